Source: an optimization exercise on an open RTL-to-GDS flow (aim: a short achievable clock period and few clock cycles per item). Production flows keep margins and buffers that such runs may drop. In this exercise RTL edits were held to simulation tests only and were not proved equivalent to the original. Runs are listed by start time; runs that overlapped did not see each other's results, and the first one shown may already differ from the original design. The series may have gaps, and a smaller design here may also do less where the tests do not look. No driver is modelled on the clock port, so clocking that relies on it looks cheaper here than on a real chip.

`design/flow/design.v`:
```
`default_nettype none
package swt16_pkg;
   localparam int word_width    = 16;
   localparam int reg_idx_width = 4;
   localparam int num_regs      = 16;
   localparam int opcode_width  = 4;
   localparam int imm_width     = 8;
   localparam int shamt_width   = 4;
   typedef logic [word_width-1:0]    word_t;
   typedef logic [word_width-1:0]    instr_t;
   typedef logic [reg_idx_width-1:0] reg_idx_t;
   typedef logic [imm_width-1:0]     imm_t;
   typedef enum logic [opcode_width-1:0] {
      op_nop = 4'd0,
      op_ldi = 4'd1,
      op_add = 4'd2,
      op_sub = 4'd3,
      op_and = 4'd4,
      op_or  = 4'd5,
      op_xor = 4'd6,
      op_sll = 4'd7,
      op_srl = 4'd8,
      op_sra = 4'd9
   } opcode_t;
   typedef enum logic [3:0] {
      alu_pass_imm,
      alu_add,
      alu_sub,
      alu_and,
      alu_or,
      alu_xor,
      alu_sll,
      alu_srl,
      alu_sra
   } alu_op_t;
endpackage
`default_nettype wire
`timescale 1ns/1ps
`default_nettype none
module regfile (
   input  wire           clock,
   input  wire           rst,
   input  wire           write,
   input  wire swt16_pkg::reg_idx_t write_idx,
   input  wire swt16_pkg::word_t    write_data,
   input  wire swt16_pkg::reg_idx_t rd1_idx,
   input  wire swt16_pkg::reg_idx_t rd2_idx,
   output swt16_pkg::word_t         rd1_data,
   output swt16_pkg::word_t         rd2_data
);
   swt16_pkg::word_t regs [swt16_pkg::num_regs];
   always_ff @(posedge clock) begin
      if (rst) begin
         for (int i = 0; i < swt16_pkg::num_regs; i++) begin
            regs[i] <= '0;
         end
      end else if (write) begin
         regs[write_idx] <= write_data;
      end
   end
   assign rd1_data = regs[rd1_idx];
   assign rd2_data = regs[rd2_idx];
endmodule
`default_nettype wire
`timescale 1ns/1ps
`default_nettype none
module decode_stage (
   input  wire         clock,
   input  wire         rst,
   input  wire         instr_valid,
   input  wire swt16_pkg::instr_t instr,
   output logic        instr_ready,
   output logic        op_valid,
   input  wire         op_ready,
   output swt16_pkg::alu_op_t     op_alu_op,
   output swt16_pkg::reg_idx_t    op_dst_idx,
   output swt16_pkg::reg_idx_t    op_src1_idx,
   output swt16_pkg::reg_idx_t    op_src2_idx,
   output swt16_pkg::imm_t        op_imm
);
   swt16_pkg::opcode_t  opcode;
   swt16_pkg::reg_idx_t dst_idx;
   swt16_pkg::reg_idx_t src1_idx;
   swt16_pkg::reg_idx_t src2_idx;
   swt16_pkg::imm_t     imm;
   swt16_pkg::alu_op_t  dec_alu_op;
   logic     dec_valid;
   assign opcode   = swt16_pkg::opcode_t'(instr[15:12]);
   assign dst_idx  = instr[11:8];
   assign src1_idx = instr[7:4];
   assign src2_idx = instr[3:0];
   assign imm      = instr[swt16_pkg::imm_width-1:0];
   always_comb begin
      dec_valid  = 1'b1;
      dec_alu_op = swt16_pkg::alu_pass_imm;
      case (opcode)
         swt16_pkg::op_ldi:  dec_alu_op = swt16_pkg::alu_pass_imm;
         swt16_pkg::op_add:  dec_alu_op = swt16_pkg::alu_add;
         swt16_pkg::op_sub:  dec_alu_op = swt16_pkg::alu_sub;
         swt16_pkg::op_and:  dec_alu_op = swt16_pkg::alu_and;
         swt16_pkg::op_or:   dec_alu_op = swt16_pkg::alu_or;
         swt16_pkg::op_xor:  dec_alu_op = swt16_pkg::alu_xor;
         swt16_pkg::op_sll:  dec_alu_op = swt16_pkg::alu_sll;
         swt16_pkg::op_srl:  dec_alu_op = swt16_pkg::alu_srl;
         swt16_pkg::op_sra:  dec_alu_op = swt16_pkg::alu_sra;
         default: dec_valid = 1'b0;
      endcase
   end
   assign instr_ready = !op_valid || op_ready;
   always_ff @(posedge clock) begin
      if (rst) begin
         op_valid    <= 1'b0;
         op_alu_op   <= swt16_pkg::alu_pass_imm;
         op_dst_idx  <= '0;
         op_src1_idx <= '0;
         op_src2_idx <= '0;
         op_imm      <= '0;
      end else if (instr_ready) begin
         op_valid <= instr_valid && dec_valid;
         if (instr_valid && dec_valid) begin
            op_alu_op   <= dec_alu_op;
            op_dst_idx  <= dst_idx;
            op_src1_idx <= src1_idx;
            op_src2_idx <= src2_idx;
            op_imm      <= imm;
         end
      end
   end
endmodule
`default_nettype wire
`timescale 1ns/1ps
`default_nettype none
module exec_stage (
   input  wire        clock,
   input  wire        rst,
   input  wire        op_valid,
   output logic       op_ready,
   input  swt16_pkg::alu_op_t    op_alu_op,
   input  swt16_pkg::reg_idx_t   op_dst_idx,
   input  swt16_pkg::reg_idx_t   op_src1_idx,
   input  swt16_pkg::reg_idx_t   op_src2_idx,
   input  swt16_pkg::imm_t       op_imm,
   output swt16_pkg::reg_idx_t   rd1_idx,
   output swt16_pkg::reg_idx_t   rd2_idx,
   input  wire swt16_pkg::word_t rd1_data,
   input  wire swt16_pkg::word_t rd2_data,
   output logic       res_valid,
   input  wire        res_ready,
   output swt16_pkg::reg_idx_t   res_dst_idx,
   output swt16_pkg::word_t      res_data
);
   swt16_pkg::word_t                  src1;
   swt16_pkg::word_t                  src2;
   swt16_pkg::word_t                  neg_src2;
   swt16_pkg::word_t                  alu_res;
   logic [swt16_pkg::shamt_width-1:0] shamt;
   logic                   byp1;
   logic                   byp2;
   assign rd1_idx = op_src1_idx;
   assign rd2_idx = op_src2_idx;
   assign byp1 = res_valid && (res_dst_idx == op_src1_idx);
   assign byp2 = res_valid && (res_dst_idx == op_src2_idx);
   assign src1 = byp1 ? res_data : rd1_data;
   assign src2 = byp2 ? res_data : rd2_data;
   assign shamt    = src2[swt16_pkg::shamt_width-1:0];
   assign neg_src2 = ~src2 + swt16_pkg::word_t'(1);
   always_comb begin
      case (op_alu_op)
         swt16_pkg::alu_pass_imm: alu_res = swt16_pkg::word_t'(op_imm);
         swt16_pkg::alu_add:      alu_res = src1 + src2;
         swt16_pkg::alu_sub:      alu_res = src1 + neg_src2;
         swt16_pkg::alu_and:      alu_res = src1 & src2;
         swt16_pkg::alu_or:       alu_res = src1 | src2;
         swt16_pkg::alu_xor:      alu_res = src1 ^ src2;
         swt16_pkg::alu_sll:      alu_res = src1 << shamt;
         swt16_pkg::alu_srl:      alu_res = src1 >> shamt;
         swt16_pkg::alu_sra:      alu_res = swt16_pkg::word_t'($signed(src1) >>> shamt);
         default:      alu_res = '0;
      endcase
   end
   assign op_ready = !res_valid || res_ready;
   always_ff @(posedge clock) begin
      if (rst) begin
         res_valid   <= 1'b0;
         res_dst_idx <= '0;
         res_data    <= '0;
      end else if (op_ready) begin
         res_valid <= op_valid;
         if (op_valid) begin
            res_dst_idx <= op_dst_idx;
            res_data    <= alu_res;
         end
      end
   end
endmodule
`default_nettype wire
`timescale 1ns/1ps
`default_nettype none
module writeback_stage (
   input  wire  clock,
   input  wire  rst,
   input  wire      res_valid,
   output logic     res_ready,
   input  swt16_pkg::reg_idx_t res_dst_idx,
   input  swt16_pkg::word_t    res_data,
   output logic reg_write,
   output swt16_pkg::reg_idx_t reg_write_idx,
   output swt16_pkg::word_t    reg_write_data,
   output logic     wb_valid,
   input  wire      wb_ready,
   output swt16_pkg::reg_idx_t wb_reg_idx,
   output swt16_pkg::word_t    wb_data
);
   assign res_ready = !wb_valid || wb_ready;
   assign reg_write      = res_valid && res_ready;
   assign reg_write_idx  = res_dst_idx;
   assign reg_write_data = res_data;
   always_ff @(posedge clock) begin
      if (rst) begin
         wb_valid   <= 1'b0;
         wb_reg_idx <= '0;
         wb_data    <= '0;
      end else if (res_ready) begin
         wb_valid <= res_valid;
         if (res_valid) begin
            wb_reg_idx <= res_dst_idx;
            wb_data    <= res_data;
         end
      end
   end
endmodule
`default_nettype wire
`timescale 1ns/1ps
`default_nettype none
module swt16_top (
   input  wire        clock,
   input  wire        rst,
   input  wire        instr_valid,
   input  wire [15:0] instr,
   output wire        instr_ready,
   output wire        wb_valid,
   input  wire        wb_ready,
   output wire [3:0]  wb_reg_idx,
   output wire [15:0] wb_data
);
   logic     reg_write;
   swt16_pkg::reg_idx_t reg_write_idx;
   swt16_pkg::word_t    reg_write_data;
   swt16_pkg::reg_idx_t rd1_idx;
   swt16_pkg::reg_idx_t rd2_idx;
   swt16_pkg::word_t    rd1_data;
   swt16_pkg::word_t    rd2_data;
   logic     op_valid;
   logic     op_ready;
   swt16_pkg::alu_op_t  op_alu_op;
   swt16_pkg::reg_idx_t op_dst_idx;
   swt16_pkg::reg_idx_t op_src1_idx;
   swt16_pkg::reg_idx_t op_src2_idx;
   swt16_pkg::imm_t     op_imm;
   logic     res_valid;
   logic     res_ready;
   swt16_pkg::reg_idx_t res_dst_idx;
   swt16_pkg::word_t    res_data;
   regfile regfile_i (
      .clock      (clock),
      .rst        (rst),
      .write      (reg_write),
      .write_idx  (reg_write_idx),
      .write_data (reg_write_data),
      .rd1_idx    (rd1_idx),
      .rd2_idx    (rd2_idx),
      .rd1_data   (rd1_data),
      .rd2_data   (rd2_data)
   );
   decode_stage decode_stage_i (
      .clock       (clock),
      .rst         (rst),
      .instr_valid (instr_valid),
      .instr       (instr),
      .instr_ready (instr_ready),
      .op_valid    (op_valid),
      .op_ready    (op_ready),
      .op_alu_op   (op_alu_op),
      .op_dst_idx  (op_dst_idx),
      .op_src1_idx (op_src1_idx),
      .op_src2_idx (op_src2_idx),
      .op_imm      (op_imm)
   );
   exec_stage exec_stage_i (
      .clock    (clock),
      .rst      (rst),
      .op_valid    (op_valid),
      .op_ready    (op_ready),
      .op_alu_op   (op_alu_op),
      .op_dst_idx  (op_dst_idx),
      .op_src1_idx (op_src1_idx),
      .op_src2_idx (op_src2_idx),
      .op_imm      (op_imm),
      .rd1_idx  (rd1_idx),
      .rd2_idx  (rd2_idx),
      .rd1_data (rd1_data),
      .rd2_data (rd2_data),
      .res_valid   (res_valid),
      .res_ready   (res_ready),
      .res_dst_idx (res_dst_idx),
      .res_data    (res_data)
   );
   writeback_stage writeback_stage_i (
      .clock          (clock),
      .rst            (rst),
      .res_valid   (res_valid),
      .res_ready   (res_ready),
      .res_dst_idx (res_dst_idx),
      .res_data    (res_data),
      .reg_write      (reg_write),
      .reg_write_idx  (reg_write_idx),
      .reg_write_data (reg_write_data),
      .wb_valid       (wb_valid),
      .wb_ready       (wb_ready),
      .wb_reg_idx     (wb_reg_idx),
      .wb_data        (wb_data)
   );
endmodule
`default_nettype wire
```
`design/flow/run.sh`:
```
#!/bin/bash
# synth_recipe.tcl (not shown) runs the flow's synth.tcl, then flattens the netlist and writes it again
# the make line also repeats each setting of config.mk as NAME=value (left out here)
make -C /OpenROAD-flow-scripts/flow DESIGN_CONFIG=/design/flow/config.mk WORK_HOME=/design/flow/orfs CLKGATE_MAP_FILE= SYNTH_SCRIPT=/design/flow/synth_recipe.tcl finish
```
`design/flow/config.mk`:
```
export PLATFORM = sky130hd
export DESIGN_NAME = swt16_top
export DESIGN_NICKNAME = swt16_top
export VERILOG_FILES = /design/flow/design.v
export SDC_FILE = /design/flow/constraint.sdc
export NUM_CORES = 4
export LEC_CHECK = 0
export CAP_MARGIN = 20
export CORE_MARGIN = 2
export CORE_UTILIZATION = 40
export SETUP_SLACK_MARGIN = 1.0
export SLEW_MARGIN = 20
```
`design/flow/constraint.sdc`:
```
create_clock -name core_clock -period 4.6 [get_ports {clock}]
set_input_delay 0.9200 -clock core_clock [delete_from_list [all_inputs] [get_ports {clock}]]
set_output_delay 0.9200 -clock core_clock [all_outputs]
set_load 0.01 [all_outputs]
```
==> flow_metrics.py, run 1 <==
metrics = {
    "status": {
        "status": "no timing/DRC/antenna violations",
    },
    "critical_path": {
        "max_stage_delay_ps": 510,
        "setup.worst_path.end_class": "register",
        "rrSetupSlack_ps": 230,
        "critPathRequiredTime_ps": 5030,
        "start_kind": "register",
        "critPathKind": "reg2reg",
        "r2r_end": "exec_stage_i.res_data[13]",
        "path_delay_family": "compound AO/OA/AOI/OAI gates",
        "crit_chain": "buf_16, buf_12, mux4_2, mux4_2, mux2_4, ha_4, or3_4, a311oi_4, o311ai_2, o41a_1, a31oi_2, xnor2_1, a221oi_1, a31oi_1",
        "critPathBufInv": 2,
        "cpMaxStageDelayCell": "mux4_2",
        "crit_fanout": 8,
        "rr_worst_depth": 14,
        "cpMostUsedCell": "mux4_2",
        "critical_path_arrival_ps": 4800,
    },
    "cts": {
        "root_buffer": "clkbuf_16",
        "cts_hold_buf": 0,
        "clk_pin_slew_ps": 60,
        "clock_insertion_delay_worst_skew_ps": 570,
        "htree_levels": 2,
        "numCtsBuffers": 37,
        "cts.sink_count": 323,
        "tritoncts": "done",
        "cts.path.max_buffers": 3,
    },
    "place": {
        "place.gp.congestion": 0.997,
        "post-dp-hpwl_mm": 45.3,
        "pre_cts_ws_ps": 111,
        "placed_cell_area_um2": 21700,
        "numPortBuffers": 41,
    },
    "sta": {
        "hold_violations": 0,
        "fin_tns_setup_ps": 0,
        "worst_slew_pin_slew_ps": 1050,
        "hold_slack_ps": 450,
        "period_share_pct": 95.0,
        "rsz0062_at_grt": "true",
        "setup_viol": 0,
        "finClkSkew_ps": 21.9,
        "fin_crit_ps": 4370,
        "timing.fmax_ghz": 0.229,
        "final.setup.worst_slack_ps": 232,
        "finalMaxSlewViolations": 0,
        "max-slew-margin-rel_pct": 29.1,
    },
    "global_route": {
        "grt_pass1_vias": 15800,
        "grt_first_pass_wirelength_mm": 103,
        "grt_max_degree": 50,
        "antenna_found_initial": 1,
        "grt_use_total_pct": 26.2,
        "gr-total-overflow": 0,
    },
    "synthesis": {
        "synth-seq-cells": 323,
        "syn_inst": 1750,
        "synthFlopType": "edfxtp_1",
        "ys_seq_area_share_pct": 44.7,
        "ys_warn_count": 4,
        "synthTopCellsByCount": "edfxtp_1, nor3_1, mux4_2",
        "synth_edf_count": 256,
        "syn-cell-area_um2": 20200,
        "synth_nets": 1827,
        "syn_area_per_cell_um2": 11.5,
        "yosysTopAreaCellShare_pct": 38.1,
        "yosysMostFrequentCell": "edfxtp_1",
        "synthArstFlopShare_pct": 0,
        "synthTopCellsByArea": "edfxtp_1, mux4_2, dfxtp_1",
        "synth_top_cell_by_area": "edfxtp_1",
        "synth_cell_types": 72,
    },
    "worst_hold_path": {
        "holdPathStages": 2,
        "holdPathEnd": "writeback_stage_i.wb_data[8]",
        "hold_path.class": "reg2reg",
        "hp-start": "writeback_stage_i.wb_data[8]",
    },
    "floorplanning": {
        "rows": 82,
        "die_height_um": 229,
        "coreArea_um2": 50000,
        "io_pins": 42,
        "start_util_pct": 40.4,
        "chipWidth_um": 229,
        "die_area_um2": 52300,
    },
    "drt": {
        "drt_iter0_drc": 1846,
        "drc_errors": 0,
        "num_vias": 16000,
        "ant_nets": 0,
        "drtPass1Iterations": 5,
        "wire_per_inst_um": 27.8,
        "wl_mm": 69.6,
        "drt-vias-per-instance": 6.36,
    },
    "finish": {
        "multiInputGateArea_um2": 10800,
        "drive_above_1_share_pct": 27.8,
        "fillCellCount": 4467,
        "seqCellArea_um2": 9040,
        "fin_area_um2": 23900,
        "antenna_cells": 0,
        "fin_nets": 1885,
        "syn_to_final_growth_pct": 18.5,
    },
    "flow_run": {
        "maxCapViolCount": 0,
    },
}
kinds of logic after synthesis:
family                     after synthesis  share of synthesized area [%]
and+or+nand+nor                        590                           14.7
DFF                                    323                           44.7
muxes                                  268                           23.1
AOI/OAI and AO/OA                      264                           8.79
buffers and inverters                  238                           4.73
adders and majority gates               57                           3.60
xor gates and xnor gates                10                          0.434
per-layer routing:
metal / up-vias / wire, um / GRT usage [%]
li1: 6811 / - / -
met1: 7962 / 27200 / 34.3
met2: 952 / 32400 / 42.4
met3: 225 / 5980 / 4.44
met4: 0 / 4020 / 12.7
met5: - / 0 / 0
area by class of cell:
type | count | share of cell area (%)
Inverter | 63 | 1.01
Sequential cell | 323 | 37.8
Clock buffer | 43 | 4.09
Tap cell | 672 | 3.51
Clock inverter | 22 | 0.836
Timing Repair Buffer | 194 | 7.70
Multi-Input combinational cell | 1189 | 45.1
tightest hold or removal path, stage by stage (launching register included):
cell and delay, ps:
dfxtp_1 300, nand2_1 50, a21oi_1 50
sequential cells by signal, summed over array words and instances (netlist names), named ones only:
signal,count
regfile_i.regs,256
decode_stage_i.op_valid,1
writeback_stage_i.wb_valid,1
decode_stage_i.op_dst_idx,4
decode_stage_i.op_imm,7
decode_stage_i.op_alu_op,4
writeback_stage_i.wb_data,16
writeback_stage_i.wb_reg_idx,4
exec_stage_i.res_dst_idx,4
decode_stage_i.op_src1_idx,1
exec_stage_i.res_valid,1
exec_stage_i.res_data,16
what timing repair did:
action,CTS,global route
cloned,2,2
endpoints found under the setup margin,16,16
setup buffers,24,30
pin swaps,16,36
gates resized for setup,52,53
per-stage QoR:
step,utilization (%),instances
CTS,46.8,2474
detailed placement,43.4,2383
global placement,43.3,2382
global route,47.9,2506
floorplan,-,1750
finish,47.9,2506
cell usage in the layout (no fill, tap or decap), drive strengths merged, types with 5 or more instances in the layout:
cell type | synthesis | layout
buf | 38 | 150
clkdlybuf4s50 | 0 | 40
o211ai | 15 | 15
a21oi | 77 | 77
nand2b | 11 | 11
a32oi | 5 | 5
mux2 | 31 | 31
mux2i | 83 | 83
a211oi | 10 | 10
a221oi | 18 | 18
mux4 | 154 | 154
edfxtp | 256 | 256
or3 | 8 | 8
clkinv | 0 | 13
dfxtp | 67 | 67
a22oi | 13 | 13
o21ai | 38 | 38
nand3 | 23 | 23
o2111ai | 7 | 7
inv | 63 | 65
xor2 | 7 | 7
o21a | 5 | 5
nor2 | 91 | 91
a31oi | 16 | 16
o22ai | 7 | 7
and2 | 100 | 100
ha | 55 | 55
nor2b | 11 | 11
nor3 | 173 | 173
nand2 | 114 | 114
clkbuf | 137 | 45
nor4 | 24 | 24
a21o | 8 | 8
or2 | 19 | 19
how the worst max path moves through the flow:
stage	endpoint	start	cells after the start	slack [ps]
2_1_floorplan	exec_stage_i.res_data[14]	register	19	380
3_3_place_gp	exec_stage_i.res_data[13]	register	13	160
3_5_place_dp	exec_stage_i.res_data[13]	register	13	110
4_1_cts	exec_stage_i.res_data[13]	register	14	320
5_1_grt	exec_stage_i.res_data[15]	register	15	150
6_report	exec_stage_i.res_data[13]	register	14	230
Testbench counts, summed over its fixed seeds: cycles 40,024, items 40,000.
Power of run 1 is not shown: the default activity estimate is doubtful for this run.
==> run 2: changes to the inputs <==
==> design/flow/design.v (replaced) <==
`default_nettype none
package swt16_pkg;
   localparam int word_width    = 16;
   localparam int reg_idx_width = 4;
   localparam int num_regs      = 16;
   localparam int opcode_width  = 4;
   localparam int imm_width     = 8;
   localparam int shamt_width   = 4;
   typedef logic [word_width-1:0]    word_t;
   typedef logic [word_width-1:0]    instr_t;
   typedef logic [reg_idx_width-1:0] reg_idx_t;
   typedef logic [imm_width-1:0]     imm_t;
   typedef enum logic [opcode_width-1:0] {
      op_nop = 4'd0,
      op_ldi = 4'd1,
      op_add = 4'd2,
      op_sub = 4'd3,
      op_and = 4'd4,
      op_or  = 4'd5,
      op_xor = 4'd6,
      op_sll = 4'd7,
      op_srl = 4'd8,
      op_sra = 4'd9
   } opcode_t;
   typedef enum logic [3:0] {
      alu_pass_imm,
      alu_add,
      alu_sub,
      alu_and,
      alu_or,
      alu_xor,
      alu_sll,
      alu_srl,
      alu_sra
   } alu_op_t;
endpackage
`default_nettype wire
`timescale 1ns/1ps
`default_nettype none
module swt16_top (
   input  wire        clock,
   input  wire        rst,
   input  wire        instr_valid,
   input  wire [15:0] instr,
   output wire        instr_ready,
   output wire        wb_valid,
   input  wire        wb_ready,
   output wire [3:0]  wb_reg_idx,
   output wire [15:0] wb_data
);
   localparam int QD = 8;    
   logic        rdy_q;
   logic        f_v;
   logic [15:0] f_ins;
   logic        acc_res;
   assign acc_res = instr_valid && rdy_q &&
                    (instr[15:12] != 4'd0) && (instr[15:12] <= 4'd9);
   always_ff @(posedge clock) begin
      f_ins <= instr;
      if (rst) f_v <= 1'b0;
      else     f_v <= acc_res;
   end
   wire [3:0] f_op  = f_ins[15:12];
   wire [3:0] f_rd  = f_ins[11:8];
   wire [3:0] f_rs1 = f_ins[7:4];
   wire [3:0] f_rs2 = f_ins[3:0];
   wire       f_ldi = (f_op == 4'd1);
   logic        d_v;
   logic [3:0]  d_rd;
   logic [7:0]  d_imm;
   logic        d_ldi, d_add, d_sub, d_and, d_or, d_xor, d_sll, d_sr, d_sra;
   logic [15:0] d_s1oh, d_s2oh;
   logic        d_byE1, d_byE2;    
   logic        d_byR1, d_byR2;    
   logic        e_v;
   logic [3:0]  e_rd;
   logic        e_add, e_sub, e_and, e_or, e_xor, e_sll, e_sr, e_sra;
   logic [15:0] e_a, e_b;
   logic        e_bp1p, e_bp1n, e_bp2;
   logic        r_v;
   logic [3:0]  r_rd;
   logic [15:0] r_q;
   always_ff @(posedge clock) begin
      if (rst) d_v <= 1'b0;
      else     d_v <= f_v;
      d_rd   <= f_rd;
      d_imm  <= f_ins[7:0];
      d_ldi  <= f_ldi;
      d_add  <= (f_op == 4'd2) || (f_op == 4'd3);
      d_sub  <= (f_op == 4'd3);
      d_and  <= (f_op == 4'd4);
      d_or   <= (f_op == 4'd5) || f_ldi;
      d_xor  <= (f_op == 4'd6);
      d_sll  <= (f_op == 4'd7);
      d_sr   <= (f_op == 4'd8) || (f_op == 4'd9);
      d_sra  <= (f_op == 4'd9);
      for (int j = 0; j < 16; j++) begin
         d_s1oh[j] <= (f_rs1 == 4'(j));
         d_s2oh[j] <= (f_rs2 == 4'(j));
      end
      d_byE1 <= !f_ldi && d_v && (d_rd == f_rs1);
      d_byE2 <= !f_ldi && d_v && (d_rd == f_rs2);
      d_byR1 <= e_v && (e_rd == f_rs1);
      d_byR2 <= e_v && (e_rd == f_rs2);
   end
   logic [15:0] regs [16];
   always_ff @(posedge clock) begin
      for (int j = 0; j < 16; j++) begin
         if (rst)                             regs[j] <= '0;
         else if (r_v && (r_rd == 4'(j)))     regs[j] <= r_q;
      end
   end
   logic [15:0] rf1, rf2, a_val, b_val;
   always_comb begin
      rf1 = '0;
      rf2 = '0;
      for (int j = 0; j < 16; j++) begin
         rf1 = rf1 | (regs[j] & {16{d_s1oh[j]}});
         rf2 = rf2 | (regs[j] & {16{d_s2oh[j]}});
      end
      if (d_ldi)       a_val = {8'h00, d_imm};
      else if (d_byR1) a_val = r_q;
      else             a_val = rf1;
      if (d_ldi)       b_val = '0;
      else if (d_byR2) b_val = r_q;
      else             b_val = rf2;
   end
   always_ff @(posedge clock) begin
      if (rst) e_v <= 1'b0;
      else     e_v <= d_v;
      e_rd   <= d_rd;
      e_add  <= d_add;
      e_sub  <= d_sub;
      e_and  <= d_and;
      e_or   <= d_or;
      e_xor  <= d_xor;
      e_sll  <= d_sll;
      e_sr   <= d_sr;
      e_sra  <= d_sra;
      e_a    <= d_byE1 ? 16'h0000 : (d_sub ? ~a_val : a_val);
      e_b    <= d_byE2 ? 16'h0000 : b_val;
      e_bp1p <= d_byE1 && !d_sub;
      e_bp1n <= d_byE1 && d_sub;
      e_bp2  <= d_byE2;
   end
   wire [15:0] src1 = (r_q & {16{e_bp1p}}) | (~r_q & {16{e_bp1n}}) | e_a;
   wire [15:0] src2 = (r_q & {16{e_bp2}}) | e_b;
   wire [15:0] g = src1 & src2;
   wire [15:0] p = src1 ^ src2;
   logic [15:0] gk [5];
   logic [15:0] pk [5];
   always_comb begin
      gk[0] = g;
      pk[0] = p;
      for (int l = 0; l < 4; l++) begin
         for (int i = 0; i < 16; i++) begin
            if (i >= (1 << l)) begin
               gk[l+1][i] = gk[l][i] | (pk[l][i] & gk[l][i - (1 << l)]);
               pk[l+1][i] = pk[l][i] & pk[l][i - (1 << l)];
            end else begin
               gk[l+1][i] = gk[l][i];
               pk[l+1][i] = pk[l][i];
            end
         end
      end
   end
   wire [15:0] carry = {gk[4][14:0], 1'b0};
   wire [15:0] sum   = (p ^ {16{e_sub}}) ^ carry;
   wire [3:0]  shamt = src2[3:0];
   wire [15:0] shl   = src1 << shamt;
   wire [15:0] shr   = 16'($signed({e_sra & src1[15], src1}) >>> shamt);
   wire [15:0] alu_res = (sum & {16{e_add}})
                       | (g   & {16{e_and}})
                       | ((g | p) & {16{e_or}})
                       | (p   & {16{e_xor}})
                       | (shl & {16{e_sll}})
                       | (shr & {16{e_sr}});
   always_ff @(posedge clock) begin
      if (rst) r_v <= 1'b0;
      else     r_v <= e_v;
      r_rd <= e_rd;
      r_q  <= alu_res;
   end
   logic [19:0]  q_mem [QD];
   logic [2:0]   q_wp, q_rp;
   logic [3:0]   q_cnt;
   logic [3:0]   owed;          
   logic         o_v;
   logic [19:0]  o_q;
   wire [19:0] head_data = (q_cnt == 4'd0) ? {r_rd, r_q} : q_mem[q_rp];
   wire        head_av   = (q_cnt != 4'd0) || r_v;
   wire        o_load    = !o_v || wb_ready;
   wire        mv        = o_load && head_av;
   wire rdy_up   = (owed <= 4'(QD - 2));
   wire rdy_same = (owed <= 4'(QD - 1));
   wire rdy_next = (acc_res && !mv) ? rdy_up : ((!acc_res && mv) ? 1'b1 : rdy_same);
   always_ff @(posedge clock) begin
      if (r_v) q_mem[q_wp] <= {r_rd, r_q};
      if (o_load) o_q <= head_data;
      if (rst) begin
         q_wp  <= '0;
         q_rp  <= '0;
         q_cnt <= '0;
         owed  <= '0;
         o_v   <= 1'b0;
         rdy_q <= 1'b1;
      end else begin
         q_wp  <= q_wp + 3'(r_v);
         q_rp  <= q_rp + 3'(mv);
         q_cnt <= q_cnt + 4'(r_v) - 4'(mv);
         owed  <= owed + 4'(acc_res) - 4'(mv);
         if (o_load) o_v <= head_av;
         rdy_q <= rdy_next;
      end
   end
   assign instr_ready = rdy_q;
   assign wb_valid    = o_v;
   assign wb_reg_idx  = o_q[19:16];
   assign wb_data     = o_q[15:0];
endmodule
`default_nettype wire
--- a/design/flow/config.mk
+++ b/design/flow/config.mk
@@ -7,2 +7,3 @@
 export LEC_CHECK = 0
+export ABC_CLOCK_PERIOD_IN_PS = 1500
 export CAP_MARGIN = 20
@@ -10,3 +11,3 @@
 export CORE_UTILIZATION = 40
-export SETUP_SLACK_MARGIN = 1.0
+export SETUP_SLACK_MARGIN = 2.5
 export SLEW_MARGIN = 20
==> run 2 against run 1 <==
  * Largest cell class is now sequential cells
  * Via count is 48% higher
  * Non-clock buffer count is 45 higher
  * Cell count is 50% higher
  * Design area is 35% higher
  * Sequential share of layout area is 5.1 points higher
  * Synthesized cell count is 59% higher
  * Global-route usage is 4.5 points higher
  * Setup slack better by 1700 ps
  * First-iteration DRC count is 93% higher
  * Wire length is 54% higher
  * Utilization is 1.1 points higher
==> flow_metrics.py, run 2 <==
metrics = {
    "sta": {
        "finClkSkew_ps": 16.3,
        "timing.fmax_ghz": 0.376,
        "max-slew-margin-rel_pct": 31.1,
        "fin_tns_setup_ps": 0,
        "setup_viol": 0,
        "worst_slew_pin_slew_ps": 1030,
        "fin_crit_ps": 2660,
        "period_share_pct": 57.9,
        "rsz0062_at_grt": "true",
        "hold_violations": 0,
        "finalMaxSlewViolations": 0,
    },
    "place": {
        "place.gp.congestion": 0.993,
        "placed_cell_area_um2": 28200,
        "numPortBuffers": 41,
        "post-dp-hpwl_mm": 61.1,
    },
    "finish": {
        "reg_top3": "regs (256), q_mem (160), o_q (20)",
        "seqCellArea_um2": 13800,
        "top_register": "regs",
        "syn_to_final_growth_pct": 21.4,
        "fillCellCount": 6015,
        "fin_nets": 2918,
        "largest_reg_flops": 256,
        "drive_above_1_share_pct": 20.0,
        "utilization_pct": 49.0,
        "antenna_cells": 0,
        "layout_common_cells": "nand2_1, dfxtp_1, a21oi_1, edfxtp_1, buf_4",
        "layout_commonest_cell": "nand2_1",
        "multiInputGateArea_um2": 12800,
        "fin_area_um2": 32300,
    },
    "floorplanning": {
        "chipWidth_um": 262,
        "die_area_um2": 68600,
        "die_height_um": 262,
        "io_pins": 42,
        "start_util_pct": 40.4,
        "rows": 94,
        "coreArea_um2": 65900,
    },
    "global_route": {
        "met2_usage_pct": 46.3,
        "use_met1_pct": 39.5,
        "grt_first_pass_wirelength_mm": 154,
        "met3_usage_pct": 9.08,
        "gr-total-overflow": 0,
        "antenna_found_initial": 2,
        "top_usage_layer": "met2",
        "grt_max_degree": 128,
        "grt_use_total_pct": 30.7,
        "grt_pass1_vias": 22500,
    },
    "synthesis": {
        "synth_top_cell_by_area": "dfxtp_1",
        "synthTopCellsByCount": "nand2_1, dfxtp_1, a21oi_1",
        "synth_comb_area_leader": "compound AO/OA/AOI/OAI gates",
        "synthTopCellsByArea": "dfxtp_1, edfxtp_1, nand2_1",
        "ys_seq_area_share_pct": 51.6,
        "syn_inst": 2780,
        "yosysMostFrequentCell": "nand2_1",
        "synth-simple-area-share_pct": 15.0,
        "syn_area_per_cell_um2": 9.57,
        "synth_compound_area_share_pct": 18.0,
        "synth_cell_types": 71,
        "synthXorXnorAreaFrac_pct": 1.91,
        "synth_edf_count": 180,
        "synth-seq-cells": 596,
        "yosysTopAreaCellShare_pct": 31.3,
        "synthArstFlopShare_pct": 0,
        "synthAdderAreaFrac_pct": 2.36,
        "synth_nets": 2849,
        "synthMuxAreaShare_pct": 6.79,
        "ys_warn_count": 4,
        "syn-cell-area_um2": 26600,
        "synthFlopType": "dfxtp_1",
    },
    "flow_run": {
        "maxCapViolCount": 0,
    },
    "critical_path": {
        "start_kind": "register",
        "critPathKind": "reg2reg",
        "crit_fanout": 7,
        "critPathRequiredTime_ps": 5140,
        "rrSetupSlack_ps": 1940,
        "setup.worst_path.end_class": "register",
        "critical_path_arrival_ps": 3200,
    },
    "drt": {
        "drtPass1Iterations": 9,
        "wl_mm": 107,
        "wire_per_inst_um": 28.5,
        "ant_nets": 0,
        "num_vias": 23700,
        "drt-vias-per-instance": 6.30,
        "drt_iter0_drc": 3555,
        "drc_errors": 0,
    },
    "cts": {
        "cts.sink_count": 596,
        "cts_hold_buf": 0,
        "cts.path.max_buffers": 3,
        "htree_levels": 2,
        "clk_pin_slew_ps": 70,
        "numCtsBuffers": 60,
        "tritoncts": "done",
        "clock_insertion_delay_worst_skew_ps": 660,
        "root_buffer": "clkbuf_16",
    },
    "status": {
        "status": "no timing/DRC/antenna violations",
    },
    "worst_hold_path": {
        "hold_path.class": "reg2reg",
    },
}
-- run 2: cell count changes after synthesis, moves of 76 or more --
cell,before,now
and2_1,99,9
mux4_2,154,43
a22oi_1,13,117
nand2_1,114,622
a21oi_1,76,306
dfxtp_1,67,416
edfxtp_1,256,180
nor3_1,173,44
-- run 2: kinds of logic (layout without fill, tap and decap cells) --
| logic type | count (synthesis) | in the layout |
|---|---|---|
| XOR/XNOR | 58 | 58 |
| multiplexers | 124 | 124 |
| adder cells (fa/ha/maj) | 49 | 49 |
| AO/OA/AOI/OAI | 727 | 727 |
| flip-flops | 596 | 596 |
| AND/OR/NAND/NOR | 936 | 936 |
| buffers and inverters | 290 | 408 |
-- run 2: per-stage QoR --
step / setup slack, ps / std cells / hold WS [ps]
floorplan: 2030 / 2780 / 310
global placement: 1060 / 3552 / 317
detailed placement: 984 / 3554 / 313
CTS: 2060 / 3732 / 328
global route: 1810 / 3762 / 330
finish: 1940 / 3762 / 328
-- run 2: critical path, cell delays in order (launching register included) --
cell      delay (ps)
dfxtp_4          370
buf_6            140
nor2b_1          120
a211o_1          290
ha_4             290
nor2_1           270
o22ai_2          130
nand3_2          100
nand3_4          120
a221oi_4         330
xnor2_1          100
a221o_1          280
-- run 2: what timing repair did --
item / 4_1_cts / 5_1_grt
setup buffers: 60 / 30
setup endpoints to repair: 272 / 122
pin swaps: 48 / 61
resized for setup: 280 / 93
gates cloned: 7 / 0
-- run 2: final cells by class --
| class | count | area share (%) |
|---|---|---|
| multi-input cells | 1894 | 39.6 |
| well taps | 864 | 3.35 |
| inverters | 58 | 0.813 |
| flip-flops and latches | 596 | 42.8 |
| clock buffers | 81 | 5.23 |
| repair buffers | 239 | 6.88 |
| clock inverters | 30 | 1.29 |
-- run 2: final timing paths --
check               from       to  cells past startpoint
setup / recovery  e_bp1n  r_q[15]                     11
hold / removal     d_and    e_and                      0
setup reg to reg  e_bp1n  r_q[15]                     11
hold reg to reg    d_and    e_and                      0
-- run 2: layer usage --
layer / routed length, um / share of wire, %
met5: 22 / 0.021
met4: 7080 / 6.6
met3: 13500 / 13
met2: 46100 / 43
met1: 40700 / 38
Testbench counts for the RTL of run 2, summed over its fixed seeds: cycles 40,040, items 40,000.
Power of run 2 is not shown: the default activity estimate is doubtful for this run.
==> run 3: changes to the inputs <==
--- a/design/flow/design.v
+++ b/design/flow/design.v
@@ -72,4 +72,4 @@
    logic [15:0] d_s1oh, d_s2oh;
-   logic        d_byE1, d_byE2;    
    logic        d_byR1, d_byR2;    
+   logic        d_sa_p, d_sa_n, d_sa_d, d_sb_p, d_sb_d;    
    logic        e_v;
@@ -78,3 +78,2 @@
    logic [15:0] e_a, e_b;
-   logic        e_bp1p, e_bp1n, e_bp2;
    logic        r_v;
@@ -100,6 +99,9 @@
       end
-      d_byE1 <= !f_ldi && d_v && (d_rd == f_rs1);
-      d_byE2 <= !f_ldi && d_v && (d_rd == f_rs2);
       d_byR1 <= e_v && (e_rd == f_rs1);
       d_byR2 <= e_v && (e_rd == f_rs2);
+      d_sa_p <=   !f_ldi && d_v && (d_rd == f_rs1) && (f_op != 4'd3);
+      d_sa_n <=   !f_ldi && d_v && (d_rd == f_rs1) && (f_op == 4'd3);
+      d_sa_d <= !(!f_ldi && d_v && (d_rd == f_rs1));
+      d_sb_p <=   !f_ldi && d_v && (d_rd == f_rs2);
+      d_sb_d <= !(!f_ldi && d_v && (d_rd == f_rs2));
    end
@@ -113,2 +115,3 @@
    logic [15:0] rf1, rf2, a_val, b_val;
+   logic [15:0] alu_res;
    always_comb begin
@@ -139,10 +142,8 @@
       e_sra  <= d_sra;
-      e_a    <= d_byE1 ? 16'h0000 : (d_sub ? ~a_val : a_val);
-      e_b    <= d_byE2 ? 16'h0000 : b_val;
-      e_bp1p <= d_byE1 && !d_sub;
-      e_bp1n <= d_byE1 && d_sub;
-      e_bp2  <= d_byE2;
-   end
-   wire [15:0] src1 = (r_q & {16{e_bp1p}}) | (~r_q & {16{e_bp1n}}) | e_a;
-   wire [15:0] src2 = (r_q & {16{e_bp2}}) | e_b;
+      e_a    <= (alu_res & {16{d_sa_p}}) | (~alu_res & {16{d_sa_n}})
+              | ((d_sub ? ~a_val : a_val) & {16{d_sa_d}});
+      e_b    <= (alu_res & {16{d_sb_p}}) | (b_val & {16{d_sb_d}});
+   end
+   wire [15:0] src1 = e_a;
+   wire [15:0] src2 = e_b;
    wire [15:0] g = src1 & src2;
@@ -171,3 +172,3 @@
    wire [15:0] shr   = 16'($signed({e_sra & src1[15], src1}) >>> shamt);
-   wire [15:0] alu_res = (sum & {16{e_add}})
+   assign alu_res = (sum & {16{e_add}})
                        | (g   & {16{e_and}})
==> run 3 against run 2 <==
  * Sequential share of layout area shrank 0.33 points
  * Cell count grew 0.56%
  * Critical path depth decreased by 1
  * Count of clock-buffer cells in the layout up 1
  * Die area rose by 0.42%
  * Hold slack lost 9.5 ps
  * Utilization is 0.47 points higher
  * Largest cell class unchanged
==> flow_metrics.py, run 3 <==
metrics = {
    "synthesis": {
        "syn_inst": 2773,
        "synthTopCellsByCount": "nand2_1, dfxtp_1, a21oi_1",
        "ys_seq_area_share_pct": 51.4,
        "synth_compound_area_share_pct": 18.3,
        "synth_nets": 2842,
        "synth_edf_count": 180,
        "ys_warn_count": 4,
        "synth-seq-cells": 596,
        "yosysTopAreaCellShare_pct": 31.2,
        "syn_area_per_cell_um2": 9.64,
        "synthArstFlopShare_pct": 0,
        "synthXorXnorAreaFrac_pct": 1.47,
        "synth-simple-area-share_pct": 14.4,
        "synthMuxAreaShare_pct": 7.82,
        "syn-cell-area_um2": 26700,
        "synth_comb_area_leader": "compound AO/OA/AOI/OAI gates",
        "synth_top_cell_by_area": "dfxtp_1",
        "yosysMostFrequentCell": "nand2_1",
        "synthAdderAreaFrac_pct": 2.35,
        "synthTopCellsByArea": "dfxtp_1, edfxtp_1, nand2_1",
        "synthFlopType": "dfxtp_1",
        "synth_cell_types": 74,
    },
    "sta": {
        "setup_viol": 0,
        "rsz0062_at_grt": "true",
        "finalMaxSlewViolations": 0,
        "timing.fmax_ghz": 0.404,
        "fin_crit_ps": 2470,
        "max-slew-margin-rel_pct": 18.9,
        "period_share_pct": 53.8,
        "hold_violations": 0,
        "finClkSkew_ps": 34.4,
        "fin_tns_setup_ps": 0,
        "worst_slew_pin_slew_ps": 1210,
    },
    "global_route": {
        "antenna_found_initial": 2,
        "grt_pass1_vias": 23000,
        "gr-total-overflow": 0,
        "grt_use_total_pct": 29.2,
        "grt_max_degree": 117,
        "grt_first_pass_wirelength_mm": 151,
    },
    "critical_path": {
        "setup.worst_path.end_class": "register",
        "crit_fanout": 4,
        "start_kind": "register",
        "critical_path_arrival_ps": 2970,
        "critPathRequiredTime_ps": 5100,
        "critPathKind": "reg2reg",
    },
    "finish": {
        "layout_common_cells": "nand2_1, dfxtp_1, a21oi_1, edfxtp_1, buf_4",
        "top_register": "regs",
        "syn_to_final_growth_pct": 22.3,
        "drive_above_1_share_pct": 22.8,
        "layout_commonest_cell": "nand2_1",
        "fillCellCount": 5919,
        "reg_top3": "regs (256), q_mem (160), o_q (20)",
        "fin_nets": 2937,
        "largest_reg_flops": 256,
    },
    "cts": {
        "cts.sink_count": 596,
        "root_buffer": "clkbuf_16",
        "clock_insertion_delay_worst_skew_ps": 660,
        "tritoncts": "done",
        "cts_hold_buf": 0,
        "clk_pin_slew_ps": 70,
        "htree_levels": 2,
        "cts.path.max_buffers": 3,
        "numCtsBuffers": 61,
    },
    "place": {
        "place.gp.congestion": 0.985,
        "post-dp-hpwl_mm": 61.0,
        "numPortBuffers": 41,
    },
    "drt": {
        "wl_mm": 104,
        "drt-vias-per-instance": 6.34,
        "num_vias": 24000,
        "drt_iter0_drc": 3405,
        "wire_per_inst_um": 27.6,
        "drtPass1Iterations": 9,
        "drc_errors": 0,
        "ant_nets": 0,
    },
    "floorplanning": {
        "die_area_um2": 68900,
        "io_pins": 42,
        "chipWidth_um": 262,
        "die_height_um": 262,
        "rows": 94,
        "coreArea_um2": 66000,
        "start_util_pct": 40.5,
    },
    "status": {
        "status": "no timing/DRC/antenna violations",
    },
    "flow_run": {
        "maxCapViolCount": 0,
    },
    "worst_hold_path": {
        "hold_path.class": "reg2reg",
    },
}
==> run 3: cell types whose count changed in the layout (fill, tap and decap cells not counted), moves of 14 or more <==
cell	previous run	this run
nor2b_1	39	16
o21ai_1	37	16
mux2i_1	65	51
mux4_2	43	58
a221oi_1	45	28
o21ai_0	24	59
buf_4	155	179
a22oi_1	117	137
dfxtp_1	380	362
==> run 3: stage by stage <==
stage	util [%]	hold WS [ps]	setup slack, ps	area [um^2]	instances
2_1_floorplan	-	310	2020	27000	2773
3_3_place_gp	42.7	313	1400	28200	3526
4_1_cts	48.4	317	2100	31900	3741
6_report	49.5	318	2130	32700	3783
5_1_grt	49.5	321	2030	32700	3782
3_5_place_dp	42.7	315	1450	28200	3526
==> run 3: cells by family (layout without fill, tap and decap cells) <==
kind of cell             Yosys count  count (layout)
AO/OA/AOI/OAI                    739             739
AND/OR/NAND/NOR                  917             917
other                              0               1
adder cells (fa/ha/maj)           49              49
XOR/XNOR                          45              45
multiplexers                     134             134
buffers and inverters            293             438
flip-flops                       596             596
==> run 3: worst paths after layout <==
check             to  slack, ps  cells past startpoint    from
min reg2reg    e_add        320                      0   d_add
max          e_a[12]       2130                     10  e_a[3]
min            e_add        320                      0   d_add
max reg2reg  e_a[12]       2130                     10  e_a[3]
==> run 3: layer usage <==
layer  part of all wire (%)  wire, um  global-route usage (%)  up-vias
met3                     11     11700                    7.09      494
met1                     38     39400                    37.4    11500
li1                       -         -                       -    10200
met4                    6.8      7080                    17.1        2
met2                     44     46000                    45.0     1701
met5                  0.012        12                       0        -
==> run 3: timing repair <==
item                       in CTS  in global routing
setup endpoints to repair     391                214
setup buffers                  97                 41
cloned                          5                  0
pin swaps                      57                 45
gates resized for setup       349                 94
==> run 3: worst max-delay path, stage by stage (launching register included) <==
cell	delay, ps
dfxtp_4	410
inv_4	50
ha_4	240
a21o_4	220
a2111oi_4	290
buf_4	190
a21oi_4	80
or4_4	500
a21oi_4	140
or2_4	150
o211ai_1	70
==> run 3: area by class of cell <==
cell class | count | area [um^2] | share of cell area [%]
Clock inverter | 31 | 284 | 0.869
Inverter | 62 | 254 | 0.777
Clock buffer | 82 | 1710 | 5.22
Multi-Input combinational cell | 1884 | 13100 | 40.0
Antenna cell | 1 | 2.50 | 0.00766
Sequential cell | 596 | 13900 | 42.5
Timing Repair Buffer | 263 | 2380 | 7.29
Tap cell | 864 | 1080 | 3.31
Testbench counts for the RTL of run 3, summed over its fixed seeds: cycles 40,040, items 40,000.
Power of run 3 is not shown: the default activity estimate is doubtful for this run.
==> run 4: changes to the inputs <==
--- a/design/flow/design.v
+++ b/design/flow/design.v
@@ -50,3 +50,3 @@
 );
-   localparam int QD = 8;    
+   localparam int QD = 6;    
    logic        rdy_q;
@@ -184,23 +184,32 @@
    end
-   logic [19:0]  q_mem [QD];
-   logic [2:0]   q_wp, q_rp;
-   logic [3:0]   q_cnt;
-   logic [3:0]   owed;          
-   logic         o_v;
-   logic [19:0]  o_q;
-   wire [19:0] head_data = (q_cnt == 4'd0) ? {r_rd, r_q} : q_mem[q_rp];
-   wire        head_av   = (q_cnt != 4'd0) || r_v;
+   logic [19:0]   q_mem [QD];
+   logic [QD-1:0] q_wp, q_rp;     
+   logic [QD-1:0] q_th;           
+   logic [QD-1:0] ow_th;          
+   logic          o_v;
+   logic [19:0]   o_q;
+   logic [19:0] q_head;
+   always_comb begin
+      q_head = '0;
+      for (int i = 0; i < QD; i++) q_head = q_head | (q_mem[i] & {20{q_rp[i]}});
+   end
+   wire [19:0] head_data = q_th[0] ? q_head : {r_rd, r_q};
+   wire        head_av   = q_th[0] || r_v;
    wire        o_load    = !o_v || wb_ready;
    wire        mv        = o_load && head_av;
-   wire rdy_up   = (owed <= 4'(QD - 2));
-   wire rdy_same = (owed <= 4'(QD - 1));
-   wire rdy_next = (acc_res && !mv) ? rdy_up : ((!acc_res && mv) ? 1'b1 : rdy_same);
-   always_ff @(posedge clock) begin
-      if (r_v) q_mem[q_wp] <= {r_rd, r_q};
+   wire [QD-1:0] ow_up = {ow_th[QD-2:0], 1'b1};
+   wire [QD-1:0] ow_dn = {1'b0, ow_th[QD-1:1]};
+   wire [QD-1:0] q_up  = {q_th[QD-2:0], 1'b1};
+   wire [QD-1:0] q_dn  = {1'b0, q_th[QD-1:1]};
+   wire rdy_next = (acc_res && !mv) ? !ow_th[QD-2] : ((!acc_res && mv) ? 1'b1 : !ow_th[QD-1]);
+   always_ff @(posedge clock) begin
+      for (int i = 0; i < QD; i++) begin
+         if (r_v && q_wp[i]) q_mem[i] <= {r_rd, r_q};
+      end
       if (o_load) o_q <= head_data;
       if (rst) begin
-         q_wp  <= '0;
-         q_rp  <= '0;
-         q_cnt <= '0;
-         owed  <= '0;
+         q_wp  <= QD'(1);
+         q_rp  <= QD'(1);
+         q_th  <= '0;
+         ow_th <= '0;
          o_v   <= 1'b0;
@@ -208,6 +217,8 @@
       end else begin
-         q_wp  <= q_wp + 3'(r_v);
-         q_rp  <= q_rp + 3'(mv);
-         q_cnt <= q_cnt + 4'(r_v) - 4'(mv);
-         owed  <= owed + 4'(acc_res) - 4'(mv);
+         if (r_v) q_wp <= {q_wp[QD-2:0], q_wp[QD-1]};
+         if (mv)  q_rp <= {q_rp[QD-2:0], q_rp[QD-1]};
+         if (r_v && !mv)      q_th <= q_up;
+         else if (!r_v && mv) q_th <= q_dn;
+         if (acc_res && !mv)      ow_th <= ow_up;
+         else if (!acc_res && mv) ow_th <= ow_dn;
          if (o_load) o_v <= head_av;
==> run 4 against run 3 <==
  * Still clean
  * Count of clock-buffer cells in the layout shrank 8
  * Design area down 7.9%
  * Register-to-register slack better by 50 ps
  * Critical path type unchanged
==> flow_metrics.py, run 4 <==
metrics = {
    "synthesis": {
        "synthTopCellsByArea": "dfxtp_1, edfxtp_1, nand2_1",
        "synth-seq-cells": 566,
        "synthTopCellsByCount": "nand2_1, dfxtp_1, a21oi_1",
        "yosysTopAreaCellShare_pct": 34.1,
        "synth_cell_types": 66,
        "synth_top_cell_by_area": "dfxtp_1",
        "syn_area_per_cell_um2": 9.14,
        "syn_inst": 2737,
        "synthArstFlopShare_pct": 0,
        "synthFlopType": "dfxtp_1",
        "ys_warn_count": 5,
        "syn-cell-area_um2": 25000,
        "synth_edf_count": 140,
        "synth_nets": 2793,
        "ys_seq_area_share_pct": 50.9,
        "yosysMostFrequentCell": "nand2_1",
    },
    "cts": {
        "root_buffer": "clkbuf_16",
        "cts.path.max_buffers": 3,
        "clk_pin_slew_ps": 60,
        "cts.sink_count": 566,
        "tritoncts": "done",
        "cts_hold_buf": 0,
        "numCtsBuffers": 59,
        "htree_levels": 2,
        "clock_insertion_delay_worst_skew_ps": 640,
    },
    "finish": {
        "fin_cells": 3666,
        "layout_commonest_cell": "nand2_1",
        "utilization_pct": 48.8,
        "reg_top3": "regs (256), q_mem (120), o_q (20)",
        "fin_area_um2": 30100,
        "layout_common_cells": "nand2_1, dfxtp_1, a21oi_1, a22oi_1, edfxtp_1",
        "top_register": "regs",
        "fin_nets": 2835,
        "largest_reg_flops": 256,
        "syn_to_final_growth_pct": 20.3,
        "drive_above_1_share_pct": 17.9,
        "antenna_cells": 0,
    },
    "critical_path": {
        "start_kind": "register",
        "critical_path_arrival_ps": 2930,
        "setup.worst_path.end_class": "register",
        "crit_fanout": 7,
        "rr_worst_depth": 9,
        "critPathRequiredTime_ps": 5110,
        "critPathKind": "reg2reg",
    },
    "sta": {
        "period_share_pct": 52.6,
        "timing.fmax_ghz": 0.413,
        "worst_slew_pin_slew_ps": 1190,
        "rsz0062_at_grt": "true",
        "finClkSkew_ps": 13.3,
        "hold_violations": 0,
        "finalMaxSlewViolations": 0,
        "fin_tns_setup_ps": 0,
        "max-slew-margin-rel_pct": 20.4,
        "fin_crit_ps": 2420,
        "setup_viol": 0,
    },
    "place": {
        "place.gp.congestion": 0.960,
        "post-dp-hpwl_mm": 56.9,
        "dp_cells": 3471,
        "placed_cell_area_um2": 26400,
        "numPortBuffers": 41,
    },
    "floorplanning": {
        "chipWidth_um": 254,
        "io_pins": 42,
        "start_util_pct": 40.5,
        "die_height_um": 254,
        "rows": 91,
        "coreArea_um2": 61700,
        "die_area_um2": 64500,
    },
    "flow_run": {
        "maxCapViolCount": 0,
    },
    "drt": {
        "drt_iter0_drc": 3818,
        "drc_errors": 0,
        "drtPass1Iterations": 9,
        "wl_mm": 98.6,
        "num_vias": 23200,
        "drt-vias-per-instance": 6.32,
        "wire_per_inst_um": 26.9,
        "ant_nets": 0,
    },
    "worst_hold_path": {
        "holdPathStages": 0,
        "hold_path.class": "reg2reg",
    },
    "global_route": {
        "grt_pass1_vias": 21600,
        "gr-total-overflow": 0,
        "grt_max_degree": 137,
        "antenna_found_initial": 0,
        "grt_first_pass_wirelength_mm": 142,
        "grt_use_total_pct": 29.7,
    },
    "status": {
        "status": "no timing/DRC/antenna violations",
    },
}
-- run 4: changes by cell type after synthesis, sizes merged, moves of 9 or more --
| cell | change |
|---|---|
| a22oi | +62 |
| edfxtp | -40 |
| nor2 | +37 |
| mux4 | -30 |
| nand2 | -24 |
| a41oi | +20 |
| o21ai | -17 |
| and2 | +11 |
| ha | -11 |
| mux2 | -11 |
| dfxtp | +10 |
| inv | -9 |
-- run 4: worst max-delay path, cell delays in order (launching register included) --
cell,delay (ps)
dfxtp_4,380
inv_1,70
ha_4,250
a21o_1,210
a31oi_4,230
o221ai_2,130
a221o_1,280
or4_4,570
nand2_2,90
o211ai_2,90
-- run 4: logic make-up after synthesis --
group | count (synthesis) | share of synthesized area (%)
AO/OA/AOI/OAI | 796 | 21.2
buffers and inverters | 291 | 4.46
adder cells (fa/ha/maj) | 36 | 1.80
AND/OR/NAND/NOR | 924 | 15.4
flip-flops | 566 | 50.9
XOR/XNOR | 39 | 1.37
multiplexers | 85 | 4.85
-- run 4: stage by stage --
| stage | hold slack (ps) | setup slack [ps] |
|---|---|---|
| after floorplan | 310 | 2110 |
| after global placement | 312 | 1540 |
| after detailed placement | 313 | 1500 |
| after CTS | 325 | 2180 |
| after global routing | 332 | 2100 |
| final | 326 | 2180 |
-- run 4: timing repair --
item / 4_1_cts / 5_1_grt
endpoints found under the setup margin: 307 / 218
cloned: 2 / 2
pin swaps: 35 / 47
resized for setup: 256 / 137
setup buffers: 37 / 43
-- run 4: area by class of cell --
class	instances	area (um^2)
tap	837	1050
inverter	55	234
timing repair buffer	216	1940
clock inverter	37	338
clock buffer	74	1620
sequential	566	12800
fill	5684	31600
multi-input combinational	1881	12100
-- run 4: worst paths after layout --
kind | start | end | slack [ps]
setup / recovery | e_a[8] | e_a[15] | 2180
hold reg to reg | d_xor | e_xor | 330
setup reg to reg | e_a[8] | e_a[15] | 2180
hold / removal | d_xor | e_xor | 330
-- run 4: per-layer routing --
layer | vias to the layer above | GRT usage (%) | share of wire [%]
li1 | 9987 | - | -
met1 | 11000 | 38.1 | 38
met2 | 1755 | 45.5 | 44
met3 | 428 | 8.93 | 13
met4 | 2 | 14.6 | 5.5
met5 | - | 0 | 0.041
Testbench counts for the RTL of run 4, summed over its fixed seeds: cycles 40,040, items 40,000.
Power of run 4 is not shown: the default activity estimate is doubtful for this run.
==> run 5: changes to the inputs <==
--- a/design/flow/design.v
+++ b/design/flow/design.v
@@ -73,6 +73,6 @@
    logic        d_byR1, d_byR2;    
-   logic        d_sa_p, d_sa_n, d_sa_d, d_sb_p, d_sb_d;    
+   logic        d_sa_p, d_sa_n, d_sb_p;    
    logic        e_v;
    logic [3:0]  e_rd;
-   logic        e_add, e_sub, e_and, e_or, e_xor, e_sll, e_sr, e_sra;
+   logic        e_add, e_sub, e_enp, e_eng, e_sll, e_sr, e_sra;
    logic [15:0] e_a, e_b;
@@ -103,11 +103,10 @@
       d_sa_n <=   !f_ldi && d_v && (d_rd == f_rs1) && (f_op == 4'd3);
-      d_sa_d <= !(!f_ldi && d_v && (d_rd == f_rs1));
       d_sb_p <=   !f_ldi && d_v && (d_rd == f_rs2);
-      d_sb_d <= !(!f_ldi && d_v && (d_rd == f_rs2));
    end
    logic [15:0] regs [16];
-   always_ff @(posedge clock) begin
-      for (int j = 0; j < 16; j++) begin
-         if (rst)                             regs[j] <= '0;
-         else if (r_v && (r_rd == 4'(j)))     regs[j] <= r_q;
+   logic [15:0] r_we;    
+   always_ff @(posedge clock) begin
+      for (int j = 0; j < 16; j++) begin
+         if (rst)          regs[j] <= '0;
+         else if (r_we[j]) regs[j] <= r_q;
       end
@@ -115,3 +114,2 @@
    logic [15:0] rf1, rf2, a_val, b_val;
-   logic [15:0] alu_res;
    always_comb begin
@@ -130,22 +128,4 @@
    end
-   always_ff @(posedge clock) begin
-      if (rst) e_v <= 1'b0;
-      else     e_v <= d_v;
-      e_rd   <= d_rd;
-      e_add  <= d_add;
-      e_sub  <= d_sub;
-      e_and  <= d_and;
-      e_or   <= d_or;
-      e_xor  <= d_xor;
-      e_sll  <= d_sll;
-      e_sr   <= d_sr;
-      e_sra  <= d_sra;
-      e_a    <= (alu_res & {16{d_sa_p}}) | (~alu_res & {16{d_sa_n}})
-              | ((d_sub ? ~a_val : a_val) & {16{d_sa_d}});
-      e_b    <= (alu_res & {16{d_sb_p}}) | (b_val & {16{d_sb_d}});
-   end
-   wire [15:0] src1 = e_a;
-   wire [15:0] src2 = e_b;
-   wire [15:0] g = src1 & src2;
-   wire [15:0] p = src1 ^ src2;
+   wire [15:0] g = e_a & e_b;
+   wire [15:0] p = e_a ^ e_b;
    logic [15:0] gk [5];
@@ -168,12 +148,50 @@
    wire [15:0] carry = {gk[4][14:0], 1'b0};
-   wire [15:0] sum   = (p ^ {16{e_sub}}) ^ carry;
-   wire [3:0]  shamt = src2[3:0];
-   wire [15:0] shl   = src1 << shamt;
-   wire [15:0] shr   = 16'($signed({e_sra & src1[15], src1}) >>> shamt);
-   assign alu_res = (sum & {16{e_add}})
-                       | (g   & {16{e_and}})
-                       | ((g | p) & {16{e_or}})
-                       | (p   & {16{e_xor}})
-                       | (shl & {16{e_sll}})
-                       | (shr & {16{e_sr}});
+   wire [3:0] sh_lo = 4'b0001 << e_b[1:0];
+   wire [3:0] sh_hi = 4'b0001 << e_b[3:2];
+   wire       fill  = e_sra & e_a[15];
+   logic [15:0] tl, tr, shl, shr;
+   always_comb begin
+      for (int i = 0; i < 16; i++) begin
+         tl[i] = 1'b0;
+         tr[i] = 1'b0;
+         for (int k = 0; k < 4; k++) begin
+            if (i - k >= 0) tl[i] = tl[i] | (e_a[i - k] & sh_lo[k]);
+            tr[i] = tr[i] | (((i + k <= 15) ? e_a[i + k] : fill) & sh_lo[k]);
+         end
+      end
+      for (int i = 0; i < 16; i++) begin
+         shl[i] = 1'b0;
+         shr[i] = 1'b0;
+         for (int m = 0; m < 4; m++) begin
+            if (i - 4 * m >= 0) shl[i] = shl[i] | (tl[i - 4 * m] & sh_hi[m]);
+            shr[i] = shr[i] | (((i + 4 * m <= 15) ? tr[i + 4 * m] : fill) & sh_hi[m]);
+         end
+      end
+   end
+   wire ba = d_sa_p || d_sa_n;
+   wire bb = d_sb_p;
+   wire [15:0] pe = p & {16{e_enp}};
+   wire [15:0] x_r = pe ^ {16{e_sub}};
+   wire [15:0] x_a = ba ? (pe ^ {16{e_sub ^ d_sa_n}}) : (d_sub ? ~a_val : a_val);
+   wire [15:0] x_b = bb ? (pe ^ {16{e_sub}}) : b_val;
+   wire [15:0] y_r = (carry & {16{e_add}}) | (g & {16{e_eng}})
+                   | (shl & {16{e_sll}}) | (shr & {16{e_sr}});
+   wire [15:0] y_a = (carry & {16{e_add & ba}}) | (g & {16{e_eng & ba}})
+                   | (shl & {16{e_sll & ba}}) | (shr & {16{e_sr & ba}});
+   wire [15:0] y_b = (carry & {16{e_add & bb}}) | (g & {16{e_eng & bb}})
+                   | (shl & {16{e_sll & bb}}) | (shr & {16{e_sr & bb}});
+   always_ff @(posedge clock) begin
+      if (rst) e_v <= 1'b0;
+      else     e_v <= d_v;
+      e_rd   <= d_rd;
+      e_add  <= d_add;
+      e_sub  <= d_sub;
+      e_enp  <= d_add || d_xor || d_or;
+      e_eng  <= d_and || d_or;
+      e_sll  <= d_sll;
+      e_sr   <= d_sr;
+      e_sra  <= d_sra;
+      e_a    <= x_a ^ y_a;
+      e_b    <= x_b ^ y_b;
+   end
    always_ff @(posedge clock) begin
@@ -181,4 +199,8 @@
       else     r_v <= e_v;
+      for (int j = 0; j < 16; j++) begin
+         if (rst) r_we[j] <= 1'b0;
+         else     r_we[j] <= e_v && (e_rd == 4'(j));
+      end
       r_rd <= e_rd;
-      r_q  <= alu_res;
+      r_q  <= x_r ^ y_r;
    end
@@ -208,3 +230,2 @@
       end
-      if (o_load) o_q <= head_data;
       if (rst) begin
@@ -215,4 +236,6 @@
          o_v   <= 1'b0;
+         o_q   <= '0;
          rdy_q <= 1'b1;
       end else begin
+         if (o_load) o_q <= head_data;
          if (r_v) q_wp <= {q_wp[QD-2:0], q_wp[QD-1]};
==> design/flow/flow/run.sh (new file) <==
#!/bin/bash
# Standard ORFS layout (standard.sh, all steps), with slow complex
# cells (4-input and/or stacks, mux4, a2111/o2111, ...) added to the
# don't-use list so that synthesis and repair build the logic from faster
# gates. Registers are unaffected: only combinational cells are listed.
set -euo pipefail
here=$(cd "$(dirname "$0")" && pwd)
echo "export DONT_USE_CELLS = $(cat "$here/dont_use.txt")" >> config.mk
bash standard.sh > standard.log 2>&1
==> design/flow/flow/dont_use.txt (new file) <==
sky130_fd_sc_hd__a2111oi_0 sky130_fd_sc_hd__a2111oi_1 sky130_fd_sc_hd__a2111oi_2 sky130_fd_sc_hd__a2111oi_4 sky130_fd_sc_hd__a2111o_1 sky130_fd_sc_hd__a2111o_2 sky130_fd_sc_hd__a2111o_4 sky130_fd_sc_hd__o2111ai_1 sky130_fd_sc_hd__o2111ai_2 sky130_fd_sc_hd__o2111ai_4 sky130_fd_sc_hd__o2111a_1 sky130_fd_sc_hd__o2111a_2 sky130_fd_sc_hd__o2111a_4 sky130_fd_sc_hd__mux4_1 sky130_fd_sc_hd__mux4_2 sky130_fd_sc_hd__mux4_4 sky130_fd_sc_hd__or4_1 sky130_fd_sc_hd__or4_2 sky130_fd_sc_hd__or4_4 sky130_fd_sc_hd__or4b_1 sky130_fd_sc_hd__or4b_2 sky130_fd_sc_hd__or4b_4 sky130_fd_sc_hd__or4bb_1 sky130_fd_sc_hd__or4bb_2 sky130_fd_sc_hd__or4bb_4 sky130_fd_sc_hd__nor4_1 sky130_fd_sc_hd__nor4_2 sky130_fd_sc_hd__nor4_4 sky130_fd_sc_hd__nor4b_1 sky130_fd_sc_hd__nor4b_2 sky130_fd_sc_hd__nor4b_4 sky130_fd_sc_hd__nor4bb_1 sky130_fd_sc_hd__nor4bb_2 sky130_fd_sc_hd__nor4bb_4 sky130_fd_sc_hd__or3_1 sky130_fd_sc_hd__or3_2 sky130_fd_sc_hd__or3_4 sky130_fd_sc_hd__or3b_1 sky130_fd_sc_hd__or3b_2 sky130_fd_sc_hd__or3b_4 sky130_fd_sc_hd__a222oi_1 sky130_fd_sc_hd__and4_0 sky130_fd_sc_hd__and4_1 sky130_fd_sc_hd__and4_2 sky130_fd_sc_hd__and4_4 sky130_fd_sc_hd__and4b_0 sky130_fd_sc_hd__and4b_1 sky130_fd_sc_hd__and4b_2 sky130_fd_sc_hd__and4b_4 sky130_fd_sc_hd__and4bb_0 sky130_fd_sc_hd__and4bb_1 sky130_fd_sc_hd__and4bb_2 sky130_fd_sc_hd__and4bb_4 sky130_fd_sc_hd__nand4_0 sky130_fd_sc_hd__nand4_1 sky130_fd_sc_hd__nand4_2 sky130_fd_sc_hd__nand4_4 sky130_fd_sc_hd__nand4b_0 sky130_fd_sc_hd__nand4b_1 sky130_fd_sc_hd__nand4b_2 sky130_fd_sc_hd__nand4b_4 sky130_fd_sc_hd__nand4bb_0 sky130_fd_sc_hd__nand4bb_1 sky130_fd_sc_hd__nand4bb_2 sky130_fd_sc_hd__nand4bb_4 sky130_fd_sc_hd__a311oi_0 sky130_fd_sc_hd__a311oi_1 sky130_fd_sc_hd__a311oi_2 sky130_fd_sc_hd__a311oi_4 sky130_fd_sc_hd__a311o_0 sky130_fd_sc_hd__a311o_1 sky130_fd_sc_hd__a311o_2 sky130_fd_sc_hd__a311o_4 sky130_fd_sc_hd__o311ai_0 sky130_fd_sc_hd__o311ai_1 sky130_fd_sc_hd__o311ai_2 sky130_fd_sc_hd__o311ai_4 sky130_fd_sc_hd__o311a_0 sky130_fd_sc_hd__o311a_1 sky130_fd_sc_hd__o311a_2 sky130_fd_sc_hd__o311a_4 sky130_fd_sc_hd__a41oi_0 sky130_fd_sc_hd__a41oi_1 sky130_fd_sc_hd__a41oi_2 sky130_fd_sc_hd__a41oi_4 sky130_fd_sc_hd__a41o_0 sky130_fd_sc_hd__a41o_1 sky130_fd_sc_hd__a41o_2 sky130_fd_sc_hd__a41o_4 sky130_fd_sc_hd__o41ai_0 sky130_fd_sc_hd__o41ai_1 sky130_fd_sc_hd__o41ai_2 sky130_fd_sc_hd__o41ai_4 sky130_fd_sc_hd__o41a_0 sky130_fd_sc_hd__o41a_1 sky130_fd_sc_hd__o41a_2 sky130_fd_sc_hd__o41a_4 sky130_fd_sc_hd__a2bb2oi_0 sky130_fd_sc_hd__a2bb2oi_1 sky130_fd_sc_hd__a2bb2oi_2 sky130_fd_sc_hd__a2bb2oi_4 sky130_fd_sc_hd__o2bb2ai_0 sky130_fd_sc_hd__o2bb2ai_1 sky130_fd_sc_hd__o2bb2ai_2 sky130_fd_sc_hd__o2bb2ai_4 sky130_fd_sc_hd__a221oi_0 sky130_fd_sc_hd__a221oi_1 sky130_fd_sc_hd__a221oi_2 sky130_fd_sc_hd__a221oi_4 sky130_fd_sc_hd__o221ai_0 sky130_fd_sc_hd__o221ai_1 sky130_fd_sc_hd__o221ai_2 sky130_fd_sc_hd__o221ai_4 sky130_fd_sc_hd__a32oi_0 sky130_fd_sc_hd__a32oi_1 sky130_fd_sc_hd__a32oi_2 sky130_fd_sc_hd__a32oi_4 sky130_fd_sc_hd__o32ai_0 sky130_fd_sc_hd__o32ai_1 sky130_fd_sc_hd__o32ai_2 sky130_fd_sc_hd__o32ai_4 sky130_fd_sc_hd__and3b_0 sky130_fd_sc_hd__and3b_1 sky130_fd_sc_hd__and3b_2 sky130_fd_sc_hd__and3b_4 sky130_fd_sc_hd__nor3b_0 sky130_fd_sc_hd__nor3b_1 sky130_fd_sc_hd__nor3b_2 sky130_fd_sc_hd__nor3b_4 sky130_fd_sc_hd__or2b_0 sky130_fd_sc_hd__or2b_1 sky130_fd_sc_hd__or2b_2 sky130_fd_sc_hd__or2b_4 
==> design/flow/standard.sh (new file) <==
#!/bin/bash
# synth_recipe.tcl (not shown) runs the flow's synth.tcl, then flattens the netlist and writes it again
# the make line also repeats each setting of config.mk as NAME=value (left out here)
make -C /OpenROAD-flow-scripts/flow DESIGN_CONFIG=/design/flow/config.mk WORK_HOME=/design/flow/orfs CLKGATE_MAP_FILE= SYNTH_SCRIPT=/design/flow/synth_recipe.tcl "${@:-finish}"
--- a/design/flow/config.mk
+++ b/design/flow/config.mk
@@ -7,3 +7,2 @@
 export LEC_CHECK = 0
-export ABC_CLOCK_PERIOD_IN_PS = 1500
 export CAP_MARGIN = 20
@@ -13 +12,2 @@
 export SLEW_MARGIN = 20
+export DONT_USE_CELLS = sky130_fd_sc_hd__a2111oi_0 sky130_fd_sc_hd__a2111oi_1 sky130_fd_sc_hd__a2111oi_2 sky130_fd_sc_hd__a2111oi_4 sky130_fd_sc_hd__a2111o_1 sky130_fd_sc_hd__a2111o_2 sky130_fd_sc_hd__a2111o_4 sky130_fd_sc_hd__o2111ai_1 sky130_fd_sc_hd__o2111ai_2 sky130_fd_sc_hd__o2111ai_4 sky130_fd_sc_hd__o2111a_1 sky130_fd_sc_hd__o2111a_2 sky130_fd_sc_hd__o2111a_4 sky130_fd_sc_hd__mux4_1 sky130_fd_sc_hd__mux4_2 sky130_fd_sc_hd__mux4_4 sky130_fd_sc_hd__or4_1 sky130_fd_sc_hd__or4_2 sky130_fd_sc_hd__or4_4 sky130_fd_sc_hd__or4b_1 sky130_fd_sc_hd__or4b_2 sky130_fd_sc_hd__or4b_4 sky130_fd_sc_hd__or4bb_1 sky130_fd_sc_hd__or4bb_2 sky130_fd_sc_hd__or4bb_4 sky130_fd_sc_hd__nor4_1 sky130_fd_sc_hd__nor4_2 sky130_fd_sc_hd__nor4_4 sky130_fd_sc_hd__nor4b_1 sky130_fd_sc_hd__nor4b_2 sky130_fd_sc_hd__nor4b_4 sky130_fd_sc_hd__nor4bb_1 sky130_fd_sc_hd__nor4bb_2 sky130_fd_sc_hd__nor4bb_4 sky130_fd_sc_hd__or3_1 sky130_fd_sc_hd__or3_2 sky130_fd_sc_hd__or3_4 sky130_fd_sc_hd__or3b_1 sky130_fd_sc_hd__or3b_2 sky130_fd_sc_hd__or3b_4 sky130_fd_sc_hd__a222oi_1 sky130_fd_sc_hd__and4_0 sky130_fd_sc_hd__and4_1 sky130_fd_sc_hd__and4_2 sky130_fd_sc_hd__and4_4 sky130_fd_sc_hd__and4b_0 sky130_fd_sc_hd__and4b_1 sky130_fd_sc_hd__and4b_2 sky130_fd_sc_hd__and4b_4 sky130_fd_sc_hd__and4bb_0 sky130_fd_sc_hd__and4bb_1 sky130_fd_sc_hd__and4bb_2 sky130_fd_sc_hd__and4bb_4 sky130_fd_sc_hd__nand4_0 sky130_fd_sc_hd__nand4_1 sky130_fd_sc_hd__nand4_2 sky130_fd_sc_hd__nand4_4 sky130_fd_sc_hd__nand4b_0 sky130_fd_sc_hd__nand4b_1 sky130_fd_sc_hd__nand4b_2 sky130_fd_sc_hd__nand4b_4 sky130_fd_sc_hd__nand4bb_0 sky130_fd_sc_hd__nand4bb_1 sky130_fd_sc_hd__nand4bb_2 sky130_fd_sc_hd__nand4bb_4 sky130_fd_sc_hd__a311oi_0 sky130_fd_sc_hd__a311oi_1 sky130_fd_sc_hd__a311oi_2 sky130_fd_sc_hd__a311oi_4 sky130_fd_sc_hd__a311o_0 sky130_fd_sc_hd__a311o_1 sky130_fd_sc_hd__a311o_2 sky130_fd_sc_hd__a311o_4 sky130_fd_sc_hd__o311ai_0 sky130_fd_sc_hd__o311ai_1 sky130_fd_sc_hd__o311ai_2 sky130_fd_sc_hd__o311ai_4 sky130_fd_sc_hd__o311a_0 sky130_fd_sc_hd__o311a_1 sky130_fd_sc_hd__o311a_2 sky130_fd_sc_hd__o311a_4 sky130_fd_sc_hd__a41oi_0 sky130_fd_sc_hd__a41oi_1 sky130_fd_sc_hd__a41oi_2 sky130_fd_sc_hd__a41oi_4 sky130_fd_sc_hd__a41o_0 sky130_fd_sc_hd__a41o_1 sky130_fd_sc_hd__a41o_2 sky130_fd_sc_hd__a41o_4 sky130_fd_sc_hd__o41ai_0 sky130_fd_sc_hd__o41ai_1 sky130_fd_sc_hd__o41ai_2 sky130_fd_sc_hd__o41ai_4 sky130_fd_sc_hd__o41a_0 sky130_fd_sc_hd__o41a_1 sky130_fd_sc_hd__o41a_2 sky130_fd_sc_hd__o41a_4 sky130_fd_sc_hd__a2bb2oi_0 sky130_fd_sc_hd__a2bb2oi_1 sky130_fd_sc_hd__a2bb2oi_2 sky130_fd_sc_hd__a2bb2oi_4 sky130_fd_sc_hd__o2bb2ai_0 sky130_fd_sc_hd__o2bb2ai_1 sky130_fd_sc_hd__o2bb2ai_2 sky130_fd_sc_hd__o2bb2ai_4 sky130_fd_sc_hd__a221oi_0 sky130_fd_sc_hd__a221oi_1 sky130_fd_sc_hd__a221oi_2 sky130_fd_sc_hd__a221oi_4 sky130_fd_sc_hd__o221ai_0 sky130_fd_sc_hd__o221ai_1 sky130_fd_sc_hd__o221ai_2 sky130_fd_sc_hd__o221ai_4 sky130_fd_sc_hd__a32oi_0 sky130_fd_sc_hd__a32oi_1 sky130_fd_sc_hd__a32oi_2 sky130_fd_sc_hd__a32oi_4 sky130_fd_sc_hd__o32ai_0 sky130_fd_sc_hd__o32ai_1 sky130_fd_sc_hd__o32ai_2 sky130_fd_sc_hd__o32ai_4 sky130_fd_sc_hd__and3b_0 sky130_fd_sc_hd__and3b_1 sky130_fd_sc_hd__and3b_2 sky130_fd_sc_hd__and3b_4 sky130_fd_sc_hd__nor3b_0 sky130_fd_sc_hd__nor3b_1 sky130_fd_sc_hd__nor3b_2 sky130_fd_sc_hd__nor3b_4 sky130_fd_sc_hd__or2b_0 sky130_fd_sc_hd__or2b_1 sky130_fd_sc_hd__or2b_2 sky130_fd_sc_hd__or2b_4 
removed: design/flow/run.sh
==> run 5 against run 4 <==
  * Still clean
  * First-iteration DRC count shrank 25%
  * Clock skew grew 26 ps
  * Synthesized cell count shrank 2.6%
  * Design area grew 0.23%
  * Via count shrank 8.1%
  * Non-clock buffer count shrank 65
  * Setup slack gained 21 ps
  * Sequential share of layout area grew 0.16 points
  * Critical path depth is the same
==> flow_metrics.py, run 5 <==
metrics = {
    "critical_path": {
        "setup.worst_path.end_class": "register",
        "critPathKind": "reg2reg",
        "crit_start": "e_b[0]",
        "crit_chain": "buf_12, buf_12, nor2b_1, o22ai_2, o211ai_1, o211ai_1, a211oi_2, xnor3_1, a32o_1",
        "crit_fanout": 5,
        "path_delay_family": "compound AO/OA/AOI/OAI gates",
        "critPathRequiredTime_ps": 5120,
        "critical_path_arrival_ps": 2920,
        "r2r_end": "e_b[5]",
        "start_kind": "register",
        "rr_worst_depth": 9,
        "critPathBufInv": 2,
        "cpMaxStageDelayCell": "dfxtp_4",
        "rrSetupSlack_ps": 2200,
        "max_stage_delay_ps": 390,
        "timing.rr.start": "e_b[0]",
    },
    "drt": {
        "drtPass1Iterations": 6,
        "ant_nets": 0,
        "num_vias": 21300,
        "drt_iter0_drc": 2861,
        "wire_per_inst_um": 25.5,
        "wl_mm": 90.6,
        "drt-vias-per-instance": 6.00,
        "drc_errors": 0,
    },
    "place": {
        "place.gp.congestion": 0.943,
        "numPortBuffers": 41,
        "post-dp-hpwl_mm": 53.5,
    },
    "sta": {
        "setup_viol": 0,
        "timing.fmax_ghz": 0.417,
        "finClkSkew_ps": 39.2,
        "period_share_pct": 52.1,
        "fin_crit_ps": 2400,
        "max-slew-margin-rel_pct": 20.4,
        "hold_violations": 0,
        "finalMaxSlewViolations": 0,
        "rsz0062_at_grt": "true",
        "fin_tns_setup_ps": 0,
        "worst_slew_pin_slew_ps": 1190,
    },
    "floorplanning": {
        "die_area_um2": 66700,
        "chipWidth_um": 258,
        "start_util_pct": 40.3,
        "rows": 93,
        "die_height_um": 258,
        "coreArea_um2": 64200,
        "io_pins": 42,
    },
    "worst_hold_path": {
        "hold_path.class": "reg2reg",
        "hp-start": "d_sra",
        "holdPathStages": 0,
        "holdPathEnd": "e_sra",
    },
    "global_route": {
        "grt_first_pass_wirelength_mm": 134,
        "grt_max_degree": 134,
        "gr-total-overflow": 0,
        "antenna_found_initial": 1,
        "grt_pass1_vias": 20700,
        "grt_use_total_pct": 26.6,
    },
    "synthesis": {
        "syn_inst": 2666,
        "synth_cell_types": 52,
        "syn_area_per_cell_um2": 9.70,
        "synth_top_cell_by_area": "dfxtp_1",
        "synthArstFlopShare_pct": 0,
        "yosysMostFrequentCell": "dfxtp_1",
        "synth-seq-cells": 579,
        "synthTopCellsByArea": "dfxtp_1, edfxtp_1, mux2i_1",
        "synthTopCellsByCount": "dfxtp_1, nor2_1, mux2i_1",
        "syn-cell-area_um2": 25900,
        "ys_seq_area_share_pct": 49.5,
        "yosysTopAreaCellShare_pct": 35.5,
        "synthFlopType": "dfxtp_1",
        "synth_edf_count": 120,
        "synth_nets": 2705,
        "ys_warn_count": 5,
    },
    "finish": {
        "drive_above_1_share_pct": 16.0,
        "largest_reg_flops": 256,
        "syn_to_final_growth_pct": 16.6,
        "top_register": "regs",
        "fillCellCount": 5965,
        "reg_top3": "regs (256), q_mem (120), o_q (20)",
        "fin_nets": 2683,
        "antenna_cells": 0,
        "layout_common_cells": "nor2_1, dfxtp_1, mux2i_1, a22oi_1, nand2_1",
    },
    "cts": {
        "cts.sink_count": 579,
        "tritoncts": "done",
        "cts.path.max_buffers": 3,
        "clk_pin_slew_ps": 60,
        "root_buffer": "clkbuf_16",
        "clock_insertion_delay_worst_skew_ps": 660,
        "cts_hold_buf": 0,
        "numCtsBuffers": 61,
        "htree_levels": 2,
    },
    "status": {
        "status": "no timing/DRC/antenna violations",
    },
    "flow_run": {
        "maxCapViolCount": 0,
    },
}
[run 5: how the worst max path moves through the flow]
stage / end / slack (ps) / cells past startpoint
global route: e_b[5] / 2150 / 9
detailed placement: ow_th[4] / 1430 / 10
global placement: ow_th[1] / 1470 / 10
CTS: e_b[13] / 2230 / 9
finish: e_b[5] / 2200 / 9
floorplan: ow_th[2] / 2310 / 11
[run 5: repair_timing]
item                       4_1_cts  5_1_grt
setup buffers                   52        6
pin swaps                       52       24
gates resized for setup        237       47
gates cloned                     1        0
setup endpoints to repair       86       58
[run 5: layout make-up]
type | instances | area, um^2 | area share (%)
sequential | 579 | 12900 | 42.8
clock buffer | 72 | 1600 | 5.30
inverter | 30 | 123 | 0.407
timing repair inverter | 1 | 7.51 | 0.0249
timing repair buffer | 151 | 1260 | 4.19
clock inverter | 44 | 472 | 1.56
multi-input combinational | 1820 | 12700 | 42.2
tap | 855 | 1070 | 3.55
[run 5: logic make-up (layout without fill, tap and decap cells)]
group	Yosys count	count (layout)	synth area share [%]
simple gates	800	800	13.2
compound gates	585	585	15.8
flops	579	579	49.5
mux	344	344	13.4
buf+inv	267	298	4.10
xor+xnor	72	72	3.13
fa+ha+maj	19	19	0.919
[run 5: per-layer routing]
layer | vias to the layer above | track usage, % | wire length [um]
li1 | 9470 | - | -
met1 | 10200 | 34.8 | 37200
met2 | 1251 | 41.7 | 39800
met3 | 337 | 5.98 | 8830
met4 | 2 | 12.7 | 4750
met5 | - | 0 | 13
[run 5: stage by stage]
step	instance area, um^2	utilization, %	std cells	setup WS (ps)	hold slack (ps)
detailed placement	27000	42.0	3377	1430	316
floorplan	26000	-	2666	2310	310
CTS	29900	46.5	3546	2230	326
global route	30200	47.0	3552	2150	328
finish	30200	47.0	3552	2200	325
global placement	27000	42.0	3377	1470	314
Testbench counts for the RTL of run 5, summed over its fixed seeds: cycles 40,040, items 40,000.
Power of run 5 is not shown: the default activity estimate is doubtful for this run.
==> run 6: changes to the inputs <==
--- a/design/flow/design.v
+++ b/design/flow/design.v
@@ -71,3 +71,4 @@
    logic        d_ldi, d_add, d_sub, d_and, d_or, d_xor, d_sll, d_sr, d_sra;
-   logic [15:0] d_s1oh, d_s2oh;
+   logic [15:0] d_rf1, d_rf2;    
+   logic [15:0] f_rf1, f_rf2;
    logic        d_byR1, d_byR2;    
@@ -77,3 +78,5 @@
    logic        e_add, e_sub, e_enp, e_eng, e_sll, e_sr, e_sra;
-   logic [15:0] e_a, e_b;
+   logic [15:0] e_p, e_g;      
+   logic [15:0] e_sa;          
+   logic [3:0]  e_sb;          
    logic        r_v;
@@ -95,6 +98,4 @@
       d_sra  <= (f_op == 4'd9);
-      for (int j = 0; j < 16; j++) begin
-         d_s1oh[j] <= (f_rs1 == 4'(j));
-         d_s2oh[j] <= (f_rs2 == 4'(j));
-      end
+      d_rf1  <= f_rf1;
+      d_rf2  <= f_rf2;
       d_byR1 <= e_v && (e_rd == f_rs1);
@@ -113,19 +114,23 @@
    end
-   logic [15:0] rf1, rf2, a_val, b_val;
-   always_comb begin
-      rf1 = '0;
-      rf2 = '0;
+   always_comb begin
+      f_rf1 = '0;
+      f_rf2 = '0;
       for (int j = 0; j < 16; j++) begin
-         rf1 = rf1 | (regs[j] & {16{d_s1oh[j]}});
-         rf2 = rf2 | (regs[j] & {16{d_s2oh[j]}});
-      end
+         f_rf1 = f_rf1 | (regs[j] & {16{f_rs1 == 4'(j)}});
+         f_rf2 = f_rf2 | (regs[j] & {16{f_rs2 == 4'(j)}});
+      end
+      if (r_v && (r_rd == f_rs1)) f_rf1 = r_q;
+      if (r_v && (r_rd == f_rs2)) f_rf2 = r_q;
+   end
+   logic [15:0] a_val, b_val;
+   always_comb begin
       if (d_ldi)       a_val = {8'h00, d_imm};
       else if (d_byR1) a_val = r_q;
-      else             a_val = rf1;
+      else             a_val = d_rf1;
       if (d_ldi)       b_val = '0;
       else if (d_byR2) b_val = r_q;
-      else             b_val = rf2;
-   end
-   wire [15:0] g = e_a & e_b;
-   wire [15:0] p = e_a ^ e_b;
+      else             b_val = d_rf2;
+   end
+   wire [15:0] g = e_g;
+   wire [15:0] p = e_p;
    logic [15:0] gk [5];
@@ -148,5 +153,5 @@
    wire [15:0] carry = {gk[4][14:0], 1'b0};
-   wire [3:0] sh_lo = 4'b0001 << e_b[1:0];
-   wire [3:0] sh_hi = 4'b0001 << e_b[3:2];
-   wire       fill  = e_sra & e_a[15];
+   wire [3:0] sh_lo = 4'b0001 << e_sb[1:0];
+   wire [3:0] sh_hi = 4'b0001 << e_sb[3:2];
+   wire       fill  = e_sra & e_sa[15];
    logic [15:0] tl, tr, shl, shr;
@@ -157,4 +162,4 @@
          for (int k = 0; k < 4; k++) begin
-            if (i - k >= 0) tl[i] = tl[i] | (e_a[i - k] & sh_lo[k]);
-            tr[i] = tr[i] | (((i + k <= 15) ? e_a[i + k] : fill) & sh_lo[k]);
+            if (i - k >= 0) tl[i] = tl[i] | (e_sa[i - k] & sh_lo[k]);
+            tr[i] = tr[i] | (((i + k <= 15) ? e_sa[i + k] : fill) & sh_lo[k]);
          end
@@ -170,14 +175,35 @@
    end
-   wire ba = d_sa_p || d_sa_n;
-   wire bb = d_sb_p;
-   wire [15:0] pe = p & {16{e_enp}};
+   wire d_shift = d_sll || d_sr;
+   wire ba  = (d_sa_p || d_sa_n) && !d_shift;
+   wire bb  = d_sb_p && !d_shift;
+   wire bsa = d_sa_p && d_shift;
+   wire bsb = d_sb_p && d_shift;
+   wire [15:0] pe  = p & {16{e_enp}};
    wire [15:0] x_r = pe ^ {16{e_sub}};
-   wire [15:0] x_a = ba ? (pe ^ {16{e_sub ^ d_sa_n}}) : (d_sub ? ~a_val : a_val);
-   wire [15:0] x_b = bb ? (pe ^ {16{e_sub}}) : b_val;
-   wire [15:0] y_r = (carry & {16{e_add}}) | (g & {16{e_eng}})
-                   | (shl & {16{e_sll}}) | (shr & {16{e_sr}});
-   wire [15:0] y_a = (carry & {16{e_add & ba}}) | (g & {16{e_eng & ba}})
-                   | (shl & {16{e_sll & ba}}) | (shr & {16{e_sr & ba}});
-   wire [15:0] y_b = (carry & {16{e_add & bb}}) | (g & {16{e_eng & bb}})
-                   | (shl & {16{e_sll & bb}}) | (shr & {16{e_sr & bb}});
+   wire [15:0] a_dec = d_sub ? ~a_val : a_val;
+   wire [15:0] b_dec = b_val;
+   wire [15:0] x_ap  = x_r ^ {16{d_sub}};     
+   wire only_a = ba && !bb;
+   wire only_b = bb && !ba;
+   wire both   = ba && bb;
+   wire none   = !ba && !bb && !d_shift;
+   wire [15:0] ep = ({16{none}}   & (a_dec ^ b_dec))
+                  | ({16{only_a}} & (x_ap ^ b_dec))
+                  | ({16{only_b}} & (x_r ^ a_dec))
+                  | ({16{both}}   & {16{d_sub}});
+   wire [15:0] eg = ({16{none}}   & (a_dec & b_dec))
+                  | ({16{only_a}} & (x_ap & b_dec))
+                  | ({16{only_b}} & (x_r & a_dec))
+                  | ({16{both}}   & x_r & {16{!d_sub}});
+   wire [15:0] mp = {16{only_a || only_b}};
+   wire [15:0] mg = ({16{only_a}} & b_dec) | ({16{only_b}} & a_dec)
+                  | ({16{both}} & {16{!d_sub}});
+   wire [15:0] x_sa = bsa ? x_r : (a_val & {16{d_shift}});
+   wire [3:0]  x_sb = bsb ? x_r[3:0] : (b_val[3:0] & {4{d_shift}});
+   wire [15:0] y_r  = (carry & {16{e_add}}) | (g & {16{e_eng}})
+                    | (shl & {16{e_sll}}) | (shr & {16{e_sr}});
+   wire [15:0] y_sa = (carry & {16{e_add & bsa}}) | (g & {16{e_eng & bsa}})
+                    | (shl & {16{e_sll & bsa}}) | (shr & {16{e_sr & bsa}});
+   wire [15:0] y_sb = (carry & {16{e_add & bsb}}) | (g & {16{e_eng & bsb}})
+                    | (shl & {16{e_sll & bsb}}) | (shr & {16{e_sr & bsb}});
    always_ff @(posedge clock) begin
@@ -193,4 +219,6 @@
       e_sra  <= d_sra;
-      e_a    <= x_a ^ y_a;
-      e_b    <= x_b ^ y_b;
+      e_p    <= ep ^ (y_r & mp);
+      e_g    <= eg ^ (y_r & mg);
+      e_sa   <= x_sa ^ y_sa;
+      e_sb   <= x_sb ^ y_sb[3:0];
    end
==> run 6 against run 5 <==
  * Still clean on timing, DRC and antenna
  * Register-to-register slack improved by 97 ps
  * Hold slack got worse by 9.4 ps
  * Die area up 15%
  * First-iteration DRC count grew 29%
  * Critical endpoint is now e_sb[1]
  * Largest cell class is now multi-input combinational cells
==> flow_metrics.py, run 6 <==
metrics = {
    "status": {
        "status": "no timing/DRC/antenna violations",
    },
    "synthesis": {
        "yosysTopAreaCellShare_pct": 32.2,
        "synth-simple-area-share_pct": 14.2,
        "synthTopCellsByCount": "nor2_1, dfxtp_1, mux2i_1",
        "synth_top_cell_by_area": "dfxtp_1",
        "syn_area_per_cell_um2": 9.34,
        "synth-seq-cells": 599,
        "synthArstFlopShare_pct": 0,
        "syn-cell-area_um2": 29800,
        "synth_nets": 3263,
        "synthMuxAreaShare_pct": 14.3,
        "synthFlopType": "dfxtp_1",
        "synthXorXnorAreaFrac_pct": 3.47,
        "synthAdderAreaFrac_pct": 2.31,
        "synth_comb_area_leader": "compound AO/OA/AOI/OAI gates",
        "synth_cell_types": 50,
        "ys_seq_area_share_pct": 44.3,
        "syn_inst": 3188,
        "ys_warn_count": 5,
        "synthTopCellsByArea": "dfxtp_1, mux2i_1, edfxtp_1",
        "synth_edf_count": 120,
        "yosysMostFrequentCell": "nor2_1",
        "synth_compound_area_share_pct": 17.6,
    },
    "cts": {
        "cts_hold_buf": 0,
        "numCtsBuffers": 68,
        "cts.sink_count": 599,
        "root_buffer": "clkbuf_16",
        "tritoncts": "done",
        "clock_insertion_delay_worst_skew_ps": 630,
        "cts.path.max_buffers": 3,
        "htree_levels": 3,
        "clk_pin_slew_ps": 60,
    },
    "sta": {
        "worst_slew_pin_slew_ps": 961,
        "rsz0062_at_grt": "true",
        "setup_viol": 0,
        "period_share_pct": 50.0,
        "max-slew-margin-rel_pct": 35.9,
        "finClkSkew_ps": 14.0,
        "finalMaxSlewViolations": 0,
        "hold_violations": 0,
        "fin_tns_setup_ps": 0,
        "timing.fmax_ghz": 0.435,
        "fin_crit_ps": 2300,
    },
    "global_route": {
        "antenna_found_initial": 0,
        "grt_pass1_vias": 24200,
        "grt_max_degree": 130,
        "gr-total-overflow": 0,
        "grt_use_total_pct": 28.6,
        "grt_first_pass_wirelength_mm": 165,
    },
    "drt": {
        "ant_nets": 0,
        "wl_mm": 117,
        "num_vias": 26700,
        "drtPass1Iterations": 7,
        "drc_errors": 0,
        "wire_per_inst_um": 27.1,
        "drt_iter0_drc": 3680,
        "drt-vias-per-instance": 6.21,
    },
    "finish": {
        "syn_to_final_growth_pct": 25.2,
        "layout_commonest_cell": "nor2_1",
        "layout_common_cells": "nor2_1, dfxtp_1, mux2i_1, a22oi_1, nand2_1",
        "largest_reg_flops": 256,
        "multiInputGateArea_um2": 17400,
        "reg_top3": "regs (256), q_mem (120), o_q (20)",
        "fillCellCount": 6769,
        "drive_above_1_share_pct": 23.5,
        "top_register": "regs",
        "seqCellArea_um2": 13300,
        "fin_nets": 3356,
    },
    "floorplanning": {
        "die_height_um": 277,
        "io_pins": 42,
        "rows": 100,
        "start_util_pct": 40.2,
        "coreArea_um2": 74100,
        "chipWidth_um": 277,
        "die_area_um2": 76600,
    },
    "critical_path": {
        "setup.worst_path.end_class": "register",
        "critical_path_arrival_ps": 2820,
        "critPathRequiredTime_ps": 5120,
        "crit_fanout": 7,
        "critPathKind": "reg2reg",
        "start_kind": "register",
    },
    "place": {
        "place.gp.congestion": 0.998,
        "numPortBuffers": 41,
        "post-dp-hpwl_mm": 72.5,
    },
    "flow_run": {
        "maxCapViolCount": 0,
    },
    "worst_hold_path": {
        "hold_path.class": "reg2reg",
    },
}
-- run 6: cell types whose count changed after synthesis, sizes merged, moves of 21 or more --
cell	change
ha	+36
nor3	+21
nor2	+93
a221o	+45
a22oi	-92
buf	+24
o22ai	+25
a22o	+49
a31oi	+34
mux2i	+54
o21ai	+58
xnor2	+39
-- run 6: timing repair --
item,4_1_cts,5_1_grt
cloned,5,5
pin swaps,54,85
setup buffers,75,72
gates resized for setup,434,246
setup endpoints to repair,145,114
-- run 6: worst paths after layout --
kind	start	to	slack, ps	depth (start not counted)
max	e_sb[0]	e_sb[1]	2300	10
min reg2reg	f_ins[8]	d_rd[0]	320	0
max reg2reg	e_sb[0]	e_sb[1]	2300	10
min	f_ins[8]	d_rd[0]	320	0
-- run 6: layout make-up --
class / count / area share (%)
inverter: 27 / 0.302
clock buffer: 95 / 5.19
multi-input combinational: 2297 / 46.7
antenna: 1 / 0.00671
clock inverter: 26 / 0.688
tap: 969 / 3.25
sequential: 599 / 35.7
timing repair buffer: 288 / 8.14
-- run 6: worst max-delay path, cell delays in order (launching register included) --
cell and delay (ps):
dfxtp_4 400, buf_8 130, buf_6 90, buf_6 120, mux2i_4 290, nor2_4 80, a221o_1 360, a211oi_4 240
buf_6 170, nor2_1 60, nor3_2 250
-- run 6: cell families (layout without fill, tap and decap cells) --
family | count (synthesis) | after routing
simple gates | 965 | 966
buf+inv | 293 | 436
compound gates | 740 | 740
flops | 599 | 599
other cells | 0 | 1
fa+ha+maj | 55 | 55
xor+xnor | 118 | 118
mux | 418 | 418
-- run 6: per-layer routing --
metal	wire length (um)	global-route usage [%]	vias to the layer above
met2	50400	43.3	1695
met4	7300	14.5	0
li1	-	-	11700
met3	11500	6.59	501
met5	0	0	-
met1	47600	38.2	12800
-- run 6: per-stage QoR --
step           hold WS [ps]  instances  instance area, um^2  utilization (%)  setup WS (ps)
2_1_floorplan           310       3188                29900                -           2310
3_3_place_gp            315       4023                31200             42.2           1570
3_5_place_dp            313       4023                31200             42.2           1560
4_1_cts                 300       4224                35400             47.8           2390
5_1_grt                 332       4301                37300             50.3           2310
6_report                315       4302                37300             50.3           2300
Testbench counts for the RTL of run 6, summed over its fixed seeds: cycles 40,040, items 40,000.
Power of run 6 is not shown: the default activity estimate is doubtful for this run.
==> run 7: changes to the inputs <==
--- a/design/flow/design.v
+++ b/design/flow/design.v
@@ -80,3 +80,3 @@
    logic [15:0] e_sa;          
-   logic [3:0]  e_sb;          
+   logic [3:0]  e_sl, e_sh;    
    logic        r_v;
@@ -153,4 +153,4 @@
    wire [15:0] carry = {gk[4][14:0], 1'b0};
-   wire [3:0] sh_lo = 4'b0001 << e_sb[1:0];
-   wire [3:0] sh_hi = 4'b0001 << e_sb[3:2];
+   wire [3:0] sh_lo = e_sl;
+   wire [3:0] sh_hi = e_sh;
    wire       fill  = e_sra & e_sa[15];
@@ -201,3 +201,2 @@
    wire [15:0] x_sa = bsa ? x_r : (a_val & {16{d_shift}});
-   wire [3:0]  x_sb = bsb ? x_r[3:0] : (b_val[3:0] & {4{d_shift}});
    wire [15:0] y_r  = (carry & {16{e_add}}) | (g & {16{e_eng}})
@@ -206,4 +205,3 @@
                     | (shl & {16{e_sll & bsa}}) | (shr & {16{e_sr & bsa}});
-   wire [15:0] y_sb = (carry & {16{e_add & bsb}}) | (g & {16{e_eng & bsb}})
-                    | (shl & {16{e_sll & bsb}}) | (shr & {16{e_sr & bsb}});
+   wire [3:0]  amt_next = bsb ? (x_r[3:0] ^ y_r[3:0]) : b_val[3:0];
    always_ff @(posedge clock) begin
@@ -222,3 +220,6 @@
       e_sa   <= x_sa ^ y_sa;
-      e_sb   <= x_sb ^ y_sb[3:0];
+      for (int k = 0; k < 4; k++) begin
+         e_sl[k] <= d_shift && (amt_next[1:0] == 2'(k));
+         e_sh[k] <= d_shift && (amt_next[3:2] == 2'(k));
+      end
    end
==> design/flow/flow/dont_use.txt (replaced) <==
sky130_fd_sc_hd__a2111oi_0 sky130_fd_sc_hd__a2111oi_1 sky130_fd_sc_hd__a2111oi_2 sky130_fd_sc_hd__a2111oi_4 sky130_fd_sc_hd__a2111o_1 sky130_fd_sc_hd__a2111o_2 sky130_fd_sc_hd__a2111o_4 sky130_fd_sc_hd__o2111ai_1 sky130_fd_sc_hd__o2111ai_2 sky130_fd_sc_hd__o2111ai_4 sky130_fd_sc_hd__o2111a_1 sky130_fd_sc_hd__o2111a_2 sky130_fd_sc_hd__o2111a_4 sky130_fd_sc_hd__mux4_1 sky130_fd_sc_hd__mux4_2 sky130_fd_sc_hd__mux4_4 sky130_fd_sc_hd__or4_1 sky130_fd_sc_hd__or4_2 sky130_fd_sc_hd__or4_4 sky130_fd_sc_hd__or4b_1 sky130_fd_sc_hd__or4b_2 sky130_fd_sc_hd__or4b_4 sky130_fd_sc_hd__or4bb_1 sky130_fd_sc_hd__or4bb_2 sky130_fd_sc_hd__or4bb_4 sky130_fd_sc_hd__nor4_1 sky130_fd_sc_hd__nor4_2 sky130_fd_sc_hd__nor4_4 sky130_fd_sc_hd__nor4b_1 sky130_fd_sc_hd__nor4b_2 sky130_fd_sc_hd__nor4b_4 sky130_fd_sc_hd__nor4bb_1 sky130_fd_sc_hd__nor4bb_2 sky130_fd_sc_hd__nor4bb_4 sky130_fd_sc_hd__or3_1 sky130_fd_sc_hd__or3_2 sky130_fd_sc_hd__or3_4 sky130_fd_sc_hd__or3b_1 sky130_fd_sc_hd__or3b_2 sky130_fd_sc_hd__or3b_4 sky130_fd_sc_hd__a222oi_1 sky130_fd_sc_hd__and4_0 sky130_fd_sc_hd__and4_1 sky130_fd_sc_hd__and4_2 sky130_fd_sc_hd__and4_4 sky130_fd_sc_hd__and4b_0 sky130_fd_sc_hd__and4b_1 sky130_fd_sc_hd__and4b_2 sky130_fd_sc_hd__and4b_4 sky130_fd_sc_hd__and4bb_0 sky130_fd_sc_hd__and4bb_1 sky130_fd_sc_hd__and4bb_2 sky130_fd_sc_hd__and4bb_4 sky130_fd_sc_hd__nand4_0 sky130_fd_sc_hd__nand4_1 sky130_fd_sc_hd__nand4_2 sky130_fd_sc_hd__nand4_4 sky130_fd_sc_hd__nand4b_0 sky130_fd_sc_hd__nand4b_1 sky130_fd_sc_hd__nand4b_2 sky130_fd_sc_hd__nand4b_4 sky130_fd_sc_hd__nand4bb_0 sky130_fd_sc_hd__nand4bb_1 sky130_fd_sc_hd__nand4bb_2 sky130_fd_sc_hd__nand4bb_4 sky130_fd_sc_hd__a311oi_0 sky130_fd_sc_hd__a311oi_1 sky130_fd_sc_hd__a311oi_2 sky130_fd_sc_hd__a311oi_4 sky130_fd_sc_hd__a311o_0 sky130_fd_sc_hd__a311o_1 sky130_fd_sc_hd__a311o_2 sky130_fd_sc_hd__a311o_4 sky130_fd_sc_hd__o311ai_0 sky130_fd_sc_hd__o311ai_1 sky130_fd_sc_hd__o311ai_2 sky130_fd_sc_hd__o311ai_4 sky130_fd_sc_hd__o311a_0 sky130_fd_sc_hd__o311a_1 sky130_fd_sc_hd__o311a_2 sky130_fd_sc_hd__o311a_4 sky130_fd_sc_hd__a41oi_0 sky130_fd_sc_hd__a41oi_1 sky130_fd_sc_hd__a41oi_2 sky130_fd_sc_hd__a41oi_4 sky130_fd_sc_hd__a41o_0 sky130_fd_sc_hd__a41o_1 sky130_fd_sc_hd__a41o_2 sky130_fd_sc_hd__a41o_4 sky130_fd_sc_hd__o41ai_0 sky130_fd_sc_hd__o41ai_1 sky130_fd_sc_hd__o41ai_2 sky130_fd_sc_hd__o41ai_4 sky130_fd_sc_hd__o41a_0 sky130_fd_sc_hd__o41a_1 sky130_fd_sc_hd__o41a_2 sky130_fd_sc_hd__o41a_4 sky130_fd_sc_hd__a2bb2oi_0 sky130_fd_sc_hd__a2bb2oi_1 sky130_fd_sc_hd__a2bb2oi_2 sky130_fd_sc_hd__a2bb2oi_4 sky130_fd_sc_hd__o2bb2ai_0 sky130_fd_sc_hd__o2bb2ai_1 sky130_fd_sc_hd__o2bb2ai_2 sky130_fd_sc_hd__o2bb2ai_4 sky130_fd_sc_hd__a221oi_0 sky130_fd_sc_hd__a221oi_1 sky130_fd_sc_hd__a221oi_2 sky130_fd_sc_hd__a221oi_4 sky130_fd_sc_hd__o221ai_0 sky130_fd_sc_hd__o221ai_1 sky130_fd_sc_hd__o221ai_2 sky130_fd_sc_hd__o221ai_4 sky130_fd_sc_hd__a32oi_0 sky130_fd_sc_hd__a32oi_1 sky130_fd_sc_hd__a32oi_2 sky130_fd_sc_hd__a32oi_4 sky130_fd_sc_hd__o32ai_0 sky130_fd_sc_hd__o32ai_1 sky130_fd_sc_hd__o32ai_2 sky130_fd_sc_hd__o32ai_4 sky130_fd_sc_hd__and3b_0 sky130_fd_sc_hd__and3b_1 sky130_fd_sc_hd__and3b_2 sky130_fd_sc_hd__and3b_4 sky130_fd_sc_hd__nor3b_0 sky130_fd_sc_hd__nor3b_1 sky130_fd_sc_hd__nor3b_2 sky130_fd_sc_hd__nor3b_4 sky130_fd_sc_hd__or2b_0 sky130_fd_sc_hd__or2b_1 sky130_fd_sc_hd__or2b_2 sky130_fd_sc_hd__or2b_4  sky130_fd_sc_hd__mux2_1 sky130_fd_sc_hd__mux2_2 sky130_fd_sc_hd__mux2_4 sky130_fd_sc_hd__mux2_8 sky130_fd_sc_hd__mux2i_1 sky130_fd_sc_hd__mux2i_2 sky130_fd_sc_hd__mux2i_4 sky130_fd_sc_hd__mux2i_8 
==> design/flow/config.mk (replaced) <==
export PLATFORM = sky130hd
export DESIGN_NAME = swt16_top
export DESIGN_NICKNAME = swt16_top
export VERILOG_FILES = /design/flow/design.v
export SDC_FILE = /design/flow/constraint.sdc
export NUM_CORES = 4
export LEC_CHECK = 0
export CAP_MARGIN = 20
export CORE_MARGIN = 2
export CORE_UTILIZATION = 40
export SETUP_SLACK_MARGIN = 2.5
export SLEW_MARGIN = 20
export DONT_USE_CELLS = sky130_fd_sc_hd__a2111oi_0 sky130_fd_sc_hd__a2111oi_1 sky130_fd_sc_hd__a2111oi_2 sky130_fd_sc_hd__a2111oi_4 sky130_fd_sc_hd__a2111o_1 sky130_fd_sc_hd__a2111o_2 sky130_fd_sc_hd__a2111o_4 sky130_fd_sc_hd__o2111ai_1 sky130_fd_sc_hd__o2111ai_2 sky130_fd_sc_hd__o2111ai_4 sky130_fd_sc_hd__o2111a_1 sky130_fd_sc_hd__o2111a_2 sky130_fd_sc_hd__o2111a_4 sky130_fd_sc_hd__mux4_1 sky130_fd_sc_hd__mux4_2 sky130_fd_sc_hd__mux4_4 sky130_fd_sc_hd__or4_1 sky130_fd_sc_hd__or4_2 sky130_fd_sc_hd__or4_4 sky130_fd_sc_hd__or4b_1 sky130_fd_sc_hd__or4b_2 sky130_fd_sc_hd__or4b_4 sky130_fd_sc_hd__or4bb_1 sky130_fd_sc_hd__or4bb_2 sky130_fd_sc_hd__or4bb_4 sky130_fd_sc_hd__nor4_1 sky130_fd_sc_hd__nor4_2 sky130_fd_sc_hd__nor4_4 sky130_fd_sc_hd__nor4b_1 sky130_fd_sc_hd__nor4b_2 sky130_fd_sc_hd__nor4b_4 sky130_fd_sc_hd__nor4bb_1 sky130_fd_sc_hd__nor4bb_2 sky130_fd_sc_hd__nor4bb_4 sky130_fd_sc_hd__or3_1 sky130_fd_sc_hd__or3_2 sky130_fd_sc_hd__or3_4 sky130_fd_sc_hd__or3b_1 sky130_fd_sc_hd__or3b_2 sky130_fd_sc_hd__or3b_4 sky130_fd_sc_hd__a222oi_1 sky130_fd_sc_hd__and4_0 sky130_fd_sc_hd__and4_1 sky130_fd_sc_hd__and4_2 sky130_fd_sc_hd__and4_4 sky130_fd_sc_hd__and4b_0 sky130_fd_sc_hd__and4b_1 sky130_fd_sc_hd__and4b_2 sky130_fd_sc_hd__and4b_4 sky130_fd_sc_hd__and4bb_0 sky130_fd_sc_hd__and4bb_1 sky130_fd_sc_hd__and4bb_2 sky130_fd_sc_hd__and4bb_4 sky130_fd_sc_hd__nand4_0 sky130_fd_sc_hd__nand4_1 sky130_fd_sc_hd__nand4_2 sky130_fd_sc_hd__nand4_4 sky130_fd_sc_hd__nand4b_0 sky130_fd_sc_hd__nand4b_1 sky130_fd_sc_hd__nand4b_2 sky130_fd_sc_hd__nand4b_4 sky130_fd_sc_hd__nand4bb_0 sky130_fd_sc_hd__nand4bb_1 sky130_fd_sc_hd__nand4bb_2 sky130_fd_sc_hd__nand4bb_4 sky130_fd_sc_hd__a311oi_0 sky130_fd_sc_hd__a311oi_1 sky130_fd_sc_hd__a311oi_2 sky130_fd_sc_hd__a311oi_4 sky130_fd_sc_hd__a311o_0 sky130_fd_sc_hd__a311o_1 sky130_fd_sc_hd__a311o_2 sky130_fd_sc_hd__a311o_4 sky130_fd_sc_hd__o311ai_0 sky130_fd_sc_hd__o311ai_1 sky130_fd_sc_hd__o311ai_2 sky130_fd_sc_hd__o311ai_4 sky130_fd_sc_hd__o311a_0 sky130_fd_sc_hd__o311a_1 sky130_fd_sc_hd__o311a_2 sky130_fd_sc_hd__o311a_4 sky130_fd_sc_hd__a41oi_0 sky130_fd_sc_hd__a41oi_1 sky130_fd_sc_hd__a41oi_2 sky130_fd_sc_hd__a41oi_4 sky130_fd_sc_hd__a41o_0 sky130_fd_sc_hd__a41o_1 sky130_fd_sc_hd__a41o_2 sky130_fd_sc_hd__a41o_4 sky130_fd_sc_hd__o41ai_0 sky130_fd_sc_hd__o41ai_1 sky130_fd_sc_hd__o41ai_2 sky130_fd_sc_hd__o41ai_4 sky130_fd_sc_hd__o41a_0 sky130_fd_sc_hd__o41a_1 sky130_fd_sc_hd__o41a_2 sky130_fd_sc_hd__o41a_4 sky130_fd_sc_hd__a2bb2oi_0 sky130_fd_sc_hd__a2bb2oi_1 sky130_fd_sc_hd__a2bb2oi_2 sky130_fd_sc_hd__a2bb2oi_4 sky130_fd_sc_hd__o2bb2ai_0 sky130_fd_sc_hd__o2bb2ai_1 sky130_fd_sc_hd__o2bb2ai_2 sky130_fd_sc_hd__o2bb2ai_4 sky130_fd_sc_hd__a221oi_0 sky130_fd_sc_hd__a221oi_1 sky130_fd_sc_hd__a221oi_2 sky130_fd_sc_hd__a221oi_4 sky130_fd_sc_hd__o221ai_0 sky130_fd_sc_hd__o221ai_1 sky130_fd_sc_hd__o221ai_2 sky130_fd_sc_hd__o221ai_4 sky130_fd_sc_hd__a32oi_0 sky130_fd_sc_hd__a32oi_1 sky130_fd_sc_hd__a32oi_2 sky130_fd_sc_hd__a32oi_4 sky130_fd_sc_hd__o32ai_0 sky130_fd_sc_hd__o32ai_1 sky130_fd_sc_hd__o32ai_2 sky130_fd_sc_hd__o32ai_4 sky130_fd_sc_hd__and3b_0 sky130_fd_sc_hd__and3b_1 sky130_fd_sc_hd__and3b_2 sky130_fd_sc_hd__and3b_4 sky130_fd_sc_hd__nor3b_0 sky130_fd_sc_hd__nor3b_1 sky130_fd_sc_hd__nor3b_2 sky130_fd_sc_hd__nor3b_4 sky130_fd_sc_hd__or2b_0 sky130_fd_sc_hd__or2b_1 sky130_fd_sc_hd__or2b_2 sky130_fd_sc_hd__or2b_4  sky130_fd_sc_hd__mux2_1 sky130_fd_sc_hd__mux2_2 sky130_fd_sc_hd__mux2_4 sky130_fd_sc_hd__mux2_8 sky130_fd_sc_hd__mux2i_1 sky130_fd_sc_hd__mux2i_2 sky130_fd_sc_hd__mux2i_4 sky130_fd_sc_hd__mux2i_8 
==> run 7 against run 6 <==
  * First-iteration DRC count is 2.0% lower
  * Design area is 3.4% lower
  * Sequential cell count rose by 4
==> flow_metrics.py, run 7 <==
metrics = {
    "status": {
        "status": "no timing/DRC/antenna violations",
    },
    "synthesis": {
        "ys_seq_area_share_pct": 45.4,
        "synth_nets": 3530,
        "syn_area_per_cell_um2": 8.47,
        "yosysMostFrequentCell": "nand2_1",
        "synth_edf_count": 120,
        "synthAdderAreaFrac_pct": 2.35,
        "synth_top_cell_by_area": "dfxtp_1",
        "synth-seq-cells": 603,
        "synth_cell_types": 51,
        "yosysTopAreaCellShare_pct": 33.0,
        "synth_compound_area_share_pct": 23.5,
        "synth-simple-area-share_pct": 21.1,
        "syn_inst": 3455,
        "syn-cell-area_um2": 29300,
        "synthTopCellsByArea": "dfxtp_1, edfxtp_1, a21oi_1",
        "synthTopCellsByCount": "nand2_1, a21oi_1, dfxtp_1",
        "ys_warn_count": 5,
        "synth_comb_area_leader": "compound AO/OA/AOI/OAI gates",
        "synthXorXnorAreaFrac_pct": 3.49,
        "synthArstFlopShare_pct": 0,
        "synthFlopType": "dfxtp_1",
        "synthMuxAreaShare_pct": 0,
    },
    "finish": {
        "fin_cells": 4556,
        "syn_to_final_growth_pct": 23.1,
        "top_register": "regs",
        "fin_area_um2": 36000,
        "multiInputGateArea_um2": 16100,
        "layout_commonest_cell": "nand2_1",
        "seqCellArea_um2": 13400,
        "layout_common_cells": "nand2_1, a21oi_1, dfxtp_1, nand2b_1, a22oi_1",
        "largest_reg_flops": 256,
        "reg_top3": "regs (256), q_mem (120), o_q (20)",
        "fillCellCount": 6751,
        "drive_above_1_share_pct": 18.7,
        "fin_nets": 3619,
        "antenna_cells": 0,
    },
    "drt": {
        "num_vias": 27300,
        "drc_errors": 0,
        "maxUsedRoutingLayer": "met4",
        "drtPass1Iterations": 6,
        "dr_wl_met3_mm": 10.9,
        "met2_length_mm": 50.7,
        "ant_nets": 0,
        "wire_per_inst_um": 24.7,
        "wl_mm": 113,
        "wl_met1_mm": 45.4,
        "drt-vias-per-instance": 6.00,
        "drt_iter0_drc": 3606,
    },
    "critical_path": {
        "critPathBufInv": 0,
        "critPathRequiredTime_ps": 5110,
        "crit_chain": "nor2_1, a21oi_2, a221o_1, a221o_1, a21o_1, xnor2_2, o21a_1",
        "path_delay_family": "compound AO/OA/AOI/OAI gates",
        "cpMostUsedCell": "a221o_1",
        "max_stage_delay_ps": 410,
        "critical_path_arrival_ps": 2730,
        "crit_fanout": 13,
        "cpMaxStageDelayCell": "dfxtp_4",
        "start_kind": "register",
        "critPathKind": "reg2reg",
        "setup.worst_path.end_class": "register",
        "rrSetupSlack_ps": 2380,
        "cp.depth": 7,
        "rr_worst_depth": 7,
        "r2r_end": "e_sa[11]",
        "timing.rr.start": "e_sl[2]",
    },
    "sta": {
        "hold_violations": 0,
        "hold_slack_ps": 320,
        "rsz0062_at_grt": "true",
        "setup_viol": 0,
        "fin_crit_ps": 2220,
        "worst_slew_pin_slew_ps": 943,
        "timing.fmax_ghz": 0.451,
        "fin_tns_setup_ps": 0,
        "period_share_pct": 48.2,
        "finClkSkew_ps": 23.5,
        "finalMaxSlewViolations": 0,
        "max-slew-margin-rel_pct": 37.1,
    },
    "place": {
        "placed_cell_area_um2": 30600,
        "post-dp-hpwl_mm": 67.6,
        "place.gp.congestion": 0.971,
        "numPortBuffers": 41,
        "dp_cells": 4272,
    },
    "cts": {
        "root_buffer": "clkbuf_16",
        "htree_levels": 3,
        "clock_insertion_delay_worst_skew_ps": 640,
        "tritoncts": "done",
        "cts.path.max_buffers": 3,
        "numCtsBuffers": 67,
        "clk_pin_slew_ps": 60,
        "cts.sink_count": 603,
    },
    "global_route": {
        "grt_use_total_pct": 28.1,
        "grt_first_pass_wirelength_mm": 160,
        "antenna_found_initial": 1,
        "gr-total-overflow": 0,
        "grt_pass1_vias": 24500,
        "grt_max_degree": 138,
    },
    "floorplanning": {
        "die_height_um": 274,
        "start_util_pct": 40.2,
        "chipWidth_um": 274,
        "coreArea_um2": 72700,
        "rows": 99,
        "io_pins": 42,
        "die_area_um2": 75300,
    },
    "worst_hold_path": {
        "hold_path.class": "reg2reg",
        "holdPathEnd": "d_rd[3]",
        "holdPathStages": 0,
        "hp-start": "f_ins[11]",
    },
    "flow_run": {
        "maxCapViolCount": 0,
    },
}
[run 7: per-stage QoR]
stage	utilization, %	worst slack, ps
after CTS	47.2	2420
after global routing	49.5	2330
after floorplan	-	2340
final	49.5	2380
after detailed placement	42.1	1490
after global placement	42.1	1480
[run 7: worst max path at each step]
| stage | endpoint | slack [ps] | from |
|---|---|---|---|
| CTS | e_sa[8] | 2420 | e_sl[1] |
| floorplan | ow_th[4] | 2340 | instr[13] |
| finish | e_sa[11] | 2380 | e_sl[2] |
| global placement | d_rf2[13] | 1480 | f_ins[1] |
| detailed placement | ow_th[5] | 1490 | instr[13] |
| global route | e_sa[9] | 2330 | e_sl[3] |
[run 7: logic make-up after synthesis]
logic type,Yosys count
AOI/OAI and AO/OA,1073
xor gates and xnor gates,115
adders and majority gates,55
buffers and inverters,312
DFF,603
and+or+nand+nor,1297
[run 7: per-layer routing]
metal / up-vias / track usage (%)
li1: 12400 / -
met5: - / 0
met2: 1665 / 44.7
met3: 377 / 4.80
met1: 12900 / 37.4
met4: 0 / 12.9
[run 7: worst reg2reg max path: stages (launching register included)]
cell     delay (ps)
dfxtp_4         410
nor2_1          220
a21oi_2         140
a221o_1         370
a221o_1         330
a21o_1          240
xnor2_2         170
o21a_1          210
[run 7: repair_timing]
item                       CTS  global route
hold buffers                 0             0
pin swaps                   31            62
cloned                       0             7
setup endpoints to repair  140           107
setup buffers               64            91
gates resized for setup    326           170
[run 7: layout make-up]
cell class	instances	share of cell area, %
inverters	42	0.448
clock inverters	32	1.09
multi-input cells	2541	44.7
well taps	959	3.33
flip-flops and latches	603	37.2
clock buffers	90	5.34
repair buffers	289	7.91
Testbench counts for the RTL of run 7, summed over its fixed seeds: cycles 40,040, items 40,000.
Power of run 7 is not shown: the default activity estimate is doubtful for this run.
==> run 8: changes to the inputs <==
--- a/design/flow/design.v
+++ b/design/flow/design.v
@@ -54,2 +54,3 @@
    logic [15:0] f_ins;
+   logic [15:0] f_s1oh, f_s2oh;    
    logic        acc_res;
@@ -59,2 +60,6 @@
       f_ins <= instr;
+      for (int j = 0; j < 16; j++) begin
+         f_s1oh[j] <= (instr[7:4] == 4'(j));
+         f_s2oh[j] <= (instr[3:0] == 4'(j));
+      end
       if (rst) f_v <= 1'b0;
@@ -69,7 +74,6 @@
    logic [3:0]  d_rd;
-   logic [7:0]  d_imm;
    logic        d_ldi, d_add, d_sub, d_and, d_or, d_xor, d_sll, d_sr, d_sra;
-   logic [15:0] d_rf1, d_rf2;    
+   logic [15:0] d_ax, d_bx;      
+   logic        d_a_rp, d_a_rn, d_a_f, d_b_r, d_b_f;    
    logic [15:0] f_rf1, f_rf2;
-   logic        d_byR1, d_byR2;    
    logic        d_sa_p, d_sa_n, d_sb_p;    
@@ -84,2 +88,3 @@
    logic [15:0] r_q;
+   logic [15:0] r_qd, r_qn;      
    always_ff @(posedge clock) begin
@@ -88,3 +93,2 @@
       d_rd   <= f_rd;
-      d_imm  <= f_ins[7:0];
       d_ldi  <= f_ldi;
@@ -98,6 +102,9 @@
       d_sra  <= (f_op == 4'd9);
-      d_rf1  <= f_rf1;
-      d_rf2  <= f_rf2;
-      d_byR1 <= e_v && (e_rd == f_rs1);
-      d_byR2 <= e_v && (e_rd == f_rs2);
+      d_ax   <= f_ldi ? {8'h00, f_ins[7:0]} : ((f_op == 4'd3) ? ~f_rf1 : f_rf1);
+      d_bx   <= f_ldi ? 16'h0000 : f_rf2;
+      d_a_rp <= !f_ldi && f_by1 && (f_op != 4'd3);
+      d_a_rn <= !f_ldi && f_by1 && (f_op == 4'd3);
+      d_a_f  <= f_ldi || !f_by1;
+      d_b_r  <= !f_ldi && f_by2;
+      d_b_f  <= f_ldi || !f_by2;
       d_sa_p <=   !f_ldi && d_v && (d_rd == f_rs1) && (f_op != 4'd3);
@@ -114,2 +121,3 @@
    end
+   logic f_fw1, f_fw2;
    always_comb begin
@@ -117,18 +125,17 @@
       f_rf2 = '0;
-      for (int j = 0; j < 16; j++) begin
-         f_rf1 = f_rf1 | (regs[j] & {16{f_rs1 == 4'(j)}});
-         f_rf2 = f_rf2 | (regs[j] & {16{f_rs2 == 4'(j)}});
-      end
-      if (r_v && (r_rd == f_rs1)) f_rf1 = r_q;
-      if (r_v && (r_rd == f_rs2)) f_rf2 = r_q;
-   end
-   logic [15:0] a_val, b_val;
-   always_comb begin
-      if (d_ldi)       a_val = {8'h00, d_imm};
-      else if (d_byR1) a_val = r_q;
-      else             a_val = d_rf1;
-      if (d_ldi)       b_val = '0;
-      else if (d_byR2) b_val = r_q;
-      else             b_val = d_rf2;
-   end
+      f_fw1 = 1'b0;
+      f_fw2 = 1'b0;
+      for (int j = 0; j < 16; j++) begin
+         f_rf1 = f_rf1 | (regs[j] & {16{f_s1oh[j]}});
+         f_rf2 = f_rf2 | (regs[j] & {16{f_s2oh[j]}});
+         f_fw1 = f_fw1 | (r_we[j] & f_s1oh[j]);
+         f_fw2 = f_fw2 | (r_we[j] & f_s2oh[j]);
+      end
+      if (f_fw1) f_rf1 = r_q;
+      if (f_fw2) f_rf2 = r_q;
+   end
+   wire f_by1 = e_v && (e_rd == f_rs1);
+   wire f_by2 = e_v && (e_rd == f_rs2);
+   wire [15:0] a_dec = (r_qd & {16{d_a_rp}}) | (r_qn & {16{d_a_rn}}) | (d_ax & {16{d_a_f}});
+   wire [15:0] b_val = (r_qd & {16{d_b_r}}) | (d_bx & {16{d_b_f}});
    wire [15:0] g = e_g;
@@ -182,3 +189,2 @@
    wire [15:0] x_r = pe ^ {16{e_sub}};
-   wire [15:0] a_dec = d_sub ? ~a_val : a_val;
    wire [15:0] b_dec = b_val;
@@ -200,3 +206,3 @@
                   | ({16{both}} & {16{!d_sub}});
-   wire [15:0] x_sa = bsa ? x_r : (a_val & {16{d_shift}});
+   wire [15:0] x_sa = bsa ? x_r : (a_dec & {16{d_shift}});
    wire [15:0] y_r  = (carry & {16{e_add}}) | (g & {16{e_eng}})
@@ -234,2 +240,4 @@
       r_q  <= x_r ^ y_r;
+      r_qd <= (x_r ^ y_r) & {16{f_by1 || f_by2}};
+      r_qn <= ~(x_r ^ y_r) & {16{f_by1 || f_by2}};
    end
@@ -254,2 +262,4 @@
    wire [QD-1:0] q_dn  = {1'b0, q_th[QD-1:1]};
+   wire [QD-1:0] q_mv1 = r_v ? q_th : q_dn;
+   wire [QD-1:0] q_mv0 = r_v ? q_up : q_th;
    wire rdy_next = (acc_res && !mv) ? !ow_th[QD-2] : ((!acc_res && mv) ? 1'b1 : !ow_th[QD-1]);
@@ -271,6 +281,4 @@
          if (mv)  q_rp <= {q_rp[QD-2:0], q_rp[QD-1]};
-         if (r_v && !mv)      q_th <= q_up;
-         else if (!r_v && mv) q_th <= q_dn;
-         if (acc_res && !mv)      ow_th <= ow_up;
-         else if (!acc_res && mv) ow_th <= ow_dn;
+         q_th  <= mv ? q_mv1 : q_mv0;
+         ow_th <= mv ? (acc_res ? ow_th : ow_dn) : (acc_res ? ow_up : ow_th);
          if (o_load) o_v <= head_av;
==> design/flow/flow/run.sh (replaced) <==
#!/bin/bash
# Standard ORFS layout (standard.sh, all steps) with two settings
# added to config.mk:
#  - slow complex cells (4-input and/or stacks, mux4, mux2, a2111/o2111, ...)
#    are added to the don't-use list, so synthesis and repair build the logic
#    from faster gates. Only combinational cells are listed: the registers
#    are mapped exactly as in the standard synthesis.
#  - the port buffers are inserted as buf_4 instead of the default delay-type
#    buffer, which footprint-matched resizing can not replace later.
set -euo pipefail
here=$(cd "$(dirname "$0")" && pwd)
echo "export DONT_USE_CELLS = $(cat "$here/dont_use.txt")" >> config.mk
echo "export BUFFER_PORTS_ARGS = -buffer_cell sky130_fd_sc_hd__buf_4" >> config.mk
bash standard.sh > standard.log 2>&1
--- a/design/flow/config.mk
+++ b/design/flow/config.mk
@@ -13 +13,2 @@
 export DONT_USE_CELLS = sky130_fd_sc_hd__a2111oi_0 sky130_fd_sc_hd__a2111oi_1 sky130_fd_sc_hd__a2111oi_2 sky130_fd_sc_hd__a2111oi_4 sky130_fd_sc_hd__a2111o_1 sky130_fd_sc_hd__a2111o_2 sky130_fd_sc_hd__a2111o_4 sky130_fd_sc_hd__o2111ai_1 sky130_fd_sc_hd__o2111ai_2 sky130_fd_sc_hd__o2111ai_4 sky130_fd_sc_hd__o2111a_1 sky130_fd_sc_hd__o2111a_2 sky130_fd_sc_hd__o2111a_4 sky130_fd_sc_hd__mux4_1 sky130_fd_sc_hd__mux4_2 sky130_fd_sc_hd__mux4_4 sky130_fd_sc_hd__or4_1 sky130_fd_sc_hd__or4_2 sky130_fd_sc_hd__or4_4 sky130_fd_sc_hd__or4b_1 sky130_fd_sc_hd__or4b_2 sky130_fd_sc_hd__or4b_4 sky130_fd_sc_hd__or4bb_1 sky130_fd_sc_hd__or4bb_2 sky130_fd_sc_hd__or4bb_4 sky130_fd_sc_hd__nor4_1 sky130_fd_sc_hd__nor4_2 sky130_fd_sc_hd__nor4_4 sky130_fd_sc_hd__nor4b_1 sky130_fd_sc_hd__nor4b_2 sky130_fd_sc_hd__nor4b_4 sky130_fd_sc_hd__nor4bb_1 sky130_fd_sc_hd__nor4bb_2 sky130_fd_sc_hd__nor4bb_4 sky130_fd_sc_hd__or3_1 sky130_fd_sc_hd__or3_2 sky130_fd_sc_hd__or3_4 sky130_fd_sc_hd__or3b_1 sky130_fd_sc_hd__or3b_2 sky130_fd_sc_hd__or3b_4 sky130_fd_sc_hd__a222oi_1 sky130_fd_sc_hd__and4_0 sky130_fd_sc_hd__and4_1 sky130_fd_sc_hd__and4_2 sky130_fd_sc_hd__and4_4 sky130_fd_sc_hd__and4b_0 sky130_fd_sc_hd__and4b_1 sky130_fd_sc_hd__and4b_2 sky130_fd_sc_hd__and4b_4 sky130_fd_sc_hd__and4bb_0 sky130_fd_sc_hd__and4bb_1 sky130_fd_sc_hd__and4bb_2 sky130_fd_sc_hd__and4bb_4 sky130_fd_sc_hd__nand4_0 sky130_fd_sc_hd__nand4_1 sky130_fd_sc_hd__nand4_2 sky130_fd_sc_hd__nand4_4 sky130_fd_sc_hd__nand4b_0 sky130_fd_sc_hd__nand4b_1 sky130_fd_sc_hd__nand4b_2 sky130_fd_sc_hd__nand4b_4 sky130_fd_sc_hd__nand4bb_0 sky130_fd_sc_hd__nand4bb_1 sky130_fd_sc_hd__nand4bb_2 sky130_fd_sc_hd__nand4bb_4 sky130_fd_sc_hd__a311oi_0 sky130_fd_sc_hd__a311oi_1 sky130_fd_sc_hd__a311oi_2 sky130_fd_sc_hd__a311oi_4 sky130_fd_sc_hd__a311o_0 sky130_fd_sc_hd__a311o_1 sky130_fd_sc_hd__a311o_2 sky130_fd_sc_hd__a311o_4 sky130_fd_sc_hd__o311ai_0 sky130_fd_sc_hd__o311ai_1 sky130_fd_sc_hd__o311ai_2 sky130_fd_sc_hd__o311ai_4 sky130_fd_sc_hd__o311a_0 sky130_fd_sc_hd__o311a_1 sky130_fd_sc_hd__o311a_2 sky130_fd_sc_hd__o311a_4 sky130_fd_sc_hd__a41oi_0 sky130_fd_sc_hd__a41oi_1 sky130_fd_sc_hd__a41oi_2 sky130_fd_sc_hd__a41oi_4 sky130_fd_sc_hd__a41o_0 sky130_fd_sc_hd__a41o_1 sky130_fd_sc_hd__a41o_2 sky130_fd_sc_hd__a41o_4 sky130_fd_sc_hd__o41ai_0 sky130_fd_sc_hd__o41ai_1 sky130_fd_sc_hd__o41ai_2 sky130_fd_sc_hd__o41ai_4 sky130_fd_sc_hd__o41a_0 sky130_fd_sc_hd__o41a_1 sky130_fd_sc_hd__o41a_2 sky130_fd_sc_hd__o41a_4 sky130_fd_sc_hd__a2bb2oi_0 sky130_fd_sc_hd__a2bb2oi_1 sky130_fd_sc_hd__a2bb2oi_2 sky130_fd_sc_hd__a2bb2oi_4 sky130_fd_sc_hd__o2bb2ai_0 sky130_fd_sc_hd__o2bb2ai_1 sky130_fd_sc_hd__o2bb2ai_2 sky130_fd_sc_hd__o2bb2ai_4 sky130_fd_sc_hd__a221oi_0 sky130_fd_sc_hd__a221oi_1 sky130_fd_sc_hd__a221oi_2 sky130_fd_sc_hd__a221oi_4 sky130_fd_sc_hd__o221ai_0 sky130_fd_sc_hd__o221ai_1 sky130_fd_sc_hd__o221ai_2 sky130_fd_sc_hd__o221ai_4 sky130_fd_sc_hd__a32oi_0 sky130_fd_sc_hd__a32oi_1 sky130_fd_sc_hd__a32oi_2 sky130_fd_sc_hd__a32oi_4 sky130_fd_sc_hd__o32ai_0 sky130_fd_sc_hd__o32ai_1 sky130_fd_sc_hd__o32ai_2 sky130_fd_sc_hd__o32ai_4 sky130_fd_sc_hd__and3b_0 sky130_fd_sc_hd__and3b_1 sky130_fd_sc_hd__and3b_2 sky130_fd_sc_hd__and3b_4 sky130_fd_sc_hd__nor3b_0 sky130_fd_sc_hd__nor3b_1 sky130_fd_sc_hd__nor3b_2 sky130_fd_sc_hd__nor3b_4 sky130_fd_sc_hd__or2b_0 sky130_fd_sc_hd__or2b_1 sky130_fd_sc_hd__or2b_2 sky130_fd_sc_hd__or2b_4  sky130_fd_sc_hd__mux2_1 sky130_fd_sc_hd__mux2_2 sky130_fd_sc_hd__mux2_4 sky130_fd_sc_hd__mux2_8 sky130_fd_sc_hd__mux2i_1 sky130_fd_sc_hd__mux2i_2 sky130_fd_sc_hd__mux2i_4 sky130_fd_sc_hd__mux2i_8 
+export BUFFER_PORTS_ARGS = -buffer_cell sky130_fd_sc_hd__buf_4
==> run 8 against run 7 <==
  * Clock skew increased by 7.5 ps
  * Register-to-register slack about the same
  * Synthesized area increased by 2.8%
  * Via count decreased by 4.0%
  * Sequential cell count increased by 58
  * Wire length decreased by 7.4%
  * Design area decreased by 2.5%
  * First-iteration DRC count decreased by 5.7%
  * Critical path type unchanged
  * Critical endpoint is now e_g[11]
==> flow_metrics.py, run 8 <==
metrics = {
    "critical_path": {
        "setup.worst_path.end_class": "register",
        "critPathRequiredTime_ps": 5090,
        "crit_fanout": 8,
        "critPathKind": "reg2reg",
        "start_kind": "register",
        "critical_path_arrival_ps": 2720,
    },
    "synthesis": {
        "synthFlopType": "dfxtp_1",
        "synth_edf_count": 120,
        "synthTopCellsByArea": "dfxtp_1, edfxtp_1, a22oi_1",
        "yosysTopAreaCellShare_pct": 36.0,
        "syn_inst": 3462,
        "synth_top_cell_by_area": "dfxtp_1",
        "synth_nets": 3536,
        "yosysMostFrequentCell": "dfxtp_1",
        "syn-cell-area_um2": 30100,
        "ys_seq_area_share_pct": 48.0,
        "synthTopCellsByCount": "dfxtp_1, nand2_1, a21oi_1",
        "ys_warn_count": 5,
        "syn_area_per_cell_um2": 8.69,
        "synthArstFlopShare_pct": 0,
        "synth-seq-cells": 661,
        "synth_cell_types": 51,
    },
    "drt": {
        "wire_per_inst_um": 23.4,
        "drt-vias-per-instance": 5.89,
        "drtPass1Iterations": 6,
        "drt_iter0_drc": 3402,
        "wl_mm": 104,
        "ant_nets": 0,
        "num_vias": 26200,
        "drc_errors": 0,
    },
    "sta": {
        "max-slew-margin-rel_pct": 27.9,
        "finalMaxSlewViolations": 0,
        "fin_tns_setup_ps": 0,
        "hold_slack_ps": 323,
        "timing.fmax_ghz": 0.448,
        "rsz0062_at_grt": "true",
        "period_share_pct": 48.5,
        "worst_slew_pin_slew_ps": 1080,
        "fin_crit_ps": 2230,
        "setup_viol": 0,
        "finClkSkew_ps": 31.0,
        "final.setup.worst_slack_ps": 2370,
        "hold_violations": 0,
    },
    "floorplanning": {
        "die_area_um2": 77400,
        "rows": 100,
        "io_pins": 42,
        "coreArea_um2": 74400,
        "die_height_um": 278,
        "chipWidth_um": 278,
        "start_util_pct": 40.4,
    },
    "cts": {
        "cts.sink_count": 661,
        "htree_levels": 3,
        "cts.path.max_buffers": 3,
        "tritoncts": "done",
        "clk_pin_slew_ps": 60,
        "clock_insertion_delay_worst_skew_ps": 630,
        "root_buffer": "clkbuf_16",
        "numCtsBuffers": 76,
    },
    "finish": {
        "layout_common_cells": "dfxtp_1, nand2_1, a21oi_1, a22oi_1, nand2b_1",
        "fin_nets": 3502,
        "antenna_cells": 0,
        "reg_top3": "regs (256), q_mem (120), o_q (20)",
        "top_register": "regs",
        "layout_commonest_cell": "dfxtp_1",
        "syn_to_final_growth_pct": 16.7,
        "largest_reg_flops": 256,
        "utilization_pct": 47.2,
        "drive_above_1_share_pct": 13.6,
    },
    "global_route": {
        "grt_max_degree": 156,
        "met2_usage_pct": 39.7,
        "gr-total-overflow": 0,
        "antenna_found_initial": 0,
        "use_met1_pct": 34.8,
        "top_usage_layer": "met2",
        "grt_pass1_vias": 24300,
        "grt_first_pass_wirelength_mm": 154,
        "met3_usage_pct": 4.73,
        "grt_use_total_pct": 25.9,
    },
    "flow_run": {
        "maxCapViolCount": 0,
    },
    "place": {
        "post-dp-hpwl_mm": 63.1,
        "place.gp.congestion": 0.929,
        "pre_cts_ws_ps": 1550,
        "numPortBuffers": 41,
    },
    "worst_hold_path": {
        "hold_path.class": "reg2reg",
    },
    "status": {
        "status": "no timing/DRC/antenna violations",
    },
}
-- run 8: cell count changes after synthesis, sizes merged, moves of 23 or more --
cell / change
nand2b: -38
a21oi: -34
a22o: +42
clkbuf: +51
xor2: -23
dfxtp: +58
a22oi: +93
buf: -34
o21ai: -24
nor2b: -32
nor2: +56
a31oi: -32
-- run 8: cell type report --
class / instances / area [um^2]
timing repair buffer: 175 / 1480
fill: 7003 / 39300
inverter: 49 / 184
multi-input combinational: 2465 / 15100
clock buffer: 106 / 2190
tap: 969 / 1210
clock inverter: 32 / 443
sequential: 661 / 14500
-- run 8: layer usage --
layer / vias up / wire length (um)
met5: - / 0
met4: 0 / 5820
met3: 332 / 9360
met2: 1350 / 45300
met1: 12500 / 43900
li1: 12100 / -
-- run 8: worst max-delay path: stages (launching register included) --
cell,delay (ps)
dfxtp_4,390
buf_8,160
o21ai_4,140
a21oi_2,70
a221o_1,370
a221o_1,400
a21oi_4,230
buf_6,130
a21oi_1,40
xor2_1,160
-- run 8: worst paths after layout --
| path | from | end | slack [ps] | depth (start not counted) |
|---|---|---|---|---|
| setup / recovery | e_sl[0] | e_g[11] | 2370 | 9 |
| hold / removal | f_ins[9] | d_rd[1] | 320 | 0 |
| setup reg to reg | e_sl[0] | e_g[11] | 2370 | 9 |
| hold reg to reg | f_ins[9] | d_rd[1] | 320 | 0 |
-- run 8: metrics by stage --
stage               cell area [um^2]  cells
global placement               31200   4267
floorplan                      30200   3462
finish                         35100   4457
detailed placement             31200   4267
global route                   35100   4457
CTS                            34400   4422
-- run 8: repair_timing --
| item | 4_1_cts | 5_1_grt |
|---|---|---|
| hold buffers | 0 | 0 |
| endpoints found under the setup margin | 155 | 139 |
| pin swaps | 18 | 44 |
| setup buffers | 17 | 35 |
| gates resized for setup | 121 | 88 |
-- run 8: kinds of logic after synthesis --
kind of cell,Yosys count,synth area share [%]
DFF,661,48.0
xor gates and xnor gates,108,3.20
and+or+nand+nor,1246,19.0
adders and majority gates,54,2.25
buffers and inverters,336,4.39
AOI/OAI and AO/OA,1057,23.1
Testbench counts for the RTL of run 8, summed over its fixed seeds: cycles 40,040, items 40,000.
Power of run 8 is not shown: the default activity estimate is doubtful for this run.
==> run 9: changes to the inputs <==
--- a/design/flow/design.v
+++ b/design/flow/design.v
@@ -81,6 +81,7 @@
    logic [3:0]  e_rd;
-   logic        e_add, e_sub, e_enp, e_eng, e_sll, e_sr, e_sra;
+   logic        e_add, e_sub, e_enp, e_eng, e_sra;
    logic [15:0] e_p, e_g;      
    logic [15:0] e_sa;          
-   logic [3:0]  e_sl, e_sh;    
+   logic [3:0]  e_ll, e_lh;    
+   logic [3:0]  e_rl, e_rh;    
    logic        r_v;
@@ -160,4 +161,2 @@
    wire [15:0] carry = {gk[4][14:0], 1'b0};
-   wire [3:0] sh_lo = e_sl;
-   wire [3:0] sh_hi = e_sh;
    wire       fill  = e_sra & e_sa[15];
@@ -169,4 +168,4 @@
          for (int k = 0; k < 4; k++) begin
-            if (i - k >= 0) tl[i] = tl[i] | (e_sa[i - k] & sh_lo[k]);
-            tr[i] = tr[i] | (((i + k <= 15) ? e_sa[i + k] : fill) & sh_lo[k]);
+            if (i - k >= 0) tl[i] = tl[i] | (e_sa[i - k] & e_ll[k]);
+            tr[i] = tr[i] | (((i + k <= 15) ? e_sa[i + k] : fill) & e_rl[k]);
          end
@@ -177,4 +176,4 @@
          for (int m = 0; m < 4; m++) begin
-            if (i - 4 * m >= 0) shl[i] = shl[i] | (tl[i - 4 * m] & sh_hi[m]);
-            shr[i] = shr[i] | (((i + 4 * m <= 15) ? tr[i + 4 * m] : fill) & sh_hi[m]);
+            if (i - 4 * m >= 0) shl[i] = shl[i] | (tl[i - 4 * m] & e_lh[m]);
+            shr[i] = shr[i] | (((i + 4 * m <= 15) ? tr[i + 4 * m] : fill) & e_rh[m]);
          end
@@ -208,5 +207,5 @@
    wire [15:0] y_r  = (carry & {16{e_add}}) | (g & {16{e_eng}})
-                    | (shl & {16{e_sll}}) | (shr & {16{e_sr}});
+                    | shl | shr;
    wire [15:0] y_sa = (carry & {16{e_add & bsa}}) | (g & {16{e_eng & bsa}})
-                    | (shl & {16{e_sll & bsa}}) | (shr & {16{e_sr & bsa}});
+                    | (shl & {16{bsa}}) | (shr & {16{bsa}});
    wire [3:0]  amt_next = bsb ? (x_r[3:0] ^ y_r[3:0]) : b_val[3:0];
@@ -220,4 +219,2 @@
       e_eng  <= d_and || d_or;
-      e_sll  <= d_sll;
-      e_sr   <= d_sr;
       e_sra  <= d_sra;
@@ -227,4 +224,6 @@
       for (int k = 0; k < 4; k++) begin
-         e_sl[k] <= d_shift && (amt_next[1:0] == 2'(k));
-         e_sh[k] <= d_shift && (amt_next[3:2] == 2'(k));
+         e_ll[k] <= d_sll && (amt_next[1:0] == 2'(k));
+         e_lh[k] <= d_sll && (amt_next[3:2] == 2'(k));
+         e_rl[k] <= d_sr && (amt_next[1:0] == 2'(k));
+         e_rh[k] <= d_sr && (amt_next[3:2] == 2'(k));
       end
--- a/design/flow/flow/run.sh
+++ b/design/flow/flow/run.sh
@@ -3,3 +3,4 @@
 # added to config.mk:
-#  - slow complex cells (4-input and/or stacks, mux4, mux2, a2111/o2111, ...)
+#  - slow cells (4-input and/or stacks, mux4, mux2, a2111/o2111, and the
+#    two-stage non-inverting and-or/or-and gates)
 #    are added to the don't-use list, so synthesis and repair build the logic
==> design/flow/flow/dont_use.txt (replaced) <==
sky130_fd_sc_hd__a2111oi_0 sky130_fd_sc_hd__a2111oi_1 sky130_fd_sc_hd__a2111oi_2 sky130_fd_sc_hd__a2111oi_4 sky130_fd_sc_hd__a2111o_1 sky130_fd_sc_hd__a2111o_2 sky130_fd_sc_hd__a2111o_4 sky130_fd_sc_hd__o2111ai_1 sky130_fd_sc_hd__o2111ai_2 sky130_fd_sc_hd__o2111ai_4 sky130_fd_sc_hd__o2111a_1 sky130_fd_sc_hd__o2111a_2 sky130_fd_sc_hd__o2111a_4 sky130_fd_sc_hd__mux4_1 sky130_fd_sc_hd__mux4_2 sky130_fd_sc_hd__mux4_4 sky130_fd_sc_hd__or4_1 sky130_fd_sc_hd__or4_2 sky130_fd_sc_hd__or4_4 sky130_fd_sc_hd__or4b_1 sky130_fd_sc_hd__or4b_2 sky130_fd_sc_hd__or4b_4 sky130_fd_sc_hd__or4bb_1 sky130_fd_sc_hd__or4bb_2 sky130_fd_sc_hd__or4bb_4 sky130_fd_sc_hd__nor4_1 sky130_fd_sc_hd__nor4_2 sky130_fd_sc_hd__nor4_4 sky130_fd_sc_hd__nor4b_1 sky130_fd_sc_hd__nor4b_2 sky130_fd_sc_hd__nor4b_4 sky130_fd_sc_hd__nor4bb_1 sky130_fd_sc_hd__nor4bb_2 sky130_fd_sc_hd__nor4bb_4 sky130_fd_sc_hd__or3_1 sky130_fd_sc_hd__or3_2 sky130_fd_sc_hd__or3_4 sky130_fd_sc_hd__or3b_1 sky130_fd_sc_hd__or3b_2 sky130_fd_sc_hd__or3b_4 sky130_fd_sc_hd__a222oi_1 sky130_fd_sc_hd__and4_0 sky130_fd_sc_hd__and4_1 sky130_fd_sc_hd__and4_2 sky130_fd_sc_hd__and4_4 sky130_fd_sc_hd__and4b_0 sky130_fd_sc_hd__and4b_1 sky130_fd_sc_hd__and4b_2 sky130_fd_sc_hd__and4b_4 sky130_fd_sc_hd__and4bb_0 sky130_fd_sc_hd__and4bb_1 sky130_fd_sc_hd__and4bb_2 sky130_fd_sc_hd__and4bb_4 sky130_fd_sc_hd__nand4_0 sky130_fd_sc_hd__nand4_1 sky130_fd_sc_hd__nand4_2 sky130_fd_sc_hd__nand4_4 sky130_fd_sc_hd__nand4b_0 sky130_fd_sc_hd__nand4b_1 sky130_fd_sc_hd__nand4b_2 sky130_fd_sc_hd__nand4b_4 sky130_fd_sc_hd__nand4bb_0 sky130_fd_sc_hd__nand4bb_1 sky130_fd_sc_hd__nand4bb_2 sky130_fd_sc_hd__nand4bb_4 sky130_fd_sc_hd__a311oi_0 sky130_fd_sc_hd__a311oi_1 sky130_fd_sc_hd__a311oi_2 sky130_fd_sc_hd__a311oi_4 sky130_fd_sc_hd__a311o_0 sky130_fd_sc_hd__a311o_1 sky130_fd_sc_hd__a311o_2 sky130_fd_sc_hd__a311o_4 sky130_fd_sc_hd__o311ai_0 sky130_fd_sc_hd__o311ai_1 sky130_fd_sc_hd__o311ai_2 sky130_fd_sc_hd__o311ai_4 sky130_fd_sc_hd__o311a_0 sky130_fd_sc_hd__o311a_1 sky130_fd_sc_hd__o311a_2 sky130_fd_sc_hd__o311a_4 sky130_fd_sc_hd__a41oi_0 sky130_fd_sc_hd__a41oi_1 sky130_fd_sc_hd__a41oi_2 sky130_fd_sc_hd__a41oi_4 sky130_fd_sc_hd__a41o_0 sky130_fd_sc_hd__a41o_1 sky130_fd_sc_hd__a41o_2 sky130_fd_sc_hd__a41o_4 sky130_fd_sc_hd__o41ai_0 sky130_fd_sc_hd__o41ai_1 sky130_fd_sc_hd__o41ai_2 sky130_fd_sc_hd__o41ai_4 sky130_fd_sc_hd__o41a_0 sky130_fd_sc_hd__o41a_1 sky130_fd_sc_hd__o41a_2 sky130_fd_sc_hd__o41a_4 sky130_fd_sc_hd__a2bb2oi_0 sky130_fd_sc_hd__a2bb2oi_1 sky130_fd_sc_hd__a2bb2oi_2 sky130_fd_sc_hd__a2bb2oi_4 sky130_fd_sc_hd__o2bb2ai_0 sky130_fd_sc_hd__o2bb2ai_1 sky130_fd_sc_hd__o2bb2ai_2 sky130_fd_sc_hd__o2bb2ai_4 sky130_fd_sc_hd__a221oi_0 sky130_fd_sc_hd__a221oi_1 sky130_fd_sc_hd__a221oi_2 sky130_fd_sc_hd__a221oi_4 sky130_fd_sc_hd__o221ai_0 sky130_fd_sc_hd__o221ai_1 sky130_fd_sc_hd__o221ai_2 sky130_fd_sc_hd__o221ai_4 sky130_fd_sc_hd__a32oi_0 sky130_fd_sc_hd__a32oi_1 sky130_fd_sc_hd__a32oi_2 sky130_fd_sc_hd__a32oi_4 sky130_fd_sc_hd__o32ai_0 sky130_fd_sc_hd__o32ai_1 sky130_fd_sc_hd__o32ai_2 sky130_fd_sc_hd__o32ai_4 sky130_fd_sc_hd__and3b_0 sky130_fd_sc_hd__and3b_1 sky130_fd_sc_hd__and3b_2 sky130_fd_sc_hd__and3b_4 sky130_fd_sc_hd__nor3b_0 sky130_fd_sc_hd__nor3b_1 sky130_fd_sc_hd__nor3b_2 sky130_fd_sc_hd__nor3b_4 sky130_fd_sc_hd__or2b_0 sky130_fd_sc_hd__or2b_1 sky130_fd_sc_hd__or2b_2 sky130_fd_sc_hd__or2b_4  sky130_fd_sc_hd__mux2_1 sky130_fd_sc_hd__mux2_2 sky130_fd_sc_hd__mux2_4 sky130_fd_sc_hd__mux2_8 sky130_fd_sc_hd__mux2i_1 sky130_fd_sc_hd__mux2i_2 sky130_fd_sc_hd__mux2i_4 sky130_fd_sc_hd__mux2i_8  sky130_fd_sc_hd__a221o_1 sky130_fd_sc_hd__a221o_2 sky130_fd_sc_hd__a221o_4 sky130_fd_sc_hd__a211o_1 sky130_fd_sc_hd__a211o_2 sky130_fd_sc_hd__a211o_4 sky130_fd_sc_hd__a21o_1 sky130_fd_sc_hd__a21o_2 sky130_fd_sc_hd__a21o_4 sky130_fd_sc_hd__a22o_1 sky130_fd_sc_hd__a22o_2 sky130_fd_sc_hd__a22o_4 sky130_fd_sc_hd__o221a_1 sky130_fd_sc_hd__o221a_2 sky130_fd_sc_hd__o221a_4 sky130_fd_sc_hd__o211a_1 sky130_fd_sc_hd__o211a_2 sky130_fd_sc_hd__o211a_4 sky130_fd_sc_hd__o21a_1 sky130_fd_sc_hd__o21a_2 sky130_fd_sc_hd__o21a_4 sky130_fd_sc_hd__o22a_1 sky130_fd_sc_hd__o22a_2 sky130_fd_sc_hd__o22a_4 sky130_fd_sc_hd__a2bb2o_1 sky130_fd_sc_hd__a2bb2o_2 sky130_fd_sc_hd__a2bb2o_4 sky130_fd_sc_hd__o2bb2a_1 sky130_fd_sc_hd__o2bb2a_2 sky130_fd_sc_hd__o2bb2a_4 sky130_fd_sc_hd__a21bo_1 sky130_fd_sc_hd__a21bo_2 sky130_fd_sc_hd__a21bo_4 sky130_fd_sc_hd__o21ba_1 sky130_fd_sc_hd__o21ba_2 sky130_fd_sc_hd__o21ba_4 sky130_fd_sc_hd__a32o_1 sky130_fd_sc_hd__a32o_2 sky130_fd_sc_hd__a32o_4 sky130_fd_sc_hd__o32a_1 sky130_fd_sc_hd__o32a_2 sky130_fd_sc_hd__o32a_4 sky130_fd_sc_hd__a31o_1 sky130_fd_sc_hd__a31o_2 sky130_fd_sc_hd__a31o_4 sky130_fd_sc_hd__o31a_1 sky130_fd_sc_hd__o31a_2 sky130_fd_sc_hd__o31a_4 sky130_fd_sc_hd__a311o_1 sky130_fd_sc_hd__a311o_2 sky130_fd_sc_hd__a311o_4 sky130_fd_sc_hd__o311a_1 sky130_fd_sc_hd__o311a_2 sky130_fd_sc_hd__o311a_4 
==> design/flow/config.mk (replaced) <==
export PLATFORM = sky130hd
export DESIGN_NAME = swt16_top
export DESIGN_NICKNAME = swt16_top
export VERILOG_FILES = /design/flow/design.v
export SDC_FILE = /design/flow/constraint.sdc
export NUM_CORES = 4
export LEC_CHECK = 0
export CAP_MARGIN = 20
export CORE_MARGIN = 2
export CORE_UTILIZATION = 40
export SETUP_SLACK_MARGIN = 2.5
export SLEW_MARGIN = 20
export DONT_USE_CELLS = sky130_fd_sc_hd__a2111oi_0 sky130_fd_sc_hd__a2111oi_1 sky130_fd_sc_hd__a2111oi_2 sky130_fd_sc_hd__a2111oi_4 sky130_fd_sc_hd__a2111o_1 sky130_fd_sc_hd__a2111o_2 sky130_fd_sc_hd__a2111o_4 sky130_fd_sc_hd__o2111ai_1 sky130_fd_sc_hd__o2111ai_2 sky130_fd_sc_hd__o2111ai_4 sky130_fd_sc_hd__o2111a_1 sky130_fd_sc_hd__o2111a_2 sky130_fd_sc_hd__o2111a_4 sky130_fd_sc_hd__mux4_1 sky130_fd_sc_hd__mux4_2 sky130_fd_sc_hd__mux4_4 sky130_fd_sc_hd__or4_1 sky130_fd_sc_hd__or4_2 sky130_fd_sc_hd__or4_4 sky130_fd_sc_hd__or4b_1 sky130_fd_sc_hd__or4b_2 sky130_fd_sc_hd__or4b_4 sky130_fd_sc_hd__or4bb_1 sky130_fd_sc_hd__or4bb_2 sky130_fd_sc_hd__or4bb_4 sky130_fd_sc_hd__nor4_1 sky130_fd_sc_hd__nor4_2 sky130_fd_sc_hd__nor4_4 sky130_fd_sc_hd__nor4b_1 sky130_fd_sc_hd__nor4b_2 sky130_fd_sc_hd__nor4b_4 sky130_fd_sc_hd__nor4bb_1 sky130_fd_sc_hd__nor4bb_2 sky130_fd_sc_hd__nor4bb_4 sky130_fd_sc_hd__or3_1 sky130_fd_sc_hd__or3_2 sky130_fd_sc_hd__or3_4 sky130_fd_sc_hd__or3b_1 sky130_fd_sc_hd__or3b_2 sky130_fd_sc_hd__or3b_4 sky130_fd_sc_hd__a222oi_1 sky130_fd_sc_hd__and4_0 sky130_fd_sc_hd__and4_1 sky130_fd_sc_hd__and4_2 sky130_fd_sc_hd__and4_4 sky130_fd_sc_hd__and4b_0 sky130_fd_sc_hd__and4b_1 sky130_fd_sc_hd__and4b_2 sky130_fd_sc_hd__and4b_4 sky130_fd_sc_hd__and4bb_0 sky130_fd_sc_hd__and4bb_1 sky130_fd_sc_hd__and4bb_2 sky130_fd_sc_hd__and4bb_4 sky130_fd_sc_hd__nand4_0 sky130_fd_sc_hd__nand4_1 sky130_fd_sc_hd__nand4_2 sky130_fd_sc_hd__nand4_4 sky130_fd_sc_hd__nand4b_0 sky130_fd_sc_hd__nand4b_1 sky130_fd_sc_hd__nand4b_2 sky130_fd_sc_hd__nand4b_4 sky130_fd_sc_hd__nand4bb_0 sky130_fd_sc_hd__nand4bb_1 sky130_fd_sc_hd__nand4bb_2 sky130_fd_sc_hd__nand4bb_4 sky130_fd_sc_hd__a311oi_0 sky130_fd_sc_hd__a311oi_1 sky130_fd_sc_hd__a311oi_2 sky130_fd_sc_hd__a311oi_4 sky130_fd_sc_hd__a311o_0 sky130_fd_sc_hd__a311o_1 sky130_fd_sc_hd__a311o_2 sky130_fd_sc_hd__a311o_4 sky130_fd_sc_hd__o311ai_0 sky130_fd_sc_hd__o311ai_1 sky130_fd_sc_hd__o311ai_2 sky130_fd_sc_hd__o311ai_4 sky130_fd_sc_hd__o311a_0 sky130_fd_sc_hd__o311a_1 sky130_fd_sc_hd__o311a_2 sky130_fd_sc_hd__o311a_4 sky130_fd_sc_hd__a41oi_0 sky130_fd_sc_hd__a41oi_1 sky130_fd_sc_hd__a41oi_2 sky130_fd_sc_hd__a41oi_4 sky130_fd_sc_hd__a41o_0 sky130_fd_sc_hd__a41o_1 sky130_fd_sc_hd__a41o_2 sky130_fd_sc_hd__a41o_4 sky130_fd_sc_hd__o41ai_0 sky130_fd_sc_hd__o41ai_1 sky130_fd_sc_hd__o41ai_2 sky130_fd_sc_hd__o41ai_4 sky130_fd_sc_hd__o41a_0 sky130_fd_sc_hd__o41a_1 sky130_fd_sc_hd__o41a_2 sky130_fd_sc_hd__o41a_4 sky130_fd_sc_hd__a2bb2oi_0 sky130_fd_sc_hd__a2bb2oi_1 sky130_fd_sc_hd__a2bb2oi_2 sky130_fd_sc_hd__a2bb2oi_4 sky130_fd_sc_hd__o2bb2ai_0 sky130_fd_sc_hd__o2bb2ai_1 sky130_fd_sc_hd__o2bb2ai_2 sky130_fd_sc_hd__o2bb2ai_4 sky130_fd_sc_hd__a221oi_0 sky130_fd_sc_hd__a221oi_1 sky130_fd_sc_hd__a221oi_2 sky130_fd_sc_hd__a221oi_4 sky130_fd_sc_hd__o221ai_0 sky130_fd_sc_hd__o221ai_1 sky130_fd_sc_hd__o221ai_2 sky130_fd_sc_hd__o221ai_4 sky130_fd_sc_hd__a32oi_0 sky130_fd_sc_hd__a32oi_1 sky130_fd_sc_hd__a32oi_2 sky130_fd_sc_hd__a32oi_4 sky130_fd_sc_hd__o32ai_0 sky130_fd_sc_hd__o32ai_1 sky130_fd_sc_hd__o32ai_2 sky130_fd_sc_hd__o32ai_4 sky130_fd_sc_hd__and3b_0 sky130_fd_sc_hd__and3b_1 sky130_fd_sc_hd__and3b_2 sky130_fd_sc_hd__and3b_4 sky130_fd_sc_hd__nor3b_0 sky130_fd_sc_hd__nor3b_1 sky130_fd_sc_hd__nor3b_2 sky130_fd_sc_hd__nor3b_4 sky130_fd_sc_hd__or2b_0 sky130_fd_sc_hd__or2b_1 sky130_fd_sc_hd__or2b_2 sky130_fd_sc_hd__or2b_4  sky130_fd_sc_hd__mux2_1 sky130_fd_sc_hd__mux2_2 sky130_fd_sc_hd__mux2_4 sky130_fd_sc_hd__mux2_8 sky130_fd_sc_hd__mux2i_1 sky130_fd_sc_hd__mux2i_2 sky130_fd_sc_hd__mux2i_4 sky130_fd_sc_hd__mux2i_8  sky130_fd_sc_hd__a221o_1 sky130_fd_sc_hd__a221o_2 sky130_fd_sc_hd__a221o_4 sky130_fd_sc_hd__a211o_1 sky130_fd_sc_hd__a211o_2 sky130_fd_sc_hd__a211o_4 sky130_fd_sc_hd__a21o_1 sky130_fd_sc_hd__a21o_2 sky130_fd_sc_hd__a21o_4 sky130_fd_sc_hd__a22o_1 sky130_fd_sc_hd__a22o_2 sky130_fd_sc_hd__a22o_4 sky130_fd_sc_hd__o221a_1 sky130_fd_sc_hd__o221a_2 sky130_fd_sc_hd__o221a_4 sky130_fd_sc_hd__o211a_1 sky130_fd_sc_hd__o211a_2 sky130_fd_sc_hd__o211a_4 sky130_fd_sc_hd__o21a_1 sky130_fd_sc_hd__o21a_2 sky130_fd_sc_hd__o21a_4 sky130_fd_sc_hd__o22a_1 sky130_fd_sc_hd__o22a_2 sky130_fd_sc_hd__o22a_4 sky130_fd_sc_hd__a2bb2o_1 sky130_fd_sc_hd__a2bb2o_2 sky130_fd_sc_hd__a2bb2o_4 sky130_fd_sc_hd__o2bb2a_1 sky130_fd_sc_hd__o2bb2a_2 sky130_fd_sc_hd__o2bb2a_4 sky130_fd_sc_hd__a21bo_1 sky130_fd_sc_hd__a21bo_2 sky130_fd_sc_hd__a21bo_4 sky130_fd_sc_hd__o21ba_1 sky130_fd_sc_hd__o21ba_2 sky130_fd_sc_hd__o21ba_4 sky130_fd_sc_hd__a32o_1 sky130_fd_sc_hd__a32o_2 sky130_fd_sc_hd__a32o_4 sky130_fd_sc_hd__o32a_1 sky130_fd_sc_hd__o32a_2 sky130_fd_sc_hd__o32a_4 sky130_fd_sc_hd__a31o_1 sky130_fd_sc_hd__a31o_2 sky130_fd_sc_hd__a31o_4 sky130_fd_sc_hd__o31a_1 sky130_fd_sc_hd__o31a_2 sky130_fd_sc_hd__o31a_4 sky130_fd_sc_hd__a311o_1 sky130_fd_sc_hd__a311o_2 sky130_fd_sc_hd__a311o_4 sky130_fd_sc_hd__o311a_1 sky130_fd_sc_hd__o311a_2 sky130_fd_sc_hd__o311a_4 
export BUFFER_PORTS_ARGS = -buffer_cell sky130_fd_sc_hd__buf_4
==> run 9 against run 8 <==
  * Still clean
  * Non-clock buffer count fell by 55
  * Cell count up 1.5%
  * Design area fell by 2.4%
  * Clock skew about the same
  * Count of clock-buffer cells in the layout down 7
  * First-iteration DRC count decreased by 10%
  * Wire length shrank 3.7%
  * Sequential share of layout area is 1.5 points higher
  * Global-route usage down 0.68 points
  * Maximum frequency is 7.5% higher
  * Synthesized area increased by 0.60%
  * Setup slack better by 150 ps
  * Critical path type unchanged
==> flow_metrics.py, run 9 <==
metrics = {
    "global_route": {
        "grt_pass1_vias": 24100,
        "grt_max_degree": 191,
        "gr-total-overflow": 0,
        "grt_use_total_pct": 25.2,
        "grt_first_pass_wirelength_mm": 152,
        "antenna_found_initial": 0,
    },
    "synthesis": {
        "synthTopCellsByCount": "nand2_1, dfxtp_1, a21oi_1",
        "synth_cell_types": 37,
        "syn-cell-area_um2": 30300,
        "synth-seq-cells": 667,
        "yosysMostFrequentCell": "nand2_1",
        "synthArstFlopShare_pct": 0,
        "synthFlopType": "dfxtp_1",
        "synth_nets": 3670,
        "syn_area_per_cell_um2": 8.41,
        "ys_warn_count": 5,
        "yosysTopAreaCellShare_pct": 36.2,
        "synth_edf_count": 120,
        "synth_top_cell_by_area": "dfxtp_1",
        "syn_inst": 3596,
        "ys_seq_area_share_pct": 48.1,
        "synthTopCellsByArea": "dfxtp_1, edfxtp_1, a22oi_1",
    },
    "cts": {
        "numCtsBuffers": 74,
        "cts.path.max_buffers": 3,
        "clk_pin_slew_ps": 60,
        "tritoncts": "done",
        "root_buffer": "clkbuf_16",
        "htree_levels": 3,
        "cts_hold_buf": 0,
        "cts.sink_count": 667,
        "clock_insertion_delay_worst_skew_ps": 640,
    },
    "status": {
        "status": "no timing/DRC/antenna violations",
    },
    "finish": {
        "syn_to_final_growth_pct": 13.3,
        "top_register": "regs",
        "reg_top3": "regs (256), q_mem (120), o_q (20)",
        "layout_common_cells": "nand2_1, dfxtp_1, a21oi_1, a22oi_1, nand2b_1",
        "largest_reg_flops": 256,
        "fin_nets": 3571,
        "layout_commonest_cell": "nand2_1",
        "utilization_pct": 45.9,
        "drive_above_1_share_pct": 11.1,
    },
    "sta": {
        "fin_crit_ps": 2080,
        "period_share_pct": 45.2,
        "setup_viol": 0,
        "max-slew-margin-rel_pct": 25.8,
        "timing.fmax_ghz": 0.481,
        "worst_slew_pin_slew_ps": 1110,
        "hold_violations": 0,
        "fin_tns_setup_ps": 0,
        "rsz0062_at_grt": "true",
        "finalMaxSlewViolations": 0,
        "finClkSkew_ps": 31.0,
    },
    "floorplanning": {
        "rows": 100,
        "start_util_pct": 40.5,
        "die_area_um2": 77800,
        "die_height_um": 279,
        "chipWidth_um": 279,
        "coreArea_um2": 74700,
        "io_pins": 42,
    },
    "critical_path": {
        "critPathRequiredTime_ps": 5080,
        "rrSetupSlack_ps": 2520,
        "start_kind": "register",
        "crit_start": "f_s1oh[3]",
        "timing.rr.start": "f_s1oh[3]",
        "critical_path_arrival_ps": 2560,
        "crit_fanout": 17,
        "critPathKind": "reg2reg",
        "setup.worst_path.end_class": "register",
    },
    "drt": {
        "drc_errors": 0,
        "ant_nets": 0,
        "num_vias": 26000,
        "drt_iter0_drc": 3050,
        "wire_per_inst_um": 22.2,
        "drt-vias-per-instance": 5.75,
        "wl_mm": 100,
        "drtPass1Iterations": 10,
    },
    "worst_hold_path": {
        "hold_path.class": "reg2reg",
        "hp-start": "f_ins[11]",
    },
    "place": {
        "numPortBuffers": 41,
        "place.gp.congestion": 0.931,
        "post-dp-hpwl_mm": 64.3,
    },
    "flow_run": {
        "maxCapViolCount": 0,
    },
}
-- run 9: changes by cell type in the layout (fill, tap and decap cells not counted), sizes merged, moves of 11 or more --
cell    previous run  this run
a211oi            28        39
a21oi            451       425
a221o             42         0
a22o             109         0
a22oi            330       408
and3              27        65
buf              175       119
nand2            504       687
nand3             68        82
nor2             260       230
o211ai             7        23
o21ai             60        34
-- run 9: layer usage --
| metal | share of wire (%) | global-route usage, % |
|---|---|---|
| met5 | 0.10 | 1.00 |
| met2 | 44 | 39.5 |
| met4 | 4.9 | 11.7 |
| met1 | 43 | 33.8 |
| met3 | 7.9 | 4.59 |
-- run 9: path summary, 6_finish.rpt --
kind | endpoint | depth (start not counted)
worst min-delay path | d_rd[3] | 0
worst min register to register | d_rd[3] | 0
worst max-delay path | d_ax[7] | 7
worst max register to register | d_ax[7] | 7
-- run 9: cells by family after synthesis --
group	share of synthesized area, %
DFF	48.1
and+or+nand+nor	21.8
adders and majority gates	2.23
xor gates and xnor gates	3.26
buffers and inverters	4.55
AOI/OAI and AO/OA	20.0
-- run 9: stage by stage --
stage               hold slack (ps)  instances  setup slack (ps)  cell area (um^2)
finish                          319       4523              2520             34300
global route                    327       4521              2460             34300
CTS                             324       4510              2450             33900
detailed placement              313       4369              1930             31200
global placement                314       4369              1920             31200
floorplan                       310       3596              2460             30300
-- run 9: area by class of cell --
class,instances,area (um^2)
Fill cell,7133,40400
Antenna cell,2,5.00
Inverter,58,218
Tap cell,969,1210
Sequential cell,667,14700
Clock buffer,99,2100
Multi-Input combinational cell,2576,14700
Clock inverter,32,362
Timing Repair Buffer,120,961
-- run 9: critical path, stage by stage, from the launching register on --
cell and delay [ps]:
dfxtp_2 500, a22oi_1 280, and3_1 180, nand3_1 80, nor3_1 500, a21oi_1 170
xnor2_1 150, a21oi_1 80
-- run 9: what timing repair did --
action	CTS	global route
setup buffers	10	10
endpoints found under the setup margin	155	143
pin swaps	9	17
gates resized for setup	84	80
gates cloned	0	1
Testbench counts for the RTL of run 9, summed over its fixed seeds: cycles 40,040, items 40,000.
Power of run 9 is not shown: the default activity estimate is doubtful for this run.
==> run 10: changes to the inputs <==
--- a/design/flow/design.v
+++ b/design/flow/design.v
@@ -72,2 +72,5 @@
    wire       f_ldi = (f_op == 4'd1);
+   wire       f_shift = (f_op == 4'd7) || (f_op == 4'd8) || (f_op == 4'd9);
+   wire       f_enp   = (f_op == 4'd1) || (f_op == 4'd2) || (f_op == 4'd3)
+                     || (f_op == 4'd5) || (f_op == 4'd6);
    logic        d_v;
@@ -78,6 +81,9 @@
    logic [15:0] f_rf1, f_rf2;
-   logic        d_sa_p, d_sa_n, d_sb_p;    
+   logic        d_none, d_only_a, d_only_b, d_both;    
+   logic        d_bsa, d_bsb;                          
+   logic        d_mp, d_mpx, d_shift, d_enp;
    logic        e_v;
    logic [3:0]  e_rd;
-   logic        e_add, e_sub, e_enp, e_eng, e_sra;
+   logic        e_add, e_eng, e_sra;
+   logic [15:0] e_x;           
    logic [15:0] e_p, e_g;      
@@ -90,2 +96,4 @@
    logic [15:0] r_qd, r_qn;      
+   wire f_ea = !f_ldi && d_v && (d_rd == f_rs1);
+   wire f_eb = !f_ldi && d_v && (d_rd == f_rs2);
    always_ff @(posedge clock) begin
@@ -110,5 +118,12 @@
       d_b_f  <= f_ldi || !f_by2;
-      d_sa_p <=   !f_ldi && d_v && (d_rd == f_rs1) && (f_op != 4'd3);
-      d_sa_n <=   !f_ldi && d_v && (d_rd == f_rs1) && (f_op == 4'd3);
-      d_sb_p <=   !f_ldi && d_v && (d_rd == f_rs2);
+      d_none   <= !f_shift && !f_ea && !f_eb;
+      d_only_a <= !f_shift &&  f_ea && !f_eb;
+      d_only_b <= !f_shift && !f_ea &&  f_eb;
+      d_both   <= !f_shift &&  f_ea &&  f_eb;
+      d_bsa    <=  f_shift &&  f_ea;
+      d_bsb    <=  f_shift &&  f_eb;
+      d_mp     <= !f_shift && (f_ea != f_eb);
+      d_mpx    <= !f_shift && (f_ea != f_eb) && f_enp;
+      d_shift  <=  f_shift;
+      d_enp    <=  f_enp;
    end
@@ -181,15 +196,11 @@
    end
-   wire d_shift = d_sll || d_sr;
-   wire ba  = (d_sa_p || d_sa_n) && !d_shift;
-   wire bb  = d_sb_p && !d_shift;
-   wire bsa = d_sa_p && d_shift;
-   wire bsb = d_sb_p && d_shift;
-   wire [15:0] pe  = p & {16{e_enp}};
-   wire [15:0] x_r = pe ^ {16{e_sub}};
+   wire bsa = d_bsa;
+   wire bsb = d_bsb;
+   wire [15:0] x_r = e_x;
    wire [15:0] b_dec = b_val;
    wire [15:0] x_ap  = x_r ^ {16{d_sub}};     
-   wire only_a = ba && !bb;
-   wire only_b = bb && !ba;
-   wire both   = ba && bb;
-   wire none   = !ba && !bb && !d_shift;
+   wire only_a = d_only_a;
+   wire only_b = d_only_b;
+   wire both   = d_both;
+   wire none   = d_none;
    wire [15:0] ep = ({16{none}}   & (a_dec ^ b_dec))
@@ -202,3 +213,3 @@
                   | ({16{both}}   & x_r & {16{!d_sub}});
-   wire [15:0] mp = {16{only_a || only_b}};
+   wire [15:0] mp = {16{d_mp}};
    wire [15:0] mg = ({16{only_a}} & b_dec) | ({16{only_b}} & a_dec)
@@ -216,4 +227,2 @@
       e_add  <= d_add;
-      e_sub  <= d_sub;
-      e_enp  <= d_add || d_xor || d_or;
       e_eng  <= d_and || d_or;
@@ -221,2 +230,3 @@
       e_p    <= ep ^ (y_r & mp);
+      e_x    <= ((ep & {16{d_enp}}) ^ {16{d_sub}}) ^ (y_r & {16{d_mpx}});
       e_g    <= eg ^ (y_r & mg);
==> run 10 against run 9 <==
  * Still clean
  * Sequential share of layout area decreased by 0.47 points
  * Synthesized area increased by 2.6%
  * First-iteration DRC count increased by 0.85%
  * Global-route usage increased by 1.6 points
  * Clock skew increased by 3.9 ps
  * Sequential cell count increased by 18
  * Non-clock buffer count increased by 20
  * Register-to-register slack got worse by 30 ps
  * Setup slack got worse by 27 ps
  * Cell count increased by 2.9%
  * Design area increased by 3.4%
==> flow_metrics.py, run 10 <==
metrics = {
    "critical_path": {
        "critPathRequiredTime_ps": 5110,
        "critPathKind": "reg2reg",
        "cpMaxStageDelayCell": "nor3_1",
        "crit_fanout": 9,
        "timing.rr.start": "f_s2oh[14]",
        "max_stage_delay_ps": 610,
        "crit_start": "f_s2oh[14]",
        "setup.worst_path.end_class": "register",
        "crit_chain": "buf_4, a22oi_1, nand3_1, nor3_1, nor2_1, a21oi_1, nor2_1",
        "critical_path_arrival_ps": 2610,
        "cpMostUsedCell": "nor2_1",
        "start_kind": "register",
    },
    "sta": {
        "max-slew-margin-rel_pct": 36.6,
        "period_share_pct": 45.7,
        "finalMaxSlewViolations": 0,
        "finClkSkew_ps": 34.9,
        "hold_violations": 0,
        "fin_crit_ps": 2100,
        "rsz0062_at_grt": "true",
        "worst_slew_pin_slew_ps": 949,
        "setup_viol": 0,
        "fin_tns_setup_ps": 0,
        "timing.fmax_ghz": 0.475,
    },
    "synthesis": {
        "synthFlopType": "dfxtp_1",
        "synth_edf_count": 120,
        "ys_warn_count": 5,
        "syn-cell-area_um2": 31000,
        "synthTopCellsByCount": "nand2_1, dfxtp_1, a22oi_1",
        "synth_top_cell_by_area": "dfxtp_1",
        "yosysMostFrequentCell": "nand2_1",
        "synthTopCellsByArea": "dfxtp_1, edfxtp_1, a22oi_1",
        "synth_cell_types": 56,
        "ys_seq_area_share_pct": 48.1,
        "synth-seq-cells": 685,
        "synth_nets": 3697,
        "yosysTopAreaCellShare_pct": 36.5,
        "syn_area_per_cell_um2": 8.56,
        "syn_inst": 3627,
        "synthArstFlopShare_pct": 0,
    },
    "place": {
        "numPortBuffers": 41,
        "post-dp-hpwl_mm": 72.1,
        "place.gp.congestion": 0.980,
    },
    "drt": {
        "ant_nets": 0,
        "wire_per_inst_um": 23.4,
        "wl_mm": 109,
        "num_vias": 26800,
        "drt_iter0_drc": 3076,
        "drc_errors": 0,
        "drt-vias-per-instance": 5.75,
        "drtPass1Iterations": 9,
    },
    "finish": {
        "layout_commonest_cell": "nand2_1",
        "top_register": "regs",
        "syn_to_final_growth_pct": 14.3,
        "antenna_cells": 0,
        "fillCellCount": 7544,
        "seqCellArea_um2": 15000,
        "reg_top3": "regs (256), q_mem (120), o_q (20)",
        "drive_above_1_share_pct": 12.7,
        "layout_common_cells": "nand2_1, dfxtp_1, a22oi_1, a21oi_1, nand2b_1",
        "largest_reg_flops": 256,
        "multiInputGateArea_um2": 15200,
        "fin_nets": 3620,
    },
    "worst_hold_path": {
        "hp-start": "f_ins[10]",
        "hold_path.class": "reg2reg",
    },
    "floorplanning": {
        "coreArea_um2": 77100,
        "io_pins": 42,
        "start_util_pct": 40.3,
        "die_area_um2": 79800,
        "rows": 102,
        "die_height_um": 283,
        "chipWidth_um": 283,
    },
    "global_route": {
        "grt_pass1_vias": 24500,
        "grt_use_total_pct": 26.9,
        "gr-total-overflow": 0,
        "antenna_found_initial": 2,
        "grt_max_degree": 111,
        "grt_first_pass_wirelength_mm": 161,
    },
    "cts": {
        "numCtsBuffers": 75,
        "clock_insertion_delay_worst_skew_ps": 640,
        "cts.path.max_buffers": 3,
        "tritoncts": "done",
        "htree_levels": 3,
        "cts_hold_buf": 0,
        "cts.sink_count": 685,
        "clk_pin_slew_ps": 60,
        "root_buffer": "clkbuf_16",
    },
    "status": {
        "status": "no timing/DRC/antenna violations",
    },
    "flow_run": {
        "maxCapViolCount": 0,
    },
}
## run 10: cell families (layout without fill, tap and decap cells)
group	Yosys count	in the layout	share of synthesized area, %
and+or+nand+nor	1498	1498	22.2
AOI/OAI and AO/OA	937	937	19.7
DFF	685	685	48.1
buffers and inverters	336	321	4.40
xor gates and xnor gates	121	121	3.68
adders and majority gates	50	50	2.02
## run 10: critical path, delay by kind of cell, from the launching register on
kind,cells,cell delay (ps)
compound gates,2,290
simple gates,4,840
flops,1,510
buf+inv,1,320
## run 10: layout make-up
| class | instances | share of cell area [%] |
|---|---|---|
| clock inverters | 44 | 1.57 |
| well taps | 1040 | 3.67 |
| inverters | 42 | 0.445 |
| repair buffers | 140 | 3.14 |
| multi-input cells | 2606 | 43.0 |
| clock buffers | 95 | 5.87 |
| flip-flops and latches | 685 | 42.3 |
## run 10: path summary, 6_finish.rpt
check	end	slack [ps]	depth (start not counted)
worst max register to register	d_bx[3]	2500	7
worst min register to register	d_rd[2]	330	0
worst max-delay path	d_bx[3]	2500	7
worst min-delay path	d_rd[2]	330	0
## run 10: repair_timing
item,CTS,global route
endpoints found under the setup margin,143,105
resized for setup,69,73
pin swaps,7,17
setup buffers,4,20
## run 10: metal layers
metal | share of wire, % | vias up | track usage [%]
li1 | - | 12400 | -
met1 | 43 | 12800 | 36.7
met2 | 45 | 1310 | 42.2
met3 | 8.2 | 297 | 4.85
met4 | 4.0 | 4 | 10.2
met5 | 0.023 | - | 0
## run 10: per-stage QoR
stage	util (%)	hold WS, ps	cell area, um^2	instances	worst slack (ps)
floorplan	-	310	31100	3627	2460
global placement	41.6	314	32100	4489	1660
detailed placement	41.6	316	32100	4489	1620
CTS	45.4	329	35000	4632	2500
global route	46.0	337	35500	4652	2480
finish	46.0	326	35500	4652	2500
Testbench counts for the RTL of run 10, summed over its fixed seeds: cycles 40,040, items 40,000.
Power of run 10 is not shown: the default activity estimate is doubtful for this run.
==> run 11: changes to the inputs <==
--- a/design/flow/config.mk
+++ b/design/flow/config.mk
@@ -10,3 +10,3 @@
 export CORE_UTILIZATION = 40
-export SETUP_SLACK_MARGIN = 2.5
+export SETUP_SLACK_MARGIN = 3.6
 export SLEW_MARGIN = 20
==> run 11 against run 10 <==
  * Critical path depth up 2
  * Sequential share of layout area down 9.5 points
  * Sequential cell count unchanged
  * First-iteration DRC count up 30%
  * Global-route usage up 5.2 points
  * Register-to-register slack better by 40 ps
  * Count of clock-buffer cells in the layout up 3
  * Non-clock buffer count up 342
  * Hold slack worse by 1.3 ps
  * Clock skew up 0.95 ps
  * Synthesized area unchanged
  * Critical endpoint is now e_sa[9]
==> flow_metrics.py, run 11 <==
metrics = {
    "finish": {
        "largest_reg_flops": 256,
        "syn_to_final_growth_pct": 49.5,
        "drive_above_1_share_pct": 45.9,
        "multiInputGateArea_um2": 20500,
        "fillCellCount": 6183,
        "seqCellArea_um2": 15300,
        "fin_nets": 3987,
        "layout_commonest_cell": "nand2_1",
        "reg_top3": "regs (256), q_mem (120), o_q (20)",
        "top_register": "regs",
        "antenna_cells": 0,
        "layout_common_cells": "nand2_1, dfxtp_1, a21oi_2, a22oi_1, nand2b_1",
    },
    "synthesis": {
        "yosysMostFrequentCell": "nand2_1",
        "syn_area_per_cell_um2": 8.56,
        "yosysTopAreaCellShare_pct": 36.5,
        "synthTopCellsByArea": "dfxtp_1, edfxtp_1, a22oi_1",
        "synth_top_cell_by_area": "dfxtp_1",
        "ys_seq_area_share_pct": 48.1,
        "synth_nets": 3697,
        "synthArstFlopShare_pct": 0,
        "syn-cell-area_um2": 31000,
        "ys_warn_count": 5,
        "synthTopCellsByCount": "nand2_1, dfxtp_1, a22oi_1",
        "synth_edf_count": 120,
        "synth_cell_types": 56,
        "synthFlopType": "dfxtp_1",
        "syn_inst": 3627,
        "synth-seq-cells": 685,
    },
    "global_route": {
        "grt_pass1_vias": 28700,
        "grt_use_total_pct": 32.1,
        "antenna_found_initial": 2,
        "grt_max_degree": 49,
        "grt_first_pass_wirelength_mm": 191,
        "gr-total-overflow": 0,
    },
    "critical_path": {
        "r2r_end": "e_sa[9]",
        "crit_chain": "buf_8, a22oi_2, buf_4, nor2b_1, a211oi_1, and3_1, o21ai_4, xnor2_4, o21ai_1",
        "crit_fanout": 5,
        "timing.rr.start": "e_ll[0]",
        "critPathRequiredTime_ps": 5100,
        "critPathKind": "reg2reg",
        "path_delay_family": "compound AO/OA/AOI/OAI gates",
        "critPathBufInv": 2,
        "start_kind": "register",
        "setup.worst_path.end_class": "register",
        "rr_worst_depth": 9,
        "cpMaxStageDelayCell": "dfxtp_4",
        "critical_path_arrival_ps": 2560,
        "rrSetupSlack_ps": 2540,
        "max_stage_delay_ps": 390,
    },
    "sta": {
        "fin_crit_ps": 2060,
        "rsz0062_at_grt": "true",
        "hold_violations": 0,
        "finClkSkew_ps": 35.8,
        "period_share_pct": 44.9,
        "fin_tns_setup_ps": 0,
        "setup_viol": 0,
        "worst_slew_pin_slew_ps": 1080,
        "hold_slack_ps": 325,
        "finalMaxSlewViolations": 0,
        "max-slew-margin-rel_pct": 27.9,
        "timing.fmax_ghz": 0.484,
    },
    "drt": {
        "wire_per_inst_um": 28.2,
        "num_vias": 30800,
        "ant_nets": 0,
        "drc_errors": 0,
        "wl_mm": 141,
        "drtPass1Iterations": 8,
        "drt_iter0_drc": 3984,
        "drt-vias-per-instance": 6.14,
    },
    "worst_hold_path": {
        "hp-start": "f_ins[9]",
        "hold_path.class": "reg2reg",
        "holdPathEnd": "d_rd[1]",
        "holdPathStages": 0,
    },
    "place": {
        "numPortBuffers": 41,
        "post-dp-hpwl_mm": 71.3,
        "place.gp.congestion": 0.961,
    },
    "floorplanning": {
        "die_area_um2": 79800,
        "coreArea_um2": 77100,
        "die_height_um": 283,
        "start_util_pct": 40.3,
        "chipWidth_um": 283,
        "rows": 102,
        "io_pins": 42,
    },
    "status": {
        "status": "no timing/DRC/antenna violations",
    },
    "cts": {
        "root_buffer": "clkbuf_16",
        "clk_pin_slew_ps": 70,
        "clock_insertion_delay_worst_skew_ps": 660,
        "cts.sink_count": 685,
        "numCtsBuffers": 75,
        "cts.path.max_buffers": 3,
        "htree_levels": 3,
        "tritoncts": "done",
    },
    "flow_run": {
        "maxCapViolCount": 0,
    },
}
==> run 11: kinds of logic after synthesis <==
logic type                 after synthesis  synth area share (%)
and+or+nand+nor                       1498                  22.2
adders and majority gates               50                  2.02
xor gates and xnor gates               121                  3.68
DFF                                    685                  48.1
AOI/OAI and AO/OA                      937                  19.7
buffers and inverters                  336                  4.40
==> run 11: per-layer routing <==
layer | track usage [%] | wire, um
met2 | 51.1 | 62400
met3 | 7.33 | 14600
met5 | 0 | 23
met1 | 40.0 | 53100
met4 | 18.3 | 11300
==> run 11: layout make-up <==
class                      count  share of cell area, %
multi-input combinational   2631                   44.2
sequential                   685                   32.9
timing repair buffer         482                   14.1
clock buffer                  98                   4.46
tap                         1040                   2.80
clock inverter                41                   1.16
inverter                      42                  0.418
==> run 11: worst max-delay path by stage <==
stage                    from     endpoint  slack, ps  depth (start not counted)
finish                e_ll[0]      e_sa[9]       2540                          9
floorplan           instr[13]     ow_th[0]       2470                          8
global route          e_ll[0]      r_qn[9]       2460                         10
global placement      r_we[3]      d_ax[9]       1920                          8
CTS                     rdy_q  instr_ready       2530                          1
detailed placement    r_we[7]     d_ax[15]       1910                          8
==> run 11: what timing repair did <==
action,4_1_cts,5_1_grt
endpoints found under the hold margin,0,0
pin swaps,254,255
gates resized for setup,786,452
endpoints found under the setup margin,646,617
gates cloned,53,39
hold buffers,0,0
setup buffers,207,89
==> run 11: metrics by stage <==
stage / cells / cell area [um^2] / setup slack, ps / utilization (%)
2_1_floorplan: 3627 / 34500 / 2470 / -
3_3_place_gp: 4492 / 34200 / 1920 / 44.3
3_5_place_dp: 4492 / 34200 / 1910 / 44.3
4_1_cts: 4891 / 42800 / 2530 / 55.5
5_1_grt: 5019 / 46400 / 2460 / 60.2
6_report: 5019 / 46400 / 2540 / 60.2
Power of run 11 is not shown: the default activity estimate is doubtful for this run.
==> run 12: changes to the inputs <==
==> design/flow/flow/run.sh (replaced) <==
#!/bin/bash
# Standard ORFS layout (standard.sh, all steps) with three settings
# added to config.mk:
#  - slow cells (4-input and/or stacks, mux4, mux2, a2111/o2111, and the
#    two-stage non-inverting and-or/or-and gates) are added to the don't-use
#    list, so synthesis and repair build the logic from faster gates. Only
#    combinational cells are listed: the registers are mapped exactly as in
#    the standard synthesis.
#  - the port buffers are inserted as buf_4 instead of the default delay-type
#    buffer, which footprint-matched resizing can not replace later.
#  - cts_pre.tcl (PRE_CTS_TCL) keeps TritonCTS's leaf buffers but replaces
#    its upper tree by four clkbuf_16 fed straight from the clock port, so
#    every register is two buffers from the port (a shorter, balanced tree).
# Each ORFS step logs to orfs/logs/...; standard.sh's own output goes to
# standard.log.
set -euo pipefail
here=$(cd "$(dirname "$0")" && pwd)
echo "export DONT_USE_CELLS = $(cat "$here/dont_use.txt")" >> config.mk
echo "export BUFFER_PORTS_ARGS = -buffer_cell sky130_fd_sc_hd__buf_4" >> config.mk
echo "export PRE_CTS_TCL = $here/cts_pre.tcl" >> config.mk
bash standard.sh > standard.log 2>&1
==> design/flow/flow/cts_pre.tcl (new file) <==
# Clock tree with a shallow top: after TritonCTS has clustered the registers
# under leaf buffers, its upper tree (root buffer and branch buffers) is
# replaced by NROOT clkbuf_16 buffers driven straight from the clock port,
# each driving the leaf buffers of one region of the die. Every register
# still sees the same number of buffers (two) between the port and its pin.
rename clock_tree_synthesis my_orig_clock_tree_synthesis
proc clock_tree_synthesis { args } {
  my_orig_clock_tree_synthesis {*}$args
  shallow_clock_top
}

proc shallow_out_net { inst } {
  foreach it [$inst getITerms] {
    if { [[$it getMTerm] getIoType] eq "OUTPUT" } {
      set n [$it getNet]
      if { $n ne "NULL" } { return $n }
    }
  }
  return ""
}

proc shallow_clock_top { } {
  set nroot 4
  if { [info exists ::env(SHALLOW_CLOCK_ROOTS)] } { set nroot $::env(SHALLOW_CLOCK_ROOTS) }
  set blk [ord::get_db_block]
  set port_net [[$blk findBTerm clock] getNet]
  # Walk the tree from the port: buffers whose output feeds only buffers are
  # upper-tree buffers, the others are leaves
  set upper {}
  set leaves {}
  set todo {}
  foreach it [$port_net getITerms] { lappend todo [$it getInst] }
  while { [llength $todo] > 0 } {
    set b [lindex $todo 0]
    set todo [lrange $todo 1 end]
    set out [shallow_out_net $b]
    if { $out eq "" } { continue }
    set kids {}
    set only_bufs 1
    foreach it [$out getITerms] {
      if { [[$it getMTerm] getIoType] eq "INPUT" } {
        set inst [$it getInst]
        if { $inst eq $b } { continue }
        set mname [[$inst getMaster] getName]
        if { [string match "sky130_fd_sc_hd__clkbuf_*" $mname] && [shallow_out_net $inst] ne "" } {
          lappend kids $inst
        } elseif { [[$inst getMaster] isSequential] || [shallow_out_net $inst] ne "" } {
          # a register (or any other driving cell) is a real sink
          set only_bufs 0
        }
      }
    }
    if { $only_bufs && [llength $kids] > 0 } {
      lappend upper $b
      set todo [concat $todo $kids]
    } else {
      lappend leaves $b
    }
  }
  puts "shallow_clock_top: [llength $upper] upper buffers, [llength $leaves] leaf buffers"
  if { [llength $upper] == 0 } { return }
  # Remove the upper tree
  foreach b $upper {
    set out [shallow_out_net $b]
    set dummies {}
    foreach it [$out getITerms] {
      set inst [$it getInst]
      if { $inst ne $b && [shallow_out_net $inst] eq "" && ![[$inst getMaster] isSequential] } {
        lappend dummies $inst
      }
      $it disconnect
    }
    # dummy loads of the removed nets go with them
    foreach d $dummies { odb::dbInst_destroy $d }
    [$b findITerm A] disconnect
    odb::dbInst_destroy $b
    if { [$out getName] ne [$port_net getName] } { odb::dbNet_destroy $out }
  }
  # Split the leaves into regions: sort by x into two halves, each half by y
  set pts {}
  foreach l $leaves {
    set bb [$l getBBox]
    lappend pts [list $l [expr {([$bb xMin] + [$bb xMax]) / 2}] [expr {([$bb yMin] + [$bb yMax]) / 2}]]
  }
  set groups {}
  if { $nroot == 4 } {
    set sx [lsort -integer -index 1 $pts]
    set h [expr {[llength $sx] / 2}]
    foreach half [list [lrange $sx 0 [expr {$h - 1}]] [lrange $sx $h end]] {
      set sy [lsort -integer -index 2 $half]
      set q [expr {[llength $sy] / 2}]
      lappend groups [lrange $sy 0 [expr {$q - 1}]] [lrange $sy $q end]
    }
  } else {
    set sx [lsort -integer -index 1 $pts]
    set n [llength $sx]
    for {set k 0} {$k < $nroot} {incr k} {
      lappend groups [lrange $sx [expr {$k * $n / $nroot}] [expr {($k + 1) * $n / $nroot - 1}]]
    }
  }
  set master [[ord::get_db] findMaster sky130_fd_sc_hd__clkbuf_16]
  set k 0
  foreach grp $groups {
    if { [llength $grp] == 0 } { continue }
    set cx 0; set cy 0
    foreach p $grp { incr cx [lindex $p 1]; incr cy [lindex $p 2] }
    set cx [expr {$cx / [llength $grp]}]
    set cy [expr {$cy / [llength $grp]}]
    set inst [odb::dbInst_create $blk $master "clkroot_$k"]
    set net [odb::dbNet_create $blk "clkroot_net_$k"]
    $net setSigType CLOCK
    $inst setLocation $cx $cy
    $inst setPlacementStatus PLACED
    [$inst findITerm A] connect $port_net
    [$inst findITerm X] connect $net
    foreach p $grp { [[lindex $p 0] findITerm A] connect $net }
    puts "shallow_clock_top: clkroot_$k drives [llength $grp] leaf buffers"
    incr k
  }
}
--- a/design/flow/config.mk
+++ b/design/flow/config.mk
@@ -14 +14,2 @@
 export BUFFER_PORTS_ARGS = -buffer_cell sky130_fd_sc_hd__buf_4
+export PRE_CTS_TCL = /design/flow/flow/cts_pre.tcl
==> run 12 against run 11 <==
  * Largest cell class unchanged
  * Synthesized cell count did not move
  * Still clean on timing, DRC and antenna
  * Register-to-register slack improved by 70 ps
  * Maximum frequency rose by 3.5%
  * Cell count rose by 0.50%
  * Utilization rose by 0.083 points
  * Critical path type unchanged
  * Synthesized area did not move
==> flow_metrics.py, run 12 <==
metrics = {
    "finish": {
        "multiInputGateArea_um2": 20200,
        "largest_reg_flops": 256,
        "syn_to_final_growth_pct": 49.8,
        "fin_nets": 4018,
        "seqCellArea_um2": 15300,
        "layout_common_cells": "nand2_1, dfxtp_1, a21oi_2, a22oi_1, nand2b_1",
        "layout_commonest_cell": "nand2_1",
        "fillCellCount": 6220,
        "reg_top3": "regs (256), q_mem (120), o_q (20)",
        "drive_above_1_share_pct": 44.2,
        "top_register": "regs",
        "fin_area_um2": 46500,
    },
    "synthesis": {
        "synthTopCellsByCount": "nand2_1, dfxtp_1, a22oi_1",
        "synth_top_cell_by_area": "dfxtp_1",
        "synthFlopType": "dfxtp_1",
        "synthTopCellsByArea": "dfxtp_1, edfxtp_1, a22oi_1",
        "syn_inst": 3627,
        "syn-cell-area_um2": 31000,
        "synth_cell_types": 56,
        "yosysTopAreaCellShare_pct": 36.5,
        "synthArstFlopShare_pct": 0,
        "syn_area_per_cell_um2": 8.56,
        "synth_edf_count": 120,
        "ys_seq_area_share_pct": 48.1,
        "ys_warn_count": 5,
        "synth_nets": 3697,
        "synth-seq-cells": 685,
        "yosysMostFrequentCell": "nand2_1",
    },
    "drt": {
        "wl_mm": 140,
        "num_vias": 30800,
        "ant_nets": 0,
        "drt_iter0_drc": 4027,
        "drt-vias-per-instance": 6.10,
        "drc_errors": 0,
        "wire_per_inst_um": 27.8,
        "drtPass1Iterations": 7,
    },
    "floorplanning": {
        "io_pins": 42,
        "start_util_pct": 40.3,
        "chipWidth_um": 283,
        "coreArea_um2": 77100,
        "rows": 102,
        "die_height_um": 283,
        "die_area_um2": 79800,
    },
    "global_route": {
        "grt_pass1_vias": 28700,
        "grt_use_total_pct": 32.4,
        "antenna_found_initial": 5,
        "grt_first_pass_wirelength_mm": 193,
        "gr-total-overflow": 0,
        "grt_max_degree": 49,
    },
    "cts": {
        "cts.sink_count": 685,
        "numCtsBuffers": 75,
        "clock_insertion_delay_worst_skew_ps": 490,
        "clk_pin_slew_ps": 60,
        "tritoncts": "done",
        "cts_hold_buf": 0,
    },
    "critical_path": {
        "crit_start": "e_g[0]",
        "critical_path_arrival_ps": 2360,
        "critPathRequiredTime_ps": 4960,
        "r2r_end": "e_x[9]",
        "rr_worst_depth": 8,
        "crit_fanout": 4,
        "start_kind": "register",
        "setup.worst_path.end_class": "register",
        "timing.rr.start": "e_g[0]",
        "rrSetupSlack_ps": 2610,
        "critPathKind": "reg2reg",
    },
    "worst_hold_path": {
        "holdPathStages": 0,
        "holdPathEnd": "d_rd[1]",
        "hold_path.class": "reg2reg",
        "hp-start": "f_ins[9]",
    },
    "sta": {
        "timing.fmax_ghz": 0.501,
        "finalMaxSlewViolations": 0,
        "max-slew-margin-rel_pct": 28.8,
        "hold_violations": 0,
        "setup_viol": 0,
        "period_share_pct": 43.4,
        "worst_slew_pin_slew_ps": 1070,
        "rsz0062_at_grt": "true",
        "final.setup.worst_slack_ps": 2610,
        "fin_crit_ps": 1990,
        "fin_tns_setup_ps": 0,
        "finClkSkew_ps": 41.2,
    },
    "status": {
        "status": "no timing/DRC/antenna violations",
    },
    "place": {
        "post-dp-hpwl_mm": 71.3,
        "placed_cell_area_um2": 34200,
        "pre_cts_ws_ps": 1910,
        "place.gp.congestion": 0.961,
        "numPortBuffers": 41,
    },
    "flow_run": {
        "maxCapViolCount": 0,
    },
}
run 12: worst max-delay path by stage:
stage | cells after the start | slack (ps) | endpoint
6_report | 8 | 2610 | e_x[9]
5_1_grt | 11 | 2540 | e_ll[2]
4_1_cts | 8 | 2650 | e_sa[15]
3_5_place_dp | 8 | 1910 | d_ax[15]
3_3_place_gp | 8 | 1920 | d_ax[9]
2_1_floorplan | 8 | 2470 | ow_th[0]
run 12: per-stage QoR:
step	cells	utilization [%]	hold WS, ps
5_1_grt	5043	60.3	333
3_3_place_gp	4492	44.3	310
2_1_floorplan	3627	-	310
4_1_cts	4929	56.1	325
3_5_place_dp	4492	44.3	312
6_report	5044	60.3	325
run 12: what timing repair did:
action | CTS | global route
gates cloned | 82 | 12
gates resized for setup | 740 | 435
pin swaps | 209 | 240
setup buffers | 228 | 102
setup endpoints to repair | 661 | 644
run 12: area by class of cell, clock buffers not listed:
type	count	area share [%]
Antenna cell	1	0.00539
Multi-Input combinational cell	2631	43.4
Timing Repair Buffer	518	15.6
Clock inverter	35	0.915
Sequential cell	685	32.8
Inverter	42	0.396
Tap cell	1040	2.80
Buffer	4	0.215
run 12: kinds of logic (layout without fill, tap and decap cells):
| group | count (synthesis) | count (layout) | synth area share [%] |
|---|---|---|---|
| buffers and inverters | 336 | 687 | 4.40 |
| AOI/OAI and AO/OA | 937 | 937 | 19.7 |
| DFF | 685 | 685 | 48.1 |
| and+or+nand+nor | 1498 | 1523 | 22.2 |
| adders and majority gates | 50 | 50 | 2.02 |
| xor gates and xnor gates | 121 | 121 | 3.68 |
| other | 0 | 1 | 0 |
run 12: worst max-delay path: stages (launching register included):
cell and delay, ps:
dfxtp_4 390, a21oi_4 70, or2_4 260, a31oi_4 260
a22oi_4 190, o21ai_4 340, buf_4 180, nand2_2 50
xnor2_1 160
run 12: per-layer routing:
layer	up-vias	track usage [%]	share of wire, %
met5	-	0	0.0093
met1	14800	41.1	38
met4	2	18.7	7.8
met3	682	6.89	10
met2	1989	51.1	44
li1	13300	-	-
Power of run 12 is not shown: the default activity estimate is doubtful for this run.
==> run 13: changes to the inputs <==
--- a/design/flow/config.mk
+++ b/design/flow/config.mk
@@ -10,3 +10,3 @@
 export CORE_UTILIZATION = 40
-export SETUP_SLACK_MARGIN = 3.6
+export SETUP_SLACK_MARGIN = 4.5
 export SLEW_MARGIN = 20
==> run 13 against run 12 <==
  * Via count grew 3.7%
  * Critical path depth grew 2
  * Critical path type unchanged
  * Still clean on timing, DRC and antenna
  * Wire length grew 6.9%
  * Clock skew grew 4.2 ps
  * Utilization grew 2.5 points
  * Synthesized area is the same
  * Global-route usage grew 1.9 points
  * Hold slack is essentially flat
  * Highest routed layer unchanged
==> flow_metrics.py, run 13 <==
metrics = {
    "floorplanning": {
        "coreArea_um2": 77100,
        "io_pins": 42,
        "die_area_um2": 79800,
        "rows": 102,
        "chipWidth_um": 283,
        "die_height_um": 283,
        "start_util_pct": 40.3,
    },
    "synthesis": {
        "synth_cell_types": 56,
        "synthTopCellsByArea": "dfxtp_1, edfxtp_1, a22oi_1",
        "syn_area_per_cell_um2": 8.56,
        "synthArstFlopShare_pct": 0,
        "syn_inst": 3627,
        "yosysMostFrequentCell": "nand2_1",
        "ys_seq_area_share_pct": 48.1,
        "synthTopCellsByCount": "nand2_1, dfxtp_1, a22oi_1",
        "synth_nets": 3697,
        "synth_edf_count": 120,
        "synthFlopType": "dfxtp_1",
        "synth_top_cell_by_area": "dfxtp_1",
        "syn-cell-area_um2": 31000,
        "synth-seq-cells": 685,
        "yosysTopAreaCellShare_pct": 36.5,
        "ys_warn_count": 5,
    },
    "finish": {
        "layout_commonest_cell": "nand2_1",
        "largest_reg_flops": 256,
        "top_register": "regs",
        "fin_area_um2": 48400,
        "fillCellCount": 5816,
        "fin_nets": 4106,
        "reg_top3": "regs (256), q_mem (120), o_q (20)",
        "drive_above_1_share_pct": 47.0,
        "layout_common_cells": "nand2_1, dfxtp_1, a21oi_2, a22oi_1, nand2b_1",
        "syn_to_final_growth_pct": 55.9,
    },
    "global_route": {
        "grt_first_pass_wirelength_mm": 201,
        "met3_usage_pct": 8.99,
        "grt_use_total_pct": 34.3,
        "use_met1_pct": 42.6,
        "grt_pass1_vias": 29600,
        "grt_max_degree": 49,
        "met2_usage_pct": 53.6,
        "top_usage_layer": "met2",
        "antenna_found_initial": 3,
        "gr-total-overflow": 0,
    },
    "cts": {
        "cts_hold_buf": 0,
        "numCtsBuffers": 75,
        "cts.sink_count": 685,
        "clk_pin_slew_ps": 60,
        "tritoncts": "done",
        "clock_insertion_delay_worst_skew_ps": 490,
    },
    "drt": {
        "num_vias": 31900,
        "drt-vias-per-instance": 6.22,
        "wire_per_inst_um": 29.2,
        "drtPass1Iterations": 9,
        "wl_mm": 150,
        "drc_errors": 0,
        "ant_nets": 0,
        "drt_iter0_drc": 4654,
    },
    "sta": {
        "hold_violations": 0,
        "finalMaxSlewViolations": 0,
        "finClkSkew_ps": 45.4,
        "timing.fmax_ghz": 0.497,
        "worst_slew_pin_slew_ps": 1070,
        "fin_crit_ps": 2010,
        "setup_viol": 0,
        "period_share_pct": 43.8,
        "rsz0062_at_grt": "true",
        "max-slew-margin-rel_pct": 28.9,
        "final.setup.worst_slack_ps": 2590,
        "fin_tns_setup_ps": 0,
    },
    "critical_path": {
        "critPathRequiredTime_ps": 5010,
        "crit_fanout": 8,
        "critPathBufInv": 3,
        "start_kind": "register",
        "critical_path_arrival_ps": 2420,
        "max_stage_delay_ps": 390,
        "setup.worst_path.end_class": "register",
        "critPathKind": "reg2reg",
        "crit_chain": "buf_8, a22oi_2, nand2_2, nand2_1, nand3_2, nor3_4, xor2_2, buf_4, inv_2, nor2_2",
        "cpMaxStageDelayCell": "dfxtp_4",
        "path_delay_family": "simple AND/OR/NAND/NOR gates",
    },
    "place": {
        "numPortBuffers": 41,
        "post-dp-hpwl_mm": 69.3,
        "pre_cts_ws_ps": 1890,
        "place.gp.congestion": 0.964,
        "placed_cell_area_um2": 34100,
    },
    "status": {
        "status": "no timing/DRC/antenna violations",
    },
    "worst_hold_path": {
        "hold_path.class": "reg2reg",
    },
    "flow_run": {
        "maxCapViolCount": 0,
    },
}
==> run 13: cell counts after synthesis <==
Identical to the previous run, type by type.
==> run 13: timing repair <==
action / in CTS / in global routing
setup endpoints to repair: 827 / 827
resized for setup: 922 / 449
gates cloned: 104 / 15
setup buffers: 283 / 129
pin swaps: 249 / 290
==> run 13: worst reg2reg max path, delay by kind of cell, from the launching register on <==
family | cells | cell delay (ps)
xor gates and xnor gates | 1 | 210
buffers and inverters | 3 | 360
DFF | 1 | 390
AOI/OAI and AO/OA | 1 | 210
and+or+nand+nor | 5 | 780
==> run 13: kinds of logic after synthesis <==
kind of cell,Yosys count,share of synthesized area (%)
flip-flops,685,48.1
AND/OR/NAND/NOR,1498,22.2
buffers and inverters,336,4.40
XOR/XNOR,121,3.68
AO/OA/AOI/OAI,937,19.7
adder cells (fa/ha/maj),50,2.02
==> run 13: per-layer routing <==
metal,share of wire [%],vias to the layer above
li1,-,13400
met1,36,15300
met2,43,2327
met3,12,815
met4,8.3,4
met5,0.020,-
==> run 13: layout make-up, clock buffers not listed <==
cell class,instances,area [um^2],area share (%)
multi-input combinational,2631,20400,42.2
sequential,685,15400,31.7
timing repair buffer,605,8930,18.5
tap,1040,1300,2.69
inverter,42,195,0.404
clock inverter,22,188,0.388
buffer,4,100,0.207
timing repair inverter,1,16.3,0.0336
antenna,1,2.50,0.00517
==> run 13: through the flow <==
| stage | hold slack, ps | util (%) | instances |
|---|---|---|---|
| after global routing | 336 | 62.7 | 5126 |
| after floorplan | 310 | - | 3627 |
| final | 326 | 62.7 | 5127 |
| after CTS | 327 | 58.3 | 4982 |
| after detailed placement | 313 | 44.3 | 4473 |
| after global placement | 313 | 44.3 | 4473 |
==> run 13: final timing paths <==
kind / startpoint / to / slack [ps] / depth (start not counted)
setup / recovery: e_ll[0] / r_qn[15] / 2590 / 10
hold / removal: f_ins[9] / d_rd[1] / 330 / 0
setup reg to reg: e_ll[0] / r_qn[15] / 2590 / 10
hold reg to reg: f_ins[9] / d_rd[1] / 330 / 0
Power of run 13 is not shown: the default activity estimate is doubtful for this run.
==> run 14: changes to the inputs <==
--- a/design/flow/design.v
+++ b/design/flow/design.v
@@ -55,3 +55,6 @@
    logic [15:0] f_s1oh, f_s2oh;    
+   logic        acc_any;    
+   logic        f_nop;      
    logic        acc_res;
+   assign acc_any = instr_valid && rdy_q;
    assign acc_res = instr_valid && rdy_q &&
@@ -66,2 +69,4 @@
       else     f_v <= acc_res;
+      if (rst) f_nop <= 1'b0;
+      else     f_nop <= acc_any && !acc_res;
    end
@@ -95,3 +100,2 @@
    logic [15:0] r_q;
-   logic [15:0] r_qd, r_qn;      
    wire f_ea = !f_ldi && d_v && (d_rd == f_rs1);
@@ -154,4 +158,4 @@
    wire f_by2 = e_v && (e_rd == f_rs2);
-   wire [15:0] a_dec = (r_qd & {16{d_a_rp}}) | (r_qn & {16{d_a_rn}}) | (d_ax & {16{d_a_f}});
-   wire [15:0] b_val = (r_qd & {16{d_b_r}}) | (d_bx & {16{d_b_f}});
+   wire [15:0] a_dec = (r_q & {16{d_a_rp}}) | (~r_q & {16{d_a_rn}}) | (d_ax & {16{d_a_f}});
+   wire [15:0] b_val = (r_q & {16{d_b_r}}) | (d_bx & {16{d_b_f}});
    wire [15:0] g = e_g;
@@ -249,4 +253,2 @@
       r_q  <= x_r ^ y_r;
-      r_qd <= (x_r ^ y_r) & {16{f_by1 || f_by2}};
-      r_qn <= ~(x_r ^ y_r) & {16{f_by1 || f_by2}};
    end
@@ -269,2 +271,7 @@
    wire [QD-1:0] ow_dn = {1'b0, ow_th[QD-1:1]};
+   wire [QD-1:0] ow_d2 = {2'b00, ow_th[QD-1:2]};
+   wire [QD-1:0] ow_u  = f_nop ? ow_th : ow_up;    
+   wire [QD-1:0] ow_s  = f_nop ? ow_dn : ow_th;    
+   wire [QD-1:0] ow_d  = f_nop ? ow_d2 : ow_dn;    
+   wire [QD-1:0] ow_next = acc_any ? (mv ? ow_s : ow_u) : (mv ? ow_d : ow_s);
    wire [QD-1:0] q_up  = {q_th[QD-2:0], 1'b1};
@@ -273,3 +280,3 @@
    wire [QD-1:0] q_mv0 = r_v ? q_up : q_th;
-   wire rdy_next = (acc_res && !mv) ? !ow_th[QD-2] : ((!acc_res && mv) ? 1'b1 : !ow_th[QD-1]);
+   wire rdy_next = !ow_next[QD-1];
    always_ff @(posedge clock) begin
@@ -291,3 +298,3 @@
          q_th  <= mv ? q_mv1 : q_mv0;
-         ow_th <= mv ? (acc_res ? ow_th : ow_dn) : (acc_res ? ow_up : ow_th);
+         ow_th <= ow_next;
          if (o_load) o_v <= head_av;
--- a/design/flow/config.mk
+++ b/design/flow/config.mk
@@ -10,3 +10,3 @@
 export CORE_UTILIZATION = 40
-export SETUP_SLACK_MARGIN = 4.5
+export SETUP_SLACK_MARGIN = 3.6
 export SLEW_MARGIN = 20
==> run 14 against run 13 <==
  * Clock skew down 15 ps
  * Cell count decreased by 3.4%
  * Synthesized cell count shrank 1.9%
  * Sequential cell count is 31 lower
  * First-iteration DRC count down 13%
  * Global-route usage grew 0.26 points
  * Critical path type unchanged
  * Largest cell class unchanged
  * Highest routed layer is now met4
==> flow_metrics.py, run 14 <==
metrics = {
    "place": {
        "pre_cts_ws_ps": 1870,
        "post-dp-hpwl_mm": 70.4,
        "dp_cells": 4346,
        "place.gp.congestion": 0.962,
        "numPortBuffers": 41,
    },
    "sta": {
        "finClkSkew_ps": 30.4,
        "max-slew-margin-rel_pct": 30.7,
        "hold_violations": 0,
        "finalMaxSlewViolations": 0,
        "period_share_pct": 44.5,
        "fin_crit_ps": 2050,
        "fin_tns_setup_ps": 0,
        "timing.fmax_ghz": 0.489,
        "final.setup.worst_slack_ps": 2550,
        "worst_slew_pin_slew_ps": 1040,
        "setup_viol": 0,
        "rsz0062_at_grt": "true",
    },
    "finish": {
        "fillCellCount": 5910,
        "top_register": "regs",
        "layout_commonest_cell": "nand2_1",
        "drive_above_1_share_pct": 43.8,
        "largest_reg_flops": 256,
        "layout_common_cells": "nand2_1, dfxtp_1, a21oi_2, a22oi_1, nand2b_1",
        "fin_nets": 3997,
        "fin_cells": 4951,
        "syn_to_final_growth_pct": 51.5,
        "reg_top3": "regs (256), q_mem (120), o_q (20)",
    },
    "synthesis": {
        "synth_nets": 3627,
        "syn-cell-area_um2": 30100,
        "yosysMostFrequentCell": "nand2_1",
        "ys_seq_area_share_pct": 47.4,
        "syn_inst": 3559,
        "synth_edf_count": 120,
        "synthArstFlopShare_pct": 0,
        "synth_top_cell_by_area": "dfxtp_1",
        "synth_cell_types": 51,
        "syn_area_per_cell_um2": 8.47,
        "synthTopCellsByCount": "nand2_1, dfxtp_1, a22oi_1",
        "synthTopCellsByArea": "dfxtp_1, edfxtp_1, a22oi_1",
        "ys_warn_count": 5,
        "yosysTopAreaCellShare_pct": 35.5,
        "synthFlopType": "dfxtp_1",
        "synth-seq-cells": 654,
    },
    "drt": {
        "num_vias": 30900,
        "drt-vias-per-instance": 6.23,
        "wire_per_inst_um": 28.9,
        "drc_errors": 0,
        "ant_nets": 0,
        "wl_mm": 143,
        "drtPass1Iterations": 7,
        "drt_iter0_drc": 4068,
    },
    "cts": {
        "tritoncts": "done",
        "numCtsBuffers": 73,
        "clk_pin_slew_ps": 60,
        "clock_insertion_delay_worst_skew_ps": 470,
        "cts_hold_buf": 0,
        "cts.sink_count": 654,
    },
    "worst_hold_path": {
        "hold_path.class": "reg2reg",
    },
    "critical_path": {
        "start_kind": "register",
        "setup.worst_path.end_class": "register",
        "critical_path_arrival_ps": 2380,
        "crit_fanout": 6,
        "critPathKind": "reg2reg",
        "critPathRequiredTime_ps": 4940,
    },
    "global_route": {
        "grt_use_total_pct": 34.6,
        "grt_first_pass_wirelength_mm": 199,
        "antenna_found_initial": 1,
        "grt_pass1_vias": 28700,
        "gr-total-overflow": 0,
        "grt_max_degree": 49,
    },
    "floorplanning": {
        "die_height_um": 279,
        "rows": 100,
        "chipWidth_um": 279,
        "coreArea_um2": 74600,
        "io_pins": 42,
        "start_util_pct": 40.4,
        "die_area_um2": 77600,
    },
    "status": {
        "status": "no timing/DRC/antenna violations",
    },
    "flow_run": {
        "maxCapViolCount": 0,
    },
}
## run 14: cell count changes after synthesis, moves of 7 or more
cell | before | now
nand2_1 | 742 | 690
nor2_1 | 206 | 184
clkbuf_1 | 232 | 213
xor2_1 | 25 | 36
a22oi_1 | 412 | 423
buf_1 | 20 | 31
o21ai_0 | 23 | 48
nor3_1 | 63 | 70
dfxtp_1 | 565 | 534
## run 14: path summary, 6_finish.rpt
kind / from / to / slack (ps) / cells past startpoint
max: d_a_rp / e_x[9] / 2550 / 10
max reg2reg: d_a_rp / e_x[9] / 2550 / 10
min: f_ins[9] / d_rd[1] / 310 / 0
min reg2reg: f_ins[9] / d_rd[1] / 310 / 0
## run 14: kinds of logic after synthesis
kind of cell               Yosys count  synth area share, %
buffers and inverters              333                 4.51
AOI/OAI and AO/OA                  979                 20.7
and+or+nand+nor                   1419                 21.7
adders and majority gates           48                 1.99
DFF                                654                 47.4
xor gates and xnor gates           126                 3.76
## run 14: area by class of cell, clock buffers not listed
| type | instances | area (um^2) | share of cell area, % |
|---|---|---|---|
| multi-input combinational | 2596 | 19600 | 43.0 |
| sequential | 654 | 14700 | 32.1 |
| clock inverter | 27 | 201 | 0.441 |
| antenna | 2 | 5.00 | 0.0110 |
| timing repair buffer | 568 | 7880 | 17.2 |
| buffer | 4 | 100 | 0.219 |
| tap | 969 | 1210 | 2.65 |
| inverter | 41 | 165 | 0.362 |
## run 14: per-layer routing
metal	vias up	global-route usage, %	part of all wire (%)
met3	670	7.87	11
li1	13200	-	-
met2	2068	53.3	44
met1	15000	43.5	37
met5	-	0	0
met4	0	22.4	8.2
## run 14: critical path: stages (launching register included)
cell	delay (ps)
dfxtp_4	380
buf_6	150
buf_4	130
a22oi_2	230
o21ai_4	130
ha_4	280
a22oi_2	70
nand3_2	140
nand2_2	90
xnor2_2	190
xnor2_1	120
## run 14: what timing repair did
action | 4_1_cts | 5_1_grt
resized for setup | 911 | 399
pin swaps | 210 | 251
setup endpoints to repair | 672 | 626
setup buffers | 277 | 103
gates cloned | 90 | 12
## run 14: through the flow
stage / hold slack (ps) / instance area (um^2) / utilization [%]
after floorplan: 310 / 33200 / -
after global placement: 313 / 32900 / 44.1
after detailed placement: 314 / 32900 / 44.1
after CTS: 321 / 42700 / 57.3
after global routing: 326 / 45700 / 61.2
final: 313 / 45700 / 61.3
Testbench counts for the RTL of run 14, summed over its fixed seeds: cycles 40,040, items 40,000.
Power of run 14 is not shown: the default activity estimate is doubtful for this run.
==> run 15: changes to the inputs <==
--- a/design/flow/design.v
+++ b/design/flow/design.v
@@ -55,6 +55,3 @@
    logic [15:0] f_s1oh, f_s2oh;    
-   logic        acc_any;    
-   logic        f_nop;      
    logic        acc_res;
-   assign acc_any = instr_valid && rdy_q;
    assign acc_res = instr_valid && rdy_q &&
@@ -69,4 +66,2 @@
       else     f_v <= acc_res;
-      if (rst) f_nop <= 1'b0;
-      else     f_nop <= acc_any && !acc_res;
    end
@@ -84,3 +79,3 @@
    logic [15:0] d_ax, d_bx;      
-   logic        d_a_rp, d_a_rn, d_a_f, d_b_r, d_b_f;    
+   logic        d_a_r, d_a_f, d_b_rp, d_b_rn, d_b_f;    
    logic [15:0] f_rf1, f_rf2;
@@ -88,3 +83,3 @@
    logic        d_bsa, d_bsb;                          
-   logic        d_mp, d_mpx, d_shift, d_enp;
+   logic        d_mpx, d_shift, d_enp;
    logic        e_v;
@@ -92,3 +87,2 @@
    logic        e_add, e_eng, e_sra;
-   logic [15:0] e_x;           
    logic [15:0] e_p, e_g;      
@@ -100,2 +94,3 @@
    logic [15:0] r_q;
+   logic [15:0] r_qd, r_qn;      
    wire f_ea = !f_ldi && d_v && (d_rd == f_rs1);
@@ -115,8 +110,8 @@
       d_sra  <= (f_op == 4'd9);
-      d_ax   <= f_ldi ? {8'h00, f_ins[7:0]} : ((f_op == 4'd3) ? ~f_rf1 : f_rf1);
-      d_bx   <= f_ldi ? 16'h0000 : f_rf2;
-      d_a_rp <= !f_ldi && f_by1 && (f_op != 4'd3);
-      d_a_rn <= !f_ldi && f_by1 && (f_op == 4'd3);
+      d_ax   <= f_ldi ? {8'h00, f_ins[7:0]} : f_rf1;
+      d_bx   <= f_ldi ? 16'h0000 : ((f_op == 4'd3) ? ~f_rf2 : f_rf2);
+      d_a_r  <= !f_ldi && f_by1;
       d_a_f  <= f_ldi || !f_by1;
-      d_b_r  <= !f_ldi && f_by2;
+      d_b_rp <= !f_ldi && f_by2 && (f_op != 4'd3);
+      d_b_rn <= !f_ldi && f_by2 && (f_op == 4'd3);
       d_b_f  <= f_ldi || !f_by2;
@@ -128,3 +123,2 @@
       d_bsb    <=  f_shift &&  f_eb;
-      d_mp     <= !f_shift && (f_ea != f_eb);
       d_mpx    <= !f_shift && (f_ea != f_eb) && f_enp;
@@ -158,4 +152,5 @@
    wire f_by2 = e_v && (e_rd == f_rs2);
-   wire [15:0] a_dec = (r_q & {16{d_a_rp}}) | (~r_q & {16{d_a_rn}}) | (d_ax & {16{d_a_f}});
-   wire [15:0] b_val = (r_q & {16{d_b_r}}) | (d_bx & {16{d_b_f}});
+   wire [15:0] a_dec = (r_qd & {16{d_a_r}}) | (d_ax & {16{d_a_f}});
+   wire [15:0] b_dec = (r_qd & {16{d_b_rp}}) | (r_qn & {16{d_b_rn}}) | (d_bx & {16{d_b_f}});
+   wire [15:0] b_val = b_dec;    
    wire [15:0] g = e_g;
@@ -202,5 +197,4 @@
    wire bsb = d_bsb;
-   wire [15:0] x_r = e_x;
-   wire [15:0] b_dec = b_val;
-   wire [15:0] x_ap  = x_r ^ {16{d_sub}};     
+   wire [15:0] x_r = e_p;
+   wire [15:0] x_bn = x_r ^ {16{d_sub}};      
    wire only_a = d_only_a;
@@ -209,13 +203,27 @@
    wire none   = d_none;
-   wire [15:0] ep = ({16{none}}   & (a_dec ^ b_dec))
-                  | ({16{only_a}} & (x_ap ^ b_dec))
-                  | ({16{only_b}} & (x_r ^ a_dec))
-                  | ({16{both}}   & {16{d_sub}});
-   wire [15:0] eg = ({16{none}}   & (a_dec & b_dec))
-                  | ({16{only_a}} & (x_ap & b_dec))
-                  | ({16{only_b}} & (x_r & a_dec))
-                  | ({16{both}}   & x_r & {16{!d_sub}});
-   wire [15:0] mp = {16{d_mp}};
-   wire [15:0] mg = ({16{only_a}} & b_dec) | ({16{only_b}} & a_dec)
-                  | ({16{both}} & {16{!d_sub}});
+   wire s      = d_sub;
+   logic [15:0] ep, eg, mg;
+   always_comb begin
+      ep = ({16{none}}   & (a_dec ^ b_dec))
+         | ({16{only_a}} & (x_r ^ b_dec))
+         | ({16{only_b}} & (a_dec ^ x_bn))
+         | ({16{both}}   & {16{s}});
+      eg = ({16{none}}   & (a_dec & b_dec))
+         | ({16{only_a}} & (x_r & b_dec))
+         | ({16{only_b}} & (a_dec & x_bn))
+         | ({16{both}}   & x_r & {16{!s}});
+      mg = ({16{only_a}} & b_dec) | ({16{only_b}} & a_dec)
+         | ({16{both}} & {16{!s}});
+      ep[0] = (none   & (a_dec[0] ^ b_dec[0] ^ s))
+            | (only_a & (x_r[0] ^ b_dec[0] ^ s))
+            | (only_b & (a_dec[0] ^ x_r[0]));
+      eg[0] = (none   & (s ? (a_dec[0] | b_dec[0]) : (a_dec[0] & b_dec[0])))
+            | (only_a & (s ? (x_r[0] | b_dec[0]) : (x_r[0] & b_dec[0])))
+            | (only_b & (s ? (a_dec[0] | !x_r[0]) : (a_dec[0] & x_r[0])))
+            | (both   & (s | x_r[0]));
+      mg[0] = (only_a & (s ? !b_dec[0] : b_dec[0]))
+            | (only_b & (s ? !a_dec[0] : a_dec[0]))
+            | (both   & !s);
+   end
+   wire [15:0] mpx = {16{d_mpx}};
    wire [15:0] x_sa = bsa ? x_r : (a_dec & {16{d_shift}});
@@ -233,4 +241,3 @@
       e_sra  <= d_sra;
-      e_p    <= ep ^ (y_r & mp);
-      e_x    <= ((ep & {16{d_enp}}) ^ {16{d_sub}}) ^ (y_r & {16{d_mpx}});
+      e_p    <= (ep & {16{d_enp}}) ^ (y_r & mpx);
       e_g    <= eg ^ (y_r & mg);
@@ -253,2 +260,4 @@
       r_q  <= x_r ^ y_r;
+      r_qd <= (x_r ^ y_r) & {16{f_by1 || f_by2}};
+      r_qn <= ~(x_r ^ y_r) & {16{f_by1 || f_by2}};
    end
@@ -271,7 +280,2 @@
    wire [QD-1:0] ow_dn = {1'b0, ow_th[QD-1:1]};
-   wire [QD-1:0] ow_d2 = {2'b00, ow_th[QD-1:2]};
-   wire [QD-1:0] ow_u  = f_nop ? ow_th : ow_up;    
-   wire [QD-1:0] ow_s  = f_nop ? ow_dn : ow_th;    
-   wire [QD-1:0] ow_d  = f_nop ? ow_d2 : ow_dn;    
-   wire [QD-1:0] ow_next = acc_any ? (mv ? ow_s : ow_u) : (mv ? ow_d : ow_s);
    wire [QD-1:0] q_up  = {q_th[QD-2:0], 1'b1};
@@ -280,3 +284,3 @@
    wire [QD-1:0] q_mv0 = r_v ? q_up : q_th;
-   wire rdy_next = !ow_next[QD-1];
+   wire rdy_next = (acc_res && !mv) ? !ow_th[QD-2] : ((!acc_res && mv) ? 1'b1 : !ow_th[QD-1]);
    always_ff @(posedge clock) begin
@@ -298,3 +302,3 @@
          q_th  <= mv ? q_mv1 : q_mv0;
-         ow_th <= ow_next;
+         ow_th <= mv ? (acc_res ? ow_th : ow_dn) : (acc_res ? ow_up : ow_th);
          if (o_load) o_v <= head_av;
==> run 15 against run 14 <==
  * Still clean
  * Critical path depth fell by 2
  * Wire length shrank 2.8%
  * Sequential share of layout area up 1.1 points
  * First-iteration DRC count decreased by 1.2%
  * Design area is 1.2% lower
==> flow_metrics.py, run 15 <==
metrics = {
    "sta": {
        "fin_crit_ps": 2010,
        "hold_violations": 0,
        "fin_tns_setup_ps": 0,
        "max-slew-margin-rel_pct": 38.1,
        "finClkSkew_ps": 35.1,
        "worst_slew_pin_slew_ps": 928,
        "period_share_pct": 43.7,
        "timing.fmax_ghz": 0.497,
        "setup_viol": 0,
        "rsz0062_at_grt": "true",
        "finalMaxSlewViolations": 0,
    },
    "finish": {
        "reg_top3": "regs (256), q_mem (120), o_q (20)",
        "syn_to_final_growth_pct": 48.8,
        "fin_nets": 3936,
        "layout_common_cells": "nand2_1, dfxtp_1, a21oi_2, a22oi_1, nand2b_1",
        "largest_reg_flops": 256,
        "drive_above_1_share_pct": 42.4,
        "utilization_pct": 60.4,
        "top_register": "regs",
        "layout_commonest_cell": "nand2_1",
    },
    "synthesis": {
        "ys_warn_count": 5,
        "synth_top_cell_by_area": "dfxtp_1",
        "yosysTopAreaCellShare_pct": 36.3,
        "syn_inst": 3567,
        "synthTopCellsByCount": "nand2_1, dfxtp_1, a22oi_1",
        "synthFlopType": "dfxtp_1",
        "synthTopCellsByArea": "dfxtp_1, edfxtp_1, a22oi_1",
        "synthArstFlopShare_pct": 0,
        "yosysMostFrequentCell": "nand2_1",
        "synth_edf_count": 120,
        "syn-cell-area_um2": 30300,
        "synth_cell_types": 54,
        "syn_area_per_cell_um2": 8.50,
        "ys_seq_area_share_pct": 48.2,
        "synth_nets": 3638,
        "synth-seq-cells": 670,
    },
    "drt": {
        "wire_per_inst_um": 28.5,
        "wl_mm": 139,
        "drc_errors": 0,
        "num_vias": 30400,
        "drt-vias-per-instance": 6.23,
        "ant_nets": 0,
        "drtPass1Iterations": 10,
        "drt_iter0_drc": 4018,
    },
    "critical_path": {
        "cpMostUsedCell": "a22oi_2",
        "max_stage_delay_ps": 370,
        "start_kind": "register",
        "setup.worst_path.end_class": "register",
        "critPathRequiredTime_ps": 4940,
        "critical_path_arrival_ps": 2350,
        "critPathKind": "reg2reg",
        "cpMaxStageDelayCell": "dfxtp_4",
        "crit_chain": "buf_6, a22oi_2, nand2_2, a22oi_2, nand3_2, xnor2_4, nand2b_4, o22ai_1",
        "crit_fanout": 6,
    },
    "floorplanning": {
        "coreArea_um2": 74700,
        "die_area_um2": 78000,
        "chipWidth_um": 279,
        "start_util_pct": 40.6,
        "rows": 100,
        "io_pins": 42,
        "die_height_um": 279,
    },
    "place": {
        "numPortBuffers": 41,
        "place.gp.congestion": 0.980,
        "post-dp-hpwl_mm": 69.3,
    },
    "global_route": {
        "grt_max_degree": 50,
        "grt_first_pass_wirelength_mm": 195,
        "gr-total-overflow": 0,
        "antenna_found_initial": 1,
        "grt_pass1_vias": 28600,
        "grt_use_total_pct": 33.4,
    },
    "status": {
        "status": "no timing/DRC/antenna violations",
    },
    "cts": {
        "clock_insertion_delay_worst_skew_ps": 480,
        "cts.sink_count": 670,
        "cts_hold_buf": 0,
        "tritoncts": "done",
        "clk_pin_slew_ps": 70,
        "numCtsBuffers": 75,
    },
    "flow_run": {
        "maxCapViolCount": 0,
    },
    "worst_hold_path": {
        "hold_path.class": "reg2reg",
    },
}
-- run 15: cell types whose count changed in the layout (fill, tap and decap cells not counted), moves of 21 or more --
cell,before,now
buf_4,195,163
xnor2_1,64,40
a22oi_1,306,283
buf_6,177,140
a22oi_2,123,144
-- run 15: per-stage QoR --
| step | cells | hold slack (ps) | setup WS [ps] | area, um^2 |
|---|---|---|---|---|
| CTS | 4814 | 325 | 2660 | 42900 |
| finish | 4890 | 320 | 2590 | 45100 |
| global placement | 4343 | 312 | 1920 | 33300 |
| floorplan | 3567 | 310 | 2470 | 33800 |
| detailed placement | 4343 | 313 | 1830 | 33300 |
| global route | 4889 | 327 | 2540 | 45100 |
-- run 15: what timing repair did --
item,in CTS,in global routing
pin swaps,215,199
setup endpoints to repair,668,628
cloned,83,10
setup buffers,261,65
gates resized for setup,824,303
-- run 15: routing by layer --
metal	share of wire, %	global-route usage [%]	vias to the layer above
li1	-	-	13000
met4	7.5	18.7	0
met2	43	52.1	2094
met3	12	8.04	657
met5	0	0	-
met1	38	42.6	14700
-- run 15: worst max-delay path, delay by kind of cell, from the launching register on --
family / cells / cell delay (ps)
compound gates: 3 / 530
buf+inv: 1 / 140
simple gates: 3 / 510
xor+xnor: 1 / 340
flops: 1 / 370
-- run 15: cell families (layout without fill, tap and decap cells) --
kind of cell	after synthesis	in the layout	synth area share, %
other	0	1	0
buffers and inverters	346	676	4.51
adders and majority gates	51	51	2.10
and+or+nand+nor	1430	1453	21.6
DFF	670	670	48.2
xor gates and xnor gates	99	99	3.08
AOI/OAI and AO/OA	971	971	20.6
-- run 15: cell type report, clock buffers not listed --
cell class	instances	area [um^2]
Buffer	4	100
Tap cell	969	1210
Timing Repair Buffer	497	7140
Inverter	51	216
Clock inverter	36	420
Multi-Input combinational cell	2574	19200
Antenna cell	1	2.50
Sequential cell	670	15000
Timing Repair inverter	1	16.3
Fill cell	5865	29600
-- run 15: final timing paths --
check           from      end  slack [ps]  cells after the start
min reg2reg    d_sra    e_sra         320                      0
max          e_ll[0]  e_rh[2]        2590                      8
min            d_sra    e_sra         320                      0
max reg2reg  e_ll[0]  e_rh[2]        2590                      8
Testbench counts for the RTL of run 15, summed over its fixed seeds: cycles 40,040, items 40,000.
Power of run 15 is not shown: the default activity estimate is doubtful for this run.
==> run 16: changes to the inputs <==
--- a/design/flow/config.mk
+++ b/design/flow/config.mk
@@ -10,3 +10,3 @@
 export CORE_UTILIZATION = 40
-export SETUP_SLACK_MARGIN = 3.6
+export SETUP_SLACK_MARGIN = 4.0
 export SLEW_MARGIN = 20
==> run 16 against run 15 <==
  * Still clean on timing, DRC and antenna
  * Cell count is 2.8% higher
  * First-iteration DRC count is 14% higher
  * Utilization is 4.1 points higher
  * Critical path depth is 1 higher
  * Sequential cell count stayed put
  * Global-route usage is 1.6 points higher
  * Via count is 5.6% higher
  * Maximum frequency is 1.6% lower
  * Clock skew is 1.0 ps higher
  * Critical path type unchanged
==> flow_metrics.py, run 16 <==
metrics = {
    "status": {
        "status": "no timing/DRC/antenna violations",
    },
    "synthesis": {
        "syn_area_per_cell_um2": 8.50,
        "synth-seq-cells": 670,
        "synthTopCellsByArea": "dfxtp_1, edfxtp_1, a22oi_1",
        "synthFlopType": "dfxtp_1",
        "yosysTopAreaCellShare_pct": 36.3,
        "synth_top_cell_by_area": "dfxtp_1",
        "syn_inst": 3567,
        "synth_cell_types": 54,
        "ys_warn_count": 5,
        "yosysMostFrequentCell": "nand2_1",
        "ys_seq_area_share_pct": 48.2,
        "synth_nets": 3638,
        "synth_edf_count": 120,
        "synthTopCellsByCount": "nand2_1, dfxtp_1, a22oi_1",
        "synthArstFlopShare_pct": 0,
        "syn-cell-area_um2": 30300,
    },
    "finish": {
        "largest_reg_flops": 256,
        "fin_nets": 4075,
        "reg_top3": "regs (256), q_mem (120), o_q (20)",
        "layout_commonest_cell": "nand2_1",
        "layout_common_cells": "nand2_1, dfxtp_1, a21oi_2, a22oi_1, nand2b_1",
        "drive_above_1_share_pct": 47.1,
        "syn_to_final_growth_pct": 58.8,
        "top_register": "regs",
    },
    "global_route": {
        "gr-total-overflow": 0,
        "grt_use_total_pct": 35.0,
        "antenna_found_initial": 5,
        "grt_first_pass_wirelength_mm": 204,
        "grt_max_degree": 50,
        "grt_pass1_vias": 29600,
    },
    "sta": {
        "fin_crit_ps": 2040,
        "hold_violations": 0,
        "period_share_pct": 44.4,
        "finClkSkew_ps": 36.2,
        "max-slew-margin-rel_pct": 37.5,
        "setup_viol": 0,
        "rsz0062_at_grt": "true",
        "worst_slew_pin_slew_ps": 936,
        "timing.fmax_ghz": 0.489,
        "finalMaxSlewViolations": 0,
        "fin_tns_setup_ps": 0,
    },
    "drt": {
        "drc_errors": 0,
        "drtPass1Iterations": 14,
        "drt-vias-per-instance": 6.40,
        "wire_per_inst_um": 30.1,
        "ant_nets": 0,
        "drt_iter0_drc": 4594,
        "wl_mm": 151,
        "num_vias": 32200,
    },
    "critical_path": {
        "crit_fanout": 9,
        "rrSetupSlack_ps": 2560,
        "start_kind": "register",
        "critical_path_arrival_ps": 2460,
        "setup.worst_path.end_class": "register",
        "critPathRequiredTime_ps": 5020,
        "critPathKind": "reg2reg",
    },
    "floorplanning": {
        "die_height_um": 279,
        "io_pins": 42,
        "coreArea_um2": 74700,
        "rows": 100,
        "start_util_pct": 40.6,
        "chipWidth_um": 279,
        "die_area_um2": 78000,
    },
    "place": {
        "place.gp.congestion": 0.946,
        "post-dp-hpwl_mm": 68.9,
        "numPortBuffers": 41,
    },
    "cts": {
        "clock_insertion_delay_worst_skew_ps": 490,
        "numCtsBuffers": 76,
        "clk_pin_slew_ps": 70,
        "cts.sink_count": 670,
        "cts_hold_buf": 0,
        "tritoncts": "done",
    },
    "flow_run": {
        "maxCapViolCount": 0,
    },
    "worst_hold_path": {
        "hold_path.class": "reg2reg",
    },
}
==> run 16: path summary, 6_finish.rpt <==
check                           startpoint  endpoint  depth (start not counted)
worst max-delay path               e_lh[0]   e_rl[2]                          9
worst min-delay path             f_ins[10]   d_rd[2]                          0
worst min register to register   f_ins[10]   d_rd[2]                          0
worst max register to register     e_lh[0]   e_rl[2]                          9
==> run 16: area by class of cell, clock buffers not listed <==
type | instances | area, um^2
inverter | 51 | 226
multi-input combinational | 2573 | 19800
timing repair buffer | 637 | 9470
clock inverter | 27 | 304
antenna | 1 | 2.50
sequential | 670 | 15000
tap | 969 | 1210
buffer | 4 | 100
fill | 5447 | 26500
==> run 16: through the flow <==
stage,std cells,hold WS [ps],area (um^2),utilization (%),setup WS (ps)
floorplan,3567,310,33900,-,2470
global placement,4355,312,33400,44.7,1920
detailed placement,4355,314,33400,44.7,1860
CTS,4883,327,44800,60.0,2680
global route,5025,328,48200,64.5,2480
finish,5026,323,48200,64.5,2560
==> run 16: critical path: stages, from the launching register on <==
cell and delay (ps):
dfxtp_1 580, inv_2 170, o21ai_0 250, a21oi_2 50, nand3_2 130, xnor2_4 140, buf_4 160, buf_6 110
a21boi_4 180, and3_1 200
==> run 16: cell families (layout without fill, tap and decap cells) <==
kind of cell,count (synthesis),after routing,share of synthesized area (%)
adder cells (fa/ha/maj),51,51,2.10
AND/OR/NAND/NOR,1430,1452,21.6
XOR/XNOR,99,99,3.08
flip-flops,670,670,48.2
AO/OA/AOI/OAI,971,971,20.6
other,0,1,0
buffers and inverters,346,813,4.51
==> run 16: routing by layer <==
metal / GRT usage, % / part of all wire [%]
met1: 44.5 / 37
met2: 54.2 / 42
met3: 8.47 / 12
met4: 20.6 / 8.8
met5: 0 / 0.043
==> run 16: what timing repair did <==
action,CTS,global route
resized for setup,979,441
setup buffers,297,119
pin swaps,234,262
endpoints found under the setup margin,802,802
gates cloned,106,23
Power of run 16 is not shown: the default activity estimate is doubtful for this run.
==> run 17: changes to the inputs <==
--- a/design/flow/design.v
+++ b/design/flow/design.v
@@ -55,3 +55,6 @@
    logic [15:0] f_s1oh, f_s2oh;    
+   logic        acc_any;    
+   logic        f_nop;      
    logic        acc_res;
+   assign acc_any = instr_valid && rdy_q;
    assign acc_res = instr_valid && rdy_q &&
@@ -66,2 +69,4 @@
       else     f_v <= acc_res;
+      if (rst) f_nop <= 1'b0;
+      else     f_nop <= acc_any && !acc_res;
    end
@@ -89,4 +94,5 @@
    logic [15:0] e_sa;          
-   logic [3:0]  e_ll, e_lh;    
-   logic [3:0]  e_rl, e_rh;    
+   logic [3:0]  e_ll;          
+   logic [3:0]  e_rl;          
+   logic [1:0]  e_hb;          
    logic        r_v;
@@ -176,2 +182,3 @@
    wire       fill  = e_sra & e_sa[15];
+   wire [3:0] hb_oh = 4'b0001 << e_hb;
    logic [15:0] tl, tr, shl, shr;
@@ -190,4 +197,4 @@
          for (int m = 0; m < 4; m++) begin
-            if (i - 4 * m >= 0) shl[i] = shl[i] | (tl[i - 4 * m] & e_lh[m]);
-            shr[i] = shr[i] | (((i + 4 * m <= 15) ? tr[i + 4 * m] : fill) & e_rh[m]);
+            if (i - 4 * m >= 0) shl[i] = shl[i] | (tl[i - 4 * m] & hb_oh[m]);
+            shr[i] = shr[i] | (((i + 4 * m <= 15) ? tr[i + 4 * m] : fill) & hb_oh[m]);
          end
@@ -246,6 +253,5 @@
          e_ll[k] <= d_sll && (amt_next[1:0] == 2'(k));
-         e_lh[k] <= d_sll && (amt_next[3:2] == 2'(k));
          e_rl[k] <= d_sr && (amt_next[1:0] == 2'(k));
-         e_rh[k] <= d_sr && (amt_next[3:2] == 2'(k));
       end
+      e_hb   <= amt_next[3:2];
    end
@@ -280,2 +286,7 @@
    wire [QD-1:0] ow_dn = {1'b0, ow_th[QD-1:1]};
+   wire [QD-1:0] ow_d2 = {2'b00, ow_th[QD-1:2]};
+   wire [QD-1:0] ow_u  = f_nop ? ow_th : ow_up;    
+   wire [QD-1:0] ow_s  = f_nop ? ow_dn : ow_th;    
+   wire [QD-1:0] ow_d  = f_nop ? ow_d2 : ow_dn;    
+   wire [QD-1:0] ow_next = acc_any ? (mv ? ow_s : ow_u) : (mv ? ow_d : ow_s);
    wire [QD-1:0] q_up  = {q_th[QD-2:0], 1'b1};
@@ -284,3 +295,3 @@
    wire [QD-1:0] q_mv0 = r_v ? q_up : q_th;
-   wire rdy_next = (acc_res && !mv) ? !ow_th[QD-2] : ((!acc_res && mv) ? 1'b1 : !ow_th[QD-1]);
+   wire rdy_next = !ow_next[QD-1];
    always_ff @(posedge clock) begin
@@ -302,3 +313,3 @@
          q_th  <= mv ? q_mv1 : q_mv0;
-         ow_th <= mv ? (acc_res ? ow_th : ow_dn) : (acc_res ? ow_up : ow_th);
+         ow_th <= ow_next;
          if (o_load) o_v <= head_av;
--- a/design/flow/config.mk
+++ b/design/flow/config.mk
@@ -10,3 +10,3 @@
 export CORE_UTILIZATION = 40
-export SETUP_SLACK_MARGIN = 4.0
+export SETUP_SLACK_MARGIN = 3.6
 export SLEW_MARGIN = 20
==> run 17 against run 16 <==
  * Still clean on timing, DRC and antenna
  * Sequential cell count fell by 5
  * Wire length fell by 5.4%
  * Hold slack improved by 6.1 ps
  * Via count rose by 0.47%
  * First-iteration DRC count fell by 1.0%
  * Critical path depth did not move
  * Clock skew rose by 4.6 ps
  * Synthesized cell count rose by 5.3%
  * Utilization fell by 5.7 points
  * Maximum frequency rose by 5.4%
  * Critical path type unchanged
  * Critical endpoint is now r_qn[3]
==> flow_metrics.py, run 17 <==
metrics = {
    "worst_hold_path": {
        "hold_path.class": "reg2reg",
        "holdPathEnd": "d_rd[1]",
        "hp-start": "f_ins[9]",
        "holdPathStages": 0,
    },
    "place": {
        "post-dp-hpwl_mm": 73.1,
        "numPortBuffers": 41,
        "placed_cell_area_um2": 33100,
        "place.gp.congestion": 0.950,
        "pre_cts_ws_ps": 1680,
    },
    "sta": {
        "fin_crit_ps": 1940,
        "timing.fmax_ghz": 0.516,
        "hold_violations": 0,
        "period_share_pct": 42.2,
        "fin_tns_setup_ps": 0,
        "finalMaxSlewViolations": 0,
        "hold_slack_ps": 330,
        "max-slew-margin-rel_pct": 32.7,
        "rsz0062_at_grt": "true",
        "worst_slew_pin_slew_ps": 1010,
        "setup_viol": 0,
        "finClkSkew_ps": 40.7,
        "final.setup.worst_slack_ps": 2660,
    },
    "drt": {
        "wire_per_inst_um": 27.8,
        "drt-vias-per-instance": 6.26,
        "drt_iter0_drc": 4548,
        "ant_nets": 0,
        "wl_mm": 143,
        "drc_errors": 0,
        "drtPass1Iterations": 8,
        "num_vias": 32300,
    },
    "global_route": {
        "gr-total-overflow": 0,
        "grt_pass1_vias": 30000,
        "grt_first_pass_wirelength_mm": 200,
        "antenna_found_initial": 9,
        "grt_use_total_pct": 32.8,
        "grt_max_degree": 62,
    },
    "critical_path": {
        "rr_worst_depth": 9,
        "critPathKind": "reg2reg",
        "cpMostUsedCell": "buf_4",
        "max_stage_delay_ps": 390,
        "setup.worst_path.end_class": "register",
        "critPathRequiredTime_ps": 4960,
        "crit_fanout": 7,
        "crit_chain": "buf_4, buf_6, o21ai_4, a21oi_4, o211ai_1, nand3_2, xnor2_2, buf_4, and2_4",
        "timing.rr.start": "e_rl[0]",
        "cpMaxStageDelayCell": "dfxtp_4",
        "critical_path_arrival_ps": 2300,
        "start_kind": "register",
        "r2r_end": "r_qn[3]",
        "rrSetupSlack_ps": 2660,
    },
    "synthesis": {
        "syn_inst": 3755,
        "syn-cell-area_um2": 31300,
        "yosysMostFrequentCell": "nand2_1",
        "synth_cell_types": 51,
        "synthArstFlopShare_pct": 0,
        "synthTopCellsByCount": "nand2_1, dfxtp_1, a22oi_1",
        "synthFlopType": "dfxtp_1",
        "yosysTopAreaCellShare_pct": 34.9,
        "synthTopCellsByArea": "dfxtp_1, edfxtp_1, a22oi_1",
        "synth_edf_count": 120,
        "syn_area_per_cell_um2": 8.33,
        "synth_top_cell_by_area": "dfxtp_1",
        "ys_warn_count": 5,
        "ys_seq_area_share_pct": 46.4,
        "synth_nets": 3824,
        "synth-seq-cells": 665,
    },
    "cts": {
        "clock_insertion_delay_worst_skew_ps": 480,
        "tritoncts": "done",
        "clk_pin_slew_ps": 60,
        "cts_hold_buf": 0,
        "cts.sink_count": 665,
        "numCtsBuffers": 73,
    },
    "finish": {
        "multiInputGateArea_um2": 20100,
        "top_register": "regs",
        "layout_common_cells": "nand2_1, dfxtp_1, a22oi_1, nand2b_1, a21oi_2",
        "seqCellArea_um2": 14900,
        "reg_top3": "regs (256), q_mem (120), o_q (20)",
        "fillCellCount": 6343,
        "largest_reg_flops": 256,
        "drive_above_1_share_pct": 39.8,
        "fin_area_um2": 45500,
        "syn_to_final_growth_pct": 45.6,
        "fin_nets": 4134,
        "layout_commonest_cell": "nand2_1",
    },
    "floorplanning": {
        "coreArea_um2": 77500,
        "die_height_um": 284,
        "io_pins": 42,
        "start_util_pct": 40.4,
        "die_area_um2": 80500,
        "chipWidth_um": 284,
        "rows": 102,
    },
    "status": {
        "status": "no timing/DRC/antenna violations",
    },
    "flow_run": {
        "maxCapViolCount": 0,
    },
}
run 17: changes by cell type in the layout (fill, tap and decap cells not counted), sizes merged, moves of 22 or more:
cell / before / now
nor2: 210 / 232
nand3b: 2 / 27
o31ai: 1 / 23
buf: 609 / 517
a21oi: 422 / 399
o21ai: 47 / 81
run 17: cell type report, clock buffers not listed:
type	count	area share, %
plain buffers	4	0.220
multi-input cells	2754	44.1
diodes	3	0.0165
repair inverters	1	0.0165
repair buffers	533	15.1
inverters	42	0.423
clock inverters	22	0.451
flip-flops and latches	665	32.8
well taps	1040	2.86
run 17: logic make-up after synthesis:
family	share of synthesized area (%)
and+or+nand+nor	22.6
AOI/OAI and AO/OA	22.1
DFF	46.4
buffers and inverters	4.70
xor gates and xnor gates	2.20
adders and majority gates	1.96
run 17: repair_timing:
item | in CTS | in global routing
pin swaps | 228 | 247
setup buffers | 270 | 90
cloned | 79 | 11
resized for setup | 973 | 407
endpoints found under the setup margin | 630 | 610
run 17: how the worst max path moves through the flow:
stage                      startpoint           to  slack [ps]  cells past startpoint
after global routing          e_rl[2]       e_p[2]        2590                      9
after global placement        r_we[5]     d_bx[15]        1720                      6
after CTS                       rdy_q  instr_ready        2740                      1
after detailed placement      r_we[5]     d_bx[13]        1680                      6
final                         e_rl[0]      r_qn[3]        2660                      9
after floorplan           instr_valid     ow_th[5]        2740                      7
run 17: critical path: cells and delay by family (launching register included):
kind / cells / cell delay [ps]
xor+xnor: 1 / 180
simple gates: 2 / 330
compound gates: 3 / 530
flops: 1 / 390
buf+inv: 3 / 420
run 17: stage by stage:
step / cells / util (%)
after floorplan: 3755 / -
after global placement: 4585 / 42.8
after detailed placement: 4585 / 42.8
after CTS: 5053 / 55.2
after global routing: 5154 / 58.8
final: 5157 / 58.8
run 17: layer usage:
metal	vias to the layer above	GRT usage, %	part of all wire [%]
met3	736	8.75	11
met5	-	0	0.070
met4	8	19.5	7.7
met1	15500	40.7	37
met2	2239	51.2	44
li1	13800	-	-
Testbench counts for the RTL of run 17, summed over its fixed seeds: cycles 40,040, items 40,000.
Power of run 17 is not shown: the default activity estimate is doubtful for this run.
==> run 18: changes to the inputs <==
--- a/design/flow/config.mk
+++ b/design/flow/config.mk
@@ -10,3 +10,3 @@
 export CORE_UTILIZATION = 40
-export SETUP_SLACK_MARGIN = 3.6
+export SETUP_SLACK_MARGIN = 3.0
 export SLEW_MARGIN = 20
==> run 18 against run 17 <==
  * Utilization decreased by 6.3 points
  * Still clean
  * Cell count decreased by 2.9%
  * Critical path type unchanged
  * First-iteration DRC count decreased by 1.1%
  * Synthesized area unchanged
  * Via count decreased by 5.5%
==> flow_metrics.py, run 18 <==
metrics = {
    "status": {
        "status": "no timing/DRC/antenna violations",
    },
    "sta": {
        "finClkSkew_ps": 51.4,
        "worst_slew_pin_slew_ps": 1010,
        "max-slew-margin-rel_pct": 32.2,
        "hold_slack_ps": 326,
        "setup_viol": 0,
        "rsz0062_at_grt": "true",
        "period_share_pct": 43.6,
        "fin_crit_ps": 2010,
        "fin_tns_setup_ps": 0,
        "timing.fmax_ghz": 0.498,
        "hold_violations": 0,
        "finalMaxSlewViolations": 0,
    },
    "critical_path": {
        "start_kind": "register",
        "cp.depth": 7,
        "critical_path_arrival_ps": 2390,
        "crit_start": "e_ll[2]",
        "setup.worst_path.end_class": "register",
        "critPathBufInv": 1,
        "rr_worst_depth": 7,
        "crit_chain": "a22oi_1, nand2_1, o21ai_2, nand3_2, xnor2_2, buf_4, and2_1",
        "crit_fanout": 14,
        "critPathRequiredTime_ps": 4990,
        "timing.rr.start": "e_ll[2]",
        "path_delay_family": "compound AO/OA/AOI/OAI gates",
        "cpMaxStageDelayCell": "dfxtp_4",
        "max_stage_delay_ps": 420,
        "critPathKind": "reg2reg",
    },
    "cts": {
        "cts.sink_count": 665,
        "numCtsBuffers": 73,
        "clk_pin_slew_ps": 60,
        "clock_insertion_delay_worst_skew_ps": 500,
        "tritoncts": "done",
    },
    "worst_hold_path": {
        "hp-start": "f_ins[10]",
        "holdPathStages": 0,
        "hold_path.class": "reg2reg",
    },
    "global_route": {
        "gr-total-overflow": 0,
        "grt_max_degree": 84,
        "grt_first_pass_wirelength_mm": 182,
        "grt_use_total_pct": 29.4,
        "antenna_found_initial": 2,
        "grt_pass1_vias": 28200,
    },
    "drt": {
        "ant_nets": 0,
        "met2_length_mm": 55.1,
        "drt-vias-per-instance": 6.09,
        "wl_met1_mm": 49.0,
        "maxUsedRoutingLayer": "met5",
        "dr_wl_met3_mm": 13.8,
        "num_vias": 30500,
        "wire_per_inst_um": 25.2,
        "wl_mm": 126,
        "drc_errors": 0,
        "drt_iter0_drc": 4499,
        "drtPass1Iterations": 7,
    },
    "synthesis": {
        "syn_area_per_cell_um2": 8.33,
        "synthTopCellsByArea": "dfxtp_1, edfxtp_1, a22oi_1",
        "synth_nets": 3824,
        "ys_warn_count": 5,
        "syn-cell-area_um2": 31300,
        "yosysTopAreaCellShare_pct": 34.9,
        "synth_edf_count": 120,
        "ys_seq_area_share_pct": 46.4,
        "synthArstFlopShare_pct": 0,
        "synthTopCellsByCount": "nand2_1, dfxtp_1, a22oi_1",
        "synth_cell_types": 51,
        "synth_top_cell_by_area": "dfxtp_1",
        "synth-seq-cells": 665,
        "synthFlopType": "dfxtp_1",
        "syn_inst": 3755,
        "yosysMostFrequentCell": "nand2_1",
    },
    "finish": {
        "utilization_pct": 52.5,
        "reg_top3": "regs (256), q_mem (120), o_q (20)",
        "syn_to_final_growth_pct": 30.0,
        "layout_commonest_cell": "nand2_1",
        "drive_above_1_share_pct": 26.9,
        "fillCellCount": 6909,
        "multiInputGateArea_um2": 17800,
        "layout_common_cells": "nand2_1, dfxtp_1, a21oi_1, a22oi_1, nand2b_1",
        "largest_reg_flops": 256,
        "seqCellArea_um2": 14800,
        "fin_nets": 3982,
        "top_register": "regs",
    },
    "floorplanning": {
        "chipWidth_um": 284,
        "io_pins": 42,
        "die_area_um2": 80500,
        "start_util_pct": 40.4,
        "die_height_um": 284,
        "coreArea_um2": 77500,
        "rows": 102,
    },
    "place": {
        "place.gp.congestion": 0.982,
        "numPortBuffers": 41,
        "post-dp-hpwl_mm": 72.8,
    },
    "flow_run": {
        "maxCapViolCount": 0,
    },
}
[run 18: final timing paths]
check            end  slack [ps]
min reg2reg  d_rd[2]         330
max reg2reg  r_qn[3]        2590
min          d_rd[2]         330
max          r_qn[3]        2590
[run 18: cell families (layout without fill, tap and decap cells)]
group	after synthesis	after routing	share of synthesized area, %
adders and majority gates	49	49	1.96
AOI/OAI and AO/OA	1073	1073	22.1
other	0	3	0
DFF	665	665	46.4
and+or+nand+nor	1530	1540	22.6
xor gates and xnor gates	76	76	2.20
buffers and inverters	362	562	4.70
[run 18: repair_timing]
action	CTS	global route
pin swaps	208	166
setup buffers	201	56
gates cloned	20	4
hold buffers	0	0
gates resized for setup	614	236
endpoints found under the setup margin	429	194
[run 18: layer usage]
layer | track usage [%] | vias up
li1 | - | 13500
met2 | 45.3 | 2076
met1 | 38.3 | 14400
met4 | 16.2 | 2
met3 | 6.45 | 580
met5 | 0 | -
[run 18: layout make-up, clock buffers not listed]
type / instances / area share (%)
buffer: 4 / 0.246
antenna: 3 / 0.0185
timing repair buffer: 397 / 10.4
tap: 1040 / 3.20
sequential: 665 / 36.4
clock inverter: 25 / 0.917
inverter: 42 / 0.443
timing repair inverter: 1 / 0.0185
multi-input combinational: 2738 / 43.9
[run 18: worst register-to-register path, stage by stage (launching register included)]
cell and delay, ps:
dfxtp_4 420, a22oi_1 400, nand2_1 200, o21ai_2 220, nand3_2 160, xnor2_2 190
buf_4 160, and2_1 150
[run 18: per-stage QoR]
| stage | setup WS (ps) | instances | cell area [um^2] |
|---|---|---|---|
| after floorplan | 2720 | 3755 | 31800 |
| after global placement | 1860 | 4602 | 32500 |
| final | 2590 | 5008 | 40700 |
| after global routing | 2550 | 5005 | 40700 |
| after CTS | 2720 | 4945 | 39100 |
| after detailed placement | 1880 | 4602 | 32500 |
Power of run 18 is not shown: the default activity estimate is doubtful for this run.

==> static timing again, ports no longer ideal <==
In the flow no input, the clock included, has a driving cell. The finished layouts below were timed again as built, in two steps.
Step 1: set_driving_cell puts a clkbuf_16 on clock and a buf_2 on each other input, an assumption about the parent block.
Step 2, shift: input delay + t, output delay - t, t = (earliest + latest rising clock arrival at the registers) / 2. This alone moves slack from input paths to output paths.
Three values: ideal ports, drivers, drivers and shift; two values: the first two.
run | shift t [ns] | setup slack, ns | worst setup path after step 2
run 1 | 0.617 | 0.232 / 0.232 / 0.232 | register to register
run 2 | 0.710 | 1.938 / 1.938 / 1.535 | input to register
run 3 | 0.710 | 2.127 / 2.127 / 1.852 | input to register
run 4 | 0.698 | 2.181 / 2.181 / 1.936 | input to register
run 5 | 0.702 | 2.202 / 2.202 / 1.888 | input to register
run 6 | 0.692 | 2.299 / 2.299 / 1.962 | input to register
run 7 | 0.696 | 2.381 / 2.381 / 1.949 | input to register
run 8 | 0.686 | 2.368 / 2.368 / 2.005 | input to register
run 9 | 0.690 | 2.523 / 2.486 / 1.951 | input to register
run 10 | 0.688 | 2.496 / 2.471 / 2.003 | input to register
run 11 | 0.703 | 2.535 / 2.476 / 2.286 | input to register
run 12 | 0.615 | 2.605 / 2.589 / 2.247 | input to register
run 13 | 0.619 | 2.586 / 2.586 / 2.203 | input to register
run 14 | 0.601 | 2.554 / 2.554 / 2.441 | input to register
run 15 | 0.605 | 2.589 / 2.589 / 2.209 | input to register
run 16 | 0.615 | 2.556 / 2.556 / 2.211 | input to register
run 17 | 0.599 | 2.661 / 2.597 / 2.429 | input to register
run 18 | 0.606 | 2.593 / 2.579 / 2.453 | input to register
After both steps setup and hold are still met in every run listed. The setup slack of run 9, which loses most, moves by -0.037 ns with the drivers and by -0.572 ns with both steps.
